From an optimization exercise on the open Yosys and OpenROAD flow, aimed at small area and a short achievable clock period; shortcuts taken in it are not production practice. Function was checked by simulation only, so behaviour that the tests miss may differ from the original. The runs stand in the order in which they began. Some may have run side by side, so a run need not build on the results above it, and the first need not be the original design. Some runs may be left out. An edit can pass the tests and still lose a function that they never use. No activity file was given, so power comes from the tool's default toggle rates.

==> design/flow/run.sh <==
#!/bin/bash
# synth_recipe.tcl (not shown) runs the flow's synth.tcl, then flattens the netlist and writes it again
# the make line also repeats each setting of config.mk as NAME=value (left out here)
make -C /OpenROAD-flow-scripts/flow DESIGN_CONFIG=/design/flow/config.mk WORK_HOME=/design/flow/orfs CLKGATE_MAP_FILE= SYNTH_SCRIPT=/design/flow/synth_recipe.tcl finish
==> design/flow/config.mk <==
export PLATFORM = sky130hd
export DESIGN_NAME = arm_dp_top
export DESIGN_NICKNAME = arm_dp_top
export VERILOG_FILES = /design/flow/design.v
export SDC_FILE = /design/flow/constraint.sdc
export NUM_CORES = 4
export LEC_CHECK = 0
export CAP_MARGIN = 20
export CORE_MARGIN = 2
export CORE_UTILIZATION = 40
export SETUP_SLACK_MARGIN = 0.4
export SLEW_MARGIN = 20
==> design/flow/constraint.sdc <==
create_clock -name core_clock -period 8.0 [get_ports {clk}]
set_input_delay 1.6000 -clock core_clock [delete_from_list [all_inputs] [get_ports {clk}]]
set_output_delay 1.6000 -clock core_clock [all_outputs]
set_load 0.01 [all_outputs]
==> design/flow/design.v <==
`timescale 1ns/1ps
module barrel_shift (
    input  logic [32-1:0]    value,
    input  logic [1:0]                 sh_type,
    input  logic [5-1:0] shamt,
    output logic [32-1:0]    shifted
);
    logic [2*32-1:0] rot;
    assign rot = {value, value} >> shamt;
    always_comb begin
        if (shamt == '0) begin
            shifted = value;
        end else begin
            case (sh_type)
                2'b00: shifted = value << shamt;
                2'b01: shifted = value >> shamt;
                2'b10: shifted = $unsigned($signed(value) >>> shamt);
                default: shifted = rot[32-1:0];
            endcase
        end
    end
endmodule
`timescale 1ns/1ps
module decode_stage (
    input  logic                       clk,
    input  logic                       reset,
    input  logic                       instr_valid,
    input  logic [32-1:0]    instr,
    output logic [4-1:0]  rn_addr,
    output logic [4-1:0]  rm_addr,
    input  logic [32-1:0]    rn_val,
    input  logic [32-1:0]    rm_val,
    output logic                       dx_valid,
    output logic [3:0]                 dx_cond,
    output logic [3:0]                 dx_opcode,
    output logic                       dx_set_flags,
    output logic                       dx_writes_reg,
    output logic [4-1:0]  dx_rd,
    output logic [4-1:0]  dx_rn_addr,
    output logic [4-1:0]  dx_rm_addr,
    output logic [32-1:0]    dx_rn_val,
    output logic [32-1:0]    dx_rm_val,
    output logic                       dx_use_imm,
    output logic [32-1:0]    dx_imm,
    output logic [1:0]                 dx_sh_type,
    output logic [5-1:0] dx_shamt
);
    logic                    valid_q;
    logic [32-1:0] instr_q;
    logic [3:0]              opcode;
    logic                    known_op;
    logic                    writes_op;
    logic                    is_cmp;
    always_ff @(posedge clk or posedge reset) begin
        if (reset) begin
            valid_q <= 1'b0;
            instr_q <= '0;
        end else begin
            valid_q <= instr_valid;
            instr_q <= instr;
        end
    end
    assign opcode = instr_q[24:21];
    assign is_cmp = (opcode == 4'b1010);
    always_comb begin
        case (opcode)
            4'b0000, 4'b0001, 4'b0010,
            4'b0100, 4'b1100, 4'b1101: begin
                known_op  = 1'b1;
                writes_op = 1'b1;
            end
            4'b1010: begin
                known_op  = 1'b1;
                writes_op = 1'b0;
            end
            default: begin
                known_op  = 1'b0;
                writes_op = 1'b0;
            end
        endcase
    end
    assign rn_addr = instr_q[19:16];
    assign rm_addr = instr_q[3:0];
    assign dx_valid      = valid_q;
    assign dx_cond       = instr_q[31:28];
    assign dx_opcode     = opcode;
    assign dx_set_flags  = is_cmp | (instr_q[20] & known_op);
    assign dx_writes_reg = writes_op;
    assign dx_rd         = instr_q[15:12];
    assign dx_rn_addr    = rn_addr;
    assign dx_rm_addr    = rm_addr;
    assign dx_rn_val     = rn_val;
    assign dx_rm_val     = rm_val;
    assign dx_use_imm    = instr_q[25];
    assign dx_imm = {{(32-8){1'b0}}, instr_q[8-1:0]};
    assign dx_sh_type    = instr_q[6:5];
    assign dx_shamt      = instr_q[11:7];
endmodule
`timescale 1ns/1ps
module execute_stage (
    input  logic                       clk,
    input  logic                       reset,
    input  logic                       dx_valid,
    input  logic [3:0]                 dx_cond,
    input  logic [3:0]                 dx_opcode,
    input  logic                       dx_set_flags,
    input  logic                       dx_writes_reg,
    input  logic [4-1:0]  dx_rd,
    input  logic [4-1:0]  dx_rn_addr,
    input  logic [4-1:0]  dx_rm_addr,
    input  logic [32-1:0]    dx_rn_val,
    input  logic [32-1:0]    dx_rm_val,
    input  logic                       dx_use_imm,
    input  logic [32-1:0]    dx_imm,
    input  logic [1:0]                 dx_sh_type,
    input  logic [5-1:0] dx_shamt,
    input  logic                       wr_valid,
    input  logic [4-1:0]  wr_addr,
    input  logic [32-1:0]    wr_data,
    output logic                       res_valid,
    output logic [4-1:0]  res_addr,
    output logic [32-1:0]    res_data,
    output logic [3:0]                 flags
);
    logic                       valid_q, set_flags_q, writes_reg_q, use_imm_q;
    logic [3:0]                 cond_q;
    logic [3:0]                 opcode_q;
    logic [4-1:0]  rd_q, rn_addr_q, rm_addr_q;
    logic [32-1:0]    rn_val_q, rm_val_q, imm_q;
    logic [1:0]                 sh_type_q;
    logic [5-1:0] shamt_q;
    logic [32-1:0]    op_a, op_b_reg, op_b_shifted, op_b;
    logic [32:0]      sum, diff;
    logic [32-1:0]    result;
    logic [3:0]                 new_flags;
    logic                       pass;
    always_ff @(posedge clk or posedge reset) begin
        if (reset) begin
            valid_q <= 1'b0;
            set_flags_q <= 1'b0;
            writes_reg_q <= 1'b0;
            use_imm_q <= 1'b0;
            cond_q <= '0;
            opcode_q <= '0;
            rd_q <= '0;
            rn_addr_q <= '0;
            rm_addr_q <= '0;
            rn_val_q <= '0;
            rm_val_q <= '0;
            imm_q <= '0;
            sh_type_q <= '0;
            shamt_q <= '0;
        end else begin
            valid_q <= dx_valid;
            set_flags_q <= dx_set_flags;
            writes_reg_q <= dx_writes_reg;
            use_imm_q <= dx_use_imm;
            cond_q <= dx_cond;
            opcode_q <= dx_opcode;
            rd_q <= dx_rd;
            rn_addr_q <= dx_rn_addr;
            rm_addr_q <= dx_rm_addr;
            rn_val_q <= dx_rn_val;
            rm_val_q <= dx_rm_val;
            imm_q <= dx_imm;
            sh_type_q <= dx_sh_type;
            shamt_q <= dx_shamt;
        end
    end
    assign op_a     = (wr_valid && wr_addr == rn_addr_q) ? wr_data : rn_val_q;
    assign op_b_reg = (wr_valid && wr_addr == rm_addr_q) ? wr_data : rm_val_q;
    barrel_shift barrel_shift_i (
        .value   (op_b_reg),
        .sh_type (sh_type_q),
        .shamt   (shamt_q),
        .shifted (op_b_shifted)
    );
    assign op_b = use_imm_q ? imm_q : op_b_shifted;
    assign sum  = {1'b0, op_a} + {1'b0, op_b};
    assign diff = {1'b0, op_a} + {1'b0, ~op_b} + {{32{1'b0}}, 1'b1};
    always_comb begin
        result = '0;
        new_flags = flags;
        case (opcode_q)
            4'b0000: result = op_a & op_b;
            4'b0001: result = op_a ^ op_b;
            4'b1100: result = op_a | op_b;
            4'b1101: result = op_b;
            4'b0100: result = sum[32-1:0];
            4'b0010, 4'b1010: result = diff[32-1:0];
            default: result = '0;
        endcase
        new_flags[3] = result[32-1];
        new_flags[2] = (result == '0);
        if (opcode_q == 4'b0100) begin
            new_flags[1] = sum[32];
            new_flags[0] = (op_a[32-1] == op_b[32-1]) &&
                           (result[32-1] != op_a[32-1]);
        end else if (opcode_q == 4'b0010 || opcode_q == 4'b1010) begin
            new_flags[1] = diff[32];
            new_flags[0] = (op_a[32-1] != op_b[32-1]) &&
                           (result[32-1] != op_a[32-1]);
        end
    end
    always_comb begin
        case (cond_q)
            4'b0000: pass = flags[2];
            4'b0001: pass = !flags[2];
            4'b0010: pass = flags[1];
            4'b0011: pass = !flags[1];
            4'b0100: pass = flags[3];
            4'b0101: pass = !flags[3];
            4'b0110: pass = flags[0];
            4'b0111: pass = !flags[0];
            4'b1000: pass = flags[1] && !flags[2];
            4'b1001: pass = !flags[1] || flags[2];
            4'b1010: pass = (flags[3] == flags[0]);
            4'b1011: pass = (flags[3] != flags[0]);
            4'b1100: pass = !flags[2] && (flags[3] == flags[0]);
            4'b1101: pass = flags[2] || (flags[3] != flags[0]);
            4'b1110: pass = 1'b1;
            default: pass = 1'b0;
        endcase
    end
    always_ff @(posedge clk or posedge reset) begin
        if (reset) begin
            flags <= '0;
        end else if (valid_q && pass && set_flags_q) begin
            flags <= new_flags;
        end
    end
    assign res_valid = valid_q && pass && writes_reg_q;
    assign res_addr  = rd_q;
    assign res_data  = result;
endmodule
`timescale 1ns/1ps
module result_stage (
    input  logic                       clk,
    input  logic                       reset,
    input  logic                       res_valid,
    input  logic [4-1:0]  res_addr,
    input  logic [32-1:0]    res_data,
    output logic                       wr_valid,
    output logic [4-1:0]  wr_addr,
    output logic [32-1:0]    wr_data
);
    always_ff @(posedge clk or posedge reset) begin
        if (reset) begin
            wr_valid <= 1'b0;
            wr_addr <= '0;
            wr_data <= '0;
        end else begin
            wr_valid <= res_valid;
            wr_addr <= res_addr;
            wr_data <= res_data;
        end
    end
endmodule
`timescale 1ns/1ps
module reg_file (
    input  logic                       clk,
    input  logic                       reset,
    input  logic                       wr_valid,
    input  logic [4-1:0]  wr_addr,
    input  logic [32-1:0]    wr_data,
    input  logic [4-1:0]  rn_addr,
    input  logic [4-1:0]  rm_addr,
    output logic [32-1:0]    rn_val,
    output logic [32-1:0]    rm_val
);
    localparam int NUM_REGS = 1 << 4;
    logic [32-1:0] regs [NUM_REGS];
    always_ff @(posedge clk or posedge reset) begin
        if (reset) begin
            for (int i = 0; i < NUM_REGS; i++) begin
                regs[i] <= '0;
            end
        end else if (wr_valid) begin
            regs[wr_addr] <= wr_data;
        end
    end
    assign rn_val = (wr_valid && wr_addr == rn_addr) ? wr_data : regs[rn_addr];
    assign rm_val = (wr_valid && wr_addr == rm_addr) ? wr_data : regs[rm_addr];
endmodule
`timescale 1ns/1ps
module arm_dp_top (
    input  logic                      clk,
    input  logic                      reset,
    input  logic                      instr_valid,
    input  logic [32-1:0]   instr,
    output logic                      wb_valid,
    output logic [4-1:0] wb_addr,
    output logic [32-1:0]   wb_data,
    output logic [3:0]                flags
);
    logic [4-1:0]  rn_addr, rm_addr;
    logic [32-1:0]    rn_val, rm_val;
    logic                       res_valid;
    logic [4-1:0]  res_addr;
    logic [32-1:0]    res_data;
    logic                       dx_valid;
    logic [3:0]                 dx_cond;
    logic [3:0]                 dx_opcode;
    logic                       dx_set_flags;
    logic                       dx_writes_reg;
    logic [4-1:0]  dx_rd;
    logic [4-1:0]  dx_rn_addr;
    logic [4-1:0]  dx_rm_addr;
    logic [32-1:0]    dx_rn_val;
    logic [32-1:0]    dx_rm_val;
    logic                       dx_use_imm;
    logic [32-1:0]    dx_imm;
    logic [1:0]                 dx_sh_type;
    logic [5-1:0] dx_shamt;
    decode_stage decode_stage_i (
        .clk           (clk),
        .reset         (reset),
        .instr_valid   (instr_valid),
        .instr         (instr),
        .rn_addr       (rn_addr),
        .rm_addr       (rm_addr),
        .rn_val        (rn_val),
        .rm_val        (rm_val),
        .dx_valid      (dx_valid),
        .dx_cond       (dx_cond),
        .dx_opcode     (dx_opcode),
        .dx_set_flags  (dx_set_flags),
        .dx_writes_reg (dx_writes_reg),
        .dx_rd         (dx_rd),
        .dx_rn_addr    (dx_rn_addr),
        .dx_rm_addr    (dx_rm_addr),
        .dx_rn_val     (dx_rn_val),
        .dx_rm_val     (dx_rm_val),
        .dx_use_imm    (dx_use_imm),
        .dx_imm        (dx_imm),
        .dx_sh_type    (dx_sh_type),
        .dx_shamt      (dx_shamt)
    );
    execute_stage execute_stage_i (
        .clk           (clk),
        .reset         (reset),
        .dx_valid      (dx_valid),
        .dx_cond       (dx_cond),
        .dx_opcode     (dx_opcode),
        .dx_set_flags  (dx_set_flags),
        .dx_writes_reg (dx_writes_reg),
        .dx_rd         (dx_rd),
        .dx_rn_addr    (dx_rn_addr),
        .dx_rm_addr    (dx_rm_addr),
        .dx_rn_val     (dx_rn_val),
        .dx_rm_val     (dx_rm_val),
        .dx_use_imm    (dx_use_imm),
        .dx_imm        (dx_imm),
        .dx_sh_type    (dx_sh_type),
        .dx_shamt      (dx_shamt),
        .wr_valid      (wb_valid),
        .wr_addr       (wb_addr),
        .wr_data       (wb_data),
        .res_valid     (res_valid),
        .res_addr      (res_addr),
        .res_data      (res_data),
        .flags         (flags)
    );
    result_stage result_stage_i (
        .clk       (clk),
        .reset     (reset),
        .res_valid (res_valid),
        .res_addr  (res_addr),
        .res_data  (res_data),
        .wr_valid  (wb_valid),
        .wr_addr   (wb_addr),
        .wr_data   (wb_data)
    );
    reg_file reg_file_i (
        .clk      (clk),
        .reset    (reset),
        .wr_valid (wb_valid),
        .wr_addr  (wb_addr),
        .wr_data  (wb_data),
        .rn_addr  (rn_addr),
        .rm_addr  (rm_addr),
        .rn_val   (rn_val),
        .rm_val   (rm_val)
    );
endmodule
==> summary.txt, run 1 <==
Yosys
  • Synth Instances: 4547
  • Average size of a mapped cell: 9.59 sq um
  • Post-synth ARST share: 100%
  • Post-synth net total: 4680
  • Top_reg_cell synth: dfrtp_1
  • Post-synth EDFFs: 0
  • Flops & latches, synth: 680
  • Synth Cell Area: 43600 sq um
  • Cell variety after synth: 101
  • Synth warnings: 6
  • Seq/Total Area, Yosys: 39.0%

Worst setup path
  • Kind of critical path: reg -> reg
  • R2R depth: 29
  • Slowest CP cell: a221oi_4
  • Reg2Reg Setup Slack: 0.46 ns
  • Crit end category: flop
  • CP required: 8.55 ns
  • CP startpoint kind: flop
  • RR Startpoint: result_stage_i.wr_addr[2]
  • WP data arrival: 8.09 ns
  • Slowest cell delay on critical path: 0.64 ns
  • Worst R2R End: execute_stage_i.flags[2]
  • CP dominant cell by count: buf_4
  • CP max FO: 10

Route
  • Drt initial violations: 6683
  • Wire length per cell: 35.6 microns
  • Routed wire length: 227000 microns
  • Vias per cell: 6.94
  • DRC: 0
  • Post-DRT Antenna Nets: 0
  • Pre-antenna DRT Iters: 8
  • Total number of vias: 44200

Global routing
  • Vias in the first global route: 42600
  • Global-route wire length before repair: 319000 microns
  • Global Route Usage Sum: 39.7%
  • Largest net degree at the start of global routing: 134
  • Initial antenna violation count: 8
  • Global route overflow: 0

Pwr
  • Maximum VDD drop: 0.000166 V
  • Pwr Density: 194 nW/um^2
  • Combinational Power Share: 24.7%
  • Sequential share of power: 39.0%
  • Sw frac: 33.9%
  • Clock Power Share: 36.2%
  • Internal cell power: 6820 uW
  • Lkg Pwr: 0.0233 uW
  • P_sw: 3490 uW

Place
  • Post-detail-place hpwl: 148000 microns
  • Placed Area: 49300 sq um
  • Routability cong.: 1.11
  • Port bufs: 73

Floorplanning
  • Die area: 112000 sq um
  • Die width: 334 microns
  • Die extent in y: 334 microns
  • Rows: 121
  • I/O pins: 76
  • Core Region: 108000 sq um
  • Initial Util: 40.2%

Clock network
  • H-tree depth: 3
  • Cts-stage hold buffer count: 0
  • Root Buffer: clkbuf_16
  • Total CTS buffers: 76
  • CTS tree: built
  • Clock-pin slew on the worst setup and hold paths: 0.06 ns
  • CTS Buffer Depth: 3
  • # clock sinks: 680
  • Clk Latency, worst-skew pair: 0.69 ns

Run
  • Max Cap Viol: 0

STA
  • Clock Skews: 0.0460 ns
  • Final Cycle Share: 94.3%
  • Hold WS: 0.348 ns
  • Slew @ Worst Pin: 1.04 ns
  • FMAX: 0.133 GHz
  • RSZ-0062 raised after global routing: no
  • Final setup TNS: 0 ns
  • Slew HR: 28.5%
  • Final hold viol count: 0
  • Post-layout min period: 7.54 ns
  • Slew Viols, Final: 0
  • Final setup viols: 0

Cells and area
  • Register cell area after layout: 17000 sq um
  • Design area: 53100 sq um
  • Most frequent cells in the layout: dfrtp_1 (668), buf_4 (574), mux2_2 (540), a22oi_1 (396), nand2_1 (314)
  • Multi-input logic area: 25600 sq um
  • Layout cell share with drive strength beyond 1: 31.0%
  • Final nets: 5018
  • Most common cell after layout, fill and taps aside: dfrtp_1
  • Area delta synth->final: 21.9%
  • Number of fill cells: 10200

Hold path
  • HP Class: reg -> reg
  • HP Start: decode_stage_i.instr_q[10]
  • Hold Path Stages: 0
  • Hold endpoint: execute_stage_i.shamt_q[3]

Outcome
  • Status: timing/DRC/antenna clean
[worst max-delay path by stage]
stage	end	cells past startpoint	from
6_report	execute_stage_i.flags[2]	29	result_stage_i.wr_addr[2]
5_1_grt	execute_stage_i.flags[2]	31	result_stage_i.wr_addr[0]
4_1_cts	execute_stage_i.flags[2]	27	execute_stage_i.rm_addr_q[1]
3_5_place_dp	execute_stage_i.flags[2]	31	result_stage_i.wr_addr[1]
3_3_place_gp	execute_stage_i.flags[2]	31	result_stage_i.wr_addr[1]
2_1_floorplan	decode_stage_i.instr_q[0]	1	reset
[per-layer routing]
layer / share of wire, % / GRT usage, %
met1: 37 / 49.4
met2: 42 / 59.0
met3: 11 / 11.4
met4: 8.9 / 28.4
met5: 0.015 / 0
[worst max-delay path: cells and delay by family (launching register included)]
| family | cells | cell delay (ns) |
|---|---|---|
| muxes | 2 | 0.33 |
| DFF | 1 | 0.44 |
| adders and majority gates | 1 | 0.25 |
| buffers and inverters | 7 | 1.20 |
| AOI/OAI and AO/OA | 11 | 2.64 |
| and+or+nand+nor | 7 | 2.33 |
| xor gates and xnor gates | 1 | 0.19 |
[power groups by stage]
stage / clock [uW] / combinational [uW] / sequential [uW]
6_report: 3740 / 2550 / 4020
3_3_place_gp: 0 / 2350 / 4050
5_1_grt: 3920 / 2640 / 4040
4_1_cts: 3760 / 2380 / 4000
3_5_place_dp: 0 / 2350 / 4060
2_1_floorplan: 0 / 1230 / 3950
[repair_timing]
| action | CTS | global route |
|---|---|---|
| cloned | 0 | 4 |
| pin swaps | 8 | 45 |
| setup buffers | 7 | 22 |
| endpoints found under the setup margin | 3 | 1 |
| resized for setup | 42 | 119 |
[synth_stat cells, types with 74 or more instances]
cell type | count | area, sq um
a221oi_1 | 74 | 648
mux2_2 | 540 | 6080
o22ai_1 | 88 | 551
dfrtp_1 | 680 | 17000
ha_1 | 96 | 1200
clkbuf_1 | 340 | 1280
nand3_1 | 112 | 561
nand4_1 | 110 | 688
nor2_1 | 237 | 890
nor3_1 | 112 | 561
o21ai_0 | 206 | 1030
nand2_1 | 316 | 1190
inv_1 | 117 | 439
a22oi_1 | 400 | 3000
a21oi_1 | 241 | 1210
[kinds of logic (layout without fill, tap and decap cells)]
family                     after synthesis  count (layout)  synth area share (%)
AOI/OAI and AO/OA                     1481            1481                  24.2
xor gates and xnor gates                34              34                 0.726
adders and majority gates               98              98                  2.85
buffers and inverters                  542             937                  4.95
DFF                                    680             680                  39.0
muxes                                  621             621                  16.2
other                                    0               4                     0
and+or+nand+nor                       1091            1092                  12.0
[registers in the layout, indices dropped and copies added (netlist names), 3 cells and up]
register                   flops
decode_stage_i.instr_q        30
execute_stage_i.cond_q         4
execute_stage_i.flags          4
execute_stage_i.imm_q          3
execute_stage_i.opcode_q       4
execute_stage_i.rd_q           4
execute_stage_i.rm_addr_q      3
execute_stage_i.rm_val_q      32
execute_stage_i.rn_addr_q      4
execute_stage_i.rn_val_q      32
execute_stage_i.shamt_q        5
reg_file_i.regs              512
result_stage_i.wr_addr         4
result_stage_i.wr_data        32
[final cells by class]
| type | instances | share of cell area, % |
|---|---|---|
| multi-input cells | 3326 | 48.1 |
| flip-flops and latches | 680 | 32.1 |
| repair buffers | 677 | 10.6 |
| clock buffers | 106 | 4.21 |
| well taps | 1414 | 3.33 |
| inverters | 124 | 0.890 |
| clock inverters | 30 | 0.735 |
| diodes | 4 | 0.0188 |
[through the flow]
step                      util [%]  cells  total power (uW)  worst slack, ns
after floorplan                  -   4547              5170            -2.90
after global placement        45.5   6187              6400           -0.356
after detailed placement      45.5   6187              6410           -0.284
after CTS                     48.2   6330             10100            0.407
after global routing          49.0   6357             10600            0.264
final                         49.0   6361             10300            0.460
==> run 2: changes to the inputs <==
==> design/flow/design.v (replaced) <==
`timescale 1ns/1ps
module barrel_shift (
    input  logic [32-1:0]    value,
    input  logic [1:0]                 sh_type,
    input  logic [5-1:0] shamt,
    output logic [32-1:0]    shifted
);
    logic       lsl, lsr, asr;
    logic [4:0] r;
    logic [31:0] t;       
    logic [31:0] keep, fill;
    logic [31:0] s0, s1, s2, s3, s4;
    assign lsl = (sh_type == 2'b00);
    assign lsr = (sh_type == 2'b01);
    assign asr = (sh_type == 2'b10);
    assign r   = lsl ? (5'd0 - shamt) : shamt;
    assign s0 = r[0] ? {value[0],    value[31:1]}  : value;
    assign s1 = r[1] ? {s0[1:0],     s0[31:2]}     : s0;
    assign s2 = r[2] ? {s1[3:0],     s1[31:4]}     : s1;
    assign s3 = r[3] ? {s2[7:0],     s2[31:8]}     : s2;
    assign s4 = r[4] ? {s3[15:0],    s3[31:16]}    : s3;
    always_comb begin
        for (int j = 0; j < 32; j++) t[j] = (shamt > j[4:0]);
        for (int i = 0; i < 32; i++) begin
            keep[i] = !((lsl && t[i]) || ((lsr || asr) && t[31-i]));
            fill[i] = asr && t[31-i];
        end
    end
    assign shifted = (s4 & keep) | (fill & {32{value[31]}});
endmodule
`timescale 1ns/1ps
module decode_stage (
    input  logic                       clk,
    input  logic                       reset,
    input  logic                       instr_valid,
    input  logic [32-1:0]    instr,
    output logic [4-1:0]  rn_addr,
    output logic [4-1:0]  rm_addr,
    input  logic [32-1:0]    rn_val,
    input  logic [32-1:0]    rm_val,
    input  logic                       ex_writes,
    input  logic [4-1:0]  ex_rd,
    output logic                       dx_valid,
    output logic                       dx_writes,
    output logic                       dx_setf,
    output logic                       dx_arith,
    output logic                       dx_sub,
    output logic [1:0]                 dx_lop,
    output logic [3:0]                 dx_cond,
    output logic [4-1:0]  dx_rd,
    output logic [32-1:0]    dx_a,
    output logic [32-1:0]    dx_b,
    output logic                       dx_fwd_a,
    output logic                       dx_fwd_b,
    output logic [1:0]                 dx_kind,
    output logic [5-1:0] dx_shamt
);
    logic [3:0] op;
    logic       known, writes, setf, arith, sub;
    logic [1:0] lop;
    assign op = instr[24:21];
    always_comb begin
        known  = 1'b1;
        writes = 1'b1;
        arith  = 1'b0;
        sub    = 1'b0;
        lop    = 2'b00;
        case (op)
            4'b0000: lop = 2'b00;
            4'b0001: lop = 2'b01;
            4'b1100: lop = 2'b10;
            4'b1101: lop = 2'b11;
            4'b0100: arith = 1'b1;
            4'b0010: begin arith = 1'b1; sub = 1'b1; end
            4'b1010: begin arith = 1'b1; sub = 1'b1; writes = 1'b0; end
            default: begin known = 1'b0; writes = 1'b0; end
        endcase
        setf = (op == 4'b1010) | instr[20];
    end
    logic        v1_q;
    logic        writes1_q, setf1_q, arith1_q, sub1_q, imm1_q;
    logic [1:0]  lop1_q;
    logic [3:0]  cond1_q, rn1_q, rd1_q;
    logic [11:0] op2_q;
    always_ff @(posedge clk or posedge reset) begin
        if (reset) v1_q <= 1'b0;
        else       v1_q <= instr_valid & known & (instr[31:28] != 4'b1111);
    end
    always_ff @(posedge clk) begin
        writes1_q <= writes;
        setf1_q   <= setf;
        arith1_q  <= arith;
        sub1_q    <= sub;
        lop1_q    <= lop;
        imm1_q    <= instr[25];
        cond1_q   <= instr[31:28];
        rn1_q     <= instr[19:16];
        rd1_q     <= instr[15:12];
        op2_q     <= instr[11:0];
    end
    assign rn_addr = rn1_q;
    assign rm_addr = op2_q[3:0];
    logic [4:0] shamt;
    assign shamt = imm1_q ? 5'd0 : op2_q[11:7];
    always_ff @(posedge clk or posedge reset) begin
        if (reset) dx_valid <= 1'b0;
        else       dx_valid <= v1_q;
    end
    always_ff @(posedge clk) begin
        dx_writes <= writes1_q;
        dx_setf   <= setf1_q;
        dx_arith  <= arith1_q;
        dx_sub    <= sub1_q;
        dx_lop    <= lop1_q;
        dx_cond   <= cond1_q;
        dx_rd     <= rd1_q;
        dx_a      <= rn_val;
        dx_b      <= imm1_q ? {{(32-8){1'b0}}, op2_q[7:0]} : rm_val;
        dx_fwd_a  <= ex_writes & (ex_rd == rn1_q);
        dx_fwd_b  <= ex_writes & (ex_rd == op2_q[3:0]) & !imm1_q;
        dx_kind   <= op2_q[6:5];
        dx_shamt  <= shamt;
    end
endmodule
`timescale 1ns/1ps
module execute_stage (
    input  logic                       clk,
    input  logic                       reset,
    input  logic                       dx_valid,
    input  logic                       dx_writes,
    input  logic                       dx_setf,
    input  logic                       dx_arith,
    input  logic                       dx_sub,
    input  logic [1:0]                 dx_lop,
    input  logic [3:0]                 dx_cond,
    input  logic [4-1:0]  dx_rd,
    input  logic [32-1:0]    dx_a,
    input  logic [32-1:0]    dx_b,
    input  logic                       dx_fwd_a,
    input  logic                       dx_fwd_b,
    input  logic [1:0]                 dx_kind,
    input  logic [5-1:0] dx_shamt,
    input  logic [32-1:0]    wr_data,
    output logic                       ex_writes,
    output logic [4-1:0]  ex_rd,
    output logic                       res_valid,
    output logic [4-1:0]  res_addr,
    output logic [32-1:0]    res_data,
    output logic [3:0]                 flags
);
    logic [31:0] op_a, op_b_reg, op_b, bx, logic_res, result;
    logic [33:0] sum;
    logic        pass, z_arith, z_logic, n_f, z_f, c_f, v_f;
    logic [31:0] zt;
    assign op_a     = dx_fwd_a ? wr_data : dx_a;
    assign op_b_reg = dx_fwd_b ? wr_data : dx_b;
    barrel_shift barrel_shift_i (
        .value   (op_b_reg),
        .sh_type (dx_kind),
        .shamt   (dx_shamt),
        .shifted (op_b)
    );
    assign bx  = op_b ^ {32{dx_sub}};
    assign sum = {1'b0, op_a, 1'b1} + {1'b0, bx, dx_sub};
    always_comb begin
        case (dx_lop)
            2'b00: logic_res = op_a & op_b;
            2'b01: logic_res = op_a ^ op_b;
            2'b10: logic_res = op_a | op_b;
            default: logic_res = op_b;
        endcase
    end
    assign result = dx_arith ? sum[32:1] : logic_res;
    assign zt      = {op_a[30:0] | bx[30:0], dx_sub};
    assign z_arith = ((op_a ^ bx) == zt);
    assign z_logic = (logic_res == 32'd0);
    assign n_f = result[31];
    assign z_f = dx_arith ? z_arith : z_logic;
    assign c_f = dx_arith ? sum[33] : flags[1];
    assign v_f = dx_arith ? ((op_a[31] == bx[31]) && (sum[32] != op_a[31])) : flags[0];
    always_comb begin
        case (dx_cond)
            4'b0000: pass = flags[2];
            4'b0001: pass = !flags[2];
            4'b0010: pass = flags[1];
            4'b0011: pass = !flags[1];
            4'b0100: pass = flags[3];
            4'b0101: pass = !flags[3];
            4'b0110: pass = flags[0];
            4'b0111: pass = !flags[0];
            4'b1000: pass = flags[1] && !flags[2];
            4'b1001: pass = !flags[1] || flags[2];
            4'b1010: pass = (flags[3] == flags[0]);
            4'b1011: pass = (flags[3] != flags[0]);
            4'b1100: pass = !flags[2] && (flags[3] == flags[0]);
            4'b1101: pass = flags[2] || (flags[3] != flags[0]);
            default: pass = 1'b1;
        endcase
    end
    always_ff @(posedge clk or posedge reset) begin
        if (reset) begin
            flags <= '0;
        end else if (dx_valid && pass && dx_setf) begin
            flags <= {n_f, z_f, c_f, v_f};
        end
    end
    assign res_valid = dx_valid && pass && dx_writes;
    assign res_addr  = dx_rd;
    assign res_data  = result;
    assign ex_writes = res_valid;
    assign ex_rd     = dx_rd;
endmodule
`timescale 1ns/1ps
module result_stage (
    input  logic                       clk,
    input  logic                       reset,
    input  logic                       res_valid,
    input  logic [4-1:0]  res_addr,
    input  logic [32-1:0]    res_data,
    output logic                       wr_valid,
    output logic [4-1:0]  wr_addr,
    output logic [32-1:0]    wr_data
);
    always_ff @(posedge clk or posedge reset) begin
        if (reset) wr_valid <= 1'b0;
        else       wr_valid <= res_valid;
    end
    always_ff @(posedge clk) begin
        wr_addr <= res_addr;
        wr_data <= res_data;
    end
endmodule
`timescale 1ns/1ps
module reg_file (
    input  logic                       clk,
    input  logic                       reset,
    input  logic                       wr_valid,
    input  logic [4-1:0]  wr_addr,
    input  logic [32-1:0]    wr_data,
    input  logic [4-1:0]  rn_addr,
    input  logic [4-1:0]  rm_addr,
    output logic [32-1:0]    rn_val,
    output logic [32-1:0]    rm_val
);
    localparam int NUM_REGS = 1 << 4;
    logic [NUM_REGS-1:0][32-1:0] regs;
    logic [NUM_REGS-1:0]                   written;
    logic [NUM_REGS-1:0]                   we;
    always_comb begin
        for (int i = 0; i < NUM_REGS; i++)
            we[i] = wr_valid && (wr_addr == i[4-1:0]);
    end
    always_ff @(posedge clk or posedge reset) begin
        if (reset) written <= '0;
        else       written <= written | we;
    end
    for (genvar i = 0; i < NUM_REGS; i++) begin : g_reg
        always_ff @(posedge clk) begin
            if (we[i]) regs[i] <= wr_data;
        end
    end
    logic                wt_n, wt_m;
    logic [NUM_REGS-1:0] sel_n, sel_m;
    assign wt_n = wr_valid && (wr_addr == rn_addr);
    assign wt_m = wr_valid && (wr_addr == rm_addr);
    always_comb begin
        for (int i = 0; i < NUM_REGS; i++) begin
            sel_n[i] = !wt_n && written[i] && (rn_addr == i[4-1:0]);
            sel_m[i] = !wt_m && written[i] && (rm_addr == i[4-1:0]);
        end
        rn_val = {32{wt_n}} & wr_data;
        rm_val = {32{wt_m}} & wr_data;
        for (int i = 0; i < NUM_REGS; i++) begin
            rn_val = rn_val | ({32{sel_n[i]}} & regs[i]);
            rm_val = rm_val | ({32{sel_m[i]}} & regs[i]);
        end
    end
endmodule
`timescale 1ns/1ps
module arm_dp_top (
    input  logic                      clk,
    input  logic                      reset,
    input  logic                      instr_valid,
    input  logic [32-1:0]   instr,
    output logic                      wb_valid,
    output logic [4-1:0] wb_addr,
    output logic [32-1:0]   wb_data,
    output logic [3:0]                flags
);
    logic [4-1:0] rn_addr, rm_addr;
    logic [32-1:0]   rn_val, rm_val;
    logic                       dx_valid, dx_writes, dx_setf, dx_arith, dx_sub;
    logic [1:0]                 dx_lop;
    logic [3:0]                 dx_cond;
    logic [4-1:0]  dx_rd;
    logic [32-1:0]    dx_a, dx_b;
    logic                       dx_fwd_a, dx_fwd_b;
    logic [1:0]                 dx_kind;
    logic [5-1:0] dx_shamt;
    logic                       ex_writes;
    logic [4-1:0]  ex_rd;
    logic                       res_valid;
    logic [4-1:0]  res_addr;
    logic [32-1:0]    res_data;
    decode_stage decode_stage_i (
        .clk(clk), .reset(reset),
        .instr_valid(instr_valid), .instr(instr),
        .rn_addr(rn_addr), .rm_addr(rm_addr), .rn_val(rn_val), .rm_val(rm_val),
        .ex_writes(ex_writes), .ex_rd(ex_rd),
        .dx_valid(dx_valid), .dx_writes(dx_writes), .dx_setf(dx_setf),
        .dx_arith(dx_arith), .dx_sub(dx_sub), .dx_lop(dx_lop), .dx_cond(dx_cond),
        .dx_rd(dx_rd), .dx_a(dx_a), .dx_b(dx_b), .dx_fwd_a(dx_fwd_a), .dx_fwd_b(dx_fwd_b),
        .dx_kind(dx_kind), .dx_shamt(dx_shamt)
    );
    execute_stage execute_stage_i (
        .clk(clk), .reset(reset),
        .dx_valid(dx_valid), .dx_writes(dx_writes), .dx_setf(dx_setf),
        .dx_arith(dx_arith), .dx_sub(dx_sub), .dx_lop(dx_lop), .dx_cond(dx_cond),
        .dx_rd(dx_rd), .dx_a(dx_a), .dx_b(dx_b), .dx_fwd_a(dx_fwd_a), .dx_fwd_b(dx_fwd_b),
        .dx_kind(dx_kind), .dx_shamt(dx_shamt),
        .wr_data(wb_data),
        .ex_writes(ex_writes), .ex_rd(ex_rd),
        .res_valid(res_valid), .res_addr(res_addr), .res_data(res_data),
        .flags(flags)
    );
    result_stage result_stage_i (
        .clk(clk), .reset(reset),
        .res_valid(res_valid), .res_addr(res_addr), .res_data(res_data),
        .wr_valid(wb_valid), .wr_addr(wb_addr), .wr_data(wb_data)
    );
    reg_file reg_file_i (
        .clk(clk), .reset(reset),
        .wr_valid(wb_valid), .wr_addr(wb_addr), .wr_data(wb_data),
        .rn_addr(rn_addr), .rm_addr(rm_addr), .rn_val(rn_val), .rm_val(rm_val)
    );
endmodule
==> summary.txt, run 2 <==
Place
  • Placed Cells: 4000
  • Port bufs: 73
  • Routability cong.: 0.935
  • Post-detail-place hpwl: 79200 microns
  • Placed Area: 37500 sq um

Clock network
  • CTS tree: built
  • CTS Buffer Depth: 3
  • Root Buffer: clkbuf_16
  • Total CTS buffers: 75
  • Cts-stage hold buffer count: 0
  • Clk Latency, worst-skew pair: 0.67 ns
  • Post-cts gate resize count: 0
  • Clock-pin slew on the worst setup and hold paths: 0.06 ns
  • # Post-CTS Setup Buffers: 0
  • H-tree depth: 3
  • # clock sinks: 689

Cells and area
  • Most common cell after layout, fill and taps aside: edfxtp_1
  • Layout cell share with drive strength beyond 1: 13.1%
  • Design area: 39900 sq um
  • N_diodes: 0
  • Number of flip-flops in the largest register: 512
  • Number of fill cells: 7818
  • Most frequent cells in the layout: edfxtp_1 (512), a22oi_1 (305), dfxtp_1 (147), inv_1 (142), ha_1 (133)
  • Area delta synth->final: 13.0%
  • Final nets: 3080
  • Fin cells: 4139
  • Biggest register: reg_file_i.regs

Yosys
  • Synth warnings: 5
  • Post-synth top cells: edfxtp_1 (512), a22oi_1 (305), clkbuf_1 (182)
  • Post-synth net total: 3064
  • Flops & latches, synth: 689
  • Average size of a mapped cell: 12.2 sq um
  • Dominant cells by area after synthesis: edfxtp_1 (44%), dfxtp_1 (8.7%), a22oi_1 (6.5%)
  • Cell variety after synth: 88
  • Synth Cell Area: 35300 sq um
  • Cell with the most instances after synthesis: edfxtp_1
  • Post-synth EDFFs: 512
  • Synth Instances: 2896
  • Post-synth ARST share: 3.34%
  • Top_reg_cell synth: edfxtp_1
  • Yosys top cell area share: 43.5%
  • Seq/Total Area, Yosys: 53.9%
  • Post-synth top area cell: edfxtp_1

STA
  • Slew Viols, Final: 0
  • Clock Skews: 0.0365 ns
  • Final setup viols: 0
  • Slew @ Worst Pin: 1.18 ns
  • RSZ-0062 raised after global routing: no
  • Final Cycle Share: 88.9%
  • Final setup TNS: 0 ns
  • Slew HR: 20.8%
  • Post-layout min period: 7.11 ns
  • FMAX: 0.141 GHz
  • Final hold viol count: 0

Pwr
  • Pwr Density: 220 nW/um^2
  • P_sw: 2420 uW
  • Clock Power Share: 39.2%
  • Sw frac: 27.6%
  • Lkg Pwr: 0.0144 uW
  • Internal cell power: 6370 uW
  • Combinational Power Share: 14.2%
  • Sequential share of power: 46.6%
  • Maximum VDD drop: 0.000202 V

Floorplanning
  • Die area: 90700 sq um
  • I/O pins: 76
  • Die width: 301 microns
  • Core Region: 88000 sq um
  • Die extent in y: 301 microns
  • Initial Util: 40.2%
  • Rows: 109

Route
  • Post-DRT Antenna Nets: 0
  • Pre-antenna DRT Iters: 7
  • DRC: 0
  • Total number of vias: 28200
  • Wire length per cell: 33.8 microns
  • Routed wire length: 140000 microns
  • Vias per cell: 6.82
  • Drt initial violations: 5285

Worst setup path
  • Crit end category: flop
  • CP startpoint kind: flop
  • CP required: 8.53 ns
  • Kind of critical path: reg -> reg
  • CP max FO: 23
  • WP data arrival: 7.64 ns

Run
  • Max Cap Viol: 0

Global routing
  • Largest net degree at the start of global routing: 57
  • Global-route wire length before repair: 197000 microns
  • Global route overflow: 0
  • Initial antenna violation count: 5
  • Global Route Usage Sum: 30.2%
  • Vias in the first global route: 27500

Outcome
  • Status: timing/DRC/antenna clean

Hold path
  • HP Class: reg -> reg
run 2: layer usage:
layer / share of wire [%] / vias to the layer above / GRT usage (%)
met5: 0 / - / 0
met4: 6.4 / 0 / 17.5
met3: 13 / 529 / 8.15
met2: 43 / 2442 / 45.4
met1: 37 / 13800 / 39.2
li1: - / 11500 / -
run 2: cell families (layout without fill, tap and decap cells):
kind of cell / Yosys count / count (layout) / share of synthesized area, %
flops: 689 / 689 / 53.9
compound gates: 845 / 845 / 18.4
buf+inv: 374 / 452 / 4.17
simple gates: 536 / 536 / 8.02
fa+ha+maj: 133 / 133 / 4.71
xor+xnor: 104 / 104 / 2.71
mux: 215 / 215 / 8.09
run 2: power groups by stage:
stage	Combinational [uW]	Sequential, uW	Clock, uW
finish	1250	4100	3450
global route	1330	4100	3620
CTS	1220	4090	3480
detailed placement	1210	4160	0
global placement	1190	4160	0
floorplan	719	4150	0
run 2: worst max-delay path: stages, from the launching register on:
cell       delay [ns]
dfxtp_1          0.57
inv_1            0.16
ha_1             0.34
mux2i_4          0.64
mux2_2           0.33
mux2i_1          0.16
mux2i_1          0.37
nor2_1           0.07
a2111oi_0        0.73
a21o_1           0.24
xor2_1           0.23
ha_1             0.36
and4_1           0.28
and2_1           0.16
a221oi_1         0.30
buf_4            0.21
o21ba_2          0.19
o311ai_1         0.16
a2111oi_0        0.74
o31ai_1          0.25
nor2_1           0.16
xnor2_1          0.08
mux2_2           0.26
run 2: path summary, 6_finish.rpt:
path | from | to | slack [ns] | cells after the start
max | decode_stage_i.dx_shamt[1] | result_stage_i.wr_data[30] | 0.89 | 22
min in group asynchronous | reset | execute_stage_i.flags[2] | 1.35 | 3
max reg2reg | decode_stage_i.dx_shamt[1] | result_stage_i.wr_data[30] | 0.89 | 22
max in group asynchronous | reset | reg_file_i.written[0] | 6.34 | 3
min reg2reg | decode_stage_i.cond1_q[3] | decode_stage_i.dx_cond[3] | 0.33 | 0
min | decode_stage_i.cond1_q[3] | decode_stage_i.dx_cond[3] | 0.33 | 0
run 2: cell type report:
cell class	count	area (sq um)	area share, %
clock buffer	102	2030	5.08
clock inverter	37	412	1.03
inverter	143	537	1.34
multi-input combinational	1833	15000	37.6
sequential	689	19000	47.7
tap	1165	1460	3.65
timing repair buffer	170	1460	3.65
run 2: per-stage QoR:
| stage | setup slack, ns | hold slack (ns) | total power, uW | util, % |
|---|---|---|---|---|
| 3_3_place_gp | 1.22 | 0.311 | 5350 | 42.6 |
| 5_1_grt | 0.608 | 0.333 | 9060 | 45.4 |
| 3_5_place_dp | 1.12 | 0.314 | 5380 | 42.6 |
| 4_1_cts | 1.06 | 0.331 | 8790 | 45.4 |
| 6_report | 0.887 | 0.329 | 8800 | 45.4 |
| 2_1_floorplan | 1.71 | 0.310 | 4870 | - |
==> run 3: changes to the inputs <==
--- a/design/flow/design.v
+++ b/design/flow/design.v
@@ -3,22 +3,21 @@
     input  logic [32-1:0]    value,
     input  logic [1:0]                 sh_type,
     input  logic [5-1:0] shamt,
+    input  logic [5-1:0] rot,
     output logic [32-1:0]    shifted
 );
     logic       lsl, lsr, asr;
-    logic [4:0] r;
     logic [31:0] t;       
     logic [31:0] keep, fill;
     logic [31:0] s0, s1, s2, s3, s4;
     assign lsl = (sh_type == 2'b00);
     assign lsr = (sh_type == 2'b01);
     assign asr = (sh_type == 2'b10);
-    assign r   = lsl ? (5'd0 - shamt) : shamt;
-    assign s0 = r[0] ? {value[0],    value[31:1]}  : value;
-    assign s1 = r[1] ? {s0[1:0],     s0[31:2]}     : s0;
-    assign s2 = r[2] ? {s1[3:0],     s1[31:4]}     : s1;
-    assign s3 = r[3] ? {s2[7:0],     s2[31:8]}     : s2;
-    assign s4 = r[4] ? {s3[15:0],    s3[31:16]}    : s3;
+    assign s0 = rot[0] ? {value[0],    value[31:1]}  : value;
+    assign s1 = rot[1] ? {s0[1:0],     s0[31:2]}     : s0;
+    assign s2 = rot[2] ? {s1[3:0],     s1[31:4]}     : s1;
+    assign s3 = rot[3] ? {s2[7:0],     s2[31:8]}     : s2;
+    assign s4 = rot[4] ? {s3[15:0],    s3[31:16]}    : s3;
     always_comb begin
         for (int j = 0; j < 32; j++) t[j] = (shamt > j[4:0]);
         for (int i = 0; i < 32; i++) begin
@@ -34,8 +33,6 @@
     input  logic                       reset,
     input  logic                       instr_valid,
     input  logic [32-1:0]    instr,
-    output logic [4-1:0]  rn_addr,
-    output logic [4-1:0]  rm_addr,
     input  logic [32-1:0]    rn_val,
     input  logic [32-1:0]    rm_val,
     input  logic                       ex_writes,
@@ -53,7 +50,8 @@
     output logic                       dx_fwd_a,
     output logic                       dx_fwd_b,
     output logic [1:0]                 dx_kind,
-    output logic [5-1:0] dx_shamt
+    output logic [5-1:0] dx_shamt,
+    output logic [5-1:0] dx_rot
 );
     logic [3:0] op;
     logic       known, writes, setf, arith, sub;
@@ -98,10 +96,9 @@
         rd1_q     <= instr[15:12];
         op2_q     <= instr[11:0];
     end
-    assign rn_addr = rn1_q;
-    assign rm_addr = op2_q[3:0];
-    logic [4:0] shamt;
+    logic [4:0] shamt, rot;
     assign shamt = imm1_q ? 5'd0 : op2_q[11:7];
+    assign rot   = (op2_q[6:5] == 2'b00) ? (5'd0 - shamt) : shamt;
     always_ff @(posedge clk or posedge reset) begin
         if (reset) dx_valid <= 1'b0;
         else       dx_valid <= v1_q;
@@ -120,6 +117,7 @@
         dx_fwd_b  <= ex_writes & (ex_rd == op2_q[3:0]) & !imm1_q;
         dx_kind   <= op2_q[6:5];
         dx_shamt  <= shamt;
+        dx_rot    <= rot;
     end
 endmodule
 `timescale 1ns/1ps
@@ -140,6 +138,7 @@
     input  logic                       dx_fwd_b,
     input  logic [1:0]                 dx_kind,
     input  logic [5-1:0] dx_shamt,
+    input  logic [5-1:0] dx_rot,
     input  logic [32-1:0]    wr_data,
     output logic                       ex_writes,
     output logic [4-1:0]  ex_rd,
@@ -158,6 +157,7 @@
         .value   (op_b_reg),
         .sh_type (dx_kind),
         .shamt   (dx_shamt),
+        .rot     (dx_rot),
         .shifted (op_b)
     );
     assign bx  = op_b ^ {32{dx_sub}};
@@ -237,37 +237,44 @@
     input  logic                       wr_valid,
     input  logic [4-1:0]  wr_addr,
     input  logic [32-1:0]    wr_data,
-    input  logic [4-1:0]  rn_addr,
-    input  logic [4-1:0]  rm_addr,
+    input  logic                       ex_valid,
+    input  logic [4-1:0]  ex_addr,
+    input  logic [4-1:0]  rn_addr_d,
+    input  logic [4-1:0]  rm_addr_d,
     output logic [32-1:0]    rn_val,
     output logic [32-1:0]    rm_val
 );
     localparam int NUM_REGS = 1 << 4;
     logic [NUM_REGS-1:0][32-1:0] regs;
-    logic [NUM_REGS-1:0]                   written;
+    logic [NUM_REGS-1:0]                   written, written_d;
     logic [NUM_REGS-1:0]                   we;
+    logic [NUM_REGS-1:0]                   sel_n, sel_m;
+    logic                                  wt_n, wt_m, wt_n_d, wt_m_d;
     always_comb begin
         for (int i = 0; i < NUM_REGS; i++)
             we[i] = wr_valid && (wr_addr == i[4-1:0]);
     end
+    assign written_d = written | we;
     always_ff @(posedge clk or posedge reset) begin
         if (reset) written <= '0;
-        else       written <= written | we;
+        else       written <= written_d;
     end
     for (genvar i = 0; i < NUM_REGS; i++) begin : g_reg
         always_ff @(posedge clk) begin
             if (we[i]) regs[i] <= wr_data;
         end
     end
-    logic                wt_n, wt_m;
-    logic [NUM_REGS-1:0] sel_n, sel_m;
-    assign wt_n = wr_valid && (wr_addr == rn_addr);
-    assign wt_m = wr_valid && (wr_addr == rm_addr);
-    always_comb begin
+    assign wt_n_d = ex_valid && (ex_addr == rn_addr_d);
+    assign wt_m_d = ex_valid && (ex_addr == rm_addr_d);
+    always_ff @(posedge clk) begin
+        wt_n <= wt_n_d;
+        wt_m <= wt_m_d;
         for (int i = 0; i < NUM_REGS; i++) begin
-            sel_n[i] = !wt_n && written[i] && (rn_addr == i[4-1:0]);
-            sel_m[i] = !wt_m && written[i] && (rm_addr == i[4-1:0]);
+            sel_n[i] <= !wt_n_d && written_d[i] && (rn_addr_d == i[4-1:0]);
+            sel_m[i] <= !wt_m_d && written_d[i] && (rm_addr_d == i[4-1:0]);
         end
+    end
+    always_comb begin
         rn_val = {32{wt_n}} & wr_data;
         rm_val = {32{wt_m}} & wr_data;
         for (int i = 0; i < NUM_REGS; i++) begin
@@ -287,7 +294,6 @@
     output logic [32-1:0]   wb_data,
     output logic [3:0]                flags
 );
-    logic [4-1:0] rn_addr, rm_addr;
     logic [32-1:0]   rn_val, rm_val;
     logic                       dx_valid, dx_writes, dx_setf, dx_arith, dx_sub;
     logic [1:0]                 dx_lop;
@@ -296,7 +302,7 @@
     logic [32-1:0]    dx_a, dx_b;
     logic                       dx_fwd_a, dx_fwd_b;
     logic [1:0]                 dx_kind;
-    logic [5-1:0] dx_shamt;
+    logic [5-1:0] dx_shamt, dx_rot;
     logic                       ex_writes;
     logic [4-1:0]  ex_rd;
     logic                       res_valid;
@@ -305,19 +311,19 @@
     decode_stage decode_stage_i (
         .clk(clk), .reset(reset),
         .instr_valid(instr_valid), .instr(instr),
-        .rn_addr(rn_addr), .rm_addr(rm_addr), .rn_val(rn_val), .rm_val(rm_val),
+        .rn_val(rn_val), .rm_val(rm_val),
         .ex_writes(ex_writes), .ex_rd(ex_rd),
         .dx_valid(dx_valid), .dx_writes(dx_writes), .dx_setf(dx_setf),
         .dx_arith(dx_arith), .dx_sub(dx_sub), .dx_lop(dx_lop), .dx_cond(dx_cond),
         .dx_rd(dx_rd), .dx_a(dx_a), .dx_b(dx_b), .dx_fwd_a(dx_fwd_a), .dx_fwd_b(dx_fwd_b),
-        .dx_kind(dx_kind), .dx_shamt(dx_shamt)
+        .dx_kind(dx_kind), .dx_shamt(dx_shamt), .dx_rot(dx_rot)
     );
     execute_stage execute_stage_i (
         .clk(clk), .reset(reset),
         .dx_valid(dx_valid), .dx_writes(dx_writes), .dx_setf(dx_setf),
         .dx_arith(dx_arith), .dx_sub(dx_sub), .dx_lop(dx_lop), .dx_cond(dx_cond),
         .dx_rd(dx_rd), .dx_a(dx_a), .dx_b(dx_b), .dx_fwd_a(dx_fwd_a), .dx_fwd_b(dx_fwd_b),
-        .dx_kind(dx_kind), .dx_shamt(dx_shamt),
+        .dx_kind(dx_kind), .dx_shamt(dx_shamt), .dx_rot(dx_rot),
         .wr_data(wb_data),
         .ex_writes(ex_writes), .ex_rd(ex_rd),
         .res_valid(res_valid), .res_addr(res_addr), .res_data(res_data),
@@ -331,6 +337,7 @@
     reg_file reg_file_i (
         .clk(clk), .reset(reset),
         .wr_valid(wb_valid), .wr_addr(wb_addr), .wr_data(wb_data),
-        .rn_addr(rn_addr), .rm_addr(rm_addr), .rn_val(rn_val), .rm_val(rm_val)
+        .ex_valid(res_valid), .ex_addr(res_addr),
+        .rn_addr_d(instr[19:16]), .rm_addr_d(instr[3:0]), .rn_val(rn_val), .rm_val(rm_val)
     );
 endmodule
--- a/design/flow/config.mk
+++ b/design/flow/config.mk
@@ -8,5 +8,5 @@
 export CAP_MARGIN = 20
 export CORE_MARGIN = 2
 export CORE_UTILIZATION = 40
-export SETUP_SLACK_MARGIN = 0.4
+export SETUP_SLACK_MARGIN = 3.0
 export SLEW_MARGIN = 20
==> summary.txt, run 3 <==
Outcome
  • Status: timing/DRC/antenna clean

Global routing
  • Global-route wire length before repair: 200000 microns
  • Global Route Usage Sum: 29.6%
  • Largest net degree at the start of global routing: 49
  • Vias in the first global route: 28600
  • Initial antenna violation count: 1
  • Global route overflow: 0

Yosys
  • Post-synth EDFFs: 512
  • Seq/Total Area, Yosys: 55.0%
  • Synth warnings: 5
  • Synth Instances: 2918
  • Yosys top cell area share: 42.7%
  • Post-synth net total: 3083
  • Post-synth top area cell: edfxtp_1
  • Synth Cell Area: 36000 sq um
  • Cell variety after synth: 78
  • Top_reg_cell synth: edfxtp_1
  • Cell with the most instances after synthesis: edfxtp_1
  • Flops & latches, synth: 727
  • Average size of a mapped cell: 12.3 sq um
  • Post-synth top cells: edfxtp_1 (512), a22oi_1 (423), dfxtp_1 (192)
  • Dominant cells by area after synthesis: edfxtp_1 (43%), dfxtp_1 (11%), a22oi_1 (8.8%)
  • Post-synth ARST share: 3.16%

Route
  • Post-DRT Antenna Nets: 0
  • Wire length per cell: 33.1 microns
  • Vias per cell: 6.79
  • Total number of vias: 29100
  • Drt initial violations: 5288
  • DRC: 0
  • Pre-antenna DRT Iters: 10
  • Routed wire length: 142000 microns

Clock network
  • # clock sinks: 727
  • CTS tree: built
  • Total CTS buffers: 81
  • Cts-stage hold buffer count: 0
  • Root Buffer: clkbuf_16
  • H-tree depth: 3
  • Clk Latency, worst-skew pair: 0.66 ns
  • Clock-pin slew on the worst setup and hold paths: 0.06 ns
  • CTS Buffer Depth: 3

Worst setup path
  • RR Startpoint: decode_stage_i.dx_fwd_b
  • Kind of critical path: reg -> reg
  • CP startpoint kind: flop
  • R2R depth: 25
  • Critical Path Start: decode_stage_i.dx_fwd_b
  • CP required: 8.52 ns
  • Worst R2R End: result_stage_i.wr_data[22]
  • Crit end category: flop
  • WP data arrival: 5.79 ns
  • Reg2Reg Setup Slack: 2.74 ns
  • CP max FO: 6
  • Critical path endpoint: result_stage_i.wr_data[22]

Cells and area
  • Design area: 42500 sq um
  • Biggest register: reg_file_i.regs
  • Number of flip-flops in the largest register: 512
  • Final nets: 3210
  • Number of fill cells: 7684
  • Most common cell after layout, fill and taps aside: edfxtp_1
  • Layout cell share with drive strength beyond 1: 19.3%
  • Fin cells: 4277
  • Area delta synth->final: 18.3%
  • N_diodes: 0
  • Most frequent cells in the layout: edfxtp_1 (512), a22oi_1 (420), inv_1 (168), buf_4 (149), dfxtp_1 (141)

STA
  • FMAX: 0.190 GHz
  • RSZ-0062 raised after global routing: yes
  • Slew Viols, Final: 0
  • Post-layout min period: 5.26 ns
  • Clock Skews: 0.0445 ns
  • Final Cycle Share: 65.8%
  • Final setup TNS: 0 ns
  • Slew HR: 27.6%
  • Final hold viol count: 0
  • Slew @ Worst Pin: 1.08 ns
  • Final setup viols: 0

Place
  • Placed Cells: 4054
  • Port bufs: 73
  • Routability cong.: 0.978
  • Placed Area: 38300 sq um
  • Post-detail-place hpwl: 78600 microns

Floorplanning
  • Die area: 92400 sq um
  • I/O pins: 76
  • Core Region: 88800 sq um
  • Initial Util: 40.5%
  • Rows: 109
  • Die extent in y: 304 microns
  • Die width: 304 microns

Run
  • Max Cap Viol: 0

Hold path
  • HP Class: reg -> reg

Pwr
  • Lkg Pwr: 0.0164 uW
  • Maximum VDD drop: 0.000163 V
  • Tot Pwr: 8950 uW
  • Pwr Density: 210 nW/um^2
[run 3: report_power, final]
part | switching, uW | internal [uW] | total (uW)
sequential | 90.3 | 4110 | 4200
combinational | 578 | 364 | 942
clock | 1570 | 2240 | 3810
[run 3: per-stage QoR]
stage / worst slack (ns) / utilization, % / hold slack [ns]
finish: 2.74 / 47.9 / 0.326
global route: 2.63 / 47.9 / 0.331
CTS: 2.90 / 47.4 / 0.325
detailed placement: 1.38 / 43.1 / 0.313
global placement: 1.33 / 43.1 / 0.311
floorplan: 2.99 / - / 0.310
[run 3: worst max-delay path, stage by stage, from the launching register on]
cell	delay [ns]
dfxtp_4	0.43
buf_12	0.15
buf_6	0.11
buf_16	0.12
mux4_2	0.52
mux4_2	0.56
mux2i_2	0.21
nor2_2	0.08
a21oi_4	0.16
a211oi_4	0.07
a21oi_2	0.20
buf_6	0.16
xnor2_4	0.08
ha_4	0.33
inv_4	0.03
o21bai_1	0.16
a21oi_2	0.12
o31ai_2	0.23
buf_4	0.20
a2111oi_4	0.04
buf_6	0.15
buf_4	0.13
o41ai_4	0.34
a21oi_2	0.12
xnor2_2	0.16
mux2_2	0.26
[run 3: area by class of cell]
| class | instances | area, sq um | area share, % |
|---|---|---|---|
| clock buffers | 116 | 2330 | 5.48 |
| flip-flops and latches | 727 | 19900 | 46.7 |
| clock inverters | 34 | 418 | 0.982 |
| multi-input cells | 1821 | 15700 | 36.9 |
| repair buffers | 238 | 2100 | 4.93 |
| inverters | 176 | 666 | 1.56 |
| well taps | 1165 | 1460 | 3.43 |
[run 3: routing by layer]
metal | vias up | part of all wire (%) | track usage (%)
li1 | 11800 | - | -
met1 | 14200 | 36 | 38.4
met2 | 2496 | 43 | 45.5
met3 | 609 | 14 | 7.83
met4 | 2 | 6.1 | 15.4
met5 | - | 0.032 | 0.620
[run 3: logic make-up (layout without fill, tap and decap cells)]
group                      count (synthesis)  after routing  synth area share [%]
AOI/OAI and AO/OA                        820            820                  16.9
xor gates and xnor gates                 107            107                  2.61
adders and majority gates                130            130                  4.52
buffers and inverters                    370            564                  3.98
DFF                                      727            727                  55.0
muxes                                    196            196                  9.06
and+or+nand+nor                          568            568                  7.92
[run 3: worst min path at each step]
| stage | to | startpoint | cells after the start |
|---|---|---|---|
| after floorplan | decode_stage_i.dx_arith | decode_stage_i.arith1_q | 0 |
| after global placement | decode_stage_i.dx_rd[2] | decode_stage_i.rd1_q[2] | 0 |
| after detailed placement | decode_stage_i.dx_cond[3] | decode_stage_i.cond1_q[3] | 0 |
| after CTS | decode_stage_i.dx_cond[0] | decode_stage_i.cond1_q[0] | 0 |
| after global routing | decode_stage_i.dx_lop[0] | decode_stage_i.lop1_q[0] | 0 |
| final | decode_stage_i.dx_cond[0] | decode_stage_i.cond1_q[0] | 0 |
[run 3: repair_timing]
action | 4_1_cts | 5_1_grt
pin swaps | 44 | 52
gates resized for setup | 126 | 64
setup endpoints to repair | 31 | 24
cloned | 2 | 0
setup buffers | 51 | 20
==> run 4: changes to the inputs <==
--- a/design/flow/config.mk
+++ b/design/flow/config.mk
@@ -7,6 +7,6 @@
 export LEC_CHECK = 0
 export CAP_MARGIN = 20
 export CORE_MARGIN = 2
-export CORE_UTILIZATION = 40
+export CORE_UTILIZATION = 60
 export SETUP_SLACK_MARGIN = 3.0
 export SLEW_MARGIN = 20
==> summary.txt, run 4 <==
Global routing
  • Met3 GRT Util: 12.3%
  • Initial antenna violation count: 2
  • M1 GR Usage: 53.1%
  • Global-route wire length before repair: 193000 microns
  • Most Crowded Layer GR: met2
  • Largest net degree at the start of global routing: 43
  • Grt met2 use: 66.6%
  • Vias in the first global route: 28400
  • Global Route Usage Sum: 43.1%
  • Global route overflow: 0

Clock network
  • Root Buffer: clkbuf_16
  • # clock sinks: 727
  • CTS Buffer Depth: 3
  • H-tree depth: 3
  • CTS tree: built
  • Total CTS buffers: 72
  • Clock-pin slew on the worst setup and hold paths: 0.07 ns
  • Clk Latency, worst-skew pair: 0.63 ns

Yosys
  • Synth Cell Area: 36000 sq um
  • Post-synthesis xor/xnor area fraction: 2.61%
  • Compound-Gate Fraction of Synth Area: 16.9%
  • Post-synth ARST share: 3.16%
  • Post-synth top cells: edfxtp_1 (512), a22oi_1 (423), dfxtp_1 (192)
  • Post-synthesis mux area share: 9.06%
  • Cell with the most instances after synthesis: edfxtp_1
  • Synth warnings: 5
  • Top_reg_cell synth: edfxtp_1
  • Post-synth EDFFs: 512
  • Post-synth top area cell: edfxtp_1
  • Post-synth net total: 3083
  • Dominant cells by area after synthesis: edfxtp_1 (43%), dfxtp_1 (11%), a22oi_1 (8.8%)
  • Seq/Total Area, Yosys: 55.0%
  • Cell variety after synth: 78
  • Yosys top cell area share: 42.7%
  • Average size of a mapped cell: 12.3 sq um
  • Simple-gate share of the synthesized area: 7.92%
  • Synth Instances: 2918
  • Main combinational cell family by area after synthesis: compound AO/OA/AOI/OAI gates
  • Flops & latches, synth: 727
  • Adder-Cell Fraction of Synth Area: 4.52%

Worst setup path
  • Kind of critical path: reg -> reg
  • Bufs and invs on worst path: 4
  • Slowest CP cell: mux4_2
  • WP data arrival: 5.89 ns
  • CP dominant cell by count: a21o_1
  • CP required: 8.50 ns
  • Worst-path cell chain: buf_12 -> buf_12 -> buf_16 -> mux4_2 -> mux4_2 -> mux2i_4 -> nand2_2 -> a32oi_4 -> xnor2_2 -> ha_1 -> a21o_1 -> a21o_1 -> a21o_1 -> a21o_1 -> a21o_1 -> a2111oi_4 -> buf_4 -> o41ai_4 -> a2111oi_4 -> nand4b_1 -> nand2_1
  • Top cell family by delay on the critical path: compound AO/OA/AOI/OAI gates
  • CP startpoint kind: flop
  • CP max FO: 6
  • Crit end category: flop
  • Slowest cell delay on critical path: 0.56 ns

Cells and area
  • Layout cell share with drive strength beyond 1: 20.1%
  • Area delta synth->final: 17.0%
  • Number of fill cells: 4029
  • Utilization after layout: 71.2%
  • Number of flip-flops in the largest register: 512
  • Final nets: 3220
  • Fin cells: 3889
  • Most common cell after layout, fill and taps aside: edfxtp_1
  • Register cell area after layout: 19900 sq um
  • Biggest register: reg_file_i.regs
  • Most frequent cells in the layout: edfxtp_1 (512), a22oi_1 (420), inv_1 (168), buf_4 (161), dfxtp_1 (145)
  • Multi-input logic area: 15800 sq um

Pwr
  • Lkg Pwr: 0.0164 uW
  • Pwr Density: 206 nW/um^2
  • Tot Pwr: 8690 uW
  • Maximum VDD drop: 0.000240 V

Run
  • Max Cap Viol: 0

STA
  • Slew Viols, Final: 0
  • Post-layout min period: 5.39 ns
  • Final setup viols: 0
  • RSZ-0062 raised after global routing: yes
  • Slew HR: 9.54%
  • Final Cycle Share: 67.4%
  • Final setup TNS: 0 ns
  • Clock Skews: 0.0323 ns
  • Hold WS: 0.323 ns
  • FMAX: 0.185 GHz
  • Slew @ Worst Pin: 1.36 ns
  • Final hold viol count: 0

Route
  • Pre-antenna DRT Iters: 8
  • Drt initial violations: 5270
  • Post-DRT Antenna Nets: 0
  • Routed wire length: 137000 microns
  • DRC: 0
  • Total number of vias: 29200
  • Vias per cell: 7.52
  • Wire length per cell: 35.1 microns

Floorplanning
  • Die area: 61900 sq um
  • Die width: 249 microns
  • Initial Util: 60.8%
  • Core Region: 59100 sq um
  • I/O pins: 76
  • Rows: 89
  • Die extent in y: 249 microns

Place
  • Post-detail-place hpwl: 76900 microns
  • Placed Cells: 3651
  • Port bufs: 73
  • Routability cong.: 1.02

Outcome
  • Status: timing/DRC/antenna clean

Hold path
  • HP Class: reg -> reg
==> run 4: cell families (layout without fill, tap and decap cells) <==
kind of cell	Yosys count	in the layout
adders and majority gates	130	130
muxes	196	196
xor gates and xnor gates	107	107
other	0	1
buffers and inverters	370	567
and+or+nand+nor	568	568
DFF	727	727
AOI/OAI and AO/OA	820	820
==> run 4: area by class of cell <==
cell class / instances / area share [%]
sequential: 727 / 47.2
multi-input combinational: 1821 / 37.6
timing repair buffer: 257 / 5.50
clock buffer: 88 / 4.62
tap: 773 / 2.30
inverter: 176 / 1.58
clock inverter: 46 / 1.21
antenna: 1 / 0.00594
==> run 4: power by group <==
part           internal [uW]  switching, uW  total (uW)
combinational            380            569         948
sequential              4100            116        4220
clock                   2020           1500        3520
total                   6500           2190        8690
==> run 4: per-layer routing <==
layer / share of wire [%] / up-vias
met5: 0.025 / -
met4: 8.0 / 4
met2: 45 / 2714
met1: 33 / 14000
li1: - / 11800
met3: 14 / 742
==> run 4: metrics by stage <==
stage / setup WS (ns) / area, sq um
floorplan: 2.99 / 36000
global placement: 1.33 / 37700
detailed placement: 1.22 / 37700
CTS: 2.75 / 41600
global route: 2.53 / 42100
finish: 2.61 / 42100
==> run 4: repair_timing <==
action                                  in CTS  in global routing
hold buffers                                 0                  0
setup buffers                               72                 29
endpoints found under the setup margin      32                 28
resized for setup                          152                 68
pin swaps                                   57                 43
gates cloned                                 2                  0
==> run 4: worst paths after layout <==
path | start | endpoint | depth (start not counted) | slack [ns]
worst max-delay path | decode_stage_i.dx_fwd_b | execute_stage_i.flags[1] | 21 | 2.61
worst min-delay path | decode_stage_i.writes1_q | decode_stage_i.dx_writes | 0 | 0.32
worst max register to register | decode_stage_i.dx_fwd_b | execute_stage_i.flags[1] | 21 | 2.61
worst min register to register | decode_stage_i.writes1_q | decode_stage_i.dx_writes | 0 | 0.32
max in group asynchronous | reset | reg_file_i.written[13] | 3 | 6.33
min in group asynchronous | reset | result_stage_i.wr_valid | 3 | 1.36
==> run 5: changes to the inputs <==
--- a/design/flow/design.v
+++ b/design/flow/design.v
@@ -33,10 +33,10 @@
     input  logic                       reset,
     input  logic                       instr_valid,
     input  logic [32-1:0]    instr,
-    input  logic [32-1:0]    rn_val,
     input  logic [32-1:0]    rm_val,
     input  logic                       ex_writes,
     input  logic [4-1:0]  ex_rd,
+    output logic [4-1:0]  rn_addr,
     output logic                       dx_valid,
     output logic                       dx_writes,
     output logic                       dx_setf,
@@ -45,9 +45,7 @@
     output logic [1:0]                 dx_lop,
     output logic [3:0]                 dx_cond,
     output logic [4-1:0]  dx_rd,
-    output logic [32-1:0]    dx_a,
     output logic [32-1:0]    dx_b,
-    output logic                       dx_fwd_a,
     output logic                       dx_fwd_b,
     output logic [1:0]                 dx_kind,
     output logic [5-1:0] dx_shamt,
@@ -96,6 +94,7 @@
         rd1_q     <= instr[15:12];
         op2_q     <= instr[11:0];
     end
+    assign rn_addr = rn1_q;
     logic [4:0] shamt, rot;
     assign shamt = imm1_q ? 5'd0 : op2_q[11:7];
     assign rot   = (op2_q[6:5] == 2'b00) ? (5'd0 - shamt) : shamt;
@@ -111,9 +110,7 @@
         dx_lop    <= lop1_q;
         dx_cond   <= cond1_q;
         dx_rd     <= rd1_q;
-        dx_a      <= rn_val;
         dx_b      <= imm1_q ? {{(32-8){1'b0}}, op2_q[7:0]} : rm_val;
-        dx_fwd_a  <= ex_writes & (ex_rd == rn1_q);
         dx_fwd_b  <= ex_writes & (ex_rd == op2_q[3:0]) & !imm1_q;
         dx_kind   <= op2_q[6:5];
         dx_shamt  <= shamt;
@@ -132,9 +129,8 @@
     input  logic [1:0]                 dx_lop,
     input  logic [3:0]                 dx_cond,
     input  logic [4-1:0]  dx_rd,
-    input  logic [32-1:0]    dx_a,
+    input  logic [32-1:0]    rn_val,
     input  logic [32-1:0]    dx_b,
-    input  logic                       dx_fwd_a,
     input  logic                       dx_fwd_b,
     input  logic [1:0]                 dx_kind,
     input  logic [5-1:0] dx_shamt,
@@ -151,7 +147,7 @@
     logic [33:0] sum;
     logic        pass, z_arith, z_logic, n_f, z_f, c_f, v_f;
     logic [31:0] zt;
-    assign op_a     = dx_fwd_a ? wr_data : dx_a;
+    assign op_a     = rn_val;
     assign op_b_reg = dx_fwd_b ? wr_data : dx_b;
     barrel_shift barrel_shift_i (
         .value   (op_b_reg),
@@ -299,8 +295,9 @@
     logic [1:0]                 dx_lop;
     logic [3:0]                 dx_cond;
     logic [4-1:0]  dx_rd;
-    logic [32-1:0]    dx_a, dx_b;
-    logic                       dx_fwd_a, dx_fwd_b;
+    logic [32-1:0]    dx_b;
+    logic                       dx_fwd_b;
+    logic [4-1:0]  rn_addr;
     logic [1:0]                 dx_kind;
     logic [5-1:0] dx_shamt, dx_rot;
     logic                       ex_writes;
@@ -311,18 +308,18 @@
     decode_stage decode_stage_i (
         .clk(clk), .reset(reset),
         .instr_valid(instr_valid), .instr(instr),
-        .rn_val(rn_val), .rm_val(rm_val),
+        .rm_val(rm_val), .rn_addr(rn_addr),
         .ex_writes(ex_writes), .ex_rd(ex_rd),
         .dx_valid(dx_valid), .dx_writes(dx_writes), .dx_setf(dx_setf),
         .dx_arith(dx_arith), .dx_sub(dx_sub), .dx_lop(dx_lop), .dx_cond(dx_cond),
-        .dx_rd(dx_rd), .dx_a(dx_a), .dx_b(dx_b), .dx_fwd_a(dx_fwd_a), .dx_fwd_b(dx_fwd_b),
+        .dx_rd(dx_rd), .dx_b(dx_b), .dx_fwd_b(dx_fwd_b),
         .dx_kind(dx_kind), .dx_shamt(dx_shamt), .dx_rot(dx_rot)
     );
     execute_stage execute_stage_i (
         .clk(clk), .reset(reset),
         .dx_valid(dx_valid), .dx_writes(dx_writes), .dx_setf(dx_setf),
         .dx_arith(dx_arith), .dx_sub(dx_sub), .dx_lop(dx_lop), .dx_cond(dx_cond),
-        .dx_rd(dx_rd), .dx_a(dx_a), .dx_b(dx_b), .dx_fwd_a(dx_fwd_a), .dx_fwd_b(dx_fwd_b),
+        .dx_rd(dx_rd), .rn_val(rn_val), .dx_b(dx_b), .dx_fwd_b(dx_fwd_b),
         .dx_kind(dx_kind), .dx_shamt(dx_shamt), .dx_rot(dx_rot),
         .wr_data(wb_data),
         .ex_writes(ex_writes), .ex_rd(ex_rd),
@@ -338,6 +335,6 @@
         .clk(clk), .reset(reset),
         .wr_valid(wb_valid), .wr_addr(wb_addr), .wr_data(wb_data),
         .ex_valid(res_valid), .ex_addr(res_addr),
-        .rn_addr_d(instr[19:16]), .rm_addr_d(instr[3:0]), .rn_val(rn_val), .rm_val(rm_val)
+        .rn_addr_d(rn_addr), .rm_addr_d(instr[3:0]), .rn_val(rn_val), .rm_val(rm_val)
     );
 endmodule
--- a/design/flow/config.mk
+++ b/design/flow/config.mk
@@ -7,6 +7,6 @@
 export LEC_CHECK = 0
 export CAP_MARGIN = 20
 export CORE_MARGIN = 2
-export CORE_UTILIZATION = 60
-export SETUP_SLACK_MARGIN = 3.0
+export CORE_UTILIZATION = 40
+export SETUP_SLACK_MARGIN = 4.0
 export SLEW_MARGIN = 20
==> summary.txt, run 5 <==
Outcome
  • Status: timing/DRC/antenna clean

Floorplanning
  • Die width: 303 microns
  • I/O pins: 76
  • Core Region: 88400 sq um
  • Rows: 109
  • Initial Util: 40.4%
  • Die extent in y: 303 microns
  • Die area: 91600 sq um

Global routing
  • Global-route wire length before repair: 202000 microns
  • Global Route Usage Sum: 30.8%
  • Vias in the first global route: 28200
  • Global route overflow: 0
  • Largest net degree at the start of global routing: 47
  • Initial antenna violation count: 1

Yosys
  • Average size of a mapped cell: 12.4 sq um
  • Synth Instances: 2890
  • Post-synth net total: 3055
  • Synth warnings: 5
  • Synth Cell Area: 35700 sq um
  • Seq/Total Area, Yosys: 53.6%
  • Cell variety after synth: 86
  • Flops & latches, synth: 694
  • Yosys top cell area share: 43.1%
  • Dominant cells by area after synthesis: edfxtp_1 (43%), dfxtp_1 (8.9%), a22oi_1 (8.4%)
  • Post-synth EDFFs: 512
  • Cell with the most instances after synthesis: edfxtp_1
  • Post-synth top cells: edfxtp_1 (512), a22oi_1 (401), clkbuf_1 (164)
  • Post-synth ARST share: 3.31%
  • Top_reg_cell synth: edfxtp_1
  • Post-synth top area cell: edfxtp_1

STA
  • Post-layout min period: 5.26 ns
  • Final Cycle Share: 65.7%
  • Slew @ Worst Pin: 1.08 ns
  • Final setup viols: 0
  • Final hold viol count: 0
  • Clock Skews: 0.0623 ns
  • RSZ-0062 raised after global routing: yes
  • FMAX: 0.190 GHz
  • Slew Viols, Final: 0
  • Slew HR: 28.1%
  • Final setup TNS: 0 ns

Clock network
  • Cts-stage hold buffer count: 0
  • Root Buffer: clkbuf_16
  • Clock-pin slew on the worst setup and hold paths: 0.06 ns
  • CTS tree: built
  • H-tree depth: 3
  • CTS Buffer Depth: 3
  • Total CTS buffers: 72
  • Clk Latency, worst-skew pair: 0.66 ns
  • # clock sinks: 694

Worst setup path
  • RR Startpoint: decode_stage_i.dx_fwd_b
  • Worst-path cell chain: buf_12 -> buf_6 -> mux4_2 -> buf_6 -> mux4_2 -> mux2_4 -> a311oi_4 -> buf_6 -> xnor2_4 -> ha_4 -> nand2_1 -> o21ai_2 -> a31oi_4 -> o211ai_1 -> a21oi_2 -> buf_6 -> a311oi_4 -> nor2_2 -> o31a_1 -> xnor2_1 -> mux2_4
  • CP required: 8.54 ns
  • CP max FO: 8
  • WP data arrival: 5.79 ns
  • Slowest cell delay on critical path: 0.57 ns
  • Crit path depth: 21
  • Critical Path Start: decode_stage_i.dx_fwd_b
  • CP startpoint kind: flop
  • Critical path endpoint: result_stage_i.wr_data[28]
  • Reg2Reg Setup Slack: 2.74 ns
  • R2R depth: 21
  • Slowest CP cell: mux4_2
  • Kind of critical path: reg -> reg
  • Crit end category: flop
  • Top cell family by delay on the critical path: multiplexers
  • Bufs and invs on worst path: 5
  • Worst R2R End: result_stage_i.wr_data[28]
  • CP dominant cell by count: buf_6

Pwr
  • Sequential share of power: 45.2%
  • Sw frac: 28.6%
  • Clock Power Share: 37.0%
  • Maximum VDD drop: 0.000221 V
  • Lkg Pwr: 0.0152 uW
  • Internal cell power: 6580 uW
  • P_sw: 2630 uW
  • Pwr Density: 218 nW/um^2
  • Combinational Power Share: 17.9%

Cells and area
  • Most common cell after layout, fill and taps aside: edfxtp_1
  • Fin cells: 4256
  • Multi-input logic area: 16000 sq um
  • Final nets: 3197
  • Biggest register: reg_file_i.regs
  • Number of fill cells: 7745
  • Biggest regs: reg_file_i.regs x512, decode_stage_i.dx_b x32, result_stage_i.wr_data x32
  • Register cell area after layout: 19200 sq um
  • Number of flip-flops in the largest register: 512
  • Most frequent cells in the layout: edfxtp_1 (512), a22oi_1 (398), buf_4 (168), inv_1 (157), nand2_1 (122)
  • Layout cell share with drive strength beyond 1: 21.7%
  • Area delta synth->final: 18.1%

Hold path
  • HP Start: decode_stage_i.cond1_q[3]
  • HP Class: reg -> reg

Place
  • Port bufs: 73
  • Post-detail-place hpwl: 80500 microns
  • Placed Cells: 4010
  • Routability cong.: 0.941

Route
  • Pre-antenna DRT Iters: 9
  • Vias per cell: 6.84
  • Post-DRT Antenna Nets: 0
  • Total number of vias: 29100
  • Routed wire length: 144000 microns
  • DRC: 0
  • Drt initial violations: 5026
  • Wire length per cell: 33.9 microns

Run
  • Max Cap Viol: 0
-- run 5: changes by cell type after synthesis, moves of 15 or more --
cell	delta
xnor2_1	-21
mux2_2	+17
dfxtp_1	-33
a22oi_1	-22
o21ai_0	-15
xor2_1	+18
-- run 5: worst register-to-register path, stage by stage, from the launching register on --
cell	delay, ns
dfxtp_4	0.43
buf_12	0.16
buf_6	0.10
mux4_2	0.57
buf_6	0.16
mux4_2	0.49
mux2_4	0.32
a311oi_4	0.27
buf_6	0.17
xnor2_4	0.08
ha_4	0.36
nand2_1	0.12
o21ai_2	0.23
a31oi_4	0.07
o211ai_1	0.29
a21oi_2	0.11
buf_6	0.14
a311oi_4	0.27
nor2_2	0.08
o31a_1	0.29
xnor2_1	0.16
mux2_4	0.28
-- run 5: cells by family after synthesis --
logic type,after synthesis,synth area share [%]
compound gates,829,17.5
xor+xnor,104,2.55
fa+ha+maj,130,4.56
buf+inv,364,4.04
flops,694,53.6
mux,211,10.0
simple gates,558,7.76
-- run 5: what timing repair did --
| action | 4_1_cts | 5_1_grt |
|---|---|---|
| resized for setup | 146 | 66 |
| gates cloned | 4 | 1 |
| pin swaps | 40 | 40 |
| setup endpoints to repair | 38 | 32 |
| setup buffers | 82 | 26 |
-- run 5: how the worst min path moves through the flow --
stage          cells after the start  slack [ns]                         to
2_1_floorplan                      0        0.31    decode_stage_i.dx_arith
3_3_place_gp                       0        0.31    decode_stage_i.dx_rd[2]
3_5_place_dp                       0        0.31  decode_stage_i.dx_cond[3]
4_1_cts                            0        0.28  decode_stage_i.dx_cond[3]
5_1_grt                            0        0.29  decode_stage_i.dx_cond[3]
6_report                           0        0.28  decode_stage_i.dx_cond[3]
-- run 5: power groups by stage --
stage | combinational, uW | sequential (uW) | clock (uW)
final | 1640 | 4160 | 3400
after global placement | 1350 | 4230 | 0
after floorplan | 847 | 4210 | 0
after global routing | 1740 | 4160 | 3550
after detailed placement | 1380 | 4240 | 0
after CTS | 1540 | 4150 | 3420
-- run 5: final cells by class --
cell class	count	share of cell area (%)
timing repair buffer	268	5.82
multi-input combinational	1832	38.0
clock buffer	90	4.57
antenna	1	0.00593
timing repair inverter	1	0.0208
inverter	163	1.49
clock inverter	42	1.03
sequential	694	45.6
tap	1165	3.46
-- run 5: layer usage --
| metal | up-vias | share of wire (%) | global-route usage (%) | wire (microns) |
|---|---|---|---|---|
| li1 | 11800 | - | - | - |
| met1 | 14200 | 36 | 40.0 | 52100 |
| met2 | 2530 | 43 | 45.4 | 61300 |
| met3 | 592 | 15 | 10.6 | 21800 |
| met4 | 0 | 6.3 | 16.0 | 9030 |
| met5 | - | 0 | 0 | 0 |
-- run 5: stage by stage --
stage / util, % / worst slack (ns) / area [sq um] / total power (uW) / hold slack, ns
floorplan: - / 3.05 / 35900 / 5050 / 0.310
global placement: 42.9 / 1.89 / 37900 / 5580 / 0.311
detailed placement: 42.9 / 1.88 / 37900 / 5620 / 0.314
CTS: 47.2 / 2.89 / 41700 / 9110 / 0.280
global route: 47.7 / 2.62 / 42200 / 9460 / 0.291
finish: 47.7 / 2.74 / 42200 / 9200 / 0.284
==> run 6: changes to the inputs <==
--- a/design/flow/config.mk
+++ b/design/flow/config.mk
@@ -8,5 +8,7 @@
 export CAP_MARGIN = 20
 export CORE_MARGIN = 2
 export CORE_UTILIZATION = 40
-export SETUP_SLACK_MARGIN = 4.0
+export CTS_CLUSTER_DIAMETER = 120
+export CTS_CLUSTER_SIZE = 30
+export SETUP_SLACK_MARGIN = 3.0
 export SLEW_MARGIN = 20
==> summary.txt, run 6 <==
Outcome
  • Status: timing/DRC/antenna clean

Hold path
  • HP Class: reg -> reg
  • Hold endpoint: decode_stage_i.dx_lop[0]
  • HP Start: decode_stage_i.lop1_q[0]
  • Hold Path Stages: 0

Yosys
  • Post-synth top area cell: edfxtp_1
  • Average size of a mapped cell: 12.4 sq um
  • Adder-Cell Fraction of Synth Area: 4.56%
  • Dominant cells by area after synthesis: edfxtp_1 (43%), dfxtp_1 (8.9%), a22oi_1 (8.4%)
  • Top_reg_cell synth: edfxtp_1
  • Synth warnings: 5
  • Synth Cell Area: 35700 sq um
  • Flops & latches, synth: 694
  • Post-synthesis mux area share: 10.0%
  • Yosys top cell area share: 43.1%
  • Post-synth net total: 3055
  • Post-synth EDFFs: 512
  • Main combinational cell family by area after synthesis: compound AO/OA/AOI/OAI gates
  • Synth Instances: 2890
  • Cell variety after synth: 86
  • Post-synth top cells: edfxtp_1 (512), a22oi_1 (401), clkbuf_1 (164)
  • Seq/Total Area, Yosys: 53.6%
  • Post-synthesis xor/xnor area fraction: 2.55%
  • Compound-Gate Fraction of Synth Area: 17.5%
  • Post-synth ARST share: 3.31%
  • Cell with the most instances after synthesis: edfxtp_1
  • Simple-gate share of the synthesized area: 7.76%

Worst setup path
  • WP data arrival: 5.74 ns
  • Crit end category: flop
  • Reg2Reg Setup Slack: 2.75 ns
  • R2R depth: 22
  • CP startpoint kind: flop
  • CP max FO: 23
  • CP required: 8.49 ns
  • Worst R2R End: result_stage_i.wr_data[29]
  • RR Startpoint: decode_stage_i.dx_rot[2]
  • Kind of critical path: reg -> reg

Route
  • Total number of vias: 28800
  • Post-DRT Antenna Nets: 0
  • Routed wire length: 142000 microns
  • Vias per cell: 6.95
  • Pre-antenna DRT Iters: 10
  • Wire length per cell: 34.3 microns
  • DRC: 0
  • Drt initial violations: 5404

Floorplanning
  • Die area: 91600 sq um
  • Rows: 109
  • I/O pins: 76
  • Core Region: 88400 sq um
  • Die width: 303 microns
  • Die extent in y: 303 microns
  • Initial Util: 40.4%

STA
  • Hold WS: 0.337 ns
  • Slew @ Worst Pin: 1.27 ns
  • Slew Viols, Final: 0
  • FMAX: 0.191 GHz
  • Post-layout min period: 5.25 ns
  • Clock Skews: 0.0801 ns
  • Final hold viol count: 0
  • Final Cycle Share: 65.6%
  • RSZ-0062 raised after global routing: yes
  • Final setup TNS: 0 ns
  • Final setup viols: 0
  • Slew HR: 15.0%

Clock network
  • CTS tree: built
  • H-tree depth: 1
  • Clock-pin slew on the worst setup and hold paths: 0.12 ns
  • Total CTS buffers: 28
  • CTS Buffer Depth: 3
  • Root Buffer: clkbuf_16
  • Cts-stage hold buffer count: 0
  • Clk Latency, worst-skew pair: 0.70 ns
  • # clock sinks: 694

Cells and area
  • Most frequent cells in the layout: edfxtp_1 (512), a22oi_1 (399), inv_1 (157), buf_4 (142), nand2_1 (123)
  • Area delta synth->final: 12.4%
  • Final nets: 3121
  • Number of flip-flops in the largest register: 512
  • Biggest register: reg_file_i.regs
  • Biggest regs: reg_file_i.regs x512, decode_stage_i.dx_b x32, result_stage_i.wr_data x32
  • Most common cell after layout, fill and taps aside: edfxtp_1
  • Layout cell share with drive strength beyond 1: 17.3%
  • Fin cells: 4144

Global routing
  • M1 GR Usage: 39.8%
  • Global route overflow: 0
  • Global Route Usage Sum: 30.1%
  • Global-route wire length before repair: 198000 microns
  • Largest net degree at the start of global routing: 47
  • Vias in the first global route: 27500
  • Grt met2 use: 45.4%
  • Met3 GRT Util: 9.80%
  • Initial antenna violation count: 2
  • Most Crowded Layer GR: met2

Pwr
  • Pwr Density: 189 nW/um^2
  • Maximum VDD drop: 0.000202 V
  • Lkg Pwr: 0.0143 uW

Run
  • Max Cap Viol: 0

Place
  • Post-detail-place hpwl: 82300 microns
  • Routability cong.: 0.972
  • Port bufs: 73
  • Placed Cells: 4013
run 6: cell count changes in the layout (fill, tap and decap cells not counted), sizes merged:
cell / change
bufinv: -5
inv: -4
buf: -30
clkinvlp: -3
clkbuf: -45
clkinv: -25
run 6: cell type report:
| type | instances | area, sq um |
|---|---|---|
| fill | 7867 | 48200 |
| sequential | 694 | 19200 |
| multi-input combinational | 1832 | 15700 |
| timing repair buffer | 237 | 2250 |
| tap | 1165 | 1460 |
| clock buffer | 46 | 768 |
| inverter | 163 | 616 |
| clock inverter | 6 | 103 |
| antenna | 1 | 2.50 |
run 6: stage by stage:
stage	power (uW)	instance area [sq um]	setup WS [ns]	utilization, %
after floorplan	5040	35800	3.00	-
after global placement	5590	37900	1.79	42.9
after detailed placement	5620	37900	1.78	42.9
after CTS	7520	39800	2.82	45.1
after global routing	7820	40100	2.62	45.4
final	7600	40100	2.75	45.4
run 6: kinds of logic (layout without fill, tap and decap cells):
group,after synthesis,after routing
flip-flops,694,694
AND/OR/NAND/NOR,558,558
multiplexers,211,211
other,0,1
adder cells (fa/ha/maj),130,130
buffers and inverters,364,452
AO/OA/AOI/OAI,829,829
XOR/XNOR,104,104
run 6: worst max path at each step:
stage                                   startpoint  slack [ns]  cells after the start                         end
after global placement    decode_stage_i.dx_rot[2]        1.79                     19    execute_stage_i.flags[1]
after floorplan           decode_stage_i.dx_rot[2]        3.00                     22  result_stage_i.wr_data[28]
final                     decode_stage_i.dx_rot[2]        2.75                     22  result_stage_i.wr_data[29]
after CTS                 decode_stage_i.dx_rot[2]        2.82                     20  result_stage_i.wr_data[28]
after detailed placement   decode_stage_i.dx_fwd_b        1.78                     17    execute_stage_i.flags[1]
after global routing      decode_stage_i.dx_rot[2]        2.62                     22  result_stage_i.wr_data[29]
run 6: worst max-delay path, stage by stage, from the launching register on:
cell and delay, ns:
dfxtp_4 0.38, buf_4 0.14, buf_12 0.14, buf_16 0.17
mux2i_1 0.14, mux4_2 0.57, mux4_2 0.52, nand2_1 0.09
o21ai_0 0.10, a221o_1 0.34, nand2_2 0.13, xor2_2 0.17
ha_1 0.27, a21o_1 0.24, a21o_1 0.20, a21o_1 0.20
a21o_1 0.19, a21oi_2 0.15, o21ai_2 0.10, a221o_1 0.37
a21oi_4 0.13, xor2_1 0.19, mux2i_2 0.13
run 6: metal layers:
| metal | part of all wire [%] | vias up |
|---|---|---|
| li1 | - | 11500 |
| met4 | 5.5 | 0 |
| met5 | 0 | - |
| met3 | 15 | 538 |
| met1 | 36 | 14100 |
| met2 | 43 | 2578 |
run 6: power breakdown:
part	internal (uW)	leakage (uW)	switching [uW]
Sequential	4010	0.00636	153
Clock	690	0.000410	1160
Combinational	625	0.00754	961
Total	5320	0.0143	2270
run 6: timing repair:
item                       CTS  global route
setup buffers               53            21
gates resized for setup    116            37
gates cloned                 4             0
setup endpoints to repair   31            23
pin swaps                   47            29
==> run 7: changes to the inputs <==
--- a/design/flow/design.v
+++ b/design/flow/design.v
@@ -145,8 +145,7 @@
 );
     logic [31:0] op_a, op_b_reg, op_b, bx, logic_res, result;
     logic [33:0] sum;
-    logic        pass, z_arith, z_logic, n_f, z_f, c_f, v_f;
-    logic [31:0] zt;
+    logic        pass, c_f, v_f;
     assign op_a     = rn_val;
     assign op_b_reg = dx_fwd_b ? wr_data : dx_b;
     barrel_shift barrel_shift_i (
@@ -157,7 +156,18 @@
         .shifted (op_b)
     );
     assign bx  = op_b ^ {32{dx_sub}};
-    assign sum = {1'b0, op_a, 1'b1} + {1'b0, bx, dx_sub};
+    logic [32:0] gk, pk;
+    always_comb begin
+        gk = {op_a & bx, dx_sub};
+        pk = {op_a ^ bx, 1'b0};
+        for (int d = 1; d < 33; d = d * 2) begin
+            for (int i = 32; i >= d; i--) begin
+                gk[i] = gk[i] | (pk[i] & gk[i-d]);
+                pk[i] = pk[i] & pk[i-d];
+            end
+        end
+    end
+    assign sum = {gk[32], (op_a ^ bx) ^ gk[31:0], 1'b0};
     always_comb begin
         case (dx_lop)
             2'b00: logic_res = op_a & op_b;
@@ -167,13 +177,13 @@
         endcase
     end
     assign result = dx_arith ? sum[32:1] : logic_res;
-    assign zt      = {op_a[30:0] | bx[30:0], dx_sub};
-    assign z_arith = ((op_a ^ bx) == zt);
-    assign z_logic = (logic_res == 32'd0);
-    assign n_f = result[31];
-    assign z_f = dx_arith ? z_arith : z_logic;
-    assign c_f = dx_arith ? sum[33] : flags[1];
-    assign v_f = dx_arith ? ((op_a[31] == bx[31]) && (sum[32] != op_a[31])) : flags[0];
+    assign c_f = sum[33];
+    assign v_f = (op_a[31] == bx[31]) && (sum[32] != op_a[31]);
+    logic nz_wb, n_q, z_q, c_q, v_q, wb_zero, n_cur, z_cur;
+    assign wb_zero = (wr_data == 32'd0);
+    assign n_cur   = nz_wb ? wr_data[31] : n_q;
+    assign z_cur   = nz_wb ? wb_zero : z_q;
+    assign flags   = {n_cur, z_cur, c_q, v_q};
     always_comb begin
         case (dx_cond)
             4'b0000: pass = flags[2];
@@ -195,9 +205,19 @@
     end
     always_ff @(posedge clk or posedge reset) begin
         if (reset) begin
-            flags <= '0;
-        end else if (dx_valid && pass && dx_setf) begin
-            flags <= {n_f, z_f, c_f, v_f};
+            nz_wb <= 1'b0;
+            n_q   <= 1'b0;
+            z_q   <= 1'b0;
+            c_q   <= 1'b0;
+            v_q   <= 1'b0;
+        end else begin
+            nz_wb <= dx_valid && pass && dx_setf;
+            n_q   <= n_cur;
+            z_q   <= z_cur;
+            if (dx_valid && pass && dx_setf && dx_arith) begin
+                c_q <= c_f;
+                v_q <= v_f;
+            end
         end
     end
     assign res_valid = dx_valid && pass && dx_writes;
==> design/flow/config.mk (replaced) <==
export PLATFORM = sky130hd
export DESIGN_NAME = arm_dp_top
export DESIGN_NICKNAME = arm_dp_top
export VERILOG_FILES = /design/flow/design.v
export SDC_FILE = /design/flow/constraint.sdc
export NUM_CORES = 4
export LEC_CHECK = 0
export ABC_AREA = 1
export CAP_MARGIN = 20
export CORE_MARGIN = 2
export CORE_UTILIZATION = 40
export SETUP_SLACK_MARGIN = 4.0
export SLEW_MARGIN = 20
==> summary.txt, run 7 <==
Outcome
  • Status: timing/DRC/antenna clean

Yosys
  • Synth Cell Area: 35200 sq um
  • Flops & latches, synth: 695
  • Post-synth top area cell: edfxtp_1
  • Cell with the most instances after synthesis: nand2_1
  • Average size of a mapped cell: 9.19 sq um
  • Cell variety after synth: 65
  • Post-synth net total: 3943
  • Post-synth ARST share: 3.45%
  • Post-synth EDFFs: 512
  • Seq/Total Area, Yosys: 54.5%
  • Synth Instances: 3824
  • Synth warnings: 5
  • Yosys top cell area share: 43.7%
  • Top_reg_cell synth: edfxtp_1
  • Dominant cells by area after synthesis: edfxtp_1 (44%), nand2_1 (12%), dfxtp_1 (9.1%)
  • Post-synth top cells: nand2_1 (1092), edfxtp_1 (512), nand3_1 (424)

Pwr
  • Clock Power Share: 39.3%
  • P_sw: 2690 uW
  • Pwr Density: 221 nW/um^2
  • Sw frac: 28.6%
  • Tot Pwr: 9400 uW
  • Combinational Power Share: 17.3%
  • Sequential share of power: 43.3%
  • Maximum VDD drop: 0.000154 V
  • Lkg Pwr: 0.0170 uW
  • Internal cell power: 6710 uW

Route
  • Total number of vias: 31200
  • Vias per cell: 6.00
  • Drt initial violations: 4172
  • Post-DRT Antenna Nets: 0
  • Wire length per cell: 26.9 microns
  • Routed wire length: 139000 microns
  • DRC: 0
  • Pre-antenna DRT Iters: 8

Clock network
  • CTS tree: built
  • Clock-pin slew on the worst setup and hold paths: 0.07 ns
  • Root Buffer: clkbuf_16
  • Cts-stage hold buffer count: 0
  • H-tree depth: 3
  • CTS Buffer Depth: 3
  • Clk Latency, worst-skew pair: 0.65 ns
  • # clock sinks: 695
  • Total CTS buffers: 78

Hold path
  • HP Start: decode_stage_i.lop1_q[1]
  • Hold endpoint: decode_stage_i.dx_lop[1]
  • Hold Path Stages: 0
  • HP Class: reg -> reg

Place
  • Placed Cells: 4981
  • Post-detail-place hpwl: 86100 microns
  • Routability cong.: 0.946
  • Placed Area: 37500 sq um
  • Port bufs: 73
  • Worst slack, placed: 2.80 ns

STA
  • Slew Viols, Final: 0
  • Final WS setup: 3.75 ns
  • Slew HR: 29.6%
  • Slew @ Worst Pin: 1.05 ns
  • Clock Skews: 0.0477 ns
  • Final hold viol count: 0
  • Final setup viols: 0
  • FMAX: 0.235 GHz
  • Post-layout min period: 4.25 ns
  • RSZ-0062 raised after global routing: yes
  • Final setup TNS: 0 ns
  • Final Cycle Share: 53.1%

Global routing
  • Global Route Usage Sum: 29.7%
  • Vias in the first global route: 28600
  • Global-route wire length before repair: 195000 microns
  • Global route overflow: 0
  • Initial antenna violation count: 3
  • Largest net degree at the start of global routing: 41

Worst setup path
  • CP startpoint kind: flop
  • CP max FO: 19
  • Kind of critical path: reg -> out
  • R2R depth: 18
  • Crit end category: output pin
  • CP required: 6.40 ns
  • Slowest cell delay on critical path: 0.47 ns
  • Bufs and invs on worst path: 3
  • Worst-path cell chain: buf_4 -> inv_1 -> nand4_1 -> nor3_1 -> nand4_1 -> nand2_2 -> buf_6
  • Slowest CP cell: nand4_1
  • Top cell family by delay on the critical path: simple AND/OR/NAND/NOR gates
  • Worst R2R End: result_stage_i.wr_data[23]
  • WP data arrival: 2.65 ns
  • Reg2Reg Setup Slack: 4.01 ns
  • CP dominant cell by count: nand4_1
  • RR Startpoint: reg_file_i.sel_n[6]

Cells and area
  • Final nets: 4093
  • Layout cell share with drive strength beyond 1: 16.7%
  • Number of flip-flops in the largest register: 512
  • Fin cells: 5194
  • Multi-input logic area: 15500 sq um
  • Design area: 42500 sq um
  • Area delta synth->final: 20.9%
  • Biggest regs: reg_file_i.regs x512, decode_stage_i.dx_b x32, result_stage_i.wr_data x32
  • Number of fill cells: 8019
  • Most common cell after layout, fill and taps aside: nand2_1
  • Register cell area after layout: 19200 sq um
  • Most frequent cells in the layout: nand2_1 (1046), edfxtp_1 (512), nand3_1 (302), inv_1 (289), dfxtp_1 (146)
  • Biggest register: reg_file_i.regs

Floorplanning
  • I/O pins: 76
  • Initial Util: 40.5%
  • Core Region: 86900 sq um
  • Die width: 300 microns
  • Rows: 108
  • Die area: 90300 sq um
  • Die extent in y: 300 microns

Run
  • Max Cap Viol: 0
run 7: power by group through the flow:
| stage | clock network, uW | registers [uW] | logic, uW |
|---|---|---|---|
| finish | 3700 | 4070 | 1630 |
| global route | 3860 | 4080 | 1740 |
| CTS | 3720 | 4070 | 1430 |
| detailed placement | 0 | 4140 | 1360 |
| global placement | 0 | 4140 | 1350 |
| floorplan | 0 | 4190 | 739 |
run 7: area by class of cell:
type,instances,area share (%)
Tap cell,1155,3.40
Clock buffer,105,5.17
Antenna cell,3,0.0177
Timing Repair Buffer,252,5.73
Timing Repair inverter,2,0.0736
Inverter,315,2.97
Multi-Input combinational cell,2630,36.5
Clock inverter,37,1.00
Sequential cell,695,45.2
run 7: worst reg2reg max path: stages, from the launching register on:
cell      delay, ns
dfxtp_1        0.97
buf_4          0.53
nand2_1        0.11
nand4_1        0.17
nor3b_4        0.06
buf_4          0.17
inv_1          0.10
ha_1           0.30
a21oi_1        0.22
nor2_1         0.07
a211oi_2       0.24
o21ai_4        0.12
nand3_4        0.12
nand2_4        0.08
nand3b_1       0.08
nand3_1        0.14
nand2_1        0.09
nand2_1        0.05
o21ai_1        0.26
run 7: worst max path at each step:
stage | startpoint | to | slack [ns] | depth (start not counted)
2_1_floorplan | decode_stage_i.dx_kind[1] | result_stage_i.wr_data[28] | 4.39 | 28
3_3_place_gp | decode_stage_i.dx_shamt[0] | result_stage_i.wr_data[28] | 2.81 | 31
3_5_place_dp | decode_stage_i.dx_shamt[0] | result_stage_i.wr_data[28] | 2.80 | 30
4_1_cts | result_stage_i.wr_data[3] | flags[2] | 3.73 | 7
5_1_grt | result_stage_i.wr_data[2] | flags[2] | 3.76 | 7
6_report | result_stage_i.wr_data[24] | flags[2] | 3.75 | 7
run 7: kinds of logic after synthesis:
group                      Yosys count  synth area share [%]
xor gates and xnor gates            44                  1.10
DFF                                695                  54.5
AOI/OAI and AO/OA                  612                  12.2
adders and majority gates           84                  2.99
and+or+nand+nor                   1890                  23.5
buffers and inverters              499                  5.70
run 7: metrics by stage:
stage | util (%) | hold slack (ns)
global route | 48.9 | 0.329
floorplan | - | 0.310
detailed placement | 43.2 | 0.312
finish | 48.9 | 0.318
global placement | 43.2 | 0.311
CTS | 46.8 | 0.323
run 7: layer usage:
layer / routed length (microns) / track usage (%)
met1: 58000 / 42.5
met2: 57900 / 43.2
met3: 16500 / 6.62
met4: 7020 / 13.0
met5: 0 / 0
run 7: repair_timing:
item	in CTS	in global routing
pin swaps	8	58
setup buffers	13	46
endpoints found under the setup margin	67	36
gates cloned	3	6
resized for setup	111	300
==> run 8: changes to the inputs <==
--- a/design/flow/design.v
+++ b/design/flow/design.v
@@ -4,6 +4,7 @@
     input  logic [1:0]                 sh_type,
     input  logic [5-1:0] shamt,
     input  logic [5-1:0] rot,
+    input  logic                       inv,
     output logic [32-1:0]    shifted
 );
     logic       lsl, lsr, asr;
@@ -25,7 +26,10 @@
             fill[i] = asr && t[31-i];
         end
     end
-    assign shifted = (s4 & keep) | (fill & {32{value[31]}});
+    always_comb begin
+        for (int i = 0; i < 32; i++)
+            shifted[i] = keep[i] ? s4[i] : (fill[i] ? value[31] : inv);
+    end
 endmodule
 `timescale 1ns/1ps
 module decode_stage (
@@ -110,7 +114,7 @@
         dx_lop    <= lop1_q;
         dx_cond   <= cond1_q;
         dx_rd     <= rd1_q;
-        dx_b      <= imm1_q ? {{(32-8){1'b0}}, op2_q[7:0]} : rm_val;
+        dx_b      <= (imm1_q ? {{(32-8){1'b0}}, op2_q[7:0]} : rm_val) ^ {32{sub1_q}};
         dx_fwd_b  <= ex_writes & (ex_rd == op2_q[3:0]) & !imm1_q;
         dx_kind   <= op2_q[6:5];
         dx_shamt  <= shamt;
@@ -143,44 +147,38 @@
     output logic [32-1:0]    res_data,
     output logic [3:0]                 flags
 );
-    logic [31:0] op_a, op_b_reg, op_b, bx, logic_res, result;
+    logic [31:0] op_a, op_b_reg, bx, logic_res, result;
     logic [33:0] sum;
     logic        pass, c_f, v_f;
     assign op_a     = rn_val;
-    assign op_b_reg = dx_fwd_b ? wr_data : dx_b;
+    assign op_b_reg = dx_fwd_b ? (wr_data ^ {32{dx_sub}}) : dx_b;
     barrel_shift barrel_shift_i (
         .value   (op_b_reg),
         .sh_type (dx_kind),
         .shamt   (dx_shamt),
+        .inv     (dx_sub),
         .rot     (dx_rot),
-        .shifted (op_b)
+        .shifted (bx)
     );
-    assign bx  = op_b ^ {32{dx_sub}};
-    logic [32:0] gk, pk;
-    always_comb begin
-        gk = {op_a & bx, dx_sub};
-        pk = {op_a ^ bx, 1'b0};
-        for (int d = 1; d < 33; d = d * 2) begin
-            for (int i = 32; i >= d; i--) begin
-                gk[i] = gk[i] | (pk[i] & gk[i-d]);
-                pk[i] = pk[i] & pk[i-d];
-            end
-        end
-    end
-    assign sum = {gk[32], (op_a ^ bx) ^ gk[31:0], 1'b0};
+    assign sum = {1'b0, op_a, 1'b1} + {1'b0, bx, dx_sub};
     always_comb begin
         case (dx_lop)
-            2'b00: logic_res = op_a & op_b;
-            2'b01: logic_res = op_a ^ op_b;
-            2'b10: logic_res = op_a | op_b;
-            default: logic_res = op_b;
+            2'b00: logic_res = op_a & bx;
+            2'b01: logic_res = op_a ^ bx;
+            2'b10: logic_res = op_a | bx;
+            default: logic_res = bx;
         endcase
     end
     assign result = dx_arith ? sum[32:1] : logic_res;
     assign c_f = sum[33];
     assign v_f = (op_a[31] == bx[31]) && (sum[32] != op_a[31]);
     logic nz_wb, n_q, z_q, c_q, v_q, wb_zero, n_cur, z_cur;
-    assign wb_zero = (wr_data == 32'd0);
+    logic [3:0] byte_zero_q;
+    always_ff @(posedge clk) begin
+        for (int i = 0; i < 4; i++)
+            byte_zero_q[i] <= (result[8*i +: 8] == 8'd0);
+    end
+    assign wb_zero = &byte_zero_q;
     assign n_cur   = nz_wb ? wr_data[31] : n_q;
     assign z_cur   = nz_wb ? wb_zero : z_q;
     assign flags   = {n_cur, z_cur, c_q, v_q};
--- a/design/flow/config.mk
+++ b/design/flow/config.mk
@@ -9,5 +9,7 @@
 export CAP_MARGIN = 20
 export CORE_MARGIN = 2
 export CORE_UTILIZATION = 40
-export SETUP_SLACK_MARGIN = 4.0
+export CTS_CLUSTER_DIAMETER = 100
+export CTS_CLUSTER_SIZE = 25
+export SETUP_SLACK_MARGIN = 4.5
 export SLEW_MARGIN = 20
==> summary.txt, run 8 <==
Outcome
  • Status: timing/DRC/antenna clean

Place
  • Port bufs: 73
  • Post-detail-place hpwl: 87200 microns
  • Routability cong.: 0.996

Floorplanning
  • Die extent in y: 303 microns
  • Die area: 92100 sq um
  • Core Region: 88600 sq um
  • Die width: 303 microns
  • Rows: 109
  • I/O pins: 76
  • Initial Util: 40.5%

STA
  • Final Cycle Share: 48.3%
  • FMAX: 0.259 GHz
  • Final hold viol count: 0
  • Post-layout min period: 3.86 ns
  • Final setup TNS: 0 ns
  • RSZ-0062 raised after global routing: yes
  • Slew HR: 21.9%
  • Slew Viols, Final: 0
  • Slew @ Worst Pin: 1.17 ns
  • Clock Skews: 0.0480 ns
  • Final setup viols: 0
  • Hold WS: 0.326 ns

Yosys
  • Cell variety after synth: 56
  • Yosys top cell area share: 42.9%
  • Flops & latches, synth: 699
  • Post-synth net total: 4002
  • Top_reg_cell synth: edfxtp_1
  • Average size of a mapped cell: 9.20 sq um
  • Adder-Cell Fraction of Synth Area: 2.39%
  • Synth Cell Area: 35900 sq um
  • Simple-gate share of the synthesized area: 22.3%
  • Seq/Total Area, Yosys: 53.6%
  • Post-synth top cells: nand2_1 (969), edfxtp_1 (512), nand3_1 (427)
  • Post-synth top area cell: edfxtp_1
  • Post-synth EDFFs: 512
  • Post-synth ARST share: 3.43%
  • Synth Instances: 3899
  • Post-synthesis xor/xnor area fraction: 1.39%
  • Compound-Gate Fraction of Synth Area: 13.8%
  • Dominant cells by area after synthesis: edfxtp_1 (43%), nand2_1 (10%), dfxtp_1 (9.1%)
  • Post-synthesis mux area share: 0%
  • Synth warnings: 5
  • Main combinational cell family by area after synthesis: simple AND/OR/NAND/NOR gates
  • Cell with the most instances after synthesis: nand2_1

Global routing
  • Largest net degree at the start of global routing: 49
  • Initial antenna violation count: 4
  • Global route overflow: 0
  • Global-route wire length before repair: 197000 microns
  • Vias in the first global route: 29700
  • Global Route Usage Sum: 29.2%

Pwr
  • Maximum VDD drop: 0.000130 V
  • Pwr Density: 178 nW/um^2
  • Tot Pwr: 7620 uW
  • Sequential share of power: 54.2%
  • Lkg Pwr: 0.0173 uW
  • Sw frac: 29.7%
  • Clock Power Share: 26.7%
  • Internal cell power: 5350 uW
  • P_sw: 2260 uW
  • Combinational Power Share: 19.1%

Route
  • Vias per cell: 5.99
  • Pre-antenna DRT Iters: 8
  • Routed wire length: 137000 microns
  • Total number of vias: 31100
  • Post-DRT Antenna Nets: 0
  • Drt initial violations: 4016
  • DRC: 0
  • Wire length per cell: 26.4 microns

Worst setup path
  • RR Startpoint: decode_stage_i.dx_sub
  • Kind of critical path: reg -> reg
  • CP max FO: 7
  • Worst R2R End: result_stage_i.wr_data[20]
  • Bufs and invs on worst path: 6
  • Crit end category: flop
  • Reg2Reg Setup Slack: 4.14 ns
  • CP startpoint kind: flop
  • Top cell family by delay on the critical path: simple AND/OR/NAND/NOR gates
  • Slowest CP cell: dfxtp_4
  • WP data arrival: 4.36 ns
  • Slowest cell delay on critical path: 0.51 ns
  • CP required: 8.49 ns
  • R2R depth: 26

Cells and area
  • Area delta synth->final: 19.5%
  • Number of flip-flops in the largest register: 512
  • Layout cell share with drive strength beyond 1: 19.6%
  • Most common cell after layout, fill and taps aside: nand2_1
  • Final nets: 4102
  • Biggest regs: reg_file_i.regs x512, decode_stage_i.dx_b x32, result_stage_i.wr_data x32
  • Most frequent cells in the layout: nand2_1 (887), edfxtp_1 (512), inv_1 (352), nand3_1 (245), nand3_2 (176)
  • Biggest register: reg_file_i.regs
  • Utilization after layout: 48.3%

Clock network
  • Cts-stage hold buffer count: 0
  • Clock-pin slew on the worst setup and hold paths: 0.10 ns
  • H-tree depth: 2
  • CTS Buffer Depth: 3
  • Clk Latency, worst-skew pair: 0.63 ns
  • Total CTS buffers: 34
  • Root Buffer: clkbuf_16
  • # clock sinks: 699
  • CTS tree: built

Hold path
  • Hold endpoint: decode_stage_i.dx_cond[3]
  • HP Start: decode_stage_i.cond1_q[3]
  • Hold Path Stages: 0
  • HP Class: reg -> reg

Run
  • Max Cap Viol: 0
[run 8: cell types whose count changed after synthesis, moves of 19 or more]
cell,delta
a22o_1,+33
or2_1,+25
nand3_2,+26
a211oi_1,+19
nand2_1,-123
a221oi_1,-31
o22ai_1,+75
o2111ai_1,-21
nand4_1,-32
inv_1,+70
[run 8: area by class of cell]
| cell class | count | area [sq um] |
|---|---|---|
| antenna | 3 | 7.51 |
| clock buffer | 55 | 930 |
| clock inverter | 7 | 92.6 |
| fill | 8273 | 45800 |
| inverter | 380 | 1480 |
| multi-input combinational | 2623 | 17000 |
| sequential | 699 | 19300 |
| tap | 1165 | 1460 |
| timing repair buffer | 256 | 2550 |
| timing repair inverter | 5 | 36.3 |
[run 8: worst register-to-register path, delay by kind of cell (launching register included)]
kind | cells | cell delay, ns
DFF | 1 | 0.51
AOI/OAI and AO/OA | 6 | 0.86
and+or+nand+nor | 13 | 1.30
adders and majority gates | 1 | 0.30
buffers and inverters | 6 | 0.80
[run 8: power groups by stage]
stage               Sequential (uW)  Clock, uW  Combinational (uW)
floorplan                      4190          0                 641
global placement               4200          0                1090
detailed placement             4200          0                1090
CTS                            4120       2060                1330
global route                   4140       2170                1560
finish                         4130       2030                1460
[run 8: through the flow]
stage	std cells	worst slack [ns]	instance area (sq um)
after floorplan	3899	4.77	35900
after global placement	5025	2.63	37900
after detailed placement	5026	2.65	38000
after CTS	5171	4.25	41800
after global routing	5192	3.97	42800
final	5193	4.14	42800
[run 8: what timing repair did]
action,CTS,global route
setup buffers,74,18
gates cloned,9,1
pin swaps,87,129
setup endpoints to repair,59,36
resized for setup,474,194
[run 8: how the worst max path moves through the flow]
stage                                           from  slack, ns  cells after the start                              to
after floorplan           result_stage_i.wr_data[31]       4.77                     25  execute_stage_i.byte_zero_q[3]
after global placement         decode_stage_i.dx_sub       2.63                     26  execute_stage_i.byte_zero_q[3]
after detailed placement       decode_stage_i.dx_sub       2.65                     26  execute_stage_i.byte_zero_q[3]
after CTS                      decode_stage_i.dx_sub       4.25                     28  execute_stage_i.byte_zero_q[3]
after global routing           decode_stage_i.dx_sub       3.97                     29  execute_stage_i.byte_zero_q[3]
final                          decode_stage_i.dx_sub       4.14                     26      result_stage_i.wr_data[20]
[run 8: kinds of logic after synthesis]
logic type                 Yosys count
AOI/OAI and AO/OA                  717
xor gates and xnor gates            57
adders and majority gates           68
buffers and inverters              577
DFF                                699
and+or+nand+nor                   1781
[run 8: layer usage]
layer	GRT usage (%)	share of wire, %
met1	40.9	41
met5	0	0
met3	5.51	11
met4	9.80	3.9
met2	45.5	44
==> run 9: changes to the inputs <==
--- a/design/flow/design.v
+++ b/design/flow/design.v
@@ -172,16 +172,15 @@
     assign result = dx_arith ? sum[32:1] : logic_res;
     assign c_f = sum[33];
     assign v_f = (op_a[31] == bx[31]) && (sum[32] != op_a[31]);
-    logic nz_wb, n_q, z_q, c_q, v_q, wb_zero, n_cur, z_cur;
-    logic [3:0] byte_zero_q;
-    always_ff @(posedge clk) begin
-        for (int i = 0; i < 4; i++)
-            byte_zero_q[i] <= (result[8*i +: 8] == 8'd0);
-    end
-    assign wb_zero = &byte_zero_q;
-    assign n_cur   = nz_wb ? wr_data[31] : n_q;
-    assign z_cur   = nz_wb ? wb_zero : z_q;
-    assign flags   = {n_cur, z_cur, c_q, v_q};
+    logic [31:0] zt;
+    logic        z_arith, z_logic, z_f;
+    assign zt      = {op_a[30:0] | bx[30:0], dx_sub};
+    assign z_arith = ((op_a ^ bx) == zt);
+    assign z_logic = (logic_res == 32'd0);
+    assign z_f     = dx_arith ? z_arith : z_logic;
+    logic n_wb, n_q, z_q, c_q, v_q, n_cur;
+    assign n_cur   = n_wb ? wr_data[31] : n_q;
+    assign flags   = {n_cur, z_q, c_q, v_q};
     always_comb begin
         case (dx_cond)
             4'b0000: pass = flags[2];
@@ -203,15 +202,16 @@
     end
     always_ff @(posedge clk or posedge reset) begin
         if (reset) begin
-            nz_wb <= 1'b0;
+            n_wb  <= 1'b0;
             n_q   <= 1'b0;
             z_q   <= 1'b0;
             c_q   <= 1'b0;
             v_q   <= 1'b0;
         end else begin
-            nz_wb <= dx_valid && pass && dx_setf;
+            n_wb  <= dx_valid && pass && dx_setf;
             n_q   <= n_cur;
-            z_q   <= z_cur;
+            if (dx_valid && pass && dx_setf)
+                z_q <= z_f;
             if (dx_valid && pass && dx_setf && dx_arith) begin
                 c_q <= c_f;
                 v_q <= v_f;
==> summary.txt, run 9 <==
Global routing
  • Global route overflow: 0
  • Global Route Usage Sum: 30.7%
  • Initial antenna violation count: 4
  • Largest net degree at the start of global routing: 59
  • Vias in the first global route: 29700
  • Global-route wire length before repair: 204000 microns

Yosys
  • Post-synth EDFFs: 512
  • Post-synth net total: 3891
  • Post-synth top area cell: edfxtp_1
  • Yosys top cell area share: 43.4%
  • Flops & latches, synth: 695
  • Seq/Total Area, Yosys: 54.1%
  • Synth Instances: 3788
  • Dominant cells by area after synthesis: edfxtp_1 (43%), nand2_1 (9.9%), dfxtp_1 (9.0%)
  • Synth Cell Area: 35400 sq um
  • Post-synth top cells: nand2_1 (934), edfxtp_1 (512), nand3_1 (414)
  • Synth warnings: 5
  • Post-synth ARST share: 3.45%
  • Average size of a mapped cell: 9.35 sq um
  • Cell with the most instances after synthesis: nand2_1
  • Top_reg_cell synth: edfxtp_1
  • Cell variety after synth: 56

Route
  • Post-DRT Antenna Nets: 0
  • Wire length per cell: 28.2 microns
  • Drt initial violations: 4255
  • DRC: 0
  • Pre-antenna DRT Iters: 7
  • Routed wire length: 144000 microns
  • Vias per cell: 6.20
  • Total number of vias: 31700

Run
  • Max Cap Viol: 0

STA
  • Clock Skews: 0.0547 ns
  • Final hold viol count: 0
  • Final setup viols: 0
  • Slew @ Worst Pin: 1.25 ns
  • RSZ-0062 raised after global routing: yes
  • Post-layout min period: 3.90 ns
  • Slew Viols, Final: 0
  • Final setup TNS: 0 ns
  • Final Cycle Share: 48.8%
  • Slew HR: 16.9%
  • Final WS setup: 4.10 ns
  • FMAX: 0.256 GHz

Place
  • Post-detail-place hpwl: 87600 microns
  • Worst slack, placed: 2.04 ns
  • Placed Area: 37400 sq um
  • Routability cong.: 1.04
  • Placed Cells: 4891
  • Port bufs: 73

Clock network
  • # clock sinks: 695
  • CTS tree: built
  • H-tree depth: 2
  • Total CTS buffers: 36
  • Clk Latency, worst-skew pair: 0.64 ns
  • Cts-stage hold buffer count: 0
  • Root Buffer: clkbuf_16
  • Clock-pin slew on the worst setup and hold paths: 0.10 ns
  • CTS Buffer Depth: 3

Floorplanning
  • Rows: 109
  • Die extent in y: 302 microns
  • I/O pins: 76
  • Core Region: 88100 sq um
  • Die area: 90900 sq um
  • Initial Util: 40.2%
  • Die width: 302 microns

Pwr
  • Maximum VDD drop: 0.000146 V
  • Pwr Density: 185 nW/um^2
  • Sequential share of power: 50.9%
  • Combinational Power Share: 22.4%
  • Lkg Pwr: 0.0174 uW
  • Internal cell power: 5610 uW
  • Clock Power Share: 26.7%
  • P_sw: 2510 uW
  • Sw frac: 30.9%

Cells and area
  • Number of flip-flops in the largest register: 512
  • Biggest regs: reg_file_i.regs x512, decode_stage_i.dx_b x32, result_stage_i.wr_data x32
  • Design area: 43900 sq um
  • Fin cells: 5112
  • Most frequent cells in the layout: nand2_1 (830), edfxtp_1 (512), inv_1 (270), buf_4 (180), nand3_1 (178)
  • Biggest register: reg_file_i.regs
  • Layout cell share with drive strength beyond 1: 23.2%
  • Final nets: 4019
  • Area delta synth->final: 24.1%
  • Most common cell after layout, fill and taps aside: nand2_1

Worst setup path
  • CP max FO: 6
  • Worst R2R End: result_stage_i.wr_data[15]
  • CP required: 8.47 ns
  • Critical Path Start: decode_stage_i.dx_sub
  • RR Startpoint: decode_stage_i.dx_sub
  • R2R depth: 24
  • Reg2Reg Setup Slack: 4.10 ns
  • CP startpoint kind: flop
  • WP data arrival: 4.37 ns
  • Crit end category: flop
  • Kind of critical path: reg -> reg

Hold path
  • HP Class: reg -> reg
  • HP Start: decode_stage_i.setf1_q
  • Hold endpoint: decode_stage_i.dx_setf
  • Hold Path Stages: 0

Outcome
  • Status: timing/DRC/antenna clean
==> run 9: changes by cell type after synthesis, sizes merged, moves of 16 or more <==
cell	before	now
inv	373	297
nand2	1000	945
nor3	41	10
nand4	36	89
xor2	51	67
nand3	478	430
clkbuf	131	155
nor2	152	114
==> run 9: stage by stage <==
stage,hold slack [ns],power (uW),utilization (%)
floorplan,0.310,4910,-
global placement,0.311,5440,42.5
detailed placement,0.312,5440,42.5
CTS,0.332,7940,48.4
global route,0.330,8370,49.9
finish,0.327,8120,49.9
==> run 9: layout make-up <==
type                            count  area (sq um)
Tap cell                         1165          1460
Antenna cell                        3          7.51
Inverter                          301          1190
Timing Repair Buffer              299          2970
Multi-Input combinational cell   2575         17800
Clock inverter                      8           159
Timing Repair inverter              8          75.1
Clock buffer                       58          1010
Fill cell                        8085         44200
Sequential cell                   695         19300
==> run 9: metal layers <==
| layer | part of all wire (%) | GRT usage, % |
|---|---|---|
| met2 | 43 | 45.9 |
| met3 | 12 | 5.80 |
| met1 | 40 | 42.6 |
| met4 | 5.7 | 15.4 |
| met5 | 0 | 0 |
==> run 9: worst max path at each step <==
stage,end,slack (ns),depth (start not counted)
global placement,result_stage_i.wr_data[29],2.04,19
detailed placement,result_stage_i.wr_data[29],2.04,19
CTS,result_stage_i.wr_data[21],4.24,28
global route,result_stage_i.wr_data[21],4.04,28
finish,result_stage_i.wr_data[15],4.10,24
floorplan,result_stage_i.wr_data[21],4.54,23
==> run 9: power groups by stage <==
| stage | logic [uW] | registers (uW) | clock network, uW |
|---|---|---|---|
| final | 1820 | 4130 | 2170 |
| after global routing | 1910 | 4140 | 2310 |
| after CTS | 1620 | 4130 | 2200 |
| after detailed placement | 1230 | 4210 | 0 |
| after global placement | 1230 | 4210 | 0 |
| after floorplan | 735 | 4180 | 0 |
==> run 9: logic make-up after synthesis <==
logic type / after synthesis / share of synthesized area [%]
compound gates: 735 / 14.3
xor+xnor: 82 / 2.03
buf+inv: 518 / 5.82
simple gates: 1690 / 21.3
flops: 695 / 54.1
fa+ha+maj: 68 / 2.42
==> run 9: timing repair <==
| item | in CTS | in global routing |
|---|---|---|
| endpoints found under the hold margin | 0 | 0 |
| setup endpoints to repair | 58 | 36 |
| setup buffers | 116 | 21 |
| resized for setup | 626 | 221 |
| cloned | 14 | 1 |
| pin swaps | 101 | 106 |
==> run 9: critical path, cell delays in order, from the launching register on <==
cell and delay (ns):
dfxtp_4 0.39, buf_12 0.12, buf_12 0.12, buf_16 0.13
nand2_1 0.05, nand2_1 0.09, nand2_2 0.10, nand3_4 0.11
nand3_4 0.10, nand3_4 0.11, nand3_2 0.13, nand3_2 0.10
nand3b_1 0.09, nand2_2 0.17, inv_2 0.08, ha_4 0.30
buf_6 0.12, nand3_4 0.10, nor3_4 0.36, a21oi_4 0.13
buf_4 0.15, buf_4 0.13, xnor2_1 0.16, nand2_1 0.09
o21ai_1 0.32
==> run 10: changes to the inputs <==
--- a/design/flow/design.v
+++ b/design/flow/design.v
@@ -50,7 +50,9 @@
     output logic [3:0]                 dx_cond,
     output logic [4-1:0]  dx_rd,
     output logic [32-1:0]    dx_b,
-    output logic                       dx_fwd_b,
+    output logic                       dx_fwd_t,
+    output logic                       dx_fwd_f,
+    output logic                       dx_fill,
     output logic [1:0]                 dx_kind,
     output logic [5-1:0] dx_shamt,
     output logic [5-1:0] dx_rot
@@ -102,6 +104,8 @@
     logic [4:0] shamt, rot;
     assign shamt = imm1_q ? 5'd0 : op2_q[11:7];
     assign rot   = (op2_q[6:5] == 2'b00) ? (5'd0 - shamt) : shamt;
+    logic fwd_b;
+    assign fwd_b = ex_writes & (ex_rd == op2_q[3:0]) & !imm1_q;
     always_ff @(posedge clk or posedge reset) begin
         if (reset) dx_valid <= 1'b0;
         else       dx_valid <= v1_q;
@@ -114,8 +118,10 @@
         dx_lop    <= lop1_q;
         dx_cond   <= cond1_q;
         dx_rd     <= rd1_q;
-        dx_b      <= (imm1_q ? {{(32-8){1'b0}}, op2_q[7:0]} : rm_val) ^ {32{sub1_q}};
-        dx_fwd_b  <= ex_writes & (ex_rd == op2_q[3:0]) & !imm1_q;
+        dx_b      <= fwd_b ? '0 : (imm1_q ? {{(32-8){1'b0}}, op2_q[7:0]} : rm_val) ^ {32{sub1_q}};
+        dx_fwd_t  <= fwd_b & !sub1_q;
+        dx_fwd_f  <= fwd_b & sub1_q;
+        dx_fill   <= sub1_q & (op2_q[6:5] != 2'b10);
         dx_kind   <= op2_q[6:5];
         dx_shamt  <= shamt;
         dx_rot    <= rot;
@@ -135,7 +141,9 @@
     input  logic [4-1:0]  dx_rd,
     input  logic [32-1:0]    rn_val,
     input  logic [32-1:0]    dx_b,
-    input  logic                       dx_fwd_b,
+    input  logic                       dx_fwd_t,
+    input  logic                       dx_fwd_f,
+    input  logic                       dx_fill,
     input  logic [1:0]                 dx_kind,
     input  logic [5-1:0] dx_shamt,
     input  logic [5-1:0] dx_rot,
@@ -151,12 +159,12 @@
     logic [33:0] sum;
     logic        pass, c_f, v_f;
     assign op_a     = rn_val;
-    assign op_b_reg = dx_fwd_b ? (wr_data ^ {32{dx_sub}}) : dx_b;
+    assign op_b_reg = dx_b | ({32{dx_fwd_t}} & wr_data) | ({32{dx_fwd_f}} & ~wr_data);
     barrel_shift barrel_shift_i (
         .value   (op_b_reg),
         .sh_type (dx_kind),
         .shamt   (dx_shamt),
-        .inv     (dx_sub),
+        .inv     (dx_fill),
         .rot     (dx_rot),
         .shifted (bx)
     );
@@ -172,15 +180,16 @@
     assign result = dx_arith ? sum[32:1] : logic_res;
     assign c_f = sum[33];
     assign v_f = (op_a[31] == bx[31]) && (sum[32] != op_a[31]);
-    logic [31:0] zt;
-    logic        z_arith, z_logic, z_f;
-    assign zt      = {op_a[30:0] | bx[30:0], dx_sub};
-    assign z_arith = ((op_a ^ bx) == zt);
-    assign z_logic = (logic_res == 32'd0);
-    assign z_f     = dx_arith ? z_arith : z_logic;
-    logic n_wb, n_q, z_q, c_q, v_q, n_cur;
-    assign n_cur   = n_wb ? wr_data[31] : n_q;
-    assign flags   = {n_cur, z_q, c_q, v_q};
+    logic nz_wb, n_q, z_q, c_q, v_q, wb_zero, n_cur, z_cur;
+    logic [3:0] byte_zero_q;
+    always_ff @(posedge clk) begin
+        for (int i = 0; i < 4; i++)
+            byte_zero_q[i] <= (result[8*i +: 8] == 8'd0);
+    end
+    assign wb_zero = &byte_zero_q;
+    assign n_cur   = nz_wb ? wr_data[31] : n_q;
+    assign z_cur   = nz_wb ? wb_zero : z_q;
+    assign flags   = {n_cur, z_cur, c_q, v_q};
     always_comb begin
         case (dx_cond)
             4'b0000: pass = flags[2];
@@ -202,16 +211,15 @@
     end
     always_ff @(posedge clk or posedge reset) begin
         if (reset) begin
-            n_wb  <= 1'b0;
+            nz_wb <= 1'b0;
             n_q   <= 1'b0;
             z_q   <= 1'b0;
             c_q   <= 1'b0;
             v_q   <= 1'b0;
         end else begin
-            n_wb  <= dx_valid && pass && dx_setf;
+            nz_wb <= dx_valid && pass && dx_setf;
             n_q   <= n_cur;
-            if (dx_valid && pass && dx_setf)
-                z_q <= z_f;
+            z_q   <= z_cur;
             if (dx_valid && pass && dx_setf && dx_arith) begin
                 c_q <= c_f;
                 v_q <= v_f;
@@ -314,7 +322,7 @@
     logic [3:0]                 dx_cond;
     logic [4-1:0]  dx_rd;
     logic [32-1:0]    dx_b;
-    logic                       dx_fwd_b;
+    logic                       dx_fwd_t, dx_fwd_f, dx_fill;
     logic [4-1:0]  rn_addr;
     logic [1:0]                 dx_kind;
     logic [5-1:0] dx_shamt, dx_rot;
@@ -330,14 +338,14 @@
         .ex_writes(ex_writes), .ex_rd(ex_rd),
         .dx_valid(dx_valid), .dx_writes(dx_writes), .dx_setf(dx_setf),
         .dx_arith(dx_arith), .dx_sub(dx_sub), .dx_lop(dx_lop), .dx_cond(dx_cond),
-        .dx_rd(dx_rd), .dx_b(dx_b), .dx_fwd_b(dx_fwd_b),
+        .dx_rd(dx_rd), .dx_b(dx_b), .dx_fwd_t(dx_fwd_t), .dx_fwd_f(dx_fwd_f), .dx_fill(dx_fill),
         .dx_kind(dx_kind), .dx_shamt(dx_shamt), .dx_rot(dx_rot)
     );
     execute_stage execute_stage_i (
         .clk(clk), .reset(reset),
         .dx_valid(dx_valid), .dx_writes(dx_writes), .dx_setf(dx_setf),
         .dx_arith(dx_arith), .dx_sub(dx_sub), .dx_lop(dx_lop), .dx_cond(dx_cond),
-        .dx_rd(dx_rd), .rn_val(rn_val), .dx_b(dx_b), .dx_fwd_b(dx_fwd_b),
+        .dx_rd(dx_rd), .rn_val(rn_val), .dx_b(dx_b), .dx_fwd_t(dx_fwd_t), .dx_fwd_f(dx_fwd_f), .dx_fill(dx_fill),
         .dx_kind(dx_kind), .dx_shamt(dx_shamt), .dx_rot(dx_rot),
         .wr_data(wb_data),
         .ex_writes(ex_writes), .ex_rd(ex_rd),
==> summary.txt, run 10 <==
Clock network
  • CTS Buffer Depth: 3
  • Total CTS buffers: 37
  • H-tree depth: 2
  • # clock sinks: 701
  • Clock-pin slew on the worst setup and hold paths: 0.10 ns
  • Root Buffer: clkbuf_16
  • CTS tree: built
  • Clk Latency, worst-skew pair: 0.63 ns

Yosys
  • Synth Cell Area: 35800 sq um
  • Post-synth top cells: nand2_1 (1049), edfxtp_1 (512), inv_1 (436)
  • Top_reg_cell synth: edfxtp_1
  • Post-synth top area cell: edfxtp_1
  • Flops & latches, synth: 701
  • Synth Instances: 3982
  • Post-synth ARST share: 3.42%
  • Cell with the most instances after synthesis: nand2_1
  • Post-synth EDFFs: 512
  • Seq/Total Area, Yosys: 53.8%
  • Average size of a mapped cell: 8.99 sq um
  • Synth warnings: 5
  • Post-synth net total: 4085
  • Yosys top cell area share: 42.9%
  • Dominant cells by area after synthesis: edfxtp_1 (43%), nand2_1 (11%), dfxtp_1 (9.2%)
  • Cell variety after synth: 62

Global routing
  • Global route overflow: 0
  • Initial antenna violation count: 5
  • Vias in the first global route: 30000
  • Global-route wire length before repair: 201000 microns
  • Global Route Usage Sum: 29.9%
  • Largest net degree at the start of global routing: 52

Place
  • Post-detail-place hpwl: 86200 microns
  • Placed Cells: 5120
  • Routability cong.: 1.08
  • Worst slack, placed: 2.91 ns
  • Port bufs: 73

Hold path
  • HP Class: reg -> reg

Route
  • Total number of vias: 32400
  • Pre-antenna DRT Iters: 6
  • Vias per cell: 6.05
  • Routed wire length: 141000 microns
  • Post-DRT Antenna Nets: 0
  • DRC: 0
  • Wire length per cell: 26.3 microns
  • Drt initial violations: 4272

STA
  • Post-layout min period: 3.80 ns
  • Final hold viol count: 0
  • Slew HR: 30.4%
  • Slew @ Worst Pin: 1.02 ns
  • FMAX: 0.263 GHz
  • Final setup viols: 0
  • Hold WS: 0.335 ns
  • Slew Viols, Final: 0
  • Final setup TNS: 0 ns
  • Final Cycle Share: 47.5%
  • RSZ-0062 raised after global routing: yes
  • Clock Skews: 0.0502 ns
  • Final WS setup: 4.20 ns

Run
  • Max Cap Viol: 0

Pwr
  • Maximum VDD drop: 0.000140 V
  • Lkg Pwr: 0.0181 uW
  • Pwr Density: 182 nW/um^2

Cells and area
  • Layout cell share with drive strength beyond 1: 19.1%
  • Fin cells: 5358
  • Most frequent cells in the layout: nand2_1 (970), edfxtp_1 (512), inv_1 (414), nand3_1 (254), buf_4 (190)
  • Final nets: 4266
  • Number of flip-flops in the largest register: 512
  • Most common cell after layout, fill and taps aside: nand2_1
  • Biggest register: reg_file_i.regs
  • Biggest regs: reg_file_i.regs x512, decode_stage_i.dx_b x32, result_stage_i.wr_data x32
  • Area delta synth->final: 21.4%

Floorplanning
  • Die area: 91900 sq um
  • I/O pins: 76
  • Die width: 303 microns
  • Core Region: 88500 sq um
  • Die extent in y: 303 microns
  • Rows: 109
  • Initial Util: 40.5%

Worst setup path
  • WP data arrival: 4.32 ns
  • CP startpoint kind: flop
  • CP dominant cell by count: nand2_1
  • Slowest CP cell: dfxtp_1
  • Crit end category: flop
  • CP required: 8.52 ns
  • Slowest cell delay on critical path: 0.40 ns
  • CP max FO: 34
  • Kind of critical path: reg -> reg

Outcome
  • Status: timing/DRC/antenna clean
[run 10: worst max-delay path: cells and delay by family (launching register included)]
kind	cells	cell delay, ns
and+or+nand+nor	13	1.38
buffers and inverters	6	0.91
AOI/OAI and AO/OA	5	0.73
DFF	1	0.40
adders and majority gates	1	0.23
[run 10: timing repair]
item                                    4_1_cts  5_1_grt
endpoints found under the setup margin       56       35
setup buffers                               112       43
hold buffers                                  0        0
gates cloned                                 14        0
resized for setup                           433      256
pin swaps                                   103       79
[run 10: where the power goes]
group	switching (uW)	internal [uW]	total (uW)
sequential	79.5	4030	4110
clock	1280	982	2260
combinational	986	550	1540
[run 10: layout make-up]
class                           instances  area [sq um]
Fill cell                            8088         45000
Sequential cell                       701         19400
Multi-Input combinational cell       2635         16300
Timing Repair Buffer                  326          3210
Inverter                              453          1760
Tap cell                             1165          1460
Clock buffer                           57          1040
Clock inverter                         11           178
Timing Repair inverter                  9          93.8
Antenna cell                            1          2.50
[run 10: final timing paths]
check                                         start                             end  slack (ns)  cells past startpoint
max reg2reg                decode_stage_i.dx_rot[2]  execute_stage_i.byte_zero_q[3]        4.20                     25
min                         decode_stage_i.rd1_q[1]         decode_stage_i.dx_rd[1]        0.33                      0
min in group asynchronous                     reset          reg_file_i.written[15]        1.35                      2
max                        decode_stage_i.dx_rot[2]  execute_stage_i.byte_zero_q[3]        4.20                     25
min reg2reg                 decode_stage_i.rd1_q[1]         decode_stage_i.dx_rd[1]        0.33                      0
max in group asynchronous                     reset           execute_stage_i.nz_wb        6.22                      2
[run 10: routing by layer]
| metal | vias up | wire length, microns | part of all wire [%] | global-route usage, % |
|---|---|---|---|---|
| met5 | - | 20 | 0.014 | 0 |
| met4 | 2 | 7310 | 5.2 | 13.2 |
| met3 | 445 | 16100 | 11 | 6.23 |
| met2 | 1964 | 61300 | 43 | 46.1 |
| met1 | 15700 | 56400 | 40 | 40.7 |
| li1 | 14300 | - | - | - |
[run 10: metrics by stage]
step / utilization [%] / power [uW] / instance area [sq um]
2_1_floorplan: - / 4800 / 35800
3_3_place_gp: 42.9 / 5260 / 38000
3_5_place_dp: 42.9 / 5260 / 38000
5_1_grt: 49.1 / 8150 / 43500
6_report: 49.1 / 7910 / 43500
4_1_cts: 47.5 / 7720 / 42100
[run 10: cells by family (layout without fill, tap and decap cells)]
family / count (synthesis) / after routing / synth area share, %
fa+ha+maj: 68 / 68 / 2.40
compound gates: 707 / 707 / 13.5
xor+xnor: 48 / 48 / 1.20
flops: 701 / 701 / 53.8
buf+inv: 646 / 856 / 7.06
simple gates: 1812 / 1812 / 22.0
other cells: 0 / 1 / 0
==> run 11: changes to the inputs <==
--- a/design/flow/design.v
+++ b/design/flow/design.v
@@ -180,16 +180,15 @@
     assign result = dx_arith ? sum[32:1] : logic_res;
     assign c_f = sum[33];
     assign v_f = (op_a[31] == bx[31]) && (sum[32] != op_a[31]);
-    logic nz_wb, n_q, z_q, c_q, v_q, wb_zero, n_cur, z_cur;
-    logic [3:0] byte_zero_q;
-    always_ff @(posedge clk) begin
-        for (int i = 0; i < 4; i++)
-            byte_zero_q[i] <= (result[8*i +: 8] == 8'd0);
-    end
-    assign wb_zero = &byte_zero_q;
-    assign n_cur   = nz_wb ? wr_data[31] : n_q;
-    assign z_cur   = nz_wb ? wb_zero : z_q;
-    assign flags   = {n_cur, z_cur, c_q, v_q};
+    logic [31:0] zt;
+    logic        z_arith, z_logic, z_f;
+    assign zt      = {op_a[30:0] | bx[30:0], dx_sub};
+    assign z_arith = ((op_a ^ bx) == zt);
+    assign z_logic = (logic_res == 32'd0);
+    assign z_f     = dx_arith ? z_arith : z_logic;
+    logic n_wb, n_q, z_q, c_q, v_q, n_cur;
+    assign n_cur   = n_wb ? wr_data[31] : n_q;
+    assign flags   = {n_cur, z_q, c_q, v_q};
     always_comb begin
         case (dx_cond)
             4'b0000: pass = flags[2];
@@ -211,15 +210,16 @@
     end
     always_ff @(posedge clk or posedge reset) begin
         if (reset) begin
-            nz_wb <= 1'b0;
+            n_wb  <= 1'b0;
             n_q   <= 1'b0;
             z_q   <= 1'b0;
             c_q   <= 1'b0;
             v_q   <= 1'b0;
         end else begin
-            nz_wb <= dx_valid && pass && dx_setf;
+            n_wb  <= dx_valid && pass && dx_setf;
             n_q   <= n_cur;
-            z_q   <= z_cur;
+            if (dx_valid && pass && dx_setf)
+                z_q <= z_f;
             if (dx_valid && pass && dx_setf && dx_arith) begin
                 c_q <= c_f;
                 v_q <= v_f;
==> summary.txt, run 11 <==
Outcome
  • Status: timing/DRC/antenna clean

Floorplanning
  • Die extent in y: 302 microns
  • Rows: 109
  • Core Region: 88200 sq um
  • Die area: 91200 sq um
  • I/O pins: 76
  • Die width: 302 microns
  • Initial Util: 40.2%

Yosys
  • Top_reg_cell synth: edfxtp_1
  • Post-synth net total: 3968
  • Post-synth top area cell: edfxtp_1
  • Post-synth ARST share: 3.44%
  • Cell with the most instances after synthesis: nand2_1
  • Yosys top cell area share: 43.3%
  • Main combinational cell family by area after synthesis: simple AND/OR/NAND/NOR gates
  • Adder-Cell Fraction of Synth Area: 2.42%
  • Post-synthesis mux area share: 0.0282%
  • Average size of a mapped cell: 9.19 sq um
  • Synth Cell Area: 35500 sq um
  • Simple-gate share of the synthesized area: 20.9%
  • Post-synthesis xor/xnor area fraction: 2.05%
  • Compound-Gate Fraction of Synth Area: 13.9%
  • Cell variety after synth: 63
  • Seq/Total Area, Yosys: 54.1%
  • Post-synth top cells: nand2_1 (963), edfxtp_1 (512), nand3_1 (428)
  • Synth warnings: 5
  • Flops & latches, synth: 697
  • Dominant cells by area after synthesis: edfxtp_1 (43%), nand2_1 (10%), dfxtp_1 (9.1%)
  • Post-synth EDFFs: 512
  • Synth Instances: 3865

STA
  • Clock Skews: 0.0528 ns
  • Final setup TNS: 0 ns
  • Post-layout min period: 3.78 ns
  • FMAX: 0.265 GHz
  • RSZ-0062 raised after global routing: yes
  • Final Cycle Share: 47.2%
  • Slew Viols, Final: 0
  • Slew HR: 28.1%
  • Final setup viols: 0
  • Slew @ Worst Pin: 1.05 ns
  • Final hold viol count: 0
  • Final WS setup: 4.22 ns

Pwr
  • Maximum VDD drop: 0.000187 V
  • Pwr Density: 187 nW/um^2
  • Lkg Pwr: 0.0177 uW
  • Tot Pwr: 8030 uW

Global routing
  • Global Route Usage Sum: 30.9%
  • Global-route wire length before repair: 205000 microns
  • Global route overflow: 0
  • Largest net degree at the start of global routing: 39
  • Vias in the first global route: 29800
  • Initial antenna violation count: 2

Route
  • Total number of vias: 32100
  • Post-DRT Antenna Nets: 0
  • Vias per cell: 6.12
  • Routed wire length: 145000 microns
  • Wire length per cell: 27.7 microns
  • Pre-antenna DRT Iters: 6
  • DRC: 0
  • Drt initial violations: 4428

Cells and area
  • Multi-input logic area: 15900 sq um
  • Final nets: 4151
  • Area delta synth->final: 20.9%
  • Biggest register: reg_file_i.regs
  • Most frequent cells in the layout: nand2_1 (908), edfxtp_1 (512), inv_1 (352), nand3_1 (321), buf_4 (207)
  • Most common cell after layout, fill and taps aside: nand2_1
  • Layout cell share with drive strength beyond 1: 18.5%
  • Register cell area after layout: 19300 sq um
  • Biggest regs: reg_file_i.regs x512, decode_stage_i.dx_b x32, result_stage_i.wr_data x32
  • Number of fill cells: 8109
  • Fin cells: 5241
  • Number of flip-flops in the largest register: 512

Worst setup path
  • Slowest cell delay on critical path: 0.45 ns
  • Kind of critical path: reg -> reg
  • CP startpoint kind: flop
  • WP data arrival: 4.25 ns
  • RR Startpoint: decode_stage_i.dx_shamt[0]
  • Crit end category: flop
  • Reg2Reg Setup Slack: 4.22 ns
  • CP required: 8.48 ns
  • R2R depth: 21
  • CP max FO: 5
  • Worst R2R End: result_stage_i.wr_data[18]
  • Worst-path cell chain: buf_6 -> buf_16 -> nand4_1 -> nand3_2 -> nand3_2 -> nand3_2 -> nand3_1 -> nand3b_1 -> nand2_2 -> ha_4 -> nand2_1 -> nand2_1 -> o21bai_4 -> o21ai_2 -> nand2_2 -> a21oi_4 -> o21ai_4 -> a21boi_2 -> xor2_1 -> nand2_1 -> o21ai_1
  • Slowest CP cell: dfxtp_4

Clock network
  • Cts-stage hold buffer count: 0
  • CTS Buffer Depth: 3
  • CTS tree: built
  • # clock sinks: 697
  • Clock-pin slew on the worst setup and hold paths: 0.11 ns
  • Total CTS buffers: 36
  • Root Buffer: clkbuf_16
  • Clk Latency, worst-skew pair: 0.63 ns
  • H-tree depth: 2

Run
  • Max Cap Viol: 0

Hold path
  • HP Class: reg -> reg
  • Hold Path Stages: 0
  • Hold endpoint: decode_stage_i.dx_rd[0]
  • HP Start: decode_stage_i.rd1_q[0]

Place
  • Placed Cells: 4983
  • Port bufs: 73
  • Worst slack, placed: 2.73 ns
  • Routability cong.: 1.04
  • Post-detail-place hpwl: 90400 microns
==> run 11: cell types whose count changed after synthesis, moves of 18 or more <==
cell / delta
a221oi_1: +24
nand2_1: -86
inv_1: -59
xor2_1: +23
nand3_1: +37
o21ai_0: -20
or2_2: +18
nor3_1: -36
==> run 11: worst max path at each step <==
stage / start / end / slack, ns
after floorplan: result_stage_i.wr_data[10] / result_stage_i.wr_data[25] / 4.51
after global placement: decode_stage_i.dx_shamt[0] / result_stage_i.wr_data[27] / 2.77
after detailed placement: decode_stage_i.dx_shamt[0] / result_stage_i.wr_data[27] / 2.73
after CTS: result_stage_i.wr_data[31] / result_stage_i.wr_data[25] / 4.22
after global routing: result_stage_i.wr_data[8] / result_stage_i.wr_data[24] / 4.09
final: decode_stage_i.dx_shamt[0] / result_stage_i.wr_data[18] / 4.22
==> run 11: per-layer routing <==
metal	up-vias	wire [microns]	global-route usage [%]
met4	0	7890	14.2
met2	2027	62500	46.7
met5	-	0	0
met3	413	18000	7.37
met1	15600	56800	42.2
li1	14000	-	-
==> run 11: layout make-up <==
type	count	share of cell area, %
multi-input cells	2572	36.9
clock buffers	55	2.31
well taps	1165	3.39
diodes	1	0.00583
inverters	387	3.53
repair buffers	350	8.21
repair inverters	4	0.0903
flip-flops and latches	697	45.0
clock inverters	10	0.501
==> run 11: cell families after synthesis <==
kind of cell | after synthesis
adders and majority gates | 68
xor gates and xnor gates | 83
and+or+nand+nor | 1697
AOI/OAI and AO/OA | 723
DFF | 697
muxes | 1
buffers and inverters | 596
==> run 11: what timing repair did <==
| action | 4_1_cts | 5_1_grt |
|---|---|---|
| endpoints found under the setup margin | 50 | 42 |
| setup buffers | 150 | 32 |
| pin swaps | 85 | 93 |
| gates cloned | 8 | 2 |
| gates resized for setup | 399 | 193 |
==> run 11: stage by stage <==
stage | hold WS [ns] | cell area, sq um | utilization, %
3_3_place_gp | 0.310 | 37600 | 42.6
2_1_floorplan | 0.310 | 35500 | -
3_5_place_dp | 0.312 | 37600 | 42.6
5_1_grt | 0.341 | 42900 | 48.7
6_report | 0.333 | 42900 | 48.7
4_1_cts | 0.334 | 41800 | 47.4
==> run 11: power by group <==
part	internal (uW)	switching, uW
clock	998	1250
combinational	612	1090
sequential	4010	69.2
==> run 11: critical path: cells and delay by family (launching register included) <==
family / cells / cell delay (ns)
compound gates: 6 / 1.15
xor+xnor: 1 / 0.18
fa+ha+maj: 1 / 0.29
buf+inv: 2 / 0.25
flops: 1 / 0.45
simple gates: 11 / 1.32
==> run 12: changes to the inputs <==
--- a/design/flow/config.mk
+++ b/design/flow/config.mk
@@ -13,3 +13,4 @@
 export CTS_CLUSTER_SIZE = 25
 export SETUP_SLACK_MARGIN = 4.5
 export SLEW_MARGIN = 20
+export TNS_END_PERCENT = 10
==> summary.txt, run 12 <==
Route
  • Drt initial violations: 4352
  • Pre-antenna DRT Iters: 8
  • DRC: 0
  • Routed wire length: 145000 microns
  • Post-DRT Antenna Nets: 0
  • Total number of vias: 32000
  • Wire length per cell: 27.7 microns
  • Vias per cell: 6.12

Clock network
  • Cts-stage hold buffer count: 0
  • # clock sinks: 697
  • Clk Latency, worst-skew pair: 0.63 ns
  • CTS tree: built
  • Clock-pin slew on the worst setup and hold paths: 0.11 ns
  • Root Buffer: clkbuf_16
  • CTS Buffer Depth: 3
  • Total CTS buffers: 36
  • H-tree depth: 2

Yosys
  • Top_reg_cell synth: edfxtp_1
  • Dominant cells by area after synthesis: edfxtp_1 (43%), nand2_1 (10%), dfxtp_1 (9.1%)
  • Cell with the most instances after synthesis: nand2_1
  • Synth warnings: 5
  • Post-synth ARST share: 3.44%
  • Flops & latches, synth: 697
  • Synth Instances: 3865
  • Average size of a mapped cell: 9.19 sq um
  • Seq/Total Area, Yosys: 54.1%
  • Post-synth net total: 3968
  • Post-synth EDFFs: 512
  • Post-synth top cells: nand2_1 (963), edfxtp_1 (512), nand3_1 (428)
  • Yosys top cell area share: 43.3%
  • Synth Cell Area: 35500 sq um
  • Cell variety after synth: 63
  • Post-synth top area cell: edfxtp_1

Pwr
  • Pwr Density: 188 nW/um^2
  • Maximum VDD drop: 0.000176 V
  • Lkg Pwr: 0.0174 uW

STA
  • FMAX: 0.262 GHz
  • RSZ-0062 raised after global routing: yes
  • Slew Viols, Final: 0
  • Slew HR: 27.5%
  • Final setup viols: 0
  • Clock Skews: 0.0555 ns
  • Final hold viol count: 0
  • Final Cycle Share: 47.7%
  • Post-layout min period: 3.82 ns
  • Final setup TNS: 0 ns
  • Slew @ Worst Pin: 1.08 ns

Worst setup path
  • CP required: 8.47 ns
  • Critical path endpoint: result_stage_i.wr_data[18]
  • Top cell family by delay on the critical path: compound AO/OA/AOI/OAI gates
  • WP data arrival: 4.29 ns
  • CP dominant cell by count: nand2_1
  • RR Startpoint: decode_stage_i.dx_shamt[2]
  • Reg2Reg Setup Slack: 4.18 ns
  • Worst R2R End: result_stage_i.wr_data[18]
  • Slowest cell delay on critical path: 0.55 ns
  • Bufs and invs on worst path: 2
  • Crit path depth: 19
  • Critical Path Start: decode_stage_i.dx_shamt[2]
  • CP max FO: 10
  • Worst-path cell chain: inv_2 -> nor2_2 -> inv_2 -> nor2_2 -> nand2_1 -> o211ai_1 -> nand2_2 -> ha_4 -> nand2_1 -> nand2_1 -> o21bai_4 -> o21ai_2 -> nand2_2 -> a21oi_4 -> o21ai_4 -> a21boi_2 -> xor2_1 -> nand2_1 -> o21ai_1
  • CP startpoint kind: flop
  • Slowest CP cell: dfxtp_2
  • Kind of critical path: reg -> reg
  • R2R depth: 19
  • Crit end category: flop

Cells and area
  • Most common cell after layout, fill and taps aside: nand2_1
  • Area delta synth->final: 19.7%
  • Design area: 42500 sq um
  • Biggest register: reg_file_i.regs
  • Number of fill cells: 8156
  • Final nets: 4139
  • Biggest regs: reg_file_i.regs x512, decode_stage_i.dx_b x32, result_stage_i.wr_data x32
  • Number of flip-flops in the largest register: 512
  • Layout cell share with drive strength beyond 1: 16.9%
  • Most frequent cells in the layout: nand2_1 (913), edfxtp_1 (512), inv_1 (357), nand3_1 (338), buf_4 (196)

Global routing
  • Global route overflow: 0
  • Largest net degree at the start of global routing: 39
  • Global Route Usage Sum: 30.9%
  • Vias in the first global route: 29700
  • Global-route wire length before repair: 205000 microns
  • Initial antenna violation count: 6

Floorplanning
  • Die extent in y: 302 microns
  • Core Region: 88200 sq um
  • Die width: 302 microns
  • Initial Util: 40.2%
  • Die area: 91200 sq um
  • Rows: 109
  • I/O pins: 76

Run
  • Max Cap Viol: 0

Hold path
  • HP Class: reg -> reg

Place
  • Placed Area: 37600 sq um
  • Post-detail-place hpwl: 90400 microns
  • Routability cong.: 1.04
  • Port bufs: 73

Outcome
  • Status: timing/DRC/antenna clean
-- run 12: cell count changes in the layout (fill, tap and decap cells not counted), moves of 5 or more --
cell,change
clkdlybuf4s50_1,+19
nand3_1,+17
nand3_2,-17
dlymetal6s2s_1,-13
buf_4,-11
dlygate4sd2_1,-6
nand2_2,-6
inv_1,+5
nand2_1,+5
-- run 12: cell type report --
type / count / area, sq um / area share [%]
Inverter: 387 / 1510 / 3.56
Clock inverter: 10 / 215 / 0.506
Clock buffer: 55 / 993 / 2.34
Multi-Input combinational cell: 2572 / 15500 / 36.6
Antenna cell: 1 / 2.50 / 0.00589
Timing Repair inverter: 4 / 33.8 / 0.0795
Tap cell: 1165 / 1460 / 3.43
Sequential cell: 697 / 19300 / 45.5
Timing Repair Buffer: 338 / 3410 / 8.03
-- run 12: per-layer routing --
metal	part of all wire, %	track usage, %	routed length (microns)
met1	40	42.7	57300
met2	43	46.5	62400
met3	12	6.69	17500
met4	5.3	13.9	7740
met5	0.056	0	81
-- run 12: worst min-delay path by stage --
stage	start	end	slack [ns]	depth (start not counted)
final	decode_stage_i.rd1_q[0]	decode_stage_i.dx_rd[0]	0.33	0
after CTS	decode_stage_i.rd1_q[0]	decode_stage_i.dx_rd[0]	0.33	0
after global placement	decode_stage_i.writes1_q	decode_stage_i.dx_writes	0.31	0
after detailed placement	decode_stage_i.arith1_q	decode_stage_i.dx_arith	0.31	0
after global routing	decode_stage_i.cond1_q[1]	decode_stage_i.dx_cond[1]	0.34	0
after floorplan	decode_stage_i.arith1_q	decode_stage_i.dx_arith	0.31	0
-- run 12: worst register-to-register path, stage by stage (launching register included) --
cell and delay, ns:
dfxtp_2 0.55, inv_2 0.11, nor2_2 0.16, inv_2 0.08
nor2_2 0.15, nand2_1 0.10, o211ai_1 0.43, nand2_2 0.16
ha_4 0.29, nand2_1 0.08, nand2_1 0.06, o21bai_4 0.18
o21ai_2 0.14, nand2_2 0.13, a21oi_4 0.18, o21ai_4 0.10
a21boi_2 0.26, xor2_1 0.19, nand2_1 0.08, o21ai_1 0.29
-- run 12: kinds of logic after synthesis --
kind of cell / count (synthesis) / share of synthesized area (%)
AOI/OAI and AO/OA: 723 / 13.9
buffers and inverters: 596 / 6.58
adders and majority gates: 68 / 2.42
DFF: 697 / 54.1
muxes: 1 / 0.0282
and+or+nand+nor: 1697 / 20.9
xor gates and xnor gates: 83 / 2.05
-- run 12: through the flow --
step,hold WS (ns),util (%),power [uW],std cells,worst slack [ns]
floorplan,0.310,-,4880,3865,4.51
global placement,0.310,42.6,5420,4983,2.77
detailed placement,0.312,42.6,5420,4983,2.73
CTS,0.334,47.0,7850,5198,4.21
global route,0.341,48.2,8220,5228,4.07
finish,0.330,48.2,7990,5229,4.18
-- run 12: where the power goes --
part	switching, uW	total [uW]	internal [uW]
clock	1250	2250	999
combinational	1060	1650	590
sequential	69.5	4080	4010
total	2390	7990	5600
-- run 12: repair_timing --
action,4_1_cts,5_1_grt
setup buffers,142,26
gates resized for setup,354,148
setup endpoints to repair,50,47
pin swaps,74,77
cloned,8,4
==> run 13: changes to the inputs <==
--- a/design/flow/config.mk
+++ b/design/flow/config.mk
@@ -11,6 +11,6 @@
 export CORE_UTILIZATION = 40
 export CTS_CLUSTER_DIAMETER = 100
 export CTS_CLUSTER_SIZE = 25
-export SETUP_SLACK_MARGIN = 4.5
+export SETUP_SLACK_MARGIN = 5.0
 export SLEW_MARGIN = 20
 export TNS_END_PERCENT = 10
==> summary.txt, run 13 <==
STA
  • RSZ-0062 raised after global routing: yes
  • FMAX: 0.258 GHz
  • Slew HR: 17.8%
  • Post-layout min period: 3.88 ns
  • Final hold viol count: 0
  • Clock Skews: 0.0457 ns
  • Hold WS: 0.331 ns
  • Slew Viols, Final: 0
  • Final setup TNS: 0 ns
  • Slew @ Worst Pin: 1.23 ns
  • Final WS setup: 4.12 ns
  • Final setup viols: 0
  • Final Cycle Share: 48.5%

Yosys
  • Dominant cells by area after synthesis: edfxtp_1 (43%), nand2_1 (10%), dfxtp_1 (9.1%)
  • Average size of a mapped cell: 9.19 sq um
  • Post-synth EDFFs: 512
  • Post-synth top area cell: edfxtp_1
  • Synth Cell Area: 35500 sq um
  • Synth warnings: 5
  • Post-synth ARST share: 3.44%
  • Seq/Total Area, Yosys: 54.1%
  • Cell with the most instances after synthesis: nand2_1
  • Post-synth net total: 3968
  • Top_reg_cell synth: edfxtp_1
  • Yosys top cell area share: 43.3%
  • Synth Instances: 3865
  • Flops & latches, synth: 697
  • Cell variety after synth: 63
  • Post-synth top cells: nand2_1 (963), edfxtp_1 (512), nand3_1 (428)

Cells and area
  • Final nets: 4110
  • Most common cell after layout, fill and taps aside: nand2_1
  • Most frequent cells in the layout: nand2_1 (902), edfxtp_1 (512), inv_1 (364), nand3_1 (323), buf_4 (192)
  • N_diodes: 0
  • Layout cell share with drive strength beyond 1: 17.3%
  • Number of flip-flops in the largest register: 512
  • Biggest register: reg_file_i.regs
  • Area delta synth->final: 19.2%
  • Biggest regs: reg_file_i.regs x512, decode_stage_i.dx_b x32, result_stage_i.wr_data x32

Worst setup path
  • Crit end category: flop
  • WP data arrival: 4.32 ns
  • Worst-path cell chain: buf_6 -> buf_16 -> nand4_1 -> nand3_1 -> nand3_2 -> nand3_4 -> nand3_2 -> nand3b_1 -> nand2_2 -> ha_4 -> nand2_4 -> nor3_4 -> o21ai_2 -> nand2_2 -> a21oi_4 -> o21ai_4 -> buf_4 -> xor2_1 -> nand2_1 -> o21ai_0
  • Kind of critical path: reg -> reg
  • RR Startpoint: decode_stage_i.dx_shamt[0]
  • Slowest CP cell: dfxtp_4
  • Bufs and invs on worst path: 3
  • Reg2Reg Setup Slack: 4.12 ns
  • R2R depth: 20
  • Top cell family by delay on the critical path: simple AND/OR/NAND/NOR gates
  • CP startpoint kind: flop
  • Slowest cell delay on critical path: 0.44 ns
  • CP required: 8.44 ns
  • CP max FO: 6
  • Worst R2R End: result_stage_i.wr_data[14]

Place
  • Worst slack, placed: 2.57 ns
  • Post-detail-place hpwl: 88600 microns
  • Port bufs: 73
  • Routability cong.: 1.03

Clock network
  • Clock-pin slew on the worst setup and hold paths: 0.10 ns
  • Root Buffer: clkbuf_16
  • Total CTS buffers: 38
  • # clock sinks: 697
  • Cts-stage hold buffer count: 0
  • H-tree depth: 2
  • Clk Latency, worst-skew pair: 0.63 ns
  • CTS tree: built
  • CTS Buffer Depth: 3

Pwr
  • Maximum VDD drop: 0.000201 V
  • Tot Pwr: 7940 uW
  • Pwr Density: 188 nW/um^2
  • Lkg Pwr: 0.0173 uW

Hold path
  • HP Class: reg -> reg
  • Hold Path Stages: 0
  • HP Start: decode_stage_i.cond1_q[3]
  • Hold endpoint: decode_stage_i.dx_cond[3]

Global routing
  • Largest net degree at the start of global routing: 39
  • Most Crowded Layer GR: met2
  • Grt met2 use: 45.8%
  • Global-route wire length before repair: 199000 microns
  • Global Route Usage Sum: 30.2%
  • Initial antenna violation count: 6
  • Met3 GRT Util: 7.20%
  • Global route overflow: 0
  • Vias in the first global route: 29100
  • M1 GR Usage: 41.0%

Route
  • Drt initial violations: 4348
  • Vias per cell: 6.10
  • Pre-antenna DRT Iters: 8
  • Total number of vias: 31700
  • DRC: 0
  • Routed wire length: 143000 microns
  • Wire length per cell: 27.4 microns
  • Post-DRT Antenna Nets: 0

Floorplanning
  • Rows: 109
  • Die width: 302 microns
  • Initial Util: 40.2%
  • I/O pins: 76
  • Die area: 91200 sq um
  • Die extent in y: 302 microns
  • Core Region: 88200 sq um

Outcome
  • Status: timing/DRC/antenna clean

Run
  • Max Cap Viol: 0
## run 13: cell counts after synthesis
Identical to the previous run, type by type.
## run 13: metal layers
layer	up-vias	share of wire, %
met5	-	0.019
met4	4	5.3
met3	417	12
met2	2060	43
met1	15300	39
li1	13900	-
## run 13: kinds of logic after synthesis
| family | synth area share [%] |
|---|---|
| AND/OR/NAND/NOR | 20.9 |
| AO/OA/AOI/OAI | 13.9 |
| adder cells (fa/ha/maj) | 2.42 |
| buffers and inverters | 6.58 |
| flip-flops | 54.1 |
| XOR/XNOR | 2.05 |
| multiplexers | 0.0282 |
## run 13: worst max-delay path by stage
stage                                     startpoint                         end  slack [ns]  depth (start not counted)
final                     decode_stage_i.dx_shamt[0]  result_stage_i.wr_data[14]        4.12                         20
after global routing         decode_stage_i.dx_fwd_f  result_stage_i.wr_data[25]        4.08                         26
after CTS                 decode_stage_i.dx_shamt[0]  result_stage_i.wr_data[25]        4.19                         25
after detailed placement        reg_file_i.sel_n[10]  result_stage_i.wr_data[27]        2.57                         19
after global placement          reg_file_i.sel_n[10]  result_stage_i.wr_data[27]        2.59                         19
after floorplan           decode_stage_i.dx_shamt[0]  result_stage_i.wr_data[25]        4.71                         26
## run 13: report_power, final
part           switching, uW  internal (uW)  total (uW)
combinational           1040            564        1600
sequential              93.2           4010        4100
clock                   1290            947        2230
total                   2420           5520        7940
## run 13: layout make-up
cell class / count / area (sq um)
multi-input cells: 2573 / 15800
clock inverters: 12 / 198
fillers: 8193 / 45900
repair buffers: 305 / 2940
well taps: 1165 / 1460
repair inverters: 5 / 41.3
clock buffers: 57 / 1020
flip-flops and latches: 697 / 19400
inverters: 387 / 1510
## run 13: per-stage QoR
step / utilization [%] / instance area, sq um / cells
4_1_cts: 46.4 / 41000 / 5152
2_1_floorplan: - / 35600 / 3865
6_report: 48.0 / 42300 / 5201
5_1_grt: 48.0 / 42300 / 5201
3_3_place_gp: 42.6 / 37500 / 4963
3_5_place_dp: 42.6 / 37500 / 4963
## run 13: what timing repair did
item	4_1_cts	5_1_grt
cloned	9	7
pin swaps	45	98
setup buffers	111	42
gates resized for setup	268	203
endpoints found under the setup margin	76	106
==> run 14: changes to the inputs <==
--- a/design/flow/design.v
+++ b/design/flow/design.v
@@ -2,28 +2,28 @@
 module barrel_shift (
     input  logic [32-1:0]    value,
     input  logic [1:0]                 sh_type,
-    input  logic [5-1:0] shamt,
     input  logic [5-1:0] rot,
     input  logic                       inv,
     output logic [32-1:0]    shifted
 );
-    logic       lsl, lsr, asr;
-    logic [31:0] t;       
+    logic        lsl, ror, asr, rz;
+    logic [31:0] u;       
     logic [31:0] keep, fill;
     logic [31:0] s0, s1, s2, s3, s4;
     assign lsl = (sh_type == 2'b00);
-    assign lsr = (sh_type == 2'b01);
     assign asr = (sh_type == 2'b10);
+    assign ror = (sh_type == 2'b11);
+    assign rz  = (rot == 5'd0);
     assign s0 = rot[0] ? {value[0],    value[31:1]}  : value;
     assign s1 = rot[1] ? {s0[1:0],     s0[31:2]}     : s0;
     assign s2 = rot[2] ? {s1[3:0],     s1[31:4]}     : s1;
     assign s3 = rot[3] ? {s2[7:0],     s2[31:8]}     : s2;
     assign s4 = rot[4] ? {s3[15:0],    s3[31:16]}    : s3;
     always_comb begin
-        for (int j = 0; j < 32; j++) t[j] = (shamt > j[4:0]);
         for (int i = 0; i < 32; i++) begin
-            keep[i] = !((lsl && t[i]) || ((lsr || asr) && t[31-i]));
-            fill[i] = asr && t[31-i];
+            u[i]    = ({1'b0, rot} + 6'(i)) > 6'd31;
+            keep[i] = ror || (lsl ? (u[i] || rz) : !u[i]);
+            fill[i] = asr && u[i];
         end
     end
     always_comb begin
@@ -54,7 +54,6 @@
     output logic                       dx_fwd_f,
     output logic                       dx_fill,
     output logic [1:0]                 dx_kind,
-    output logic [5-1:0] dx_shamt,
     output logic [5-1:0] dx_rot
 );
     logic [3:0] op;
@@ -123,7 +122,6 @@
         dx_fwd_f  <= fwd_b & sub1_q;
         dx_fill   <= sub1_q & (op2_q[6:5] != 2'b10);
         dx_kind   <= op2_q[6:5];
-        dx_shamt  <= shamt;
         dx_rot    <= rot;
     end
 endmodule
@@ -145,7 +143,6 @@
     input  logic                       dx_fwd_f,
     input  logic                       dx_fill,
     input  logic [1:0]                 dx_kind,
-    input  logic [5-1:0] dx_shamt,
     input  logic [5-1:0] dx_rot,
     input  logic [32-1:0]    wr_data,
     output logic                       ex_writes,
@@ -163,7 +160,6 @@
     barrel_shift barrel_shift_i (
         .value   (op_b_reg),
         .sh_type (dx_kind),
-        .shamt   (dx_shamt),
         .inv     (dx_fill),
         .rot     (dx_rot),
         .shifted (bx)
@@ -325,7 +321,7 @@
     logic                       dx_fwd_t, dx_fwd_f, dx_fill;
     logic [4-1:0]  rn_addr;
     logic [1:0]                 dx_kind;
-    logic [5-1:0] dx_shamt, dx_rot;
+    logic [5-1:0] dx_rot;
     logic                       ex_writes;
     logic [4-1:0]  ex_rd;
     logic                       res_valid;
@@ -339,14 +335,14 @@
         .dx_valid(dx_valid), .dx_writes(dx_writes), .dx_setf(dx_setf),
         .dx_arith(dx_arith), .dx_sub(dx_sub), .dx_lop(dx_lop), .dx_cond(dx_cond),
         .dx_rd(dx_rd), .dx_b(dx_b), .dx_fwd_t(dx_fwd_t), .dx_fwd_f(dx_fwd_f), .dx_fill(dx_fill),
-        .dx_kind(dx_kind), .dx_shamt(dx_shamt), .dx_rot(dx_rot)
+        .dx_kind(dx_kind), .dx_rot(dx_rot)
     );
     execute_stage execute_stage_i (
         .clk(clk), .reset(reset),
         .dx_valid(dx_valid), .dx_writes(dx_writes), .dx_setf(dx_setf),
         .dx_arith(dx_arith), .dx_sub(dx_sub), .dx_lop(dx_lop), .dx_cond(dx_cond),
         .dx_rd(dx_rd), .rn_val(rn_val), .dx_b(dx_b), .dx_fwd_t(dx_fwd_t), .dx_fwd_f(dx_fwd_f), .dx_fill(dx_fill),
-        .dx_kind(dx_kind), .dx_shamt(dx_shamt), .dx_rot(dx_rot),
+        .dx_kind(dx_kind), .dx_rot(dx_rot),
         .wr_data(wb_data),
         .ex_writes(ex_writes), .ex_rd(ex_rd),
         .res_valid(res_valid), .res_addr(res_addr), .res_data(res_data),
--- a/design/flow/config.mk
+++ b/design/flow/config.mk
@@ -11,6 +11,6 @@
 export CORE_UTILIZATION = 40
 export CTS_CLUSTER_DIAMETER = 100
 export CTS_CLUSTER_SIZE = 25
-export SETUP_SLACK_MARGIN = 5.0
+export SETUP_SLACK_MARGIN = 4.5
 export SLEW_MARGIN = 20
 export TNS_END_PERCENT = 10
==> summary.txt, run 14 <==
Global routing
  • Global-route wire length before repair: 201000 microns
  • Global route overflow: 0
  • Largest net degree at the start of global routing: 52
  • Global Route Usage Sum: 29.9%
  • Vias in the first global route: 30100
  • Initial antenna violation count: 1

Worst setup path
  • Worst-path cell chain: clkbuf_16 -> nand2_1 -> nand4_1 -> nand3_2 -> nand3_2 -> nand3_2 -> nand3_2 -> nand3b_1 -> nand2_4 -> buf_6 -> ha_4 -> a21oi_2 -> nand2_2 -> a21oi_4 -> inv_2 -> nand2_2 -> nand3_4 -> a21oi_4 -> o21ai_4 -> a21boi_4 -> o21ai_2 -> xor2_1 -> o21ai_2
  • Slowest CP cell: dfxtp_4
  • Slowest cell delay on critical path: 0.42 ns
  • CP startpoint kind: flop
  • Bufs and invs on worst path: 3
  • CP max FO: 8
  • CP dominant cell by count: nand3_2
  • CP required: 8.47 ns
  • Kind of critical path: reg -> reg
  • Top cell family by delay on the critical path: simple AND/OR/NAND/NOR gates
  • Crit end category: flop
  • WP data arrival: 4.49 ns

Yosys
  • Dominant cells by area after synthesis: edfxtp_1 (43%), nand2_1 (10%), dfxtp_1 (8.8%)
  • Post-synth top cells: nand2_1 (992), edfxtp_1 (512), nand3_1 (460)
  • Top_reg_cell synth: edfxtp_1
  • Cell variety after synth: 64
  • Cell with the most instances after synthesis: nand2_1
  • Synth warnings: 5
  • Synth Instances: 3931
  • Yosys top cell area share: 42.8%
  • Average size of a mapped cell: 9.13 sq um
  • Flops & latches, synth: 693
  • Post-synth EDFFs: 512
  • Synth Cell Area: 35900 sq um
  • Post-synth ARST share: 3.46%
  • Seq/Total Area, Yosys: 53.3%
  • Post-synth net total: 4038
  • Post-synth top area cell: edfxtp_1

Cells and area
  • Area delta synth->final: 17.3%
  • Fin cells: 5253
  • Utilization after layout: 47.5%
  • Design area: 42100 sq um
  • Layout cell share with drive strength beyond 1: 15.0%
  • Number of flip-flops in the largest register: 512
  • Most frequent cells in the layout: nand2_1 (948), edfxtp_1 (512), nand3_1 (398), inv_1 (357), buf_4 (175)
  • Multi-input logic area: 15600 sq um
  • Biggest regs: reg_file_i.regs x512, decode_stage_i.dx_b x32, result_stage_i.wr_data x32
  • Final nets: 4167
  • Number of fill cells: 8388
  • Most common cell after layout, fill and taps aside: nand2_1
  • Biggest register: reg_file_i.regs
  • N_diodes: 0
  • Register cell area after layout: 19200 sq um

STA
  • Post-layout min period: 4.02 ns
  • FMAX: 0.249 GHz
  • Slew HR: 19.7%
  • Slew @ Worst Pin: 1.20 ns
  • Slew Viols, Final: 0
  • RSZ-0062 raised after global routing: yes
  • Final hold viol count: 0
  • Final Cycle Share: 50.3%
  • Clock Skews: 0.0347 ns
  • Final setup TNS: 0 ns
  • Final setup viols: 0

Place
  • Post-detail-place hpwl: 89000 microns
  • Placed Area: 37900 sq um
  • Port bufs: 73
  • Routability cong.: 0.991
  • Placed Cells: 5046

Route
  • Post-DRT Antenna Nets: 0
  • Total number of vias: 32000
  • Wire length per cell: 26.7 microns
  • Drt initial violations: 4162
  • Vias per cell: 6.09
  • DRC: 0
  • Routed wire length: 140000 microns
  • Pre-antenna DRT Iters: 6

Floorplanning
  • Die area: 92100 sq um
  • I/O pins: 76
  • Die width: 304 microns
  • Die extent in y: 304 microns
  • Rows: 109
  • Initial Util: 40.5%
  • Core Region: 88600 sq um

Clock network
  • # clock sinks: 693
  • Total CTS buffers: 36
  • CTS Buffer Depth: 3
  • Clk Latency, worst-skew pair: 0.61 ns
  • H-tree depth: 2
  • Root Buffer: clkbuf_16
  • Cts-stage hold buffer count: 0
  • CTS tree: built
  • Clock-pin slew on the worst setup and hold paths: 0.11 ns

Pwr
  • Maximum VDD drop: 0.000158 V
  • Lkg Pwr: 0.0175 uW
  • Pwr Density: 186 nW/um^2

Run
  • Max Cap Viol: 0

Outcome
  • Status: timing/DRC/antenna clean

Hold path
  • HP Class: reg -> reg
[run 14: worst paths after layout]
path	slack [ns]	endpoint	cells after the start	from
max	3.98	result_stage_i.wr_data[22]	23	decode_stage_i.dx_fwd_f
min	0.31	decode_stage_i.dx_cond[0]	0	decode_stage_i.cond1_q[0]
max reg2reg	3.98	result_stage_i.wr_data[22]	23	decode_stage_i.dx_fwd_f
min reg2reg	0.31	decode_stage_i.dx_cond[0]	0	decode_stage_i.cond1_q[0]
max in group asynchronous	6.34	decode_stage_i.v1_q	3	reset
min in group asynchronous	1.36	execute_stage_i.n_wb	3	reset
[run 14: metrics by stage]
step	power, uW	worst slack, ns	hold slack, ns
floorplan	4920	4.45	0.310
global placement	5430	2.77	0.310
detailed placement	5430	2.75	0.312
CTS	7750	4.07	0.309
global route	8110	3.88	0.311
finish	7840	3.98	0.311
[run 14: cells by family after synthesis]
kind of cell / synth area share [%]
AO/OA/AOI/OAI: 14.0
XOR/XNOR: 2.03
adder cells (fa/ha/maj): 2.53
buffers and inverters: 6.71
flip-flops: 53.3
AND/OR/NAND/NOR: 21.5
[run 14: final cells by class]
| type | count | area share, % |
|---|---|---|
| Timing Repair Buffer | 303 | 7.48 |
| Multi-Input combinational cell | 2636 | 37.1 |
| Clock inverter | 8 | 0.262 |
| Tap cell | 1165 | 3.46 |
| Clock buffer | 58 | 2.44 |
| Inverter | 390 | 3.62 |
| Sequential cell | 693 | 45.7 |
[run 14: what timing repair did]
item,CTS,global route
gates cloned,10,1
setup buffers,90,40
setup endpoints to repair,53,71
pin swaps,55,61
resized for setup,283,125
[run 14: power by group]
part / switching [uW] / internal, uW / leakage [uW]
combinational: 1030 / 579 / 0.00975
sequential: 81.5 / 3990 / 0.00725
clock: 1240 / 925 / 0.000546
total: 2350 / 5490 / 0.0175
[run 14: routing by layer]
layer	vias up	global-route usage (%)	routed length, microns
li1	14100	-	-
met1	15600	40.3	55500
met2	1923	46.0	61400
met3	349	6.13	15500
met4	0	14.2	7970
met5	-	0	0
==> run 15: changes to the inputs <==
==> design/flow/design.v: back to that of run 11 <==
--- a/design/flow/config.mk
+++ b/design/flow/config.mk
@@ -11,6 +11,6 @@
 export CORE_UTILIZATION = 40
 export CTS_CLUSTER_DIAMETER = 100
 export CTS_CLUSTER_SIZE = 25
-export SETUP_SLACK_MARGIN = 4.5
+export SETUP_SLACK_MARGIN = 4.0
 export SLEW_MARGIN = 20
 export TNS_END_PERCENT = 10
==> summary.txt, run 15 <==
Outcome
  • Status: timing/DRC/antenna clean

Hold path
  • HP Class: reg -> reg
  • Hold Path Stages: 0
  • Hold endpoint: decode_stage_i.dx_rd[0]
  • HP Start: decode_stage_i.rd1_q[0]

Cells and area
  • Biggest register: reg_file_i.regs
  • N_diodes: 0
  • Area delta synth->final: 17.3%
  • Final nets: 4106
  • Biggest regs: reg_file_i.regs x512, decode_stage_i.dx_b x32, result_stage_i.wr_data x32
  • Most frequent cells in the layout: nand2_1 (933), edfxtp_1 (512), nand3_1 (369), inv_1 (359), buf_4 (188)
  • Number of flip-flops in the largest register: 512
  • Design area: 41600 sq um
  • Layout cell share with drive strength beyond 1: 14.6%
  • Most common cell after layout, fill and taps aside: nand2_1

Floorplanning
  • Die extent in y: 302 microns
  • Die area: 91200 sq um
  • Initial Util: 40.2%
  • Rows: 109
  • Die width: 302 microns
  • I/O pins: 76
  • Core Region: 88200 sq um

Yosys
  • Post-synth ARST share: 3.44%
  • Flops & latches, synth: 697
  • Yosys top cell area share: 43.3%
  • Post-synth top area cell: edfxtp_1
  • Average size of a mapped cell: 9.19 sq um
  • Seq/Total Area, Yosys: 54.1%
  • Synth Cell Area: 35500 sq um
  • Post-synth EDFFs: 512
  • Post-synth net total: 3968
  • Synth Instances: 3865
  • Dominant cells by area after synthesis: edfxtp_1 (43%), nand2_1 (10%), dfxtp_1 (9.1%)
  • Post-synth top cells: nand2_1 (963), edfxtp_1 (512), nand3_1 (428)
  • Top_reg_cell synth: edfxtp_1
  • Cell variety after synth: 63
  • Cell with the most instances after synthesis: nand2_1
  • Synth warnings: 5

Route
  • Routed wire length: 141000 microns
  • DRC: 0
  • Drt initial violations: 4105
  • Wire length per cell: 27.2 microns
  • Vias per cell: 6.02
  • Post-DRT Antenna Nets: 0
  • Pre-antenna DRT Iters: 9
  • Total number of vias: 31300

STA
  • Final Cycle Share: 51.2%
  • Clock Skews: 0.0547 ns
  • Post-layout min period: 4.09 ns
  • FMAX: 0.244 GHz
  • Hold WS: 0.331 ns
  • Slew HR: 29.4%
  • Final hold viol count: 0
  • Final setup viols: 0
  • Slew @ Worst Pin: 1.06 ns
  • Slew Viols, Final: 0
  • RSZ-0062 raised after global routing: yes
  • Final WS setup: 3.91 ns
  • Final setup TNS: 0 ns

Global routing
  • Global-route wire length before repair: 199000 microns
  • Initial antenna violation count: 2
  • Largest net degree at the start of global routing: 39
  • Global route overflow: 0
  • Global Route Usage Sum: 30.1%
  • Vias in the first global route: 29000

Clock network
  • CTS tree: built
  • Cts-stage hold buffer count: 0
  • CTS Buffer Depth: 3
  • # clock sinks: 697
  • Total CTS buffers: 36
  • H-tree depth: 2
  • Clock-pin slew on the worst setup and hold paths: 0.10 ns
  • Root Buffer: clkbuf_16
  • Clk Latency, worst-skew pair: 0.63 ns

Place
  • Placed Area: 37600 sq um
  • Worst slack, placed: 2.73 ns
  • Post-detail-place hpwl: 90400 microns
  • Routability cong.: 1.04
  • Port bufs: 73

Worst setup path
  • R2R depth: 13
  • CP max FO: 20
  • RR Startpoint: reg_file_i.sel_n[13]
  • WP data arrival: 4.63 ns
  • CP startpoint kind: flop
  • Reg2Reg Setup Slack: 3.91 ns
  • Crit end category: flop
  • Worst R2R End: execute_stage_i.z_q
  • Kind of critical path: reg -> reg
  • CP required: 8.54 ns

Pwr
  • Sequential share of power: 51.7%
  • Lkg Pwr: 0.0171 uW
  • Combinational Power Share: 19.9%
  • Maximum VDD drop: 0.000185 V
  • Sw frac: 29.6%
  • Pwr Density: 190 nW/um^2
  • Clock Power Share: 28.5%
  • P_sw: 2340 uW
  • Internal cell power: 5560 uW

Run
  • Max Cap Viol: 0
==> run 15: cell types whose count changed after synthesis, moves of 9 or more <==
cell and delta:
nand3_1 -32, nand2_1 -29, o22ai_1 +26, nand4_1 +23
nand3b_1 +12, nor2_1 -11, o21ai_0 +11, o21ai_1 -11
inv_1 +10, a22o_1 -9, inv_2 -9
==> run 15: metal layers <==
layer / wire, microns / track usage (%) / vias to the layer above
li1: - / - / 13900
met1: 55800 / 41.5 / 15100
met2: 60800 / 45.2 / 1893
met3: 17500 / 6.67 / 371
met4: 7310 / 13.6 / 4
met5: 23 / 0 / -
==> run 15: area by class of cell <==
type | count | area [sq um]
fillers | 8222 | 46600
flip-flops and latches | 697 | 19300
clock buffers | 55 | 993
repair buffers | 306 | 2940
well taps | 1165 | 1460
clock inverters | 10 | 215
repair inverters | 3 | 22.5
inverters | 387 | 1540
multi-input cells | 2572 | 15200
==> run 15: power by group through the flow <==
stage,Combinational [uW],Sequential (uW),Clock [uW]
after floorplan,702,4180,0
after global placement,1230,4190,0
after detailed placement,1230,4190,0
after CTS,1340,4110,2260
after global routing,1660,4090,2390
final,1570,4080,2250
==> run 15: how the worst max path moves through the flow <==
stage                                     startpoint                          to  cells after the start
final                           reg_file_i.sel_n[13]         execute_stage_i.z_q                     13
after global routing      result_stage_i.wr_data[10]  result_stage_i.wr_data[24]                     27
after CTS                 result_stage_i.wr_data[13]  result_stage_i.wr_data[24]                     25
after detailed placement  decode_stage_i.dx_shamt[0]  result_stage_i.wr_data[27]                     26
after global placement    decode_stage_i.dx_shamt[0]  result_stage_i.wr_data[27]                     26
after floorplan           result_stage_i.wr_data[10]  result_stage_i.wr_data[25]                     28
==> run 15: metrics by stage <==
step / instances / util, % / power [uW]
floorplan: 3865 / - / 4880
global placement: 4983 / 42.6 / 5420
detailed placement: 4983 / 42.6 / 5420
CTS: 5109 / 45.4 / 7710
global route: 5195 / 47.2 / 8150
finish: 5195 / 47.2 / 7910
==> run 15: critical path: stages, from the launching register on <==
cell	delay, ns
dfxtp_4	0.46
buf_4	0.30
nand2_1	0.10
nand3_1	0.06
a211oi_1	0.62
nand3_1	0.52
ha_1	0.50
nand2_1	0.08
o21ai_0	0.07
a221oi_1	0.22
o2111ai_1	0.17
nor4_1	0.53
a21oi_1	0.18
a21oi_2	0.17
==> run 15: kinds of logic after synthesis <==
kind of cell | Yosys count | synth area share, %
buf+inv | 596 | 6.58
fa+ha+maj | 68 | 2.42
flops | 697 | 54.1
mux | 1 | 0.0282
simple gates | 1697 | 20.9
xor+xnor | 83 | 2.05
compound gates | 723 | 13.9
==> run 15: repair_timing <==
action / CTS / global route
resized for setup: 202 / 191
endpoints found under the setup margin: 29 / 24
pin swaps: 20 / 60
gates cloned: 5 / 1
setup buffers: 56 / 85
==> run 16: changes to the inputs <==
--- a/design/flow/design.v
+++ b/design/flow/design.v
@@ -272,6 +272,7 @@
     logic [NUM_REGS-1:0]                   we;
     logic [NUM_REGS-1:0]                   sel_n, sel_m;
     logic                                  wt_n, wt_m, wt_n_d, wt_m_d;
+    logic [4-1:0]             rm_q;
     always_comb begin
         for (int i = 0; i < NUM_REGS; i++)
             we[i] = wr_valid && (wr_addr == i[4-1:0]);
@@ -291,10 +292,13 @@
     always_ff @(posedge clk) begin
         wt_n <= wt_n_d;
         wt_m <= wt_m_d;
-        for (int i = 0; i < NUM_REGS; i++) begin
+        rm_q <= rm_addr_d;
+        for (int i = 0; i < NUM_REGS; i++)
             sel_n[i] <= !wt_n_d && written_d[i] && (rn_addr_d == i[4-1:0]);
-            sel_m[i] <= !wt_m_d && written_d[i] && (rm_addr_d == i[4-1:0]);
-        end
+    end
+    always_comb begin
+        for (int i = 0; i < NUM_REGS; i++)
+            sel_m[i] = !wt_m && written[i] && (rm_q == i[4-1:0]);
     end
     always_comb begin
         rn_val = {32{wt_n}} & wr_data;
--- a/design/flow/config.mk
+++ b/design/flow/config.mk
@@ -11,6 +11,6 @@
 export CORE_UTILIZATION = 40
 export CTS_CLUSTER_DIAMETER = 100
 export CTS_CLUSTER_SIZE = 25
-export SETUP_SLACK_MARGIN = 4.0
+export SETUP_SLACK_MARGIN = 4.5
 export SLEW_MARGIN = 20
 export TNS_END_PERCENT = 10
==> summary.txt, run 16 <==
STA
  • Slew @ Worst Pin: 1.21 ns
  • Final Cycle Share: 49.4%
  • Final setup viols: 0
  • Post-layout min period: 3.95 ns
  • Clock Skews: 0.0382 ns
  • Slew Viols, Final: 0
  • Final hold viol count: 0
  • Slew HR: 19.3%
  • FMAX: 0.253 GHz
  • RSZ-0062 raised after global routing: yes
  • Final setup TNS: 0 ns

Cells and area
  • Number of fill cells: 8363
  • Biggest regs: reg_file_i.regs x512, decode_stage_i.dx_b x32, result_stage_i.wr_data x32
  • Biggest register: reg_file_i.regs
  • N_diodes: 0
  • Layout cell share with drive strength beyond 1: 17.5%
  • Most common cell after layout, fill and taps aside: nand2_1
  • Area delta synth->final: 19.6%
  • Multi-input logic area: 15800 sq um
  • Register cell area after layout: 18900 sq um
  • Number of flip-flops in the largest register: 512
  • Most frequent cells in the layout: nand2_1 (768), edfxtp_1 (512), inv_1 (438), nand3_1 (257), buf_4 (176)
  • Final nets: 4086

Route
  • Post-DRT Antenna Nets: 0
  • Total number of vias: 32100
  • Vias per cell: 6.20
  • Drt initial violations: 4809
  • Pre-antenna DRT Iters: 6
  • DRC: 0
  • Routed wire length: 149000 microns
  • Wire length per cell: 28.8 microns

Yosys
  • Post-synth net total: 3929
  • Top_reg_cell synth: edfxtp_1
  • Dominant cells by area after synthesis: edfxtp_1 (43%), nand2_1 (8.6%), dfxtp_1 (8.2%)
  • Average size of a mapped cell: 9.25 sq um
  • Cell with the most instances after synthesis: nand2_1
  • Post-synth EDFFs: 512
  • Synth Cell Area: 35400 sq um
  • Post-synth top area cell: edfxtp_1
  • Synth Instances: 3826
  • Post-synth top cells: nand2_1 (815), edfxtp_1 (512), inv_1 (457)
  • Seq/Total Area, Yosys: 53.3%
  • Cell variety after synth: 65
  • Synth warnings: 5
  • Post-synth ARST share: 3.52%
  • Yosys top cell area share: 43.4%
  • Flops & latches, synth: 681

Pwr
  • Tot Pwr: 7740 uW
  • Maximum VDD drop: 0.000160 V
  • Lkg Pwr: 0.0169 uW
  • Pwr Density: 183 nW/um^2

Floorplanning
  • Initial Util: 40.2%
  • Die extent in y: 301 microns
  • I/O pins: 76
  • Die width: 301 microns
  • Rows: 109
  • Die area: 90900 sq um
  • Core Region: 88100 sq um

Worst setup path
  • Worst-path cell chain: buf_4 -> nand2_1 -> nand4_1 -> nor3b_4 -> buf_4 -> inv_1 -> ha_4 -> nand3_2 -> nand2_2 -> a21oi_4 -> inv_2 -> buf_4 -> buf_4 -> buf_4 -> buf_4 -> buf_4 -> buf_4 -> buf_4 -> buf_4 -> buf_4 -> nand2_1 -> nand3_1 -> o21ai_0
  • Slowest cell delay on critical path: 0.74 ns
  • CP startpoint kind: flop
  • Crit end category: flop
  • R2R depth: 23
  • Critical Path Start: reg_file_i.sel_n[7]
  • Critical path endpoint: result_stage_i.wr_data[4]
  • Worst R2R End: result_stage_i.wr_data[4]
  • Bufs and invs on worst path: 13
  • CP max FO: 25
  • WP data arrival: 4.47 ns
  • Slowest CP cell: dfxtp_1
  • RR Startpoint: reg_file_i.sel_n[7]
  • Top cell family by delay on the critical path: buffers and inverters
  • CP required: 8.51 ns
  • Kind of critical path: reg -> reg
  • CP dominant cell by count: buf_4
  • Crit path depth: 23
  • Reg2Reg Setup Slack: 4.05 ns

Clock network
  • Clk Latency, worst-skew pair: 0.62 ns
  • Root Buffer: clkbuf_16
  • Cts-stage hold buffer count: 0
  • CTS tree: built
  • H-tree depth: 2
  • Clock-pin slew on the worst setup and hold paths: 0.10 ns
  • CTS Buffer Depth: 3
  • # clock sinks: 681
  • Total CTS buffers: 35

Place
  • Port bufs: 73
  • Post-detail-place hpwl: 90200 microns
  • Routability cong.: 1.01

Outcome
  • Status: timing/DRC/antenna clean

Global routing
  • Largest net degree at the start of global routing: 37
  • Vias in the first global route: 29900
  • Global-route wire length before repair: 208000 microns
  • Initial antenna violation count: 4
  • Global Route Usage Sum: 31.8%
  • Global route overflow: 0

Hold path
  • HP Class: reg -> reg
  • Hold Path Stages: 0

Run
  • Max Cap Viol: 0
==> run 16: cells by family after synthesis <==
kind of cell	count (synthesis)	synth area share (%)
AND/OR/NAND/NOR	1526	19.3
AO/OA/AOI/OAI	792	15.3
flip-flops	681	53.3
buffers and inverters	679	7.72
XOR/XNOR	80	1.98
adder cells (fa/ha/maj)	68	2.43
==> run 16: how the worst min path moves through the flow <==
stage / from / endpoint
2_1_floorplan: decode_stage_i.arith1_q / decode_stage_i.dx_arith
3_5_place_dp: decode_stage_i.lop1_q[1] / decode_stage_i.dx_lop[1]
3_3_place_gp: decode_stage_i.lop1_q[1] / decode_stage_i.dx_lop[1]
5_1_grt: decode_stage_i.cond1_q[0] / decode_stage_i.dx_cond[0]
4_1_cts: decode_stage_i.lop1_q[1] / decode_stage_i.dx_lop[1]
6_report: decode_stage_i.arith1_q / decode_stage_i.dx_arith
==> run 16: what timing repair did <==
item | CTS | global route
pin swaps | 99 | 85
setup buffers | 100 | 40
cloned | 13 | 4
resized for setup | 314 | 197
hold endpoints to repair | 0 | 0
endpoints found under the setup margin | 73 | 65
==> run 16: stage by stage <==
stage,utilization (%),hold WS (ns),instances,setup slack [ns],instance area [sq um]
2_1_floorplan,-,0.310,3826,4.54,35400
3_3_place_gp,42.6,0.311,4954,2.88,37500
3_5_place_dp,42.6,0.312,4954,2.84,37500
4_1_cts,46.6,0.334,5130,4.06,41000
5_1_grt,48.1,0.344,5174,3.93,42300
6_report,48.1,0.334,5174,4.05,42300
==> run 16: final cells by class <==
| class | instances | area share (%) |
|---|---|---|
| Timing Repair Buffer | 313 | 7.24 |
| Sequential cell | 681 | 44.7 |
| Inverter | 477 | 4.37 |
| Multi-Input combinational cell | 2466 | 37.3 |
| Tap cell | 1165 | 3.44 |
| Timing Repair inverter | 9 | 0.337 |
| Clock buffer | 54 | 2.29 |
| Clock inverter | 9 | 0.263 |
==> run 16: routing by layer <==
metal	vias to the layer above	routed length, microns	global-route usage [%]
met3	447	20900	9.83
met5	-	171	0.317
li1	13900	-	-
met2	2181	62300	46.7
met4	10	8050	14.5
met1	15500	57900	43.0
==> run 16: where the power goes <==
group,switching (uW),internal (uW)
clock,1220,876
combinational,1070,570
sequential,74.9,3930
==> run 17: changes to the inputs <==
--- a/design/flow/config.mk
+++ b/design/flow/config.mk
@@ -11,6 +11,6 @@
 export CORE_UTILIZATION = 40
 export CTS_CLUSTER_DIAMETER = 100
 export CTS_CLUSTER_SIZE = 25
-export SETUP_SLACK_MARGIN = 4.5
+export SETUP_SLACK_MARGIN = 5.0
 export SLEW_MARGIN = 20
 export TNS_END_PERCENT = 10
==> summary.txt, run 17 <==
Outcome
  • Status: timing/DRC/antenna clean

STA
  • Clock Skews: 0.0434 ns
  • Final WS setup: 4.02 ns
  • FMAX: 0.251 GHz
  • Post-layout min period: 3.98 ns
  • Slew HR: 26.4%
  • Final setup TNS: 0 ns
  • Slew @ Worst Pin: 1.10 ns
  • Final Cycle Share: 49.8%
  • Final hold viol count: 0
  • Slew Viols, Final: 0
  • Final setup viols: 0
  • RSZ-0062 raised after global routing: yes

Worst setup path
  • RR Startpoint: reg_file_i.sel_n[15]
  • CP startpoint kind: flop
  • Crit end category: flop
  • Reg2Reg Setup Slack: 4.02 ns
  • CP required: 8.47 ns
  • Kind of critical path: reg -> reg
  • Worst R2R End: result_stage_i.wr_data[23]
  • CP max FO: 28
  • R2R depth: 20
  • WP data arrival: 4.45 ns

Route
  • Met1 WL: 59500 microns
  • Total number of vias: 32000
  • Pre-antenna DRT Iters: 7
  • Wire length per cell: 28.4 microns
  • Drt initial violations: 4596
  • DR top layer: met4
  • Met2 Wirelength: 61900 microns
  • Met3 wire len: 19600 microns
  • Vias per cell: 6.17
  • Post-DRT Antenna Nets: 0
  • Routed wire length: 147000 microns
  • DRC: 0

Clock network
  • CTS Buffer Depth: 3
  • Clock-pin slew on the worst setup and hold paths: 0.10 ns
  • Clk Latency, worst-skew pair: 0.61 ns
  • Total CTS buffers: 36
  • H-tree depth: 2
  • # clock sinks: 681
  • Cts-stage hold buffer count: 0
  • Root Buffer: clkbuf_16
  • CTS tree: built

Yosys
  • Synth Instances: 3826
  • Seq/Total Area, Yosys: 53.3%
  • Yosys top cell area share: 43.4%
  • Synth warnings: 5
  • Cell variety after synth: 65
  • Post-synth EDFFs: 512
  • Dominant cells by area after synthesis: edfxtp_1 (43%), nand2_1 (8.6%), dfxtp_1 (8.2%)
  • Post-synth ARST share: 3.52%
  • Post-synth net total: 3929
  • Flops & latches, synth: 681
  • Average size of a mapped cell: 9.25 sq um
  • Synth Cell Area: 35400 sq um
  • Cell with the most instances after synthesis: nand2_1
  • Top_reg_cell synth: edfxtp_1
  • Post-synth top cells: nand2_1 (815), edfxtp_1 (512), inv_1 (457)
  • Post-synth top area cell: edfxtp_1

Place
  • Placed Cells: 4933
  • Port bufs: 73
  • Post-detail-place hpwl: 91200 microns
  • Worst slack, placed: 2.66 ns
  • Routability cong.: 1.04

Floorplanning
  • Initial Util: 40.2%
  • Die width: 301 microns
  • Die area: 90900 sq um
  • I/O pins: 76
  • Core Region: 88100 sq um
  • Die extent in y: 301 microns
  • Rows: 109

Global routing
  • Global-route wire length before repair: 205000 microns
  • Global Route Usage Sum: 31.2%
  • Initial antenna violation count: 2
  • Vias in the first global route: 29300
  • Global route overflow: 0
  • Largest net degree at the start of global routing: 37

Cells and area
  • Most frequent cells in the layout: nand2_1 (752), edfxtp_1 (512), inv_1 (440), nand3_1 (280), buf_4 (205)
  • Area delta synth->final: 19.0%
  • Most common cell after layout, fill and taps aside: nand2_1
  • Biggest register: reg_file_i.regs
  • Number of fill cells: 8397
  • Fin cells: 5179
  • Layout cell share with drive strength beyond 1: 17.8%
  • Biggest regs: reg_file_i.regs x512, decode_stage_i.dx_b x32, result_stage_i.wr_data x32
  • Number of flip-flops in the largest register: 512
  • Final nets: 4088

Pwr
  • Internal cell power: 5390 uW
  • Pwr Density: 184 nW/um^2
  • Sequential share of power: 52.6%
  • Combinational Power Share: 19.9%
  • P_sw: 2340 uW
  • Lkg Pwr: 0.0168 uW
  • Sw frac: 30.3%
  • Maximum VDD drop: 0.000218 V
  • Clock Power Share: 27.4%

Hold path
  • HP Start: decode_stage_i.rd1_q[1]
  • HP Class: reg -> reg
  • Hold Path Stages: 0
  • Hold endpoint: decode_stage_i.dx_rd[1]

Run
  • Max Cap Viol: 0
## run 17: cell families after synthesis
logic type               Yosys count  share of synthesized area [%]
adder cells (fa/ha/maj)           68                           2.43
AND/OR/NAND/NOR                 1526                           19.3
AO/OA/AOI/OAI                    792                           15.3
flip-flops                       681                           53.3
XOR/XNOR                          80                           1.98
buffers and inverters            679                           7.72
## run 17: cell type report
class	count	area [sq um]	share of cell area, %
clock inverters	10	130	0.309
repair buffers	319	2990	7.11
multi-input cells	2466	15600	37.1
repair inverters	4	30.0	0.0713
inverters	477	1860	4.42
clock buffers	55	993	2.36
diodes	2	5.00	0.0119
flip-flops and latches	681	19000	45.2
well taps	1165	1460	3.46
## run 17: worst max-delay path, stage by stage (launching register included)
cell and delay, ns:
dfxtp_1 0.45, bufinv_8 0.48, o211ai_1 0.15, nor3_1 0.19
nor3b_4 0.20, buf_4 0.19, inv_1 0.11, fa_2 0.41
nand3_4 0.09, nand3_4 0.08, a21oi_2 0.16, inv_1 0.06
nand2_1 0.07, nand3_2 0.11, a21oi_4 0.28, o21ai_4 0.11
a21boi_2 0.23, o21ai_2 0.11, buf_4 0.14, xor2_1 0.14
o21ai_1 0.07
## run 17: per-layer routing
metal / vias up / track usage (%)
met4: 0 / 12.6
met3: 331 / 8.33
li1: 13900 / -
met2: 2288 / 45.2
met5: - / 0
met1: 15500 / 44.2
## run 17: per-stage QoR
step	util [%]	hold WS [ns]	instance area (sq um)	total power, uW
6_report	47.8	0.330	42100	7730
3_3_place_gp	42.6	0.310	37500	5320
2_1_floorplan	-	0.310	35600	4840
4_1_cts	46.0	0.335	40500	7550
3_5_place_dp	42.6	0.312	37500	5330
5_1_grt	47.8	0.337	42100	7960
## run 17: worst max-delay path by stage
stage / to / start / slack, ns / cells after the start
2_1_floorplan: result_stage_i.wr_data[24] / decode_stage_i.dx_shamt[0] / 4.80 / 26
3_3_place_gp: execute_stage_i.z_q / decode_stage_i.dx_shamt[0] / 2.67 / 18
3_5_place_dp: execute_stage_i.z_q / decode_stage_i.dx_shamt[0] / 2.66 / 18
4_1_cts: result_stage_i.wr_data[27] / decode_stage_i.dx_fwd_f / 4.08 / 28
5_1_grt: result_stage_i.wr_data[15] / decode_stage_i.dx_fwd_f / 3.89 / 26
6_report: result_stage_i.wr_data[23] / reg_file_i.sel_n[15] / 4.02 / 20
## run 17: power groups by stage
stage	sequential [uW]	combinational (uW)	clock [uW]
floorplan	4110	730	0
CTS	4080	1340	2130
global placement	4180	1140	0
finish	4070	1540	2120
global route	4080	1640	2250
detailed placement	4190	1140	0
## run 17: what timing repair did
action                                 CTS  global route
pin swaps                               65            88
setup endpoints to repair              107           122
setup buffers                          103            68
cloned                                   5             3
resized for setup                      228           209
endpoints found under the hold margin    0             0
==> run 18: changes to the inputs <==
--- a/design/flow/design.v
+++ b/design/flow/design.v
@@ -272,7 +272,6 @@
     logic [NUM_REGS-1:0]                   we;
     logic [NUM_REGS-1:0]                   sel_n, sel_m;
     logic                                  wt_n, wt_m, wt_n_d, wt_m_d;
-    logic [4-1:0]             rm_q;
     always_comb begin
         for (int i = 0; i < NUM_REGS; i++)
             we[i] = wr_valid && (wr_addr == i[4-1:0]);
@@ -292,13 +291,10 @@
     always_ff @(posedge clk) begin
         wt_n <= wt_n_d;
         wt_m <= wt_m_d;
-        rm_q <= rm_addr_d;
-        for (int i = 0; i < NUM_REGS; i++)
+        for (int i = 0; i < NUM_REGS; i++) begin
             sel_n[i] <= !wt_n_d && written_d[i] && (rn_addr_d == i[4-1:0]);
-    end
-    always_comb begin
-        for (int i = 0; i < NUM_REGS; i++)
-            sel_m[i] = !wt_m && written[i] && (rm_q == i[4-1:0]);
+            sel_m[i] <= !wt_m_d && written_d[i] && (rm_addr_d == i[4-1:0]);
+        end
     end
     always_comb begin
         rn_val = {32{wt_n}} & wr_data;
--- a/design/flow/config.mk
+++ b/design/flow/config.mk
@@ -8,9 +8,9 @@
 export ABC_AREA = 1
 export CAP_MARGIN = 20
 export CORE_MARGIN = 2
-export CORE_UTILIZATION = 40
+export CORE_UTILIZATION = 55
 export CTS_CLUSTER_DIAMETER = 100
 export CTS_CLUSTER_SIZE = 25
-export SETUP_SLACK_MARGIN = 5.0
+export SETUP_SLACK_MARGIN = 4.5
 export SLEW_MARGIN = 20
 export TNS_END_PERCENT = 10
==> summary.txt, run 18 <==
STA
  • Final setup viols: 0
  • Final setup TNS: 0 ns
  • Slew @ Worst Pin: 1.10 ns
  • Slew HR: 26.7%
  • Slew Viols, Final: 0
  • RSZ-0062 raised after global routing: yes
  • FMAX: 0.249 GHz
  • Final hold viol count: 0
  • Final WS setup: 3.98 ns
  • Final Cycle Share: 50.3%
  • Post-layout min period: 4.02 ns
  • Clock Skews: 0.0236 ns
  • Hold WS: 0.333 ns

Worst setup path
  • Slowest cell delay on critical path: 0.58 ns
  • Reg2Reg Setup Slack: 3.98 ns
  • CP dominant cell by count: nand2_2
  • Worst R2R End: result_stage_i.wr_data[31]
  • Critical Path Start: reg_file_i.sel_n[10]
  • CP required: 8.44 ns
  • RR Startpoint: reg_file_i.sel_n[10]
  • Slowest CP cell: a2111oi_1
  • WP data arrival: 4.47 ns
  • CP max FO: 26
  • Crit end category: flop
  • Kind of critical path: reg -> reg
  • CP startpoint kind: flop
  • R2R depth: 17
  • Worst-path cell chain: buf_8 -> a22o_1 -> a2111oi_1 -> nor3b_4 -> inv_2 -> ha_4 -> nand2_2 -> o21ai_1 -> a21oi_1 -> nor2_2 -> nor4_4 -> nand2_2 -> nand3_2 -> nand2_2 -> nand2_1 -> nand3_1 -> o21ai_0

Floorplanning
  • Initial Util: 55.4%
  • Die area: 66600 sq um
  • Die width: 258 microns
  • I/O pins: 76
  • Core Region: 64100 sq um
  • Die extent in y: 258 microns
  • Rows: 93

Route
  • Drt initial violations: 5795
  • Pre-antenna DRT Iters: 9
  • Post-DRT Antenna Nets: 0
  • Total number of vias: 33100
  • Routed wire length: 146000 microns
  • Vias per cell: 6.76
  • DRC: 0
  • Wire length per cell: 29.9 microns

Hold path
  • Hold Path Stages: 0
  • HP Start: decode_stage_i.cond1_q[2]
  • HP Class: reg -> reg
  • Hold endpoint: decode_stage_i.dx_cond[2]

Yosys
  • Flops & latches, synth: 697
  • Yosys top cell area share: 43.3%
  • Cell with the most instances after synthesis: nand2_1
  • Synth Cell Area: 35500 sq um
  • Seq/Total Area, Yosys: 54.1%
  • Post-synthesis xor/xnor area fraction: 2.05%
  • Post-synth EDFFs: 512
  • Post-synth top cells: nand2_1 (963), edfxtp_1 (512), nand3_1 (428)
  • Adder-Cell Fraction of Synth Area: 2.42%
  • Main combinational cell family by area after synthesis: simple AND/OR/NAND/NOR gates
  • Post-synth net total: 3968
  • Synth warnings: 5
  • Dominant cells by area after synthesis: edfxtp_1 (43%), nand2_1 (10%), dfxtp_1 (9.1%)
  • Compound-Gate Fraction of Synth Area: 13.9%
  • Post-synth top area cell: edfxtp_1
  • Post-synthesis mux area share: 0.0282%
  • Top_reg_cell synth: edfxtp_1
  • Average size of a mapped cell: 9.19 sq um
  • Post-synth ARST share: 3.44%
  • Cell variety after synth: 63
  • Simple-gate share of the synthesized area: 20.9%
  • Synth Instances: 3865

Cells and area
  • Most frequent cells in the layout: nand2_1 (888), edfxtp_1 (512), inv_1 (351), nand3_1 (303), buf_4 (184)
  • Layout cell share with drive strength beyond 1: 17.9%
  • Area delta synth->final: 18.7%
  • Fin cells: 4893
  • Biggest regs: reg_file_i.regs x512, decode_stage_i.dx_b x32, result_stage_i.wr_data x32
  • Biggest register: reg_file_i.regs
  • Most common cell after layout, fill and taps aside: nand2_1
  • Number of flip-flops in the largest register: 512
  • Final nets: 4111

Clock network
  • CTS Buffer Depth: 3
  • Cts-stage hold buffer count: 0
  • CTS tree: built
  • Clock-pin slew on the worst setup and hold paths: 0.10 ns
  • Root Buffer: clkbuf_16
  • Total CTS buffers: 35
  • Clk Latency, worst-skew pair: 0.60 ns
  • # clock sinks: 697
  • H-tree depth: 2

Place
  • Post-detail-place hpwl: 89300 microns
  • Port bufs: 73
  • Placed Cells: 4666
  • Worst slack, placed: 2.53 ns
  • Routability cong.: 1.00

Pwr
  • Lkg Pwr: 0.0172 uW
  • Pwr Density: 186 nW/um^2
  • Maximum VDD drop: 0.000178 V

Global routing
  • Global Route Usage Sum: 43.1%
  • Vias in the first global route: 31500
  • Largest net degree at the start of global routing: 39
  • Initial antenna violation count: 4
  • Global-route wire length before repair: 209000 microns
  • Global route overflow: 0

Run
  • Max Cap Viol: 0

Outcome
  • Status: timing/DRC/antenna clean
==> run 18: cell count changes after synthesis, sizes merged, moves of 29 or more <==
cell / delta
buf: -32
nand3: +34
nand2: +140
o21ai: -29
o22ai: -38
clkbuf: +39
inv: -89
==> run 18: worst max path at each step <==
| stage | to | slack, ns | cells after the start |
|---|---|---|---|
| after floorplan | result_stage_i.wr_data[25] | 4.51 | 28 |
| after global placement | result_stage_i.wr_data[21] | 2.49 | 16 |
| after detailed placement | result_stage_i.wr_data[21] | 2.53 | 16 |
| after CTS | result_stage_i.wr_data[25] | 4.20 | 29 |
| after global routing | execute_stage_i.v_q | 3.98 | 17 |
| final | result_stage_i.wr_data[31] | 3.98 | 17 |
==> run 18: per-stage QoR <==
step           power (uW)  cell area [sq um]  util [%]
2_1_floorplan        4880              35500         -
3_3_place_gp         5410              37200      58.0
3_5_place_dp         5430              37200      58.0
4_1_cts              7720              41500      64.7
5_1_grt              8060              42100      65.7
6_report             7850              42200      65.7
==> run 18: layer usage <==
metal / GRT usage, % / wire length (microns) / up-vias
li1: - / - / 13900
met1: 54.6 / 50400 / 15700
met2: 65.8 / 63800 / 2772
met3: 12.3 / 21400 / 663
met4: 25.8 / 10900 / 0
met5: 0 / 0 / -
==> run 18: critical path: cells and delay by family (launching register included) <==
family / cells / cell delay [ns]
AND/OR/NAND/NOR: 9 / 1.49
flip-flops: 1 / 0.43
adder cells (fa/ha/maj): 1 / 0.29
buffers and inverters: 2 / 0.34
AO/OA/AOI/OAI: 5 / 1.28
==> run 18: timing repair <==
| action | 4_1_cts | 5_1_grt |
|---|---|---|
| setup buffers | 126 | 19 |
| pin swaps | 110 | 65 |
| setup endpoints to repair | 56 | 39 |
| endpoints found under the hold margin | 0 | 0 |
| gates cloned | 12 | 2 |
| gates resized for setup | 503 | 93 |
==> run 18: layout make-up <==
class | instances | area [sq um]
diodes | 3 | 7.51
clock buffers | 58 | 983
clock inverters | 6 | 83.8
fillers | 5062 | 22000
inverters | 387 | 1520
multi-input cells | 2572 | 16000
flip-flops and latches | 697 | 19300
well taps | 855 | 1070
repair buffers | 308 | 3060
repair inverters | 7 | 51.3
==> run 18: kinds of logic (layout without fill, tap and decap cells) <==
logic type / Yosys count / count (layout)
simple gates: 1697 / 1697
fa+ha+maj: 68 / 68
mux: 1 / 1
xor+xnor: 83 / 83
flops: 697 / 697
other cells: 0 / 3
compound gates: 723 / 723
buf+inv: 596 / 766
==> run 18: power by group <==
group	internal (uW)	total (uW)	leakage, uW	switching (uW)
Combinational	586	1680	0.00945	1100
Sequential	4010	4090	0.00727	84.1
Clock	877	2070	0.000507	1200

[separate check: timing with driven ports]
How much do the figures lean on ideal ports? The routed layouts below were timed once more, with nothing changed but the port constraints. Step 1 assumes that a clkbuf_16 drives the clock port and a buf_2 every other input. Step 2 moves the port delays by t, midway between the first and last clock arrival at a register: inputs arrive t later, outputs are due t later. That takes back most of the time a late clock gives input paths. a / b / c = no drivers / after step 1 / after step 2; a / b = the first two.
run	t, ns	setup slack, ns	worst setup path at the end	slew at the worst register clock pin (ns)	cell pins on the clock port's net
run 1	0.734	0.460 / 0.460 / 0.460	register to register	0.07 / 0.07	1
run 2	0.715	0.887 / 0.887 / 0.887	register to register	0.06 / 0.06	1
run 3	0.714	2.737 / 2.737 / 2.737	register to register	0.07 / 0.07	1
run 4	0.675	2.606 / 2.606 / 2.606	register to register	0.07 / 0.07	1
run 5	0.696	2.744 / 2.744 / 2.744	register to register	0.07 / 0.07	1
run 6	0.734	2.755 / 2.755 / 2.755	register to register	0.12 / 0.12	1
run 7	0.687	3.752 / 3.687 / 4.011	register to register	0.07 / 0.07	1
run 8	0.669	4.136 / 4.136 / 4.136	register to register	0.10 / 0.10	1
run 9	0.678	4.098 / 4.098 / 4.098	register to register	0.11 / 0.11	1
run 10	0.679	4.203 / 4.203 / 4.203	register to register	0.11 / 0.11	1
run 11	0.673	4.224 / 4.224 / 4.224	register to register	0.11 / 0.11	1
run 12	0.672	4.180 / 4.180 / 4.180	register to register	0.11 / 0.11	1
run 13	0.680	4.119 / 4.119 / 4.119	register to register	0.11 / 0.11	1
run 14	0.661	3.978 / 3.978 / 3.978	register to register	0.11 / 0.11	1
run 15	0.675	3.908 / 3.908 / 3.908	register to register	0.11 / 0.11	1
run 16	0.670	4.049 / 4.049 / 4.049	register to register	0.11 / 0.11	1
run 17	0.657	4.015 / 4.015 / 4.015	register to register	0.10 / 0.10	1
run 18	0.659	3.978 / 3.978 / 3.978	register to register	0.11 / 0.11	1
After both steps every run listed still meets setup and hold.
